Source: an optimization exercise on an open RTL-to-GDS flow (aim: small area and a short achievable clock period). Production flows keep margins and buffers that such runs may drop.
Function was checked by simulation only, so behaviour that the tests miss may differ from the original.
Runs are listed by start time; runs that overlapped did not see each other's results, and the first one shown may already differ from the original design.
Some runs may be left out. An edit can pass the tests and still lose a function that they never use.

==> design/flow/design.v <==
package uart_pkg;
  typedef logic [7:0] byte_t;
  typedef enum logic [1:0] {
    RX_IDLE,
    RX_START,
    RX_DATA,
    RX_STOP
  } rx_state_e;
  typedef enum logic [1:0] {
    TX_IDLE,
    TX_START,
    TX_DATA,
    TX_STOP
  } tx_state_e;
endpackage
package dbg_pkg;
  typedef enum logic [7:0] {
    CODE_EOT  = 8'h04,
    CODE_ACK  = 8'h06,
    CMD_READ  = 8'h11,
    CMD_WRITE = 8'h12
  } cmd_e;
  typedef logic [$clog2(256)-1:0] mem_addr_t;
  typedef logic [15:0] len_t;
  typedef enum logic [2:0] {
    ENG_IDLE,
    ENG_ADDR,
    ENG_LEN,
    ENG_ACK,
    ENG_DATA,
    ENG_EOT
  } eng_state_e;
endpackage
module uart_rx (
  input  logic            clk,
  input  logic            arst_n_i,
  input  logic            uart_rx_i,
  output uart_pkg::byte_t rx_data_o,
  output logic            rx_valid_o
);
  localparam int CPB   = 8;
  localparam int CNT_W = $clog2(CPB);
  logic [1:0]       sync_q;
  logic             rx_bit;
  uart_pkg::rx_state_e        state_q;
  logic [CNT_W-1:0] cnt_q;
  logic [2:0]       bit_idx_q;
  uart_pkg::byte_t            shift_q;
  logic             half_end;
  logic             bit_end;
  assign rx_bit    = sync_q[1];
  assign half_end  = (cnt_q == CNT_W'(CPB / 2 - 1));
  assign bit_end   = (cnt_q == CNT_W'(CPB - 1));
  assign rx_data_o = shift_q;
  always_ff @(posedge clk or negedge arst_n_i) begin
    if (!arst_n_i) begin
      sync_q <= 2'b11;
    end else begin
      sync_q <= {sync_q[0], uart_rx_i};
    end
  end
  always_ff @(posedge clk or negedge arst_n_i) begin
    if (!arst_n_i) begin
      state_q    <= uart_pkg::RX_IDLE;
      cnt_q      <= '0;
      bit_idx_q  <= '0;
      rx_valid_o <= 1'b0;
    end else begin
      rx_valid_o <= 1'b0;
      case (state_q)
        uart_pkg::RX_IDLE: begin
          cnt_q <= '0;
          if (!rx_bit) begin
            state_q <= uart_pkg::RX_START;
          end
        end
        uart_pkg::RX_START: begin
          cnt_q <= cnt_q + 1'b1;
          if (half_end) begin
            cnt_q   <= '0;
            state_q <= rx_bit ? uart_pkg::RX_IDLE : uart_pkg::RX_DATA;
          end
        end
        uart_pkg::RX_DATA: begin
          cnt_q <= cnt_q + 1'b1;
          if (bit_end) begin
            bit_idx_q <= bit_idx_q + 1'b1;
            if (bit_idx_q == 3'd7) begin
              state_q <= uart_pkg::RX_STOP;
            end
          end
        end
        uart_pkg::RX_STOP: begin
          cnt_q <= cnt_q + 1'b1;
          if (bit_end) begin
            rx_valid_o <= rx_bit;
            state_q    <= uart_pkg::RX_IDLE;
          end
        end
        default: begin
          state_q <= uart_pkg::RX_IDLE;
        end
      endcase
    end
  end
  always_ff @(posedge clk) begin
    if (state_q == uart_pkg::RX_DATA && bit_end) begin
      shift_q <= {rx_bit, shift_q[7:1]};
    end
  end
endmodule
module byte_fifo #(
  parameter int DEPTH = 16
) (
  input  logic            clk,
  input  logic            arst_n_i,
  input  logic            push_i,
  input  uart_pkg::byte_t data_i,
  input  logic            pop_i,
  output uart_pkg::byte_t data_o,
  output logic            full_o,
  output logic            empty_o
);
  localparam int PTR_W = $clog2(DEPTH);
  localparam int CNT_W = $clog2(DEPTH + 1);
  uart_pkg::byte_t            mem_q [DEPTH];
  logic [PTR_W-1:0] wptr_q;
  logic [PTR_W-1:0] rptr_q;
  logic [CNT_W-1:0] count_q;
  logic             do_push;
  logic             do_pop;
  assign full_o  = (count_q == CNT_W'(DEPTH));
  assign empty_o = (count_q == '0);
  assign do_push = push_i && !full_o;
  assign do_pop  = pop_i && !empty_o;
  assign data_o  = mem_q[rptr_q];
  always_ff @(posedge clk or negedge arst_n_i) begin
    if (!arst_n_i) begin
      wptr_q  <= '0;
      rptr_q  <= '0;
      count_q <= '0;
    end else begin
      if (do_push) begin
        wptr_q <= (wptr_q == PTR_W'(DEPTH - 1)) ? '0 : wptr_q + 1'b1;
      end
      if (do_pop) begin
        rptr_q <= (rptr_q == PTR_W'(DEPTH - 1)) ? '0 : rptr_q + 1'b1;
      end
      count_q <= count_q + CNT_W'(do_push) - CNT_W'(do_pop);
    end
  end
  always_ff @(posedge clk) begin
    if (do_push) begin
      mem_q[wptr_q] <= data_i;
    end
  end
endmodule
module uart_tx (
  input  logic            clk,
  input  logic            arst_n_i,
  input  uart_pkg::byte_t tx_data_i,
  input  logic            tx_pending_i,
  output logic            tx_pop_o,
  output logic            uart_tx_o
);
  localparam int CPB   = 8;
  localparam int CNT_W = $clog2(CPB);
  uart_pkg::tx_state_e        state_q;
  logic [CNT_W-1:0] cnt_q;
  logic [2:0]       bit_idx_q;
  uart_pkg::byte_t            shift_q;
  logic             bit_end;
  logic             shift_en;
  assign bit_end  = (cnt_q == CNT_W'(CPB - 1));
  assign shift_en = bit_end && (state_q == uart_pkg::TX_START || state_q == uart_pkg::TX_DATA);
  assign tx_pop_o = tx_pending_i &&
                    (state_q == uart_pkg::TX_IDLE || (state_q == uart_pkg::TX_STOP && bit_end));
  always_ff @(posedge clk or negedge arst_n_i) begin
    if (!arst_n_i) begin
      state_q   <= uart_pkg::TX_IDLE;
      cnt_q     <= '0;
      bit_idx_q <= '0;
      uart_tx_o <= 1'b1;
    end else begin
      cnt_q <= bit_end ? '0 : cnt_q + 1'b1;
      case (state_q)
        uart_pkg::TX_IDLE: begin
          cnt_q <= '0;
          if (tx_pop_o) begin
            state_q   <= uart_pkg::TX_START;
            uart_tx_o <= 1'b0;
          end
        end
        uart_pkg::TX_START: begin
          if (bit_end) begin
            state_q   <= uart_pkg::TX_DATA;
            bit_idx_q <= '0;
            uart_tx_o <= shift_q[0];
          end
        end
        uart_pkg::TX_DATA: begin
          if (bit_end) begin
            bit_idx_q <= bit_idx_q + 1'b1;
            if (bit_idx_q == 3'd7) begin
              state_q   <= uart_pkg::TX_STOP;
              uart_tx_o <= 1'b1;
            end else begin
              uart_tx_o <= shift_q[0];
            end
          end
        end
        uart_pkg::TX_STOP: begin
          if (bit_end) begin
            state_q   <= tx_pop_o ? uart_pkg::TX_START : uart_pkg::TX_IDLE;
            uart_tx_o <= !tx_pop_o;
          end
        end
        default: begin
          state_q <= uart_pkg::TX_IDLE;
        end
      endcase
    end
  end
  always_ff @(posedge clk) begin
    if (tx_pop_o) begin
      shift_q <= tx_data_i;
    end else if (shift_en) begin
      shift_q <= {1'b0, shift_q[7:1]};
    end
  end
endmodule
module dbg_engine (
  input  logic               clk,
  input  logic               arst_n_i,
  input  uart_pkg::byte_t    rx_data_i,
  input  logic               rx_empty_i,
  output logic               rx_pop_o,
  output uart_pkg::byte_t    tx_data_o,
  output logic               tx_push_o,
  input  logic               tx_full_i,
  output logic               mem_req_o,
  output logic               mem_we_o,
  output dbg_pkg::mem_addr_t mem_addr_o,
  output uart_pkg::byte_t    mem_wdata_o,
  input  uart_pkg::byte_t    mem_rdata_i
);
  dbg_pkg::eng_state_e state_q;
  logic       is_write_q;
  logic [2:0] cnt_q;
  dbg_pkg::mem_addr_t  addr_q;
  dbg_pkg::len_t       len_q;
  logic       rd_pend_q;
  always_comb begin
    rx_pop_o    = 1'b0;
    tx_push_o   = 1'b0;
    tx_data_o   = dbg_pkg::CODE_ACK;
    mem_req_o   = 1'b0;
    mem_we_o    = is_write_q;
    mem_addr_o  = addr_q;
    mem_wdata_o = rx_data_i;
    case (state_q)
      dbg_pkg::ENG_IDLE: begin
        if (!rx_empty_i) begin
          if (rx_data_i == dbg_pkg::CODE_ACK) begin
            rx_pop_o  = !tx_full_i;
            tx_push_o = !tx_full_i;
          end else begin
            rx_pop_o = 1'b1;
          end
        end
      end
      dbg_pkg::ENG_ADDR, dbg_pkg::ENG_LEN: begin
        rx_pop_o = !rx_empty_i;
      end
      dbg_pkg::ENG_ACK: begin
        tx_push_o = !tx_full_i;
      end
      dbg_pkg::ENG_DATA: begin
        if (len_q != '0) begin
          if (is_write_q) begin
            rx_pop_o  = !rx_empty_i;
            mem_req_o = !rx_empty_i;
          end else if (!rd_pend_q) begin
            mem_req_o = 1'b1;
          end else begin
            tx_push_o = !tx_full_i;
            tx_data_o = mem_rdata_i;
          end
        end
      end
      dbg_pkg::ENG_EOT: begin
        tx_push_o = !tx_full_i;
        tx_data_o = dbg_pkg::CODE_EOT;
      end
      default: begin
        rx_pop_o = 1'b0;
      end
    endcase
  end
  always_ff @(posedge clk or negedge arst_n_i) begin
    if (!arst_n_i) begin
      state_q    <= dbg_pkg::ENG_IDLE;
      is_write_q <= 1'b0;
      cnt_q      <= '0;
      addr_q     <= '0;
      len_q      <= '0;
      rd_pend_q  <= 1'b0;
    end else begin
      case (state_q)
        dbg_pkg::ENG_IDLE: begin
          if (rx_pop_o && (rx_data_i == dbg_pkg::CMD_READ || rx_data_i == dbg_pkg::CMD_WRITE)) begin
            is_write_q <= (rx_data_i == dbg_pkg::CMD_WRITE);
            cnt_q      <= '0;
            state_q    <= dbg_pkg::ENG_ADDR;
          end
        end
        dbg_pkg::ENG_ADDR: begin
          if (rx_pop_o) begin
            cnt_q <= cnt_q + 1'b1;
            if (cnt_q == 3'd0) begin
              addr_q <= dbg_pkg::mem_addr_t'(rx_data_i);
            end
            if (cnt_q == 3'd7) begin
              state_q <= dbg_pkg::ENG_LEN;
            end
          end
        end
        dbg_pkg::ENG_LEN: begin
          if (rx_pop_o) begin
            cnt_q <= cnt_q + 1'b1;
            if (cnt_q == 3'd0) begin
              len_q[7:0] <= rx_data_i;
            end
            if (cnt_q == 3'd1) begin
              len_q[15:8] <= rx_data_i;
            end
            if (cnt_q == 3'd7) begin
              state_q <= dbg_pkg::ENG_ACK;
            end
          end
        end
        dbg_pkg::ENG_ACK: begin
          if (tx_push_o) begin
            rd_pend_q <= 1'b0;
            state_q   <= dbg_pkg::ENG_DATA;
          end
        end
        dbg_pkg::ENG_DATA: begin
          if (len_q == '0) begin
            state_q <= dbg_pkg::ENG_EOT;
          end else if (is_write_q) begin
            if (rx_pop_o) begin
              addr_q <= addr_q + 1'b1;
              len_q  <= len_q - 1'b1;
            end
          end else if (!rd_pend_q) begin
            rd_pend_q <= 1'b1;
          end else if (tx_push_o) begin
            rd_pend_q <= 1'b0;
            addr_q    <= addr_q + 1'b1;
            len_q     <= len_q - 1'b1;
          end
        end
        dbg_pkg::ENG_EOT: begin
          if (tx_push_o) begin
            state_q <= dbg_pkg::ENG_IDLE;
          end
        end
        default: begin
          state_q <= dbg_pkg::ENG_IDLE;
        end
      endcase
    end
  end
endmodule
module dbg_mem (
  input  logic               clk,
  input  logic               mem_req_i,
  input  logic               mem_we_i,
  input  dbg_pkg::mem_addr_t mem_addr_i,
  input  uart_pkg::byte_t    mem_wdata_i,
  output uart_pkg::byte_t    mem_rdata_o
);
  uart_pkg::byte_t mem_q [256];
  always_ff @(posedge clk) begin
    if (mem_req_i) begin
      if (mem_we_i) begin
        mem_q[mem_addr_i] <= mem_wdata_i;
      end else begin
        mem_rdata_o <= mem_q[mem_addr_i];
      end
    end
  end
endmodule
module uart_dbg_top (
  input  logic clk,
  input  logic arst_n_i,
  input  logic uart_rx_i,
  output logic uart_tx_o,
  output logic rx_overrun_o
);
  uart_pkg::byte_t     rx_data;
  logic      rx_valid;
  uart_pkg::byte_t     rx_head;
  logic      rx_pop;
  logic      rx_full;
  logic      rx_empty;
  uart_pkg::byte_t     tx_data;
  logic      tx_push;
  logic      tx_full;
  logic      tx_empty;
  uart_pkg::byte_t     tx_head;
  logic      tx_pop;
  logic      mem_req;
  logic      mem_we;
  dbg_pkg::mem_addr_t mem_addr;
  uart_pkg::byte_t     mem_wdata;
  uart_pkg::byte_t     mem_rdata;
  uart_rx u_uart_rx (
    .clk        (clk),
    .arst_n_i   (arst_n_i),
    .uart_rx_i  (uart_rx_i),
    .rx_data_o  (rx_data),
    .rx_valid_o (rx_valid)
  );
  byte_fifo #(
    .DEPTH (16)
  ) u_rx_fifo (
    .clk      (clk),
    .arst_n_i (arst_n_i),
    .push_i   (rx_valid),
    .data_i   (rx_data),
    .pop_i    (rx_pop),
    .data_o   (rx_head),
    .full_o   (rx_full),
    .empty_o  (rx_empty)
  );
  always_ff @(posedge clk or negedge arst_n_i) begin
    if (!arst_n_i) begin
      rx_overrun_o <= 1'b0;
    end else if (rx_valid && rx_full) begin
      rx_overrun_o <= 1'b1;
    end
  end
  dbg_engine u_dbg_engine (
    .clk         (clk),
    .arst_n_i    (arst_n_i),
    .rx_data_i   (rx_head),
    .rx_empty_i  (rx_empty),
    .rx_pop_o    (rx_pop),
    .tx_data_o   (tx_data),
    .tx_push_o   (tx_push),
    .tx_full_i   (tx_full),
    .mem_req_o   (mem_req),
    .mem_we_o    (mem_we),
    .mem_addr_o  (mem_addr),
    .mem_wdata_o (mem_wdata),
    .mem_rdata_i (mem_rdata)
  );
  dbg_mem u_dbg_mem (
    .clk         (clk),
    .mem_req_i   (mem_req),
    .mem_we_i    (mem_we),
    .mem_addr_i  (mem_addr),
    .mem_wdata_i (mem_wdata),
    .mem_rdata_o (mem_rdata)
  );
  byte_fifo #(
    .DEPTH (16)
  ) u_tx_fifo (
    .clk      (clk),
    .arst_n_i (arst_n_i),
    .push_i   (tx_push),
    .data_i   (tx_data),
    .pop_i    (tx_pop),
    .data_o   (tx_head),
    .full_o   (tx_full),
    .empty_o  (tx_empty)
  );
  uart_tx u_uart_tx (
    .clk          (clk),
    .arst_n_i     (arst_n_i),
    .tx_data_i    (tx_head),
    .tx_pending_i (!tx_empty),
    .tx_pop_o     (tx_pop),
    .uart_tx_o    (uart_tx_o)
  );
endmodule
==> design/flow/run.sh <==
#!/bin/bash
# synth_recipe.tcl (not shown) runs the flow's synth.tcl, then flattens the netlist and writes it again
# the make line also repeats each setting of config.mk as NAME=value (left out here)
make -C /OpenROAD-flow-scripts/flow DESIGN_CONFIG=/design/flow/config.mk WORK_HOME=/design/flow/orfs CLKGATE_MAP_FILE= SYNTH_SCRIPT=/design/flow/synth_recipe.tcl finish
==> design/flow/config.mk <==
export PLATFORM = sky130hd
export DESIGN_NAME = uart_dbg_top
export DESIGN_NICKNAME = uart_dbg_top
export VERILOG_FILES = /design/flow/design.v
export SDC_FILE = /design/flow/constraint.sdc
export NUM_CORES = 4
export LEC_CHECK = 0
export CAP_MARGIN = 20
export CORE_MARGIN = 2
export CORE_UTILIZATION = 40
export SLEW_MARGIN = 20
==> design/flow/constraint.sdc <==
create_clock -name core_clock -period 5.0 [get_ports {clk}]
set_input_delay 1.0000 -clock core_clock [delete_from_list [all_inputs] [get_ports {clk}]]
set_output_delay 1.0000 -clock core_clock [all_outputs]
set_load 0.01 [all_outputs]
==> results of run 1 <==
==> placed cells by master (no fill, tap or decap), drive strengths merged, types with 7 or more instances in the layout <==
| cell type | count |
|---|---|
| dfrtp | 76 |
| inv | 55 |
| and2 | 10 |
| a221oi | 8 |
| clkinvlp | 14 |
| clkinv | 107 |
| nor2 | 332 |
| mux2 | 22 |
| buf | 216 |
| and3 | 16 |
| a31oi | 18 |
| edfxtp | 2328 |
| a21oi | 46 |
| nor4 | 7 |
| a22oi | 23 |
| and4 | 11 |
| a22o | 11 |
| nand3 | 54 |
| o22a | 11 |
| xnor2 | 8 |
| a21o | 8 |
| bufinv | 22 |
| nand4 | 11 |
| nor2b | 23 |
| ha | 46 |
| o21ai | 46 |
| nor3 | 27 |
| nand2 | 83 |
| mux4 | 707 |
| nand2b | 9 |
| a211oi | 8 |
| clkbuf | 291 |
| mux2i | 24 |
==> layout make-up <==
| class | instances | area [sq um] | area share, % |
|---|---|---|---|
| Timing Repair Buffer | 219 | 2150 | 2.00 |
| Multi-Input combinational cell | 1647 | 21600 | 20.0 |
| Inverter | 45 | 191 | 0.178 |
| Tap cell | 3150 | 3940 | 3.67 |
| Antenna cell | 2 | 5.00 | 0.00466 |
| Clock inverter | 153 | 1540 | 1.43 |
| Sequential cell | 2407 | 71900 | 66.9 |
| Clock buffer | 291 | 6220 | 5.78 |
==> registers in the layout (all words and copies together) (netlist names), 4 cells and up, named ones only <==
signal and cells:
u_dbg_mem.mem_q 2048, u_rx_fifo.mem_q 128, u_tx_fifo.mem_q 128, u_dbg_engine.len_q 16
u_dbg_engine.addr_q 8, u_dbg_mem.mem_rdata_o 8, u_uart_rx.shift_q 8, u_uart_tx.shift_q 8
u_rx_fifo.count_q 5, u_tx_fifo.count_q 5, u_rx_fifo.rptr_q 4, u_rx_fifo.wptr_q 4
u_tx_fifo.rptr_q 4, u_tx_fifo.wptr_q 4
==> critical path, cell delays in order, from the launching register on <==
cell and delay (ns):
sky130_fd_sc_hd__dfrtp_1 0.81, sky130_fd_sc_hd__mux4_2 0.59, sky130_fd_sc_hd__mux2_2 0.30, sky130_fd_sc_hd__nor4_2 0.47, sky130_fd_sc_hd__nand4_1 0.21, sky130_fd_sc_hd__o2bb2ai_2 0.33
sky130_fd_sc_hd__or2_2 0.21, sky130_fd_sc_hd__inv_1 0.06, sky130_fd_sc_hd__ha_1 0.27, sky130_fd_sc_hd__inv_1 0.04, sky130_fd_sc_hd__ha_1 0.21, sky130_fd_sc_hd__fa_1 0.45
sky130_fd_sc_hd__a21oi_1 0.18, sky130_fd_sc_hd__nor2_1 0.06, sky130_fd_sc_hd__nor2_1 0.11, sky130_fd_sc_hd__xnor2_1 0.12
==> metal layers <==
| metal | part of all wire (%) | global-route usage [%] | up-vias |
|---|---|---|---|
| li1 | - | - | 18600 |
| met1 | 43 | 26.8 | 24600 |
| met2 | 48 | 29.8 | 1593 |
| met3 | 6.1 | 2.75 | 349 |
| met4 | 2.8 | 5.36 | 0 |
| met5 | 0 | 0 | - |
==> kinds of logic (layout without fill, tap and decap cells) <==
kind of cell / Yosys count / count (layout)
adders and majority gates: 48 / 48
DFF: 2407 / 2407
other: 0 / 2
xor gates and xnor gates: 14 / 14
muxes: 753 / 753
and+or+nand+nor: 614 / 614
buffers and inverters: 300 / 708
AOI/OAI and AO/OA: 218 / 218
==> worst min-delay path by stage <==
| stage | start | endpoint | slack [ns] | depth (start not counted) |
|---|---|---|---|---|
| 6_report | arst_n_i | u_uart_tx.bit_idx_q[2] | 0.20 | 1 |
| 5_1_grt | arst_n_i | u_uart_rx.cnt_q[2] | 0.21 | 1 |
| 4_1_cts | arst_n_i | u_uart_tx.bit_idx_q[2] | 0.17 | 1 |
| 3_5_place_dp | u_uart_rx.sync_q[0] | u_uart_rx.sync_q[1] | 0.35 | 0 |
| 3_3_place_gp | u_uart_rx.sync_q[0] | u_uart_rx.sync_q[1] | 0.35 | 0 |
| 2_1_floorplan | u_uart_rx.sync_q[0] | u_uart_rx.sync_q[1] | 0.35 | 0 |
==> stage by stage <==
stage / std cells / hold slack [ns] / TNS [ns] / worst slack [ns] / cell area [sq um]
after floorplan: 4354 / 0.345 / -38.75 / -0.0949 / 94700
after global placement: 7468 / 0.351 / 0 / 0.506 / 99700
after detailed placement: 7468 / 0.347 / 0 / 0.493 / 99700
after CTS: 7912 / 0.170 / 0 / 0.478 / 108000
after global routing: 7913 / 0.214 / 0 / 0.236 / 108000
final: 7914 / 0.202 / 0 / 0.506 / 108000
==> run_summary.xml, run 1 <==
<?xml version="1.0" encoding="UTF-8"?>
<metrics>
  <group name="status">
    <metric name="outcome" unit="">complete, no violations</metric>
  </group>
  <group name="synth">
    <metric name="synth-simple-area-share" unit="%">2.96</metric>
    <metric name="synth_cell_types" unit="">70</metric>
    <metric name="synth_top_area_cell" unit="">sky130_fd_sc_hd__edfxtp_1</metric>
    <metric name="ys_ff_latch" unit="">2407</metric>
    <metric name="synth-edff-count" unit="">2328</metric>
    <metric name="mean_area_per_synthesized_cell" unit="sq um">21.7</metric>
    <metric name="post_synth_inst_count" unit="">4354</metric>
    <metric name="synth_compound_area_share" unit="%">1.55</metric>
    <metric name="synthesis.nets" unit="">4405</metric>
    <metric name="yosysWarnings" unit="">6</metric>
    <metric name="synth_xor_xnor_area_share" unit="%">0.130</metric>
    <metric name="yosys-mux-area-fraction" unit="%">17.3</metric>
    <metric name="synth_most_common_cell" unit="">sky130_fd_sc_hd__edfxtp_1</metric>
    <metric name="seq_area_frac_synth" unit="%">76.0</metric>
    <metric name="yosys.area.top_type_share" unit="%">73.9</metric>
    <metric name="synth_area_leaders" unit="">sky130_fd_sc_hd__edfxtp_1 74%, sky130_fd_sc_hd__mux4_2 17%, sky130_fd_sc_hd__dfrtp_1 2.0%</metric>
    <metric name="netlist_top_cells_count" unit="">2328 x sky130_fd_sc_hd__edfxtp_1, 707 x sky130_fd_sc_hd__mux4_2, 332 x sky130_fd_sc_hd__nor2_1, 129 x sky130_fd_sc_hd__clkbuf_1, 83 x sky130_fd_sc_hd__nand2_1</metric>
    <metric name="yosys.area_share.adder" unit="%">0.651</metric>
    <metric name="synth-async-reset-ratio" unit="%">3.28</metric>
    <metric name="mappedNetlistArea" unit="sq mm">0.0946</metric>
    <metric name="dominantRegCellSynth" unit="">sky130_fd_sc_hd__edfxtp_1</metric>
    <metric name="synth_comb_area_leader" unit="">multiplexers</metric>
  </group>
  <group name="detailed_routing">
    <metric name="drtPass1Iterations" unit="">6</metric>
    <metric name="drc" unit="">0</metric>
    <metric name="antenna_violating_nets_post_route" unit="">0</metric>
    <metric name="drt_iter0_drc" unit="">5143</metric>
    <metric name="postRouteWirelength" unit="um">226000</metric>
    <metric name="via_count" unit="">45200</metric>
    <metric name="post_drt_via_cell_ratio" unit="">5.71</metric>
    <metric name="wire_per_inst" unit="um">28.6</metric>
  </group>
  <group name="sta">
    <metric name="timing.clock.skew" unit="ns">0.0612</metric>
    <metric name="tightest_slew_margin_relative_to_the_limit" unit="%">17.8</metric>
    <metric name="finalCritPeriodShare" unit="%">89.9</metric>
    <metric name="achievable-frequency" unit="GHz">0.223</metric>
    <metric name="finalMaxSlewViolations" unit="">0</metric>
    <metric name="fin_crit" unit="ns">4.49</metric>
    <metric name="grt_setup_unrepaired" unit="">no</metric>
    <metric name="setup_viol_count_final" unit="">0</metric>
    <metric name="final_hold_viol_count" unit="">0</metric>
    <metric name="worst_slew_pin_slew" unit="ns">1.23</metric>
  </group>
  <group name="global_routing">
    <metric name="grt_start_max_net_pins" unit="">185</metric>
    <metric name="grt_usage" unit="%">18.6</metric>
    <metric name="gr-total-overflow" unit="">0</metric>
    <metric name="first_global_vias" unit="">45700</metric>
    <metric name="grt_antenna_before_repair" unit="">4</metric>
    <metric name="first_pass_grt_wire_length" unit="um">330000</metric>
  </group>
  <group name="clocking">
    <metric name="cts_tree" unit="">built</metric>
    <metric name="cts_num_sinks" unit="">2407</metric>
    <metric name="hold_buffers" unit="">0</metric>
    <metric name="clk_latency" unit="ns">0.91</metric>
    <metric name="cts-htree-levels" unit="">4</metric>
    <metric name="clock_pin_slew_worst_setup_and_hold_paths" unit="ns">0.07</metric>
    <metric name="root_buffer_master" unit="">sky130_fd_sc_hd__clkbuf_16</metric>
    <metric name="postCtsResizedCells" unit="">0</metric>
    <metric name="postCtsSetupBuffers" unit="">0</metric>
    <metric name="cts-buffers-inserted" unit="">239</metric>
    <metric name="clock_tree.buffer_depth" unit="">3</metric>
  </group>
  <group name="worst_setup_path">
    <metric name="worst_setup_path_end_kind" unit="">flop</metric>
    <metric name="worstReg2RegEnd" unit="">u_rx_fifo.count_q[4]</metric>
    <metric name="worst_setup_endpoint" unit="">u_rx_fifo.count_q[4]</metric>
    <metric name="cp_data_required_time" unit="ns">5.80</metric>
    <metric name="slack_of_the_worst_reg_to_reg_path" unit="ns">0.51</metric>
    <metric name="kind_of_start_point_of_the_critical_path" unit="">flop</metric>
    <metric name="timing.reg2reg.worst_path_depth" unit="">15</metric>
    <metric name="critPathArrivalTime" unit="ns">5.30</metric>
    <metric name="crit_type" unit="">flop to flop</metric>
    <metric name="r2r_start" unit="">u_rx_fifo.rptr_q[1]</metric>
    <metric name="cp-startpoint" unit="">u_rx_fifo.rptr_q[1]</metric>
    <metric name="worstPathMaxFanout" unit="">12</metric>
  </group>
  <group name="die">
    <metric name="design.core.area" unit="sq mm">0.235</metric>
    <metric name="design.portCount" unit="">5</metric>
    <metric name="die_height" unit="um">490</metric>
    <metric name="num_rows" unit="">178</metric>
    <metric name="die_footprint" unit="sq mm">0.240</metric>
    <metric name="floorplan.die.width" unit="um">490</metric>
    <metric name="initial_utilization" unit="%">40.2</metric>
  </group>
  <group name="job">
    <metric name="cap_viol_max_count" unit="">0</metric>
  </group>
  <group name="finish">
    <metric name="n_fill_cell" unit="">19500</metric>
    <metric name="area.growth.synth_to_final" unit="%">13.6</metric>
    <metric name="finish.utilization" unit="%">45.7</metric>
    <metric name="drive_gt1_share" unit="%">27.9</metric>
    <metric name="final_net_count" unit="">4610</metric>
  </group>
  <group name="min_path">
    <metric name="timing.hold.worst.class" unit="">primary input to asynchronous set/reset pin</metric>
  </group>
  <group name="placement">
    <metric name="port_buffers" unit="">4</metric>
    <metric name="gpl.final_weighted_congestion" unit="">0.803</metric>
    <metric name="detailedPlacementHpwl" unit="um">139000</metric>
  </group>
</metrics>
Power of run 1 is not shown: the default activity estimate is doubtful for this run.
==> run 2: changes to the inputs <==
--- a/design/flow/design.v
+++ b/design/flow/design.v
@@ -111,2 +111,99 @@
 endmodule
+module rx_fifo (
+  input  logic            clk,
+  input  logic            arst_n_i,
+  input  logic            push_i,
+  input  uart_pkg::byte_t data_i,
+  input  logic            pop_i,
+  output uart_pkg::byte_t head_o,
+  output logic            head_ack_o,    
+  output logic            head_cmd_o,    
+  output logic            head_wr_o,     
+  output logic            full_o,
+  output logic            empty_o
+);
+  localparam int NSLOT = 16 - 1;
+  uart_pkg::byte_t slot_q [NSLOT];
+  uart_pkg::byte_t head_q;
+  uart_pkg::byte_t nxt_q;
+  logic            hack_q, hcmd_q, hwr_q;
+  logic [3:0]      wptr_q, rptr_q, rptr1_q;
+  logic [4:0]      count_q;
+  logic            empty_q, full_q, one_q, two_q;
+  assign head_o     = head_q;
+  assign head_ack_o = hack_q;
+  assign head_cmd_o = hcmd_q;
+  assign head_wr_o  = hwr_q;
+  assign full_o     = full_q;
+  assign empty_o    = empty_q;
+  logic do_push, do_pop;
+  assign do_push = push_i && !full_q;
+  assign do_pop  = pop_i && !empty_q;
+  logic to_head, to_slot;
+  assign to_head = do_push && (empty_q || (one_q && do_pop));
+  assign to_slot = do_push && !to_head;
+  logic from_slot;
+  assign from_slot = do_pop && !one_q;
+  logic [2:0] dec_in, dec_nxt;
+  assign dec_in  = {data_i == dbg_pkg::CODE_ACK,
+                    data_i == dbg_pkg::CMD_READ || data_i == dbg_pkg::CMD_WRITE,
+                    data_i == dbg_pkg::CMD_WRITE};
+  assign dec_nxt = {nxt_q == dbg_pkg::CODE_ACK,
+                    nxt_q == dbg_pkg::CMD_READ || nxt_q == dbg_pkg::CMD_WRITE,
+                    nxt_q == dbg_pkg::CMD_WRITE};
+  always_ff @(posedge clk) begin
+    if (to_head || from_slot) begin
+      if (empty_q || one_q) begin
+        head_q                  <= data_i;
+        {hack_q, hcmd_q, hwr_q} <= dec_in;
+      end else begin
+        head_q                  <= nxt_q;
+        {hack_q, hcmd_q, hwr_q} <= dec_nxt;
+      end
+    end
+  end
+  always_ff @(posedge clk) begin
+    if (from_slot || (one_q && do_push && !do_pop)) begin
+      nxt_q <= (one_q || two_q) ? data_i : slot_q[rptr1_q];
+    end
+  end
+  always_ff @(posedge clk) begin
+    if (do_push && !empty_q) begin
+      slot_q[wptr_q] <= data_i;
+    end
+  end
+  always_ff @(posedge clk or negedge arst_n_i) begin
+    if (!arst_n_i) begin
+      wptr_q  <= '0;
+      rptr_q  <= '0;
+      rptr1_q <= 4'd1;
+      count_q <= '0;
+      empty_q <= 1'b1;
+      full_q  <= 1'b0;
+      one_q   <= 1'b0;
+      two_q   <= 1'b0;
+    end else begin
+      if (to_slot) begin
+        wptr_q <= (wptr_q == 4'(NSLOT - 1)) ? '0 : wptr_q + 1'b1;
+      end
+      if (from_slot) begin
+        rptr_q  <= rptr1_q;
+        rptr1_q <= (rptr1_q == 4'(NSLOT - 1)) ? '0 : rptr1_q + 1'b1;
+      end
+      if (do_push && !do_pop) begin
+        count_q <= count_q + 1'b1;
+        empty_q <= 1'b0;
+        one_q   <= empty_q;
+        two_q   <= one_q;
+        full_q  <= (count_q == 5'(16 - 1));
+      end else if (do_pop && !do_push) begin
+        count_q <= count_q - 1'b1;
+        empty_q <= one_q;
+        one_q   <= two_q;
+        two_q   <= (count_q == 5'd3);
+        full_q  <= 1'b0;
+      end
+    end
+  end
+endmodule
 module byte_fifo #(
@@ -125,3 +222,3 @@
   localparam int CNT_W = $clog2(DEPTH + 1);
-  uart_pkg::byte_t            mem_q [DEPTH];
+  uart_pkg::byte_t  mem_q [DEPTH];
   logic [PTR_W-1:0] wptr_q;
@@ -129,8 +226,9 @@
   logic [CNT_W-1:0] count_q;
+  logic             empty_q, full_q;
   logic             do_push;
   logic             do_pop;
-  assign full_o  = (count_q == CNT_W'(DEPTH));
-  assign empty_o = (count_q == '0);
-  assign do_push = push_i && !full_o;
-  assign do_pop  = pop_i && !empty_o;
+  assign full_o  = full_q;
+  assign empty_o = empty_q;
+  assign do_push = push_i && !full_q;
+  assign do_pop  = pop_i && !empty_q;
   assign data_o  = mem_q[rptr_q];
@@ -141,10 +239,20 @@
       count_q <= '0;
+      empty_q <= 1'b1;
+      full_q  <= 1'b0;
     end else begin
       if (do_push) begin
-        wptr_q <= (wptr_q == PTR_W'(DEPTH - 1)) ? '0 : wptr_q + 1'b1;
+        wptr_q <= wptr_q + 1'b1;
       end
       if (do_pop) begin
-        rptr_q <= (rptr_q == PTR_W'(DEPTH - 1)) ? '0 : rptr_q + 1'b1;
+        rptr_q <= rptr_q + 1'b1;
+      end
+      if (do_push && !do_pop) begin
+        count_q <= count_q + 1'b1;
+        empty_q <= 1'b0;
+        full_q  <= (count_q == CNT_W'(DEPTH - 1));
+      end else if (do_pop && !do_push) begin
+        count_q <= count_q - 1'b1;
+        empty_q <= (count_q == CNT_W'(1));
+        full_q  <= 1'b0;
       end
-      count_q <= count_q + CNT_W'(do_push) - CNT_W'(do_pop);
     end
@@ -152,3 +260,3 @@
   always_ff @(posedge clk) begin
-    if (do_push) begin
+    if (!full_q) begin
       mem_q[wptr_q] <= data_i;
@@ -235,2 +343,5 @@
   input  uart_pkg::byte_t    rx_data_i,
+  input  logic               rx_ack_i,
+  input  logic               rx_cmd_i,
+  input  logic               rx_wr_i,
   input  logic               rx_empty_i,
@@ -240,4 +351,4 @@
   input  logic               tx_full_i,
-  output logic               mem_req_o,
-  output logic               mem_we_o,
+  output logic               mem_wr_o,
+  output logic               mem_adv_o,
   output dbg_pkg::mem_addr_t mem_addr_o,
@@ -246,128 +357,97 @@
 );
-  dbg_pkg::eng_state_e state_q;
+  logic st_idle_q, st_addr_q, st_len_q, st_ack_q, st_data_q, st_eot_q;
   logic       is_write_q;
   logic [2:0] cnt_q;
-  dbg_pkg::mem_addr_t  addr_q;
-  dbg_pkg::len_t       len_q;
+  dbg_pkg::mem_addr_t addr_q;
+  dbg_pkg::len_t      len_q;
+  logic       lz_q;        
   logic       rd_pend_q;
+  logic data_wr, data_rd_push;
+  assign mem_addr_o  = addr_q;
+  assign mem_wdata_o = rx_data_i;
+  assign data_wr      = st_data_q && !lz_q && is_write_q && !rx_empty_i;
+  assign data_rd_push = st_data_q && !lz_q && !is_write_q && rd_pend_q && !tx_full_i;
+  assign mem_wr_o  = data_wr;
+  assign mem_adv_o = step;
+  assign rx_pop_o = !rx_empty_i && ((st_idle_q && (!rx_ack_i || !tx_full_i)) ||
+                                    st_addr_q || st_len_q || (st_data_q && !lz_q && is_write_q));
+  assign tx_push_o = !tx_full_i && ((st_idle_q && !rx_empty_i && rx_ack_i) || st_ack_q ||
+                                    st_eot_q || (st_data_q && !lz_q && !is_write_q && rd_pend_q));
   always_comb begin
-    rx_pop_o    = 1'b0;
-    tx_push_o   = 1'b0;
-    tx_data_o   = dbg_pkg::CODE_ACK;
-    mem_req_o   = 1'b0;
-    mem_we_o    = is_write_q;
-    mem_addr_o  = addr_q;
-    mem_wdata_o = rx_data_i;
-    case (state_q)
-      dbg_pkg::ENG_IDLE: begin
-        if (!rx_empty_i) begin
-          if (rx_data_i == dbg_pkg::CODE_ACK) begin
-            rx_pop_o  = !tx_full_i;
-            tx_push_o = !tx_full_i;
-          end else begin
-            rx_pop_o = 1'b1;
-          end
-        end
+    if (st_data_q) begin
+      tx_data_o = mem_rdata_i;
+    end else if (st_eot_q) begin
+      tx_data_o = dbg_pkg::CODE_EOT;
+    end else begin
+      tx_data_o = dbg_pkg::CODE_ACK;
+    end
+  end
+  logic step;    
+  assign step = data_wr || data_rd_push;
+  logic start;   
+  assign start = st_idle_q && !rx_empty_i && rx_cmd_i;
+  always_ff @(posedge clk or negedge arst_n_i) begin
+    if (!arst_n_i) begin
+      st_idle_q <= 1'b1;
+      st_addr_q <= 1'b0;
+      st_len_q  <= 1'b0;
+      st_ack_q  <= 1'b0;
+      st_data_q <= 1'b0;
+      st_eot_q  <= 1'b0;
+    end else begin
+      if (start) begin
+        st_idle_q <= 1'b0;
+        st_addr_q <= 1'b1;
       end
-      dbg_pkg::ENG_ADDR, dbg_pkg::ENG_LEN: begin
-        rx_pop_o = !rx_empty_i;
+      if (st_addr_q && !rx_empty_i && cnt_q == 3'd7) begin
+        st_addr_q <= 1'b0;
+        st_len_q  <= 1'b1;
       end
-      dbg_pkg::ENG_ACK: begin
-        tx_push_o = !tx_full_i;
+      if (st_len_q && !rx_empty_i && cnt_q == 3'd7) begin
+        st_len_q <= 1'b0;
+        st_ack_q <= 1'b1;
       end
-      dbg_pkg::ENG_DATA: begin
-        if (len_q != '0) begin
-          if (is_write_q) begin
-            rx_pop_o  = !rx_empty_i;
-            mem_req_o = !rx_empty_i;
-          end else if (!rd_pend_q) begin
-            mem_req_o = 1'b1;
-          end else begin
-            tx_push_o = !tx_full_i;
-            tx_data_o = mem_rdata_i;
-          end
-        end
+      if (st_ack_q && !tx_full_i) begin
+        st_ack_q  <= 1'b0;
+        st_data_q <= 1'b1;
       end
-      dbg_pkg::ENG_EOT: begin
-        tx_push_o = !tx_full_i;
-        tx_data_o = dbg_pkg::CODE_EOT;
+      if (st_data_q && lz_q) begin
+        st_data_q <= 1'b0;
+        st_eot_q  <= 1'b1;
       end
-      default: begin
-        rx_pop_o = 1'b0;
+      if (st_eot_q && !tx_full_i) begin
+        st_eot_q  <= 1'b0;
+        st_idle_q <= 1'b1;
       end
-    endcase
+    end
   end
-  always_ff @(posedge clk or negedge arst_n_i) begin
-    if (!arst_n_i) begin
-      state_q    <= dbg_pkg::ENG_IDLE;
-      is_write_q <= 1'b0;
+  always_ff @(posedge clk) begin
+    if (start) begin
+      is_write_q <= rx_wr_i;
       cnt_q      <= '0;
-      addr_q     <= '0;
-      len_q      <= '0;
-      rd_pend_q  <= 1'b0;
-    end else begin
-      case (state_q)
-        dbg_pkg::ENG_IDLE: begin
-          if (rx_pop_o && (rx_data_i == dbg_pkg::CMD_READ || rx_data_i == dbg_pkg::CMD_WRITE)) begin
-            is_write_q <= (rx_data_i == dbg_pkg::CMD_WRITE);
-            cnt_q      <= '0;
-            state_q    <= dbg_pkg::ENG_ADDR;
-          end
-        end
-        dbg_pkg::ENG_ADDR: begin
-          if (rx_pop_o) begin
-            cnt_q <= cnt_q + 1'b1;
-            if (cnt_q == 3'd0) begin
-              addr_q <= dbg_pkg::mem_addr_t'(rx_data_i);
-            end
-            if (cnt_q == 3'd7) begin
-              state_q <= dbg_pkg::ENG_LEN;
-            end
-          end
-        end
-        dbg_pkg::ENG_LEN: begin
-          if (rx_pop_o) begin
-            cnt_q <= cnt_q + 1'b1;
-            if (cnt_q == 3'd0) begin
-              len_q[7:0] <= rx_data_i;
-            end
-            if (cnt_q == 3'd1) begin
-              len_q[15:8] <= rx_data_i;
-            end
-            if (cnt_q == 3'd7) begin
-              state_q <= dbg_pkg::ENG_ACK;
-            end
-          end
-        end
-        dbg_pkg::ENG_ACK: begin
-          if (tx_push_o) begin
-            rd_pend_q <= 1'b0;
-            state_q   <= dbg_pkg::ENG_DATA;
-          end
-        end
-        dbg_pkg::ENG_DATA: begin
-          if (len_q == '0) begin
-            state_q <= dbg_pkg::ENG_EOT;
-          end else if (is_write_q) begin
-            if (rx_pop_o) begin
-              addr_q <= addr_q + 1'b1;
-              len_q  <= len_q - 1'b1;
-            end
-          end else if (!rd_pend_q) begin
-            rd_pend_q <= 1'b1;
-          end else if (tx_push_o) begin
-            rd_pend_q <= 1'b0;
-            addr_q    <= addr_q + 1'b1;
-            len_q     <= len_q - 1'b1;
-          end
-        end
-        dbg_pkg::ENG_EOT: begin
-          if (tx_push_o) begin
-            state_q <= dbg_pkg::ENG_IDLE;
-          end
-        end
-        default: begin
-          state_q <= dbg_pkg::ENG_IDLE;
-        end
-      endcase
+    end
+    if ((st_addr_q || st_len_q) && !rx_empty_i) begin
+      cnt_q <= cnt_q + 1'b1;
+    end
+    if (st_addr_q && !rx_empty_i && cnt_q == 3'd0) begin
+      addr_q <= rx_data_i;
+    end else if (step) begin
+      addr_q <= addr_q + 1'b1;
+    end
+    if (st_len_q && !rx_empty_i && cnt_q == 3'd0) begin
+      len_q[7:0] <= rx_data_i;
+    end else if (st_len_q && !rx_empty_i && cnt_q == 3'd1) begin
+      len_q[15:8] <= rx_data_i;
+    end else if (step) begin
+      len_q <= len_q - 1'b1;
+    end
+    lz_q <= step ? (len_q == 16'd1) : (len_q == 16'd0);
+    if (st_ack_q) begin
+      rd_pend_q <= 1'b0;
+    end else if (st_data_q && !lz_q && !is_write_q) begin
+      if (!rd_pend_q) begin
+        rd_pend_q <= 1'b1;
+      end else if (!tx_full_i) begin
+        rd_pend_q <= 1'b0;
+      end
     end
@@ -377,18 +457,105 @@
   input  logic               clk,
-  input  logic               mem_req_i,
-  input  logic               mem_we_i,
-  input  dbg_pkg::mem_addr_t mem_addr_i,
-  input  uart_pkg::byte_t    mem_wdata_i,
-  output uart_pkg::byte_t    mem_rdata_o
+  input  logic               wr_i,
+  input  dbg_pkg::mem_addr_t waddr_i,
+  input  uart_pkg::byte_t    wdata_i,
+  input  dbg_pkg::mem_addr_t raddr_i,
+  output uart_pkg::byte_t    rdata_o
 );
-  uart_pkg::byte_t mem_q [256];
+  localparam int NRING = 256 / 4;
+  logic [1:0] ph_q;
   always_ff @(posedge clk) begin
-    if (mem_req_i) begin
-      if (mem_we_i) begin
-        mem_q[mem_addr_i] <= mem_wdata_i;
-      end else begin
-        mem_rdata_o <= mem_q[mem_addr_i];
+    ph_q <= ph_q + 2'd1;
+  end
+  logic            dv   [4];
+  logic [7:0]      da   [4];
+  uart_pkg::byte_t dd   [4];
+  logic [3:1]      dv_q;
+  logic [7:0]      da_q [3:1];
+  uart_pkg::byte_t dd_q [3:1];
+  always_comb begin
+    dv[0] = wr_i;
+    da[0] = waddr_i;
+    dd[0] = wdata_i;
+    for (int i = 1; i < 4; i++) begin
+      dv[i] = dv_q[i];
+      da[i] = da_q[i];
+      dd[i] = dd_q[i];
+    end
+  end
+  always_ff @(posedge clk) begin
+    for (int i = 1; i < 4; i++) begin
+      dv_q[i] <= dv[i-1];
+      da_q[i] <= da[i-1];
+      dd_q[i] <= dd[i-1];
+    end
+  end
+  logic [1:0]      nxt_pos;
+  uart_pkg::byte_t ex_data_q;
+  logic            ex_v;
+  logic [5:0]      ex_ring;
+  uart_pkg::byte_t ex_data;
+  assign nxt_pos = ~ph_q - 2'd1;
+  always_comb begin
+    ex_v    = 1'b0;
+    ex_ring = da[0][7:2];
+    ex_data = dd[0];
+    for (int i = 1; i < 4; i++) begin
+      if (dv[i] && da[i][1:0] == nxt_pos) begin
+        ex_ring = da[i][7:2];
+        ex_data = dd[i];
       end
     end
+    for (int i = 0; i < 4; i++) begin
+      if (dv[i] && da[i][1:0] == nxt_pos) begin
+        ex_v = 1'b1;
+      end
+    end
+  end
+  logic [3:0] ex_g0_q, ex_g1_q, ex_g2_q;
+  always_ff @(posedge clk) begin
+    for (int i = 0; i < 4; i++) begin
+      ex_g0_q[i] <= ex_v && ex_ring[1:0] == 2'(i);
+      ex_g1_q[i] <= ex_ring[3:2] == 2'(i);
+      ex_g2_q[i] <= ex_ring[5:4] == 2'(i);
+    end
+    ex_data_q <= ex_data;
   end
+  uart_pkg::byte_t ring_q [NRING][4];
+  for (genvar r = 0; r < NRING; r++) begin : g_ring
+    always_ff @(posedge clk) begin
+      ring_q[r][0] <= (ex_g0_q[r%4] && ex_g1_q[(r/4)%4] && ex_g2_q[r/16]) ? ex_data_q : ring_q[r][3];
+      ring_q[r][1] <= ring_q[r][0];
+      ring_q[r][2] <= ring_q[r][1];
+      ring_q[r][3] <= ring_q[r][2];
+    end
+  end
+  logic [1:0]         rx_lo;      
+  logic [5:0]         rx_ring;
+  logic [3:0]         rg0_q, rg1_q, rg2_q;
+  logic [1:0]         j_q, j_qq;
+  uart_pkg::byte_t    port;
+  uart_pkg::byte_t    port_q;
+  uart_pkg::byte_t    buf_q [4];
+  assign rx_lo   = ~ph_q;      
+  assign rx_ring = raddr_i[7:2] + 6'(rx_lo < raddr_i[1:0]);
+  always_ff @(posedge clk) begin
+    for (int i = 0; i < 4; i++) begin
+      rg0_q[i] <= rx_ring[1:0] == 2'(i);
+      rg1_q[i] <= rx_ring[3:2] == 2'(i);
+      rg2_q[i] <= rx_ring[5:4] == 2'(i);
+    end
+    j_q  <= rx_lo;
+    j_qq <= j_q;
+  end
+  always_comb begin
+    port = '0;
+    for (int r = 0; r < NRING; r++) begin
+      port = port | (ring_q[r][0] & {8{rg0_q[r%4] && rg1_q[(r/4)%4] && rg2_q[r/16]}});
+    end
+  end
+  always_ff @(posedge clk) begin
+    port_q        <= port;
+    buf_q[j_qq]   <= port_q;
+  end
+  assign rdata_o = buf_q[raddr_i[1:0]];
 endmodule
@@ -402,16 +569,17 @@
   uart_pkg::byte_t     rx_data;
-  logic      rx_valid;
+  logic                rx_valid;
   uart_pkg::byte_t     rx_head;
-  logic      rx_pop;
-  logic      rx_full;
-  logic      rx_empty;
+  logic                rx_ack, rx_cmd, rx_wr;
+  logic                rx_pop;
+  logic                rx_full;
+  logic                rx_empty;
   uart_pkg::byte_t     tx_data;
-  logic      tx_push;
-  logic      tx_full;
-  logic      tx_empty;
+  logic                tx_push;
+  logic                tx_full;
+  logic                tx_empty;
   uart_pkg::byte_t     tx_head;
-  logic      tx_pop;
-  logic      mem_req;
-  logic      mem_we;
-  dbg_pkg::mem_addr_t mem_addr;
+  logic                tx_pop;
+  logic                mem_wr;
+  logic                mem_adv;
+  dbg_pkg::mem_addr_t  mem_addr;
   uart_pkg::byte_t     mem_wdata;
@@ -425,13 +593,14 @@
   );
-  byte_fifo #(
-    .DEPTH (16)
-  ) u_rx_fifo (
-    .clk      (clk),
-    .arst_n_i (arst_n_i),
-    .push_i   (rx_valid),
-    .data_i   (rx_data),
-    .pop_i    (rx_pop),
-    .data_o   (rx_head),
-    .full_o   (rx_full),
-    .empty_o  (rx_empty)
+  rx_fifo u_rx_fifo (
+    .clk        (clk),
+    .arst_n_i   (arst_n_i),
+    .push_i     (rx_valid),
+    .data_i     (rx_data),
+    .pop_i      (rx_pop),
+    .head_o     (rx_head),
+    .head_ack_o (rx_ack),
+    .head_cmd_o (rx_cmd),
+    .head_wr_o  (rx_wr),
+    .full_o     (rx_full),
+    .empty_o    (rx_empty)
   );
@@ -448,2 +617,5 @@
     .rx_data_i   (rx_head),
+    .rx_ack_i    (rx_ack),
+    .rx_cmd_i    (rx_cmd),
+    .rx_wr_i     (rx_wr),
     .rx_empty_i  (rx_empty),
@@ -453,4 +625,4 @@
     .tx_full_i   (tx_full),
-    .mem_req_o   (mem_req),
-    .mem_we_o    (mem_we),
+    .mem_wr_o    (mem_wr),
+    .mem_adv_o   (mem_adv),
     .mem_addr_o  (mem_addr),
@@ -460,8 +632,8 @@
   dbg_mem u_dbg_mem (
-    .clk         (clk),
-    .mem_req_i   (mem_req),
-    .mem_we_i    (mem_we),
-    .mem_addr_i  (mem_addr),
-    .mem_wdata_i (mem_wdata),
-    .mem_rdata_o (mem_rdata)
+    .clk     (clk),
+    .wr_i    (mem_wr),
+    .waddr_i (mem_addr),
+    .wdata_i (mem_wdata),
+    .raddr_i (mem_addr),
+    .rdata_o (mem_rdata)
   );
--- a/design/flow/config.mk
+++ b/design/flow/config.mk
@@ -7,2 +7,3 @@
 export LEC_CHECK = 0
+export ABC_CLOCK_PERIOD_IN_PS = 2000
 export CAP_MARGIN = 20
@@ -10,2 +11,3 @@
 export CORE_UTILIZATION = 40
+export SETUP_SLACK_MARGIN = 2.5
 export SLEW_MARGIN = 20
==> run_summary.xml, run 2 <==
<?xml version="1.0" encoding="UTF-8"?>
<metrics>
  <group name="status">
    <metric name="outcome" unit="">complete, no violations</metric>
  </group>
  <group name="die">
    <metric name="design.portCount" unit="">5</metric>
    <metric name="floorplan.die.width" unit="um">426</metric>
    <metric name="die_footprint" unit="sq mm">0.181</metric>
    <metric name="die_height" unit="um">426</metric>
    <metric name="initial_utilization" unit="%">40.4</metric>
    <metric name="num_rows" unit="">154</metric>
    <metric name="design.core.area" unit="sq mm">0.176</metric>
  </group>
  <group name="synth">
    <metric name="yosys.area.top_type_share" unit="%">60.4</metric>
    <metric name="mean_area_per_synthesized_cell" unit="sq um">15.4</metric>
    <metric name="seq_area_frac_synth" unit="%">76.9</metric>
    <metric name="synth_top_area_cell" unit="">sky130_fd_sc_hd__dfxtp_1</metric>
    <metric name="yosysWarnings" unit="">13</metric>
    <metric name="synth_most_common_cell" unit="">sky130_fd_sc_hd__dfxtp_1</metric>
    <metric name="ys_ff_latch" unit="">2550</metric>
    <metric name="netlist_top_cells_count" unit="">2148 x sky130_fd_sc_hd__dfxtp_1, 528 x sky130_fd_sc_hd__mux2_2, 343 x sky130_fd_sc_hd__edfxtp_1, 171 x sky130_fd_sc_hd__nand2_1, 156 x sky130_fd_sc_hd__clkbuf_1</metric>
    <metric name="mappedNetlistArea" unit="sq mm">0.0712</metric>
    <metric name="synthesis.nets" unit="">4667</metric>
    <metric name="synth_area_leaders" unit="">sky130_fd_sc_hd__dfxtp_1 60%, sky130_fd_sc_hd__edfxtp_1 14%, sky130_fd_sc_hd__mux2_2 8.3%</metric>
    <metric name="dominantRegCellSynth" unit="">sky130_fd_sc_hd__dfxtp_1</metric>
    <metric name="synth-async-reset-ratio" unit="%">2.31</metric>
    <metric name="synth-edff-count" unit="">343</metric>
    <metric name="synth_cell_types" unit="">77</metric>
    <metric name="post_synth_inst_count" unit="">4623</metric>
  </group>
  <group name="global_routing">
    <metric name="first_global_vias" unit="">36600</metric>
    <metric name="gr-total-overflow" unit="">0</metric>
    <metric name="first_pass_grt_wire_length" unit="um">268000</metric>
    <metric name="grt_antenna_before_repair" unit="">3</metric>
    <metric name="grt_start_max_net_pins" unit="">61</metric>
    <metric name="grt_usage" unit="%">20.6</metric>
  </group>
  <group name="detailed_routing">
    <metric name="drtPass1Iterations" unit="">8</metric>
    <metric name="post_drt_via_cell_ratio" unit="">5.11</metric>
    <metric name="via_count" unit="">37200</metric>
    <metric name="wire_per_inst" unit="um">25.9</metric>
    <metric name="drc" unit="">0</metric>
    <metric name="drt_iter0_drc" unit="">3846</metric>
    <metric name="postRouteWirelength" unit="um">189000</metric>
    <metric name="antenna_violating_nets_post_route" unit="">0</metric>
  </group>
  <group name="clocking">
    <metric name="cts-htree-levels" unit="">4</metric>
    <metric name="clock_tree.buffer_depth" unit="">3</metric>
    <metric name="root_buffer_master" unit="">sky130_fd_sc_hd__clkbuf_16</metric>
    <metric name="cts_num_sinks" unit="">2550</metric>
    <metric name="hold_buffers" unit="">0</metric>
    <metric name="cts-buffers-inserted" unit="">233</metric>
    <metric name="clock_pin_slew_worst_setup_and_hold_paths" unit="ns">0.06</metric>
    <metric name="cts_tree" unit="">built</metric>
    <metric name="clk_latency" unit="ns">0.92</metric>
  </group>
  <group name="sta">
    <metric name="timing.clock.skew" unit="ns">0.0987</metric>
    <metric name="achievable-frequency" unit="GHz">0.386</metric>
    <metric name="finalMaxSlewViolations" unit="">0</metric>
    <metric name="tightest_slew_margin_relative_to_the_limit" unit="%">27.0</metric>
    <metric name="final_hold_viol_count" unit="">0</metric>
    <metric name="worst_slew_pin_slew" unit="ns">1.09</metric>
    <metric name="finalSetupTns" unit="ns">0</metric>
    <metric name="setup_viol_count_final" unit="">0</metric>
    <metric name="grt_setup_unrepaired" unit="">yes</metric>
    <metric name="finalCritPeriodShare" unit="%">51.8</metric>
    <metric name="fin_crit" unit="ns">2.59</metric>
  </group>
  <group name="worst_setup_path">
    <metric name="kind_of_start_point_of_the_critical_path" unit="">flop</metric>
    <metric name="critPathMaxStageDelay" unit="ns">0.55</metric>
    <metric name="critPathArrivalTime" unit="ns">3.29</metric>
    <metric name="slack_of_the_worst_reg_to_reg_path" unit="ns">2.41</metric>
    <metric name="worst_setup_path_end_kind" unit="">flop</metric>
    <metric name="timing.critical_path.mode_cell" unit="">sky130_fd_sc_hd__inv_2</metric>
    <metric name="crit_type" unit="">flop to flop</metric>
    <metric name="cp_data_required_time" unit="ns">5.70</metric>
    <metric name="cp-startpoint" unit="">u_rx_fifo.empty_q</metric>
    <metric name="worstReg2RegEnd" unit="">u_rx_fifo.count_q[4]</metric>
    <metric name="r2r_start" unit="">u_rx_fifo.empty_q</metric>
    <metric name="worstPathMaxFanout" unit="">5</metric>
    <metric name="timing.reg2reg.worst_path_depth" unit="">11</metric>
    <metric name="critical_path.cell_chain" unit="">and4bb_2 -&gt; a211o_4 -&gt; inv_2 -&gt; ha_4 -&gt; inv_2 -&gt; fa_2 -&gt; a21o_1 -&gt; a21oi_2 -&gt; xnor2_1 -&gt; nor2_1 -&gt; xor2_1</metric>
    <metric name="crit_path_top_delay_cell" unit="">sky130_fd_sc_hd__dfstp_2</metric>
  </group>
  <group name="placement">
    <metric name="placed_area" unit="sq mm">0.0737</metric>
    <metric name="detailedPlacementHpwl" unit="um">121000</metric>
    <metric name="port_buffers" unit="">4</metric>
    <metric name="gpl.final_weighted_congestion" unit="">0.933</metric>
  </group>
  <group name="finish">
    <metric name="top_regs" unit="">u_dbg_mem.ring_q: 2048 flops, u_tx_fifo.mem_q: 128 flops, u_rx_fifo.slot_q: 120 flops</metric>
    <metric name="design_area_final" unit="sq mm">0.0827</metric>
    <metric name="registers.top_by_ff_count" unit="">u_dbg_mem.ring_q</metric>
    <metric name="final_net_count" unit="">4769</metric>
    <metric name="drive_gt1_share" unit="%">24.0</metric>
    <metric name="largest_reg_flops" unit="">2048</metric>
    <metric name="area.growth.synth_to_final" unit="%">16.1</metric>
    <metric name="layout_common_cells" unit="">2125 x sky130_fd_sc_hd__dfxtp_1, 528 x sky130_fd_sc_hd__mux2_2, 343 x sky130_fd_sc_hd__edfxtp_1</metric>
    <metric name="layout_commonest_cell" unit="">sky130_fd_sc_hd__dfxtp_1</metric>
    <metric name="finish.utilization" unit="%">46.9</metric>
  </group>
  <group name="job">
    <metric name="cap_viol_max_count" unit="">0</metric>
  </group>
  <group name="min_path">
    <metric name="timing.hold.worst.class" unit="">primary input to asynchronous set/reset pin</metric>
  </group>
</metrics>
[run 2: changes by cell type after synthesis, sizes merged, moves of 109 or more]
cell and delta:
a22oi +109, dfxtp +2148, edfxtp -1985, mux2 +507, mux4 -641, nor2 -234
[run 2: kinds of logic (layout without fill, tap and decap cells)]
| group | after synthesis | count (layout) | share of synthesized area, % |
|---|---|---|---|
| multiplexers | 634 | 634 | 11.0 |
| flip-flops | 2550 | 2550 | 76.9 |
| buffers and inverters | 261 | 566 | 1.51 |
| AND/OR/NAND/NOR | 613 | 613 | 4.34 |
| other | 0 | 3 | 0 |
| XOR/XNOR | 47 | 47 | 0.589 |
| AO/OA/AOI/OAI | 477 | 477 | 4.90 |
| adder cells (fa/ha/maj) | 41 | 41 | 0.731 |
[run 2: repair_timing]
| action | CTS | global route |
|---|---|---|
| gates cloned | 0 | 0 |
| pin swaps | 1 | 9 |
| endpoints found under the setup margin | 81 | 102 |
| setup buffers | 11 | 21 |
| hold endpoints to repair | 0 | 0 |
| resized for setup | 57 | 39 |
[run 2: stage by stage]
stage / setup slack, ns / hold WS, ns / cells
final: 2.41 / 0.196 / 7271
after global routing: 2.29 / 0.241 / 7268
after CTS: 2.33 / 0.179 / 7246
after detailed placement: 1.98 / 0.312 / 6797
after global placement: 1.94 / 0.309 / 6797
after floorplan: 2.41 / 0.310 / 4623
[run 2: worst max-delay path by stage]
stage                           end
2_1_floorplan  u_rx_fifo.count_q[4]
3_3_place_gp   u_rx_fifo.count_q[4]
3_5_place_dp   u_rx_fifo.count_q[4]
4_1_cts        u_rx_fifo.count_q[4]
5_1_grt        u_rx_fifo.count_q[4]
6_report       u_rx_fifo.count_q[4]
[run 2: worst max-delay path: cells and delay by family (launching register included)]
kind | cells | cell delay, ns
AO/OA/AOI/OAI | 3 | 0.62
XOR/XNOR | 2 | 0.28
buffers and inverters | 2 | 0.16
flip-flops | 1 | 0.55
AND/OR/NAND/NOR | 2 | 0.33
adder cells (fa/ha/maj) | 2 | 0.52
[run 2: final cells by class]
type | count | area [sq um]
inverter | 38 | 146
timing repair buffer | 90 | 830
tap | 2340 | 2930
fill | 15200 | 93800
multi-input combinational | 1812 | 15600
antenna | 3 | 7.51
sequential | 2550 | 54900
clock inverter | 115 | 1640
clock buffer | 323 | 6650
[run 2: routing by layer]
metal	GRT usage [%]	vias up	part of all wire, %
met5	0	-	0
met4	7.37	0	3.6
met3	4.02	335	6.8
met2	30.3	1345	43
met1	30.0	18900	46
li1	-	16600	-
Power of run 2 is not shown: the default activity estimate is doubtful for this run.
==> run 3: changes to the inputs <==
--- a/design/flow/design.v
+++ b/design/flow/design.v
@@ -463,13 +463,16 @@
 );
-  localparam int NRING = 256 / 4;
-  logic [1:0] ph_q;
+  localparam int LB    = 3;                      
+  localparam int RL    = 1 << LB;                
+  localparam int NRING = 256 / RL;
+  localparam int RB    = 8 - LB;                 
+  logic [LB-1:0] ph_q;
   always_ff @(posedge clk) begin
-    ph_q <= ph_q + 2'd1;
+    ph_q <= ph_q + 1'b1;
   end
-  logic            dv   [4];
-  logic [7:0]      da   [4];
-  uart_pkg::byte_t dd   [4];
-  logic [3:1]      dv_q;
-  logic [7:0]      da_q [3:1];
-  uart_pkg::byte_t dd_q [3:1];
+  logic            dv   [RL];
+  logic [7:0]      da   [RL];
+  uart_pkg::byte_t dd   [RL];
+  logic            dv_q [1:RL-1];
+  logic [7:0]      da_q [1:RL-1];
+  uart_pkg::byte_t dd_q [1:RL-1];
   always_comb begin
@@ -478,3 +481,3 @@
     dd[0] = wdata_i;
-    for (int i = 1; i < 4; i++) begin
+    for (int i = 1; i < RL; i++) begin
       dv[i] = dv_q[i];
@@ -485,3 +488,3 @@
   always_ff @(posedge clk) begin
-    for (int i = 1; i < 4; i++) begin
+    for (int i = 1; i < RL; i++) begin
       dv_q[i] <= dv[i-1];
@@ -491,15 +494,17 @@
   end
-  logic [1:0]      nxt_pos;
+  logic [LB-1:0]   nxt_pos;
   uart_pkg::byte_t ex_data_q;
   logic            ex_v;
-  logic [5:0]      ex_ring;
+  logic [RB-1:0]   ex_ring;
   uart_pkg::byte_t ex_data;
-  assign nxt_pos = ~ph_q - 2'd1;
+  always_ff @(posedge clk) begin
+    nxt_pos <= ~ph_q - 2'd2;
+  end
   always_comb begin
     ex_v    = 1'b0;
-    ex_ring = da[0][7:2];
+    ex_ring = da[0][7:LB];
     ex_data = dd[0];
-    for (int i = 1; i < 4; i++) begin
-      if (dv[i] && da[i][1:0] == nxt_pos) begin
-        ex_ring = da[i][7:2];
+    for (int i = 1; i < RL; i++) begin
+      if (dv[i] && da[i][LB-1:0] == nxt_pos) begin
+        ex_ring = da[i][7:LB];
         ex_data = dd[i];
@@ -507,4 +512,4 @@
     end
-    for (int i = 0; i < 4; i++) begin
-      if (dv[i] && da[i][1:0] == nxt_pos) begin
+    for (int i = 0; i < RL; i++) begin
+      if (dv[i] && da[i][LB-1:0] == nxt_pos) begin
         ex_v = 1'b1;
@@ -513,3 +518,4 @@
   end
-  logic [3:0] ex_g0_q, ex_g1_q, ex_g2_q;
+  logic [3:0] ex_g0_q, ex_g1_q;
+  logic [1:0] ex_g2_q;
   always_ff @(posedge clk) begin
@@ -518,3 +524,5 @@
       ex_g1_q[i] <= ex_ring[3:2] == 2'(i);
-      ex_g2_q[i] <= ex_ring[5:4] == 2'(i);
+    end
+    for (int i = 0; i < 2; i++) begin
+      ex_g2_q[i] <= ex_ring[4] == 1'(i);
     end
@@ -522,20 +530,20 @@
   end
-  uart_pkg::byte_t ring_q [NRING][4];
+  uart_pkg::byte_t ring_q [NRING][RL];
   for (genvar r = 0; r < NRING; r++) begin : g_ring
     always_ff @(posedge clk) begin
-      ring_q[r][0] <= (ex_g0_q[r%4] && ex_g1_q[(r/4)%4] && ex_g2_q[r/16]) ? ex_data_q : ring_q[r][3];
-      ring_q[r][1] <= ring_q[r][0];
-      ring_q[r][2] <= ring_q[r][1];
-      ring_q[r][3] <= ring_q[r][2];
+      ring_q[r][0] <= (ex_g0_q[r%4] && ex_g1_q[(r/4)%4] && ex_g2_q[r/16]) ? ex_data_q
+                                                                          : ring_q[r][RL-1];
+      for (int s = 1; s < RL; s++) begin
+        ring_q[r][s] <= ring_q[r][s-1];
+      end
     end
   end
-  logic [1:0]         rx_lo;      
-  logic [5:0]         rx_ring;
-  logic [3:0]         rg0_q, rg1_q, rg2_q;
-  logic [1:0]         j_q, j_qq;
+  logic [LB-1:0]      rx_lo;      
+  logic [RB-1:0]      rx_ring;
+  logic [3:0]         rg0_q, rg1_q;
+  logic [1:0]         rg2_q;
   uart_pkg::byte_t    port;
-  uart_pkg::byte_t    port_q;
-  uart_pkg::byte_t    buf_q [4];
+  uart_pkg::byte_t    buf_q [RL];
   assign rx_lo   = ~ph_q;      
-  assign rx_ring = raddr_i[7:2] + 6'(rx_lo < raddr_i[1:0]);
+  assign rx_ring = raddr_i[7:LB] + RB'(rx_lo < raddr_i[LB-1:0]);
   always_ff @(posedge clk) begin
@@ -544,6 +552,6 @@
       rg1_q[i] <= rx_ring[3:2] == 2'(i);
-      rg2_q[i] <= rx_ring[5:4] == 2'(i);
     end
-    j_q  <= rx_lo;
-    j_qq <= j_q;
+    for (int i = 0; i < 2; i++) begin
+      rg2_q[i] <= rx_ring[4] == 1'(i);
+    end
   end
@@ -556,6 +564,12 @@
   always_ff @(posedge clk) begin
-    port_q        <= port;
-    buf_q[j_qq]   <= port_q;
+    buf_q[0] <= port;
+    for (int k = 1; k < RL; k++) begin
+      buf_q[k] <= buf_q[k-1];
+    end
+  end
+  logic [LB-1:0] rk_q;
+  always_ff @(posedge clk) begin
+    rk_q <= raddr_i[LB-1:0] + ph_q;
   end
-  assign rdata_o = buf_q[raddr_i[1:0]];
+  assign rdata_o = buf_q[rk_q];
 endmodule
==> run_summary.xml, run 3 <==
<?xml version="1.0" encoding="UTF-8"?>
<metrics>
  <group name="clocking">
    <metric name="hold_buffers" unit="">0</metric>
    <metric name="clock_tree.buffer_depth" unit="">3</metric>
    <metric name="root_buffer_master" unit="">sky130_fd_sc_hd__clkbuf_16</metric>
    <metric name="cts-buffers-inserted" unit="">226</metric>
    <metric name="clock_pin_slew_worst_setup_and_hold_paths" unit="ns">0.07</metric>
    <metric name="cts_tree" unit="">built</metric>
    <metric name="cts_num_sinks" unit="">2639</metric>
    <metric name="cts-htree-levels" unit="">4</metric>
    <metric name="clk_latency" unit="ns">0.84</metric>
  </group>
  <group name="synth">
    <metric name="netlist_top_cells_count" unit="">2269 x sky130_fd_sc_hd__dfxtp_1, 311 x sky130_fd_sc_hd__edfxtp_1, 277 x sky130_fd_sc_hd__mux2_2, 143 x sky130_fd_sc_hd__nand2_1, 110 x sky130_fd_sc_hd__clkbuf_1</metric>
    <metric name="synth-edff-count" unit="">311</metric>
    <metric name="yosysWarnings" unit="">15</metric>
    <metric name="synth_cell_types" unit="">65</metric>
    <metric name="dominantRegCellSynth" unit="">sky130_fd_sc_hd__dfxtp_1</metric>
    <metric name="seq_area_frac_synth" unit="%">82.6</metric>
    <metric name="synthesis.nets" unit="">4193</metric>
    <metric name="mappedNetlistArea" unit="sq mm">0.0681</metric>
    <metric name="yosys.area.top_type_share" unit="%">66.7</metric>
    <metric name="mean_area_per_synthesized_cell" unit="sq um">16.4</metric>
    <metric name="synth-async-reset-ratio" unit="%">2.24</metric>
    <metric name="ys_ff_latch" unit="">2639</metric>
    <metric name="post_synth_inst_count" unit="">4146</metric>
    <metric name="synth_top_area_cell" unit="">sky130_fd_sc_hd__dfxtp_1</metric>
    <metric name="synth_most_common_cell" unit="">sky130_fd_sc_hd__dfxtp_1</metric>
    <metric name="synth_area_leaders" unit="">sky130_fd_sc_hd__dfxtp_1 67%, sky130_fd_sc_hd__edfxtp_1 14%, sky130_fd_sc_hd__mux2_2 4.6%</metric>
  </group>
  <group name="die">
    <metric name="floorplan.die.width" unit="um">417</metric>
    <metric name="die_footprint" unit="sq mm">0.174</metric>
    <metric name="die_height" unit="um">417</metric>
    <metric name="design.portCount" unit="">5</metric>
    <metric name="design.core.area" unit="sq mm">0.169</metric>
    <metric name="initial_utilization" unit="%">40.2</metric>
    <metric name="num_rows" unit="">151</metric>
  </group>
  <group name="sta">
    <metric name="tightest_slew_margin_relative_to_the_limit" unit="%">26.5</metric>
    <metric name="grt_setup_unrepaired" unit="">yes</metric>
    <metric name="achievable-frequency" unit="GHz">0.398</metric>
    <metric name="final.setup.worst_slack" unit="ns">2.49</metric>
    <metric name="final_hold_viol_count" unit="">0</metric>
    <metric name="timing.clock.skew" unit="ns">0.0978</metric>
    <metric name="setup_viol_count_final" unit="">0</metric>
    <metric name="finalCritPeriodShare" unit="%">50.3</metric>
    <metric name="worst_slew_pin_slew" unit="ns">1.10</metric>
    <metric name="finalMaxSlewViolations" unit="">0</metric>
    <metric name="fin_crit" unit="ns">2.51</metric>
    <metric name="finalSetupTns" unit="ns">0</metric>
  </group>
  <group name="global_routing">
    <metric name="gr-total-overflow" unit="">0</metric>
    <metric name="grt_usage" unit="%">15.4</metric>
    <metric name="grt_antenna_before_repair" unit="">8</metric>
    <metric name="grt_start_max_net_pins" unit="">48</metric>
    <metric name="first_pass_grt_wire_length" unit="um">199000</metric>
    <metric name="first_global_vias" unit="">30700</metric>
  </group>
  <group name="finish">
    <metric name="finish.utilization" unit="%">46.9</metric>
    <metric name="final_net_count" unit="">4365</metric>
    <metric name="largest_reg_flops" unit="">2048</metric>
    <metric name="layout_commonest_cell" unit="">sky130_fd_sc_hd__dfxtp_1</metric>
    <metric name="layout_common_cells" unit="">2255 x sky130_fd_sc_hd__dfxtp_1, 311 x sky130_fd_sc_hd__edfxtp_1, 277 x sky130_fd_sc_hd__mux2_2</metric>
    <metric name="drive_gt1_share" unit="%">19.8</metric>
    <metric name="registers.top_by_ff_count" unit="">u_dbg_mem.ring_q</metric>
    <metric name="area.growth.synth_to_final" unit="%">16.6</metric>
    <metric name="top_regs" unit="">u_dbg_mem.ring_q: 2048 flops, u_tx_fifo.mem_q: 128 flops, u_rx_fifo.slot_q: 120 flops</metric>
  </group>
  <group name="placement">
    <metric name="port_buffers" unit="">4</metric>
    <metric name="dp_worst_setup_slack" unit="ns">1.80</metric>
    <metric name="detailedPlacementHpwl" unit="um">84800</metric>
    <metric name="gpl.final_weighted_congestion" unit="">0.921</metric>
  </group>
  <group name="status">
    <metric name="outcome" unit="">complete, no violations</metric>
  </group>
  <group name="detailed_routing">
    <metric name="drc" unit="">0</metric>
    <metric name="drtPass1Iterations" unit="">6</metric>
    <metric name="drt_iter0_drc" unit="">2274</metric>
    <metric name="via_count" unit="">31100</metric>
    <metric name="post_drt_via_cell_ratio" unit="">4.61</metric>
    <metric name="wire_per_inst" unit="um">20.0</metric>
    <metric name="postRouteWirelength" unit="um">134000</metric>
    <metric name="antenna_violating_nets_post_route" unit="">0</metric>
  </group>
  <group name="worst_setup_path">
    <metric name="timing.reg2reg.worst_path_depth" unit="">11</metric>
    <metric name="cp_data_required_time" unit="ns">5.66</metric>
    <metric name="critPathArrivalTime" unit="ns">3.17</metric>
    <metric name="worstReg2RegEnd" unit="">u_rx_fifo.count_q[4]</metric>
    <metric name="r2r_start" unit="">u_dbg_engine.st_idle_q</metric>
    <metric name="crit_type" unit="">flop to flop</metric>
    <metric name="worstPathMaxFanout" unit="">4</metric>
    <metric name="worst_setup_path_end_kind" unit="">flop</metric>
    <metric name="kind_of_start_point_of_the_critical_path" unit="">flop</metric>
    <metric name="slack_of_the_worst_reg_to_reg_path" unit="ns">2.49</metric>
  </group>
  <group name="min_path">
    <metric name="timing.hold.worst.class" unit="">primary input to asynchronous set/reset pin</metric>
  </group>
  <group name="job">
    <metric name="cap_viol_max_count" unit="">0</metric>
  </group>
</metrics>
## run 3: cell type report
cell class	count	area [sq um]
clock buffers	315	6670
flip-flops and latches	2639	56300
well taps	2218	2780
repair buffers	77	596
clock inverters	109	1490
inverters	46	181
diodes	1	2.50
fillers	14300	89900
multi-input cells	1328	11300
## run 3: critical path, cell delays in order, from the launching register on
cell and delay, ns:
sky130_fd_sc_hd__dfstp_2 0.38, sky130_fd_sc_hd__a21boi_4 0.14, sky130_fd_sc_hd__a2111oi_4 0.41, sky130_fd_sc_hd__or2_4 0.21, sky130_fd_sc_hd__ha_4 0.15, sky130_fd_sc_hd__inv_6 0.05, sky130_fd_sc_hd__fa_2 0.33, sky130_fd_sc_hd__a21o_1 0.20
sky130_fd_sc_hd__a21oi_2 0.13, sky130_fd_sc_hd__xnor2_1 0.13, sky130_fd_sc_hd__nor2_1 0.07, sky130_fd_sc_hd__xor2_1 0.16
## run 3: stage by stage
stage | instance area (sq um) | cells | hold WS, ns
after global placement | 70700 | 6273 | 0.310
after CTS | 79100 | 6715 | 0.102
after detailed placement | 70700 | 6274 | 0.312
after global routing | 79300 | 6732 | 0.164
final | 79300 | 6733 | 0.159
after floorplan | 68100 | 4146 | 0.310
## run 3: kinds of logic (layout without fill, tap and decap cells)
family | Yosys count | count (layout) | share of synthesized area, %
adder cells (fa/ha/maj) | 44 | 44 | 0.831
flip-flops | 2639 | 2639 | 82.6
multiplexers | 388 | 388 | 7.67
XOR/XNOR | 64 | 64 | 0.823
buffers and inverters | 180 | 547 | 1.04
AO/OA/AOI/OAI | 372 | 372 | 3.72
other | 0 | 1 | 0
AND/OR/NAND/NOR | 459 | 460 | 3.30
## run 3: worst max path at each step
stage	startpoint	to	cells past startpoint
after CTS	u_dbg_engine.st_data_q	u_rx_fifo.count_q[4]	11
after global routing	u_dbg_engine.st_idle_q	u_rx_fifo.count_q[4]	11
after global placement	u_uart_tx.cnt_q[0]	u_tx_fifo.count_q[3]	9
after floorplan	u_dbg_engine.st_data_q	u_rx_fifo.count_q[4]	12
final	u_dbg_engine.st_idle_q	u_rx_fifo.count_q[4]	11
after detailed placement	u_uart_tx.cnt_q[0]	u_tx_fifo.count_q[3]	9
## run 3: repair_timing
| item | 4_1_cts | 5_1_grt |
|---|---|---|
| setup buffers | 16 | 16 |
| resized for setup | 43 | 19 |
| cloned | 1 | 0 |
| pin swaps | 9 | 10 |
| setup endpoints to repair | 250 | 115 |
## run 3: per-layer routing
metal / up-vias / part of all wire, % / track usage (%)
li1: 14800 / - / -
met1: 15200 / 47 / 21.0
met2: 785 / 45 / 23.9
met3: 269 / 5.0 / 3.17
met4: 2 / 3.5 / 6.07
met5: - / 0.0097 / 0
Power of run 3 is not shown: the default activity estimate is doubtful for this run.
==> run 4: changes to the inputs <==
--- a/design/flow/config.mk
+++ b/design/flow/config.mk
@@ -11,2 +11,5 @@
 export CORE_UTILIZATION = 40
+export CTS_BUF_LIST = sky130_fd_sc_hd__clkbuf_16
+export CTS_CLUSTER_DIAMETER = 60
+export CTS_CLUSTER_SIZE = 24
 export SETUP_SLACK_MARGIN = 2.5
==> run_summary.xml, run 4 <==
<?xml version="1.0" encoding="UTF-8"?>
<metrics>
  <group name="finish">
    <metric name="layout_commonest_cell" unit="">sky130_fd_sc_hd__dfxtp_1</metric>
    <metric name="final_net_count" unit="">4273</metric>
    <metric name="area.growth.synth_to_final" unit="%">10.9</metric>
    <metric name="final_cell_count_no_fill" unit="">6507</metric>
    <metric name="drive_gt1_share" unit="%">15.9</metric>
    <metric name="finish.utilization" unit="%">44.6</metric>
    <metric name="registers.top_by_ff_count" unit="">u_dbg_mem.ring_q</metric>
    <metric name="design_area_final" unit="sq mm">0.0755</metric>
    <metric name="layout_common_cells" unit="">2255 x sky130_fd_sc_hd__dfxtp_1, 311 x sky130_fd_sc_hd__edfxtp_1, 277 x sky130_fd_sc_hd__mux2_2</metric>
    <metric name="top_regs" unit="">u_dbg_mem.ring_q: 2048 flops, u_tx_fifo.mem_q: 128 flops, u_rx_fifo.slot_q: 120 flops</metric>
    <metric name="largest_reg_flops" unit="">2048</metric>
  </group>
  <group name="worst_setup_path">
    <metric name="crit_type" unit="">flop to flop</metric>
    <metric name="worst_setup_path_end_kind" unit="">flop</metric>
    <metric name="crit_path_top_delay_cell" unit="">sky130_fd_sc_hd__a2111oi_4</metric>
    <metric name="kind_of_start_point_of_the_critical_path" unit="">flop</metric>
    <metric name="critPathArrivalTime" unit="ns">3.22</metric>
    <metric name="cp_data_required_time" unit="ns">5.68</metric>
    <metric name="critical_path.cell_chain" unit="">nor2b_4 -&gt; a2111oi_4 -&gt; or2_4 -&gt; ha_4 -&gt; inv_6 -&gt; fa_2 -&gt; a21o_1 -&gt; a21oi_2 -&gt; xnor2_1 -&gt; nor2_1 -&gt; xor2_1</metric>
    <metric name="critPathMaxStageDelay" unit="ns">0.44</metric>
    <metric name="critical-path-top-delay-family" unit="">compound AO/OA/AOI/OAI gates</metric>
    <metric name="slack_of_the_worst_reg_to_reg_path" unit="ns">2.46</metric>
    <metric name="worstPathMaxFanout" unit="">4</metric>
    <metric name="path_buf_inv" unit="">1</metric>
  </group>
  <group name="synth">
    <metric name="ys_ff_latch" unit="">2639</metric>
    <metric name="yosys.area_share.adder" unit="%">0.831</metric>
    <metric name="synth-edff-count" unit="">311</metric>
    <metric name="synth_compound_area_share" unit="%">3.72</metric>
    <metric name="netlist_top_cells_count" unit="">2269 x sky130_fd_sc_hd__dfxtp_1, 311 x sky130_fd_sc_hd__edfxtp_1, 277 x sky130_fd_sc_hd__mux2_2, 143 x sky130_fd_sc_hd__nand2_1, 110 x sky130_fd_sc_hd__clkbuf_1</metric>
    <metric name="synth_xor_xnor_area_share" unit="%">0.823</metric>
    <metric name="yosys-mux-area-fraction" unit="%">7.67</metric>
    <metric name="synth-simple-area-share" unit="%">3.30</metric>
    <metric name="synth_most_common_cell" unit="">sky130_fd_sc_hd__dfxtp_1</metric>
    <metric name="mappedNetlistArea" unit="sq mm">0.0681</metric>
    <metric name="synthesis.nets" unit="">4193</metric>
    <metric name="post_synth_inst_count" unit="">4146</metric>
    <metric name="synth-async-reset-ratio" unit="%">2.24</metric>
    <metric name="synth_top_area_cell" unit="">sky130_fd_sc_hd__dfxtp_1</metric>
    <metric name="synth_area_leaders" unit="">sky130_fd_sc_hd__dfxtp_1 67%, sky130_fd_sc_hd__edfxtp_1 14%, sky130_fd_sc_hd__mux2_2 4.6%</metric>
    <metric name="mean_area_per_synthesized_cell" unit="sq um">16.4</metric>
    <metric name="dominantRegCellSynth" unit="">sky130_fd_sc_hd__dfxtp_1</metric>
    <metric name="seq_area_frac_synth" unit="%">82.6</metric>
    <metric name="synth_cell_types" unit="">65</metric>
    <metric name="yosysWarnings" unit="">15</metric>
    <metric name="synth_comb_area_leader" unit="">multiplexers</metric>
    <metric name="yosys.area.top_type_share" unit="%">66.7</metric>
  </group>
  <group name="die">
    <metric name="design.portCount" unit="">5</metric>
    <metric name="die_height" unit="um">417</metric>
    <metric name="initial_utilization" unit="%">40.2</metric>
    <metric name="floorplan.die.width" unit="um">417</metric>
    <metric name="die_footprint" unit="sq mm">0.174</metric>
    <metric name="num_rows" unit="">151</metric>
    <metric name="design.core.area" unit="sq mm">0.169</metric>
  </group>
  <group name="global_routing">
    <metric name="first_global_vias" unit="">29700</metric>
    <metric name="first_pass_grt_wire_length" unit="um">196000</metric>
    <metric name="grt_antenna_before_repair" unit="">10</metric>
    <metric name="grt_usage" unit="%">15.2</metric>
    <metric name="gr-total-overflow" unit="">0</metric>
    <metric name="grt_start_max_net_pins" unit="">48</metric>
  </group>
  <group name="clocking">
    <metric name="cts_tree" unit="">built</metric>
    <metric name="root_buffer_master" unit="">sky130_fd_sc_hd__clkbuf_16</metric>
    <metric name="cts-htree-levels" unit="">4</metric>
    <metric name="cts-buffers-inserted" unit="">141</metric>
    <metric name="hold_buffers" unit="">0</metric>
    <metric name="clock_pin_slew_worst_setup_and_hold_paths" unit="ns">0.08</metric>
    <metric name="cts_num_sinks" unit="">2639</metric>
    <metric name="clk_latency" unit="ns">0.81</metric>
    <metric name="clock_tree.buffer_depth" unit="">3</metric>
  </group>
  <group name="sta">
    <metric name="grt_setup_unrepaired" unit="">yes</metric>
    <metric name="tightest_slew_margin_relative_to_the_limit" unit="%">27.0</metric>
    <metric name="finalCritPeriodShare" unit="%">50.8</metric>
    <metric name="worst_slew_pin_slew" unit="ns">1.09</metric>
    <metric name="finalMaxSlewViolations" unit="">0</metric>
    <metric name="final_hold_viol_count" unit="">0</metric>
    <metric name="fin_crit" unit="ns">2.54</metric>
    <metric name="finalSetupTns" unit="ns">0</metric>
    <metric name="setup_viol_count_final" unit="">0</metric>
    <metric name="achievable-frequency" unit="GHz">0.394</metric>
    <metric name="timing.clock.skew" unit="ns">0.0570</metric>
  </group>
  <group name="detailed_routing">
    <metric name="drt_iter0_drc" unit="">2543</metric>
    <metric name="via_count" unit="">30400</metric>
    <metric name="antenna_violating_nets_post_route" unit="">0</metric>
    <metric name="drtPass1Iterations" unit="">6</metric>
    <metric name="wire_per_inst" unit="um">20.3</metric>
    <metric name="post_drt_via_cell_ratio" unit="">4.67</metric>
    <metric name="postRouteWirelength" unit="um">132000</metric>
    <metric name="drc" unit="">0</metric>
  </group>
  <group name="placement">
    <metric name="detailedPlacementHpwl" unit="um">84800</metric>
    <metric name="gpl.final_weighted_congestion" unit="">0.921</metric>
    <metric name="placed_area" unit="sq mm">0.0707</metric>
    <metric name="port_buffers" unit="">4</metric>
    <metric name="cell_count_after_placement" unit="">6274</metric>
  </group>
  <group name="min_path">
    <metric name="timing.hold.worst.class" unit="">primary input to asynchronous set/reset pin</metric>
  </group>
  <group name="job">
    <metric name="cap_viol_max_count" unit="">0</metric>
  </group>
  <group name="status">
    <metric name="outcome" unit="">complete, no violations</metric>
  </group>
</metrics>
[run 4: changes by cell type in the layout (fill, tap and decap cells not counted), sizes merged]
| cell | previous run | this run |
|---|---|---|
| inv | 53 | 78 |
| clkinvlp | 14 | 1 |
| clkbuf | 315 | 144 |
| buf | 75 | 68 |
| clkdlybuf4s15 | 1 | 0 |
| bufinv | 25 | 5 |
| diode | 1 | 4 |
| clkinv | 63 | 21 |
[run 4: routing by layer]
| layer | GRT usage (%) | wire length, um | up-vias | part of all wire (%) |
|---|---|---|---|---|
| li1 | - | - | 14500 | - |
| met1 | 21.0 | 62200 | 14900 | 47 |
| met5 | 0 | 27 | - | 0.020 |
| met4 | 6.01 | 5020 | 4 | 3.8 |
| met2 | 23.6 | 58800 | 707 | 44 |
| met3 | 2.76 | 6270 | 278 | 4.7 |
[run 4: timing repair]
item / in CTS / in global routing
cloned: 1 / 0
endpoints found under the setup margin: 287 / 117
gates resized for setup: 46 / 16
setup buffers: 17 / 7
pin swaps: 9 / 3
[run 4: worst paths after layout]
check | from | endpoint | cells after the start
min in group core_clock | u_dbg_mem.ring_q[93][2] | u_dbg_mem.ring_q[94][2] | 0
worst max-delay path | u_dbg_engine.st_data_q | u_rx_fifo.count_q[4] | 11
worst max register to register | u_dbg_engine.st_data_q | u_rx_fifo.count_q[4] | 11
max in group asynchronous | arst_n_i | u_dbg_engine.st_data_q | 2
worst min register to register | u_dbg_mem.ring_q[93][2] | u_dbg_mem.ring_q[94][2] | 0
worst min-delay path | arst_n_i | u_uart_tx.state_q[0] | 1
[run 4: layout make-up]
| type | instances | area (sq um) |
|---|---|---|
| Fill cell | 14700 | 93800 |
| Sequential cell | 2639 | 56300 |
| Multi-Input combinational cell | 1328 | 11300 |
| Clock buffer | 143 | 3580 |
| Tap cell | 2218 | 2780 |
| Clock inverter | 59 | 771 |
| Timing Repair Buffer | 70 | 542 |
| Inverter | 46 | 181 |
| Antenna cell | 4 | 10.0 |
[run 4: per-stage QoR]
stage | setup slack (ns) | hold WS, ns
final | 2.46 | 0.161
after global routing | 2.33 | 0.162
after CTS | 2.42 | 0.101
after detailed placement | 1.80 | 0.312
after global placement | 1.84 | 0.310
after floorplan | 2.52 | 0.310
[run 4: cells by family after synthesis]
| family | after synthesis |
|---|---|
| AOI/OAI and AO/OA | 372 |
| adders and majority gates | 44 |
| xor gates and xnor gates | 64 |
| buffers and inverters | 180 |
| DFF | 2639 |
| muxes | 388 |
| and+or+nand+nor | 459 |
Power of run 4 is not shown: the default activity estimate is doubtful for this run.
==> run 5: changes to the inputs <==
--- a/design/flow/design.v
+++ b/design/flow/design.v
@@ -170,3 +170,3 @@
   always_ff @(posedge clk) begin
-    if (do_push && !empty_q) begin
+    if (!full_q) begin
       slot_q[wptr_q] <= data_i;
@@ -281,2 +281,4 @@
   logic             shift_en;
+  logic             tx_n_q;      
+  assign uart_tx_o = !tx_n_q;
   assign bit_end  = (cnt_q == CNT_W'(CPB - 1));
@@ -290,3 +292,3 @@
       bit_idx_q <= '0;
-      uart_tx_o <= 1'b1;
+      tx_n_q    <= 1'b0;
     end else begin
@@ -298,3 +300,3 @@
             state_q   <= uart_pkg::TX_START;
-            uart_tx_o <= 1'b0;
+            tx_n_q    <= 1'b1;
           end
@@ -305,3 +307,3 @@
             bit_idx_q <= '0;
-            uart_tx_o <= shift_q[0];
+            tx_n_q    <= !shift_q[0];
           end
@@ -313,5 +315,5 @@
               state_q   <= uart_pkg::TX_STOP;
-              uart_tx_o <= 1'b1;
+              tx_n_q    <= 1'b0;
             end else begin
-              uart_tx_o <= shift_q[0];
+              tx_n_q    <= !shift_q[0];
             end
@@ -322,3 +324,3 @@
             state_q   <= tx_pop_o ? uart_pkg::TX_START : uart_pkg::TX_IDLE;
-            uart_tx_o <= !tx_pop_o;
+            tx_n_q    <= tx_pop_o;
           end
==> run_summary.xml, run 5 <==
<?xml version="1.0" encoding="UTF-8"?>
<metrics>
  <group name="clocking">
    <metric name="cts_num_sinks" unit="">2639</metric>
    <metric name="clock_tree.buffer_depth" unit="">3</metric>
    <metric name="root_buffer_master" unit="">sky130_fd_sc_hd__clkbuf_16</metric>
    <metric name="clk_latency" unit="ns">0.81</metric>
    <metric name="cts_tree" unit="">built</metric>
    <metric name="clock_pin_slew_worst_setup_and_hold_paths" unit="ns">0.09</metric>
    <metric name="cts-buffers-inserted" unit="">147</metric>
    <metric name="cts-htree-levels" unit="">4</metric>
  </group>
  <group name="worst_setup_path">
    <metric name="worst_setup_endpoint" unit="">u_dbg_mem.ex_g1_q[1]</metric>
    <metric name="critPathMaxStageDelay" unit="ns">0.74</metric>
    <metric name="critical_path.cell_chain" unit="">xor2_1 -&gt; or4b_1 -&gt; and2_4 -&gt; a211oi_1 -&gt; a221o_1 -&gt; and2b_1</metric>
    <metric name="crit_type" unit="">flop to flop</metric>
    <metric name="worst_setup_path_end_kind" unit="">flop</metric>
    <metric name="worstReg2RegEnd" unit="">u_dbg_mem.ex_g1_q[1]</metric>
    <metric name="cp-startpoint" unit="">u_dbg_mem.nxt_pos[2]</metric>
    <metric name="worstPathMaxFanout" unit="">10</metric>
    <metric name="timing.reg2reg.worst_path_depth" unit="">6</metric>
    <metric name="r2r_start" unit="">u_dbg_mem.nxt_pos[2]</metric>
    <metric name="crit_path_top_delay_cell" unit="">sky130_fd_sc_hd__or4b_1</metric>
    <metric name="kind_of_start_point_of_the_critical_path" unit="">flop</metric>
    <metric name="slack_of_the_worst_reg_to_reg_path" unit="ns">2.56</metric>
    <metric name="cp_data_required_time" unit="ns">5.71</metric>
    <metric name="critPathArrivalTime" unit="ns">3.14</metric>
  </group>
  <group name="synth">
    <metric name="netlist_top_cells_count" unit="">2269 x sky130_fd_sc_hd__dfxtp_1, 311 x sky130_fd_sc_hd__edfxtp_1, 287 x sky130_fd_sc_hd__mux2_2, 116 x sky130_fd_sc_hd__clkbuf_1, 110 x sky130_fd_sc_hd__nand2_1</metric>
    <metric name="yosysWarnings" unit="">15</metric>
    <metric name="yosys.area.top_type_share" unit="%">66.6</metric>
    <metric name="synth_most_common_cell" unit="">sky130_fd_sc_hd__dfxtp_1</metric>
    <metric name="yosys-mux-area-fraction" unit="%">7.88</metric>
    <metric name="synth_area_leaders" unit="">sky130_fd_sc_hd__dfxtp_1 67%, sky130_fd_sc_hd__edfxtp_1 14%, sky130_fd_sc_hd__mux2_2 4.7%</metric>
    <metric name="ys_ff_latch" unit="">2639</metric>
    <metric name="synth-async-reset-ratio" unit="%">2.24</metric>
    <metric name="synth-edff-count" unit="">311</metric>
    <metric name="post_synth_inst_count" unit="">4111</metric>
    <metric name="synth_comb_area_leader" unit="">multiplexers</metric>
    <metric name="dominantRegCellSynth" unit="">sky130_fd_sc_hd__dfxtp_1</metric>
    <metric name="synth-simple-area-share" unit="%">3.17</metric>
    <metric name="mappedNetlistArea" unit="sq mm">0.0682</metric>
    <metric name="synth_compound_area_share" unit="%">3.76</metric>
    <metric name="synthesis.nets" unit="">4158</metric>
    <metric name="yosys.area_share.adder" unit="%">0.830</metric>
    <metric name="mean_area_per_synthesized_cell" unit="sq um">16.6</metric>
    <metric name="synth_xor_xnor_area_share" unit="%">0.822</metric>
    <metric name="synth_top_area_cell" unit="">sky130_fd_sc_hd__dfxtp_1</metric>
    <metric name="synth_cell_types" unit="">69</metric>
    <metric name="seq_area_frac_synth" unit="%">82.5</metric>
  </group>
  <group name="finish">
    <metric name="top_regs" unit="">u_dbg_mem.ring_q: 2048 flops, u_tx_fifo.mem_q: 128 flops, u_rx_fifo.slot_q: 120 flops</metric>
    <metric name="area.growth.synth_to_final" unit="%">11.2</metric>
    <metric name="area.sequential" unit="sq mm">0.0563</metric>
    <metric name="layout_commonest_cell" unit="">sky130_fd_sc_hd__dfxtp_1</metric>
    <metric name="layout_common_cells" unit="">2255 x sky130_fd_sc_hd__dfxtp_1, 311 x sky130_fd_sc_hd__edfxtp_1, 287 x sky130_fd_sc_hd__mux2_2</metric>
    <metric name="n_fill_cell" unit="">14800</metric>
    <metric name="drive_gt1_share" unit="%">16.5</metric>
    <metric name="largest_reg_flops" unit="">2048</metric>
    <metric name="registers.top_by_ff_count" unit="">u_dbg_mem.ring_q</metric>
    <metric name="multi_input_area" unit="sq mm">0.0114</metric>
    <metric name="final_net_count" unit="">4235</metric>
  </group>
  <group name="detailed_routing">
    <metric name="drt_iter0_drc" unit="">2505</metric>
    <metric name="via_count" unit="">30400</metric>
    <metric name="antenna_violating_nets_post_route" unit="">0</metric>
    <metric name="post_drt_via_cell_ratio" unit="">4.69</metric>
    <metric name="drtPass1Iterations" unit="">5</metric>
    <metric name="postRouteWirelength" unit="um">132000</metric>
    <metric name="drc" unit="">0</metric>
    <metric name="wire_per_inst" unit="um">20.4</metric>
  </group>
  <group name="sta">
    <metric name="tightest_slew_margin_relative_to_the_limit" unit="%">29.8</metric>
    <metric name="final_hold_viol_count" unit="">0</metric>
    <metric name="timing.clock.skew" unit="ns">0.0292</metric>
    <metric name="setup_viol_count_final" unit="">0</metric>
    <metric name="achievable-frequency" unit="GHz">0.410</metric>
    <metric name="grt_setup_unrepaired" unit="">yes</metric>
    <metric name="fin_crit" unit="ns">2.44</metric>
    <metric name="finalMaxSlewViolations" unit="">0</metric>
    <metric name="finalCritPeriodShare" unit="%">48.7</metric>
    <metric name="worst_slew_pin_slew" unit="ns">1.05</metric>
    <metric name="finalSetupTns" unit="ns">0</metric>
  </group>
  <group name="global_routing">
    <metric name="grt_start_max_net_pins" unit="">51</metric>
    <metric name="grt_usage" unit="%">15.1</metric>
    <metric name="first_pass_grt_wire_length" unit="um">194000</metric>
    <metric name="first_global_vias" unit="">29600</metric>
    <metric name="grt_antenna_before_repair" unit="">6</metric>
    <metric name="gr-total-overflow" unit="">0</metric>
  </group>
  <group name="min_path">
    <metric name="timing.hold.worst.class" unit="">flop to flop</metric>
  </group>
  <group name="die">
    <metric name="floorplan.die.width" unit="um">417</metric>
    <metric name="initial_utilization" unit="%">40.3</metric>
    <metric name="die_footprint" unit="sq mm">0.174</metric>
    <metric name="num_rows" unit="">151</metric>
    <metric name="die_height" unit="um">417</metric>
    <metric name="design.portCount" unit="">5</metric>
    <metric name="design.core.area" unit="sq mm">0.169</metric>
  </group>
  <group name="placement">
    <metric name="gpl.final_weighted_congestion" unit="">0.891</metric>
    <metric name="port_buffers" unit="">4</metric>
    <metric name="detailedPlacementHpwl" unit="um">83900</metric>
  </group>
  <group name="job">
    <metric name="cap_viol_max_count" unit="">0</metric>
  </group>
  <group name="status">
    <metric name="outcome" unit="">complete, no violations</metric>
  </group>
</metrics>
-- run 5: final cells by class --
class / instances / share of cell area [%]
antenna: 3 / 0.00990
clock buffer: 151 / 4.98
clock inverter: 73 / 1.18
inverter: 39 / 0.196
multi-input combinational: 1293 / 15.0
sequential: 2639 / 74.2
tap: 2218 / 3.66
timing repair buffer: 68 / 0.715
-- run 5: stage by stage --
| step | cells | utilization, % | setup WS [ns] | hold WS (ns) | cell area [sq um] |
|---|---|---|---|---|---|
| detailed placement | 6230 | 41.8 | 1.93 | 0.312 | 70700 |
| finish | 6484 | 44.8 | 2.56 | 0.312 | 75800 |
| floorplan | 4111 | - | 2.45 | 0.310 | 68200 |
| global route | 6481 | 44.8 | 2.49 | 0.310 | 75800 |
| CTS | 6471 | 44.7 | 2.50 | 0.307 | 75700 |
| global placement | 6230 | 41.8 | 1.95 | 0.309 | 70700 |
-- run 5: how the worst min path moves through the flow --
stage | endpoint | depth (start not counted) | from | slack [ns]
final | u_dbg_mem.ring_q[51][1] | 0 | u_dbg_mem.ring_q[50][1] | 0.31
after global routing | u_dbg_mem.ring_q[52][4] | 0 | u_dbg_mem.ring_q[51][4] | 0.31
after CTS | u_dbg_mem.ring_q[61][7] | 0 | u_dbg_mem.ring_q[60][7] | 0.31
after detailed placement | u_dbg_mem.ring_q[122][1] | 0 | u_dbg_mem.ring_q[121][1] | 0.31
after global placement | u_dbg_mem.ring_q[76][5] | 0 | u_dbg_mem.ring_q[75][5] | 0.31
after floorplan | u_dbg_mem.ring_q[100][0] | 0 | u_dbg_mem.ring_q[99][0] | 0.31
-- run 5: what timing repair did --
action                                  in CTS  in global routing
hold buffers                                 1                  0
endpoints found under the hold margin        7                  0
resized for setup                           35                 17
pin swaps                                    4                  5
setup buffers                               16                  9
endpoints found under the setup margin     183                 81
-- run 5: layer usage --
metal | wire (um) | vias to the layer above | global-route usage (%)
met5 | 12 | - | 0
met4 | 5420 | 2 | 6.47
met3 | 6540 | 278 | 2.86
met2 | 57700 | 727 | 22.8
met1 | 62400 | 15100 | 21.2
li1 | - | 14400 | -
-- run 5: worst max-delay path, delay by kind of cell (launching register included) --
family / cells / cell delay [ns]
AND/OR/NAND/NOR: 3 / 1.22
flip-flops: 1 / 0.49
AO/OA/AOI/OAI: 2 / 0.49
XOR/XNOR: 1 / 0.14
-- run 5: cells by family after synthesis --
family / Yosys count
AO/OA/AOI/OAI: 354
XOR/XNOR: 64
adder cells (fa/ha/maj): 44
buffers and inverters: 179
flip-flops: 2639
multiplexers: 401
AND/OR/NAND/NOR: 430
Power of run 5 is not shown: the default activity estimate is doubtful for this run.
==> run 6: changes to the inputs <==
--- a/design/flow/config.mk
+++ b/design/flow/config.mk
@@ -14,3 +14,3 @@
 export CTS_CLUSTER_SIZE = 24
-export SETUP_SLACK_MARGIN = 2.5
+export SETUP_SLACK_MARGIN = 2.8
 export SLEW_MARGIN = 20
==> run_summary.xml, run 6 <==
<?xml version="1.0" encoding="UTF-8"?>
<metrics>
  <group name="status">
    <metric name="outcome" unit="">complete, no violations</metric>
  </group>
  <group name="worst_setup_path">
    <metric name="worstPathMaxFanout" unit="">5</metric>
    <metric name="worst_setup_path_end_kind" unit="">flop</metric>
    <metric name="critPathMaxStageDelay" unit="ns">0.45</metric>
    <metric name="kind_of_start_point_of_the_critical_path" unit="">flop</metric>
    <metric name="r2r_start" unit="">u_dbg_engine.st_data_q</metric>
    <metric name="critical_path.cell_chain" unit="">nor2b_4 -&gt; a2111o_1 -&gt; nand2b_4 -&gt; ha_4 -&gt; inv_6 -&gt; fa_2 -&gt; a21o_1 -&gt; a21oi_2 -&gt; xnor2_1 -&gt; nor2_1 -&gt; xor2_1</metric>
    <metric name="timing.reg2reg.worst_path_depth" unit="">11</metric>
    <metric name="worstReg2RegEnd" unit="">u_rx_fifo.count_q[4]</metric>
    <metric name="crit_path_top_delay_cell" unit="">sky130_fd_sc_hd__a2111o_1</metric>
    <metric name="critPathArrivalTime" unit="ns">3.11</metric>
    <metric name="cp_data_required_time" unit="ns">5.67</metric>
    <metric name="crit_type" unit="">flop to flop</metric>
    <metric name="slack_of_the_worst_reg_to_reg_path" unit="ns">2.57</metric>
  </group>
  <group name="synth">
    <metric name="synth-simple-area-share" unit="%">3.17</metric>
    <metric name="synth_cell_types" unit="">69</metric>
    <metric name="post_synth_inst_count" unit="">4111</metric>
    <metric name="mean_area_per_synthesized_cell" unit="sq um">16.6</metric>
    <metric name="synthesis.nets" unit="">4158</metric>
    <metric name="synth_compound_area_share" unit="%">3.76</metric>
    <metric name="synth-edff-count" unit="">311</metric>
    <metric name="synth_top_area_cell" unit="">sky130_fd_sc_hd__dfxtp_1</metric>
    <metric name="yosys.area_share.adder" unit="%">0.830</metric>
    <metric name="mappedNetlistArea" unit="sq mm">0.0682</metric>
    <metric name="yosys.area.top_type_share" unit="%">66.6</metric>
    <metric name="synth-async-reset-ratio" unit="%">2.24</metric>
    <metric name="ys_ff_latch" unit="">2639</metric>
    <metric name="synth_xor_xnor_area_share" unit="%">0.822</metric>
    <metric name="dominantRegCellSynth" unit="">sky130_fd_sc_hd__dfxtp_1</metric>
    <metric name="synth_most_common_cell" unit="">sky130_fd_sc_hd__dfxtp_1</metric>
    <metric name="synth_comb_area_leader" unit="">multiplexers</metric>
    <metric name="netlist_top_cells_count" unit="">2269 x sky130_fd_sc_hd__dfxtp_1, 311 x sky130_fd_sc_hd__edfxtp_1, 287 x sky130_fd_sc_hd__mux2_2, 116 x sky130_fd_sc_hd__clkbuf_1, 110 x sky130_fd_sc_hd__nand2_1</metric>
    <metric name="seq_area_frac_synth" unit="%">82.5</metric>
    <metric name="yosys-mux-area-fraction" unit="%">7.88</metric>
    <metric name="synth_area_leaders" unit="">sky130_fd_sc_hd__dfxtp_1 67%, sky130_fd_sc_hd__edfxtp_1 14%, sky130_fd_sc_hd__mux2_2 4.7%</metric>
    <metric name="yosysWarnings" unit="">15</metric>
  </group>
  <group name="finish">
    <metric name="top_regs" unit="">u_dbg_mem.ring_q: 2048 flops, u_tx_fifo.mem_q: 128 flops, u_rx_fifo.slot_q: 120 flops</metric>
    <metric name="final_net_count" unit="">4269</metric>
    <metric name="layout_common_cells" unit="">2252 x sky130_fd_sc_hd__dfxtp_1, 311 x sky130_fd_sc_hd__edfxtp_1, 272 x sky130_fd_sc_hd__mux2_2</metric>
    <metric name="area.growth.synth_to_final" unit="%">12.4</metric>
    <metric name="drive_gt1_share" unit="%">18.6</metric>
    <metric name="registers.top_by_ff_count" unit="">u_dbg_mem.ring_q</metric>
    <metric name="largest_reg_flops" unit="">2048</metric>
    <metric name="layout_commonest_cell" unit="">sky130_fd_sc_hd__dfxtp_1</metric>
  </group>
  <group name="detailed_routing">
    <metric name="drtPass1Iterations" unit="">8</metric>
    <metric name="drt_iter0_drc" unit="">2647</metric>
    <metric name="antenna_violating_nets_post_route" unit="">0</metric>
    <metric name="drc" unit="">0</metric>
    <metric name="wire_per_inst" unit="um">20.9</metric>
    <metric name="via_count" unit="">30700</metric>
    <metric name="post_drt_via_cell_ratio" unit="">4.72</metric>
    <metric name="postRouteWirelength" unit="um">136000</metric>
  </group>
  <group name="global_routing">
    <metric name="grt_usage" unit="%">15.6</metric>
    <metric name="first_global_vias" unit="">30000</metric>
    <metric name="grt_start_max_net_pins" unit="">48</metric>
    <metric name="grt_antenna_before_repair" unit="">4</metric>
    <metric name="gr-total-overflow" unit="">0</metric>
    <metric name="first_pass_grt_wire_length" unit="um">200000</metric>
  </group>
  <group name="die">
    <metric name="design.core.area" unit="sq mm">0.169</metric>
    <metric name="initial_utilization" unit="%">40.3</metric>
    <metric name="die_height" unit="um">417</metric>
    <metric name="floorplan.die.width" unit="um">417</metric>
    <metric name="die_footprint" unit="sq mm">0.174</metric>
    <metric name="num_rows" unit="">151</metric>
    <metric name="design.portCount" unit="">5</metric>
  </group>
  <group name="sta">
    <metric name="finalMaxSlewViolations" unit="">0</metric>
    <metric name="setup_viol_count_final" unit="">0</metric>
    <metric name="worst_slew_pin_slew" unit="ns">1.05</metric>
    <metric name="final_hold_viol_count" unit="">0</metric>
    <metric name="fin_crit" unit="ns">2.43</metric>
    <metric name="finalSetupTns" unit="ns">0</metric>
    <metric name="tightest_slew_margin_relative_to_the_limit" unit="%">29.5</metric>
    <metric name="grt_setup_unrepaired" unit="">yes</metric>
    <metric name="finalCritPeriodShare" unit="%">48.7</metric>
    <metric name="timing.clock.skew" unit="ns">0.0498</metric>
    <metric name="achievable-frequency" unit="GHz">0.411</metric>
  </group>
  <group name="placement">
    <metric name="port_buffers" unit="">4</metric>
    <metric name="detailedPlacementHpwl" unit="um">86200</metric>
    <metric name="gpl.final_weighted_congestion" unit="">0.948</metric>
  </group>
  <group name="clocking">
    <metric name="cts_tree" unit="">built</metric>
    <metric name="clock_pin_slew_worst_setup_and_hold_paths" unit="ns">0.08</metric>
    <metric name="cts-buffers-inserted" unit="">143</metric>
    <metric name="root_buffer_master" unit="">sky130_fd_sc_hd__clkbuf_16</metric>
    <metric name="clk_latency" unit="ns">0.81</metric>
    <metric name="cts-htree-levels" unit="">4</metric>
    <metric name="hold_buffers" unit="">0</metric>
    <metric name="clock_tree.buffer_depth" unit="">3</metric>
    <metric name="cts_num_sinks" unit="">2639</metric>
  </group>
  <group name="job">
    <metric name="cap_viol_max_count" unit="">0</metric>
  </group>
  <group name="min_path">
    <metric name="timing.hold.worst.class" unit="">primary input to asynchronous set/reset pin</metric>
  </group>
</metrics>
==> run 6: cell counts after synthesis <==
No cell type changed its count.
==> run 6: critical path: cells and delay by family (launching register included) <==
kind / cells / cell delay [ns]
AO/OA/AOI/OAI: 3 / 0.77
adder cells (fa/ha/maj): 2 / 0.49
flip-flops: 1 / 0.41
AND/OR/NAND/NOR: 3 / 0.32
XOR/XNOR: 2 / 0.28
buffers and inverters: 1 / 0.05
==> run 6: worst max-delay path by stage <==
| stage | startpoint | slack, ns | endpoint | cells after the start |
|---|---|---|---|---|
| finish | u_dbg_engine.st_data_q | 2.57 | u_rx_fifo.count_q[4] | 11 |
| global route | u_dbg_engine.st_data_q | 2.44 | u_rx_fifo.count_q[4] | 11 |
| CTS | u_dbg_engine.st_data_q | 2.53 | u_rx_fifo.count_q[4] | 11 |
| detailed placement | u_rx_fifo.rptr1_q[0] | 1.95 | u_rx_fifo.nxt_q[1] | 4 |
| global placement | u_rx_fifo.rptr1_q[0] | 1.97 | u_rx_fifo.nxt_q[1] | 4 |
| floorplan | u_dbg_engine.st_data_q | 2.52 | u_rx_fifo.count_q[4] | 12 |
==> run 6: routing by layer <==
| metal | up-vias | wire length [um] | GRT usage (%) |
|---|---|---|---|
| met1 | 15300 | 64100 | 21.9 |
| met2 | 741 | 59900 | 23.6 |
| met5 | - | 14 | 0 |
| li1 | 14400 | - | - |
| met4 | 2 | 5530 | 6.40 |
| met3 | 270 | 6600 | 2.91 |
==> run 6: cell families (layout without fill, tap and decap cells) <==
group / Yosys count / in the layout
AOI/OAI and AO/OA: 354 / 354
buffers and inverters: 179 / 354
muxes: 401 / 401
other: 0 / 3
and+or+nand+nor: 430 / 430
DFF: 2639 / 2639
adders and majority gates: 44 / 44
xor gates and xnor gates: 64 / 64
==> run 6: area by class of cell <==
type | count | area [sq um]
clock inverter | 62 | 842
antenna | 3 | 7.51
fill | 14600 | 92700
timing repair buffer | 106 | 1050
clock buffer | 147 | 3680
tap | 2218 | 2780
multi-input combinational | 1293 | 11800
inverter | 39 | 151
sequential | 2639 | 56300
==> run 6: stage by stage <==
step,worst slack [ns],hold WS (ns),area (sq um),cells,util [%]
6_report,2.57,0.269,76600,6507,45.3
5_1_grt,2.44,0.266,76600,6504,45.3
4_1_cts,2.53,0.216,76000,6472,44.9
2_1_floorplan,2.52,0.310,68300,4111,-
3_3_place_gp,1.97,0.310,70800,6228,41.8
3_5_place_dp,1.95,0.312,70800,6228,41.8
==> run 6: timing repair <==
| action | CTS | global route |
|---|---|---|
| pin swaps | 13 | 19 |
| gates resized for setup | 106 | 63 |
| cloned | 3 | 1 |
| setup buffers | 32 | 31 |
| endpoints found under the setup margin | 265 | 259 |
Power of run 6 is not shown: the default activity estimate is doubtful for this run.
==> run 7: changes to the inputs <==
--- a/design/flow/design.v
+++ b/design/flow/design.v
@@ -124,3 +124,3 @@
 );
-  localparam int NSLOT = 16 - 1;
+  localparam int NSLOT = 16 - 2;
   uart_pkg::byte_t slot_q [NSLOT];
@@ -129,3 +129,3 @@
   logic            hack_q, hcmd_q, hwr_q;
-  logic [3:0]      wptr_q, rptr_q, rptr1_q;
+  logic [3:0]      wptr_q, rptr_q;
   logic [4:0]      count_q;
@@ -141,7 +141,2 @@
   assign do_pop  = pop_i && !empty_q;
-  logic to_head, to_slot;
-  assign to_head = do_push && (empty_q || (one_q && do_pop));
-  assign to_slot = do_push && !to_head;
-  logic from_slot;
-  assign from_slot = do_pop && !one_q;
   logic [2:0] dec_in, dec_nxt;
@@ -154,3 +149,3 @@
   always_ff @(posedge clk) begin
-    if (to_head || from_slot) begin
+    if (do_pop || (empty_q && do_push)) begin
       if (empty_q || one_q) begin
@@ -165,4 +160,4 @@
   always_ff @(posedge clk) begin
-    if (from_slot || (one_q && do_push && !do_pop)) begin
-      nxt_q <= (one_q || two_q) ? data_i : slot_q[rptr1_q];
+    if ((do_pop && !one_q) || (one_q && do_push)) begin
+      nxt_q <= (one_q || two_q) ? data_i : slot_q[rptr_q];
     end
@@ -174,2 +169,5 @@
   end
+  logic to_slot, from_slot;
+  assign to_slot   = do_push && !empty_q && !one_q && !(two_q && do_pop);
+  assign from_slot = do_pop && !one_q && !two_q;
   always_ff @(posedge clk or negedge arst_n_i) begin
@@ -178,3 +176,2 @@
       rptr_q  <= '0;
-      rptr1_q <= 4'd1;
       count_q <= '0;
@@ -189,4 +186,3 @@
       if (from_slot) begin
-        rptr_q  <= rptr1_q;
-        rptr1_q <= (rptr1_q == 4'(NSLOT - 1)) ? '0 : rptr1_q + 1'b1;
+        rptr_q <= (rptr_q == 4'(NSLOT - 1)) ? '0 : rptr_q + 1'b1;
       end
==> run_summary.xml, run 7 <==
<?xml version="1.0" encoding="UTF-8"?>
<metrics>
  <group name="sta">
    <metric name="final.setup.worst_slack" unit="ns">2.64</metric>
    <metric name="finalSetupTns" unit="ns">0</metric>
    <metric name="final_hold_viol_count" unit="">0</metric>
    <metric name="finalCritPeriodShare" unit="%">47.2</metric>
    <metric name="fin_crit" unit="ns">2.36</metric>
    <metric name="finalHoldWorstSlack" unit="ns">0.295</metric>
    <metric name="tightest_slew_margin_relative_to_the_limit" unit="%">26.3</metric>
    <metric name="worst_slew_pin_slew" unit="ns">1.10</metric>
    <metric name="achievable-frequency" unit="GHz">0.424</metric>
    <metric name="setup_viol_count_final" unit="">0</metric>
    <metric name="grt_setup_unrepaired" unit="">yes</metric>
    <metric name="timing.clock.skew" unit="ns">0.0588</metric>
    <metric name="finalMaxSlewViolations" unit="">0</metric>
  </group>
  <group name="clocking">
    <metric name="root_buffer_master" unit="">sky130_fd_sc_hd__clkbuf_16</metric>
    <metric name="cts-htree-levels" unit="">4</metric>
    <metric name="clk_latency" unit="ns">0.81</metric>
    <metric name="clock_tree.buffer_depth" unit="">3</metric>
    <metric name="clock_pin_slew_worst_setup_and_hold_paths" unit="ns">0.09</metric>
    <metric name="cts_num_sinks" unit="">2631</metric>
    <metric name="cts-buffers-inserted" unit="">143</metric>
    <metric name="cts_tree" unit="">built</metric>
  </group>
  <group name="synth">
    <metric name="mappedNetlistArea" unit="sq mm">0.0678</metric>
    <metric name="synth_top_area_cell" unit="">sky130_fd_sc_hd__dfxtp_1</metric>
    <metric name="seq_area_frac_synth" unit="%">82.6</metric>
    <metric name="post_synth_inst_count" unit="">4088</metric>
    <metric name="synth-edff-count" unit="">303</metric>
    <metric name="yosysWarnings" unit="">15</metric>
    <metric name="mean_area_per_synthesized_cell" unit="sq um">16.6</metric>
    <metric name="synth_most_common_cell" unit="">sky130_fd_sc_hd__dfxtp_1</metric>
    <metric name="ys_ff_latch" unit="">2631</metric>
    <metric name="yosys.area.top_type_share" unit="%">67.0</metric>
    <metric name="dominantRegCellSynth" unit="">sky130_fd_sc_hd__dfxtp_1</metric>
    <metric name="synth_area_leaders" unit="">sky130_fd_sc_hd__dfxtp_1 67%, sky130_fd_sc_hd__edfxtp_1 13%, sky130_fd_sc_hd__mux2_2 4.9%</metric>
    <metric name="synth-async-reset-ratio" unit="%">2.24</metric>
    <metric name="synth_cell_types" unit="">69</metric>
    <metric name="synthesis.nets" unit="">4135</metric>
    <metric name="netlist_top_cells_count" unit="">2269 x sky130_fd_sc_hd__dfxtp_1, 303 x sky130_fd_sc_hd__edfxtp_1, 294 x sky130_fd_sc_hd__mux2_2, 117 x sky130_fd_sc_hd__clkbuf_1, 106 x sky130_fd_sc_hd__nand2_1</metric>
  </group>
  <group name="placement">
    <metric name="detailedPlacementHpwl" unit="um">87400</metric>
    <metric name="port_buffers" unit="">4</metric>
    <metric name="dp_worst_setup_slack" unit="ns">2.07</metric>
    <metric name="gpl.final_weighted_congestion" unit="">0.960</metric>
  </group>
  <group name="die">
    <metric name="design.core.area" unit="sq mm">0.169</metric>
    <metric name="die_height" unit="um">416</metric>
    <metric name="initial_utilization" unit="%">40.1</metric>
    <metric name="die_footprint" unit="sq mm">0.173</metric>
    <metric name="num_rows" unit="">151</metric>
    <metric name="design.portCount" unit="">5</metric>
    <metric name="floorplan.die.width" unit="um">416</metric>
  </group>
  <group name="worst_setup_path">
    <metric name="path_buf_inv" unit="">2</metric>
    <metric name="worstPathMaxFanout" unit="">2</metric>
    <metric name="path_depth" unit="">2</metric>
    <metric name="worst_setup_path_end_kind" unit="">output pin</metric>
    <metric name="critical-path-top-delay-family" unit="">flip-flops</metric>
    <metric name="timing.reg2reg.worst_path_depth" unit="">2</metric>
    <metric name="critPathMaxStageDelay" unit="ns">0.38</metric>
    <metric name="crit_path_top_delay_cell" unit="">sky130_fd_sc_hd__dfrtp_1</metric>
    <metric name="critical_path.cell_chain" unit="">inv_2 -&gt; buf_6</metric>
    <metric name="crit_type" unit="">flop to output pin</metric>
    <metric name="cp_data_required_time" unit="ns">4.00</metric>
    <metric name="critPathArrivalTime" unit="ns">1.36</metric>
    <metric name="kind_of_start_point_of_the_critical_path" unit="">flop</metric>
  </group>
  <group name="min_path">
    <metric name="timing.hold.worst.class" unit="">flop to flop</metric>
    <metric name="worst_hold_path.num_cells" unit="">0</metric>
  </group>
  <group name="global_routing">
    <metric name="first_pass_grt_wire_length" unit="um">197000</metric>
    <metric name="grt_start_max_net_pins" unit="">56</metric>
    <metric name="gr-total-overflow" unit="">0</metric>
    <metric name="first_global_vias" unit="">29400</metric>
    <metric name="grt_antenna_before_repair" unit="">11</metric>
    <metric name="grt_usage" unit="%">15.4</metric>
  </group>
  <group name="detailed_routing">
    <metric name="wire_per_inst" unit="um">20.9</metric>
    <metric name="drc" unit="">0</metric>
    <metric name="via_count" unit="">30400</metric>
    <metric name="postRouteWirelength" unit="um">135000</metric>
    <metric name="antenna_violating_nets_post_route" unit="">0</metric>
    <metric name="post_drt_via_cell_ratio" unit="">4.70</metric>
    <metric name="drt_iter0_drc" unit="">2675</metric>
    <metric name="drtPass1Iterations" unit="">7</metric>
  </group>
  <group name="finish">
    <metric name="layout_common_cells" unit="">2248 x sky130_fd_sc_hd__dfxtp_1, 303 x sky130_fd_sc_hd__edfxtp_1, 288 x sky130_fd_sc_hd__mux2_2</metric>
    <metric name="area.sequential" unit="sq mm">0.0561</metric>
    <metric name="final_net_count" unit="">4239</metric>
    <metric name="finish.utilization" unit="%">45.0</metric>
    <metric name="layout_commonest_cell" unit="">sky130_fd_sc_hd__dfxtp_1</metric>
    <metric name="area.growth.synth_to_final" unit="%">12.1</metric>
    <metric name="top_regs" unit="">u_dbg_mem.ring_q: 2048 flops, u_tx_fifo.mem_q: 128 flops, u_rx_fifo.slot_q: 112 flops</metric>
    <metric name="largest_reg_flops" unit="">2048</metric>
    <metric name="n_fill_cell" unit="">14600</metric>
    <metric name="drive_gt1_share" unit="%">18.7</metric>
    <metric name="registers.top_by_ff_count" unit="">u_dbg_mem.ring_q</metric>
    <metric name="multi_input_area" unit="sq mm">0.0117</metric>
  </group>
  <group name="job">
    <metric name="cap_viol_max_count" unit="">0</metric>
  </group>
  <group name="status">
    <metric name="outcome" unit="">complete, no violations</metric>
  </group>
</metrics>
-- run 7: changes by cell type in the layout (fill, tap and decap cells not counted), sizes merged, moves of 6 or more --
cell and delta:
a221o -6, a22o -14, a32o -6, a32oi +6
buf -13, edfxtp -8, inv +8, mux2 +7
mux2i -10, nor4 +7, o21ai -6
-- run 7: area by class of cell --
type	instances	share of cell area, %
flip-flops and latches	2631	73.8
multi-input cells	1276	15.3
clock buffers	146	4.81
well taps	2218	3.65
repair buffers	97	1.23
clock inverters	60	0.975
inverters	43	0.226
diodes	2	0.00659
-- run 7: metrics by stage --
stage / std cells / area, sq um
floorplan: 4088 / 68000
global placement: 6214 / 70500
detailed placement: 6214 / 70500
CTS: 6450 / 75500
global route: 6471 / 76000
finish: 6473 / 76000
-- run 7: path summary, 6_finish.rpt --
path / from / slack [ns] / endpoint
min in group asynchronous: arst_n_i / 0.57 / u_uart_tx.tx_n_q
worst max-delay path: u_uart_tx.tx_n_q / 2.64 / uart_tx_o
worst max register to register: u_dbg_mem.ex_g2_q[0] / 2.68 / u_dbg_mem.ring_q[64][0]
max in group asynchronous: arst_n_i / 3.44 / u_rx_fifo.rptr_q[0]
worst min register to register: u_dbg_mem.ring_q[242][5] / 0.29 / u_dbg_mem.ring_q[243][5]
worst min-delay path: u_dbg_mem.ring_q[242][5] / 0.29 / u_dbg_mem.ring_q[243][5]
-- run 7: cells by family (layout without fill, tap and decap cells) --
family / after synthesis / in the layout / share of synthesized area (%)
compound gates: 344 / 344 / 3.61
xor+xnor: 66 / 66 / 0.864
fa+ha+maj: 44 / 44 / 0.834
buf+inv: 182 / 346 / 1.08
flops: 2631 / 2631 / 82.6
mux: 396 / 396 / 7.83
other cells: 0 / 2 / 0
simple gates: 425 / 426 / 3.16
-- run 7: repair_timing --
| item | in CTS | in global routing |
|---|---|---|
| endpoints found under the setup margin | 273 | 212 |
| resized for setup | 94 | 65 |
| gates cloned | 1 | 5 |
| pin swaps | 14 | 19 |
| hold buffers | 1 | 0 |
| setup buffers | 28 | 16 |
| endpoints found under the hold margin | 4 | 0 |
-- run 7: routing by layer --
metal  vias to the layer above  routed length, um  share of wire (%)  GRT usage (%)
li1                      14300                  -                  -              -
met1                     15000              61500                 45           21.3
met2                       804              60300                 45           23.8
met3                       272               7830                5.8           3.28
met4                         8               5470                4.0           6.14
met5                         -                 54              0.040              0
Power of run 7 is not shown: the default activity estimate is doubtful for this run.
==> run 8: changes to the inputs <==
--- a/design/flow/config.mk
+++ b/design/flow/config.mk
@@ -14,3 +14,3 @@
 export CTS_CLUSTER_SIZE = 24
-export SETUP_SLACK_MARGIN = 2.8
+export SETUP_SLACK_MARGIN = 3.1
 export SLEW_MARGIN = 20
==> run_summary.xml, run 8 <==
<?xml version="1.0" encoding="UTF-8"?>
<metrics>
  <group name="finish">
    <metric name="largest_reg_flops" unit="">2048</metric>
    <metric name="final_net_count" unit="">4327</metric>
    <metric name="area.growth.synth_to_final" unit="%">14.8</metric>
    <metric name="top_regs" unit="">u_dbg_mem.ring_q: 2048 flops, u_tx_fifo.mem_q: 128 flops, u_rx_fifo.slot_q: 112 flops</metric>
    <metric name="drive_gt1_share" unit="%">22.9</metric>
    <metric name="layout_commonest_cell" unit="">sky130_fd_sc_hd__dfxtp_1</metric>
    <metric name="registers.top_by_ff_count" unit="">u_dbg_mem.ring_q</metric>
    <metric name="layout_common_cells" unit="">2237 x sky130_fd_sc_hd__dfxtp_1, 303 x sky130_fd_sc_hd__edfxtp_1, 281 x sky130_fd_sc_hd__mux2_2</metric>
    <metric name="design_area_final" unit="sq mm">0.0778</metric>
  </group>
  <group name="detailed_routing">
    <metric name="antenna_violating_nets_post_route" unit="">0</metric>
    <metric name="drtPass1Iterations" unit="">6</metric>
    <metric name="wire_per_inst" unit="um">20.9</metric>
    <metric name="postRouteWirelength" unit="um">137000</metric>
    <metric name="drt_iter0_drc" unit="">2889</metric>
    <metric name="via_count" unit="">31000</metric>
    <metric name="drc" unit="">0</metric>
    <metric name="post_drt_via_cell_ratio" unit="">4.72</metric>
  </group>
  <group name="worst_setup_path">
    <metric name="worst_setup_path_end_kind" unit="">output pin</metric>
    <metric name="critPathMaxStageDelay" unit="ns">0.39</metric>
    <metric name="worstPathMaxFanout" unit="">2</metric>
    <metric name="critical_path.cell_chain" unit="">buf_2</metric>
    <metric name="slack_of_the_worst_reg_to_reg_path" unit="ns">2.72</metric>
    <metric name="path_buf_inv" unit="">1</metric>
    <metric name="cp_data_required_time" unit="ns">4.00</metric>
    <metric name="crit_path_top_delay_cell" unit="">sky130_fd_sc_hd__dfrtp_1</metric>
    <metric name="critPathArrivalTime" unit="ns">1.34</metric>
    <metric name="kind_of_start_point_of_the_critical_path" unit="">flop</metric>
    <metric name="critical-path-top-delay-family" unit="">flip-flops</metric>
    <metric name="crit_type" unit="">flop to output pin</metric>
  </group>
  <group name="sta">
    <metric name="finalMaxSlewViolations" unit="">0</metric>
    <metric name="achievable-frequency" unit="GHz">0.428</metric>
    <metric name="timing.clock.skew" unit="ns">0.0357</metric>
    <metric name="grt_setup_unrepaired" unit="">yes</metric>
    <metric name="finalHoldWorstSlack" unit="ns">0.308</metric>
    <metric name="setup_viol_count_final" unit="">0</metric>
    <metric name="final_hold_viol_count" unit="">0</metric>
    <metric name="tightest_slew_margin_relative_to_the_limit" unit="%">24.1</metric>
    <metric name="fin_crit" unit="ns">2.34</metric>
    <metric name="finalSetupTns" unit="ns">0</metric>
    <metric name="finalCritPeriodShare" unit="%">46.7</metric>
    <metric name="worst_slew_pin_slew" unit="ns">1.14</metric>
  </group>
  <group name="clocking">
    <metric name="root_buffer_master" unit="">sky130_fd_sc_hd__clkbuf_16</metric>
    <metric name="hold_buffers" unit="">0</metric>
    <metric name="clock_tree.buffer_depth" unit="">3</metric>
    <metric name="cts-htree-levels" unit="">4</metric>
    <metric name="cts_tree" unit="">built</metric>
    <metric name="clock_pin_slew_worst_setup_and_hold_paths" unit="ns">0.08</metric>
    <metric name="cts-buffers-inserted" unit="">144</metric>
    <metric name="cts_num_sinks" unit="">2631</metric>
    <metric name="clk_latency" unit="ns">0.81</metric>
  </group>
  <group name="synth">
    <metric name="synth_most_common_cell" unit="">sky130_fd_sc_hd__dfxtp_1</metric>
    <metric name="synth_cell_types" unit="">69</metric>
    <metric name="dominantRegCellSynth" unit="">sky130_fd_sc_hd__dfxtp_1</metric>
    <metric name="post_synth_inst_count" unit="">4088</metric>
    <metric name="yosys-mux-area-fraction" unit="%">7.83</metric>
    <metric name="mappedNetlistArea" unit="sq mm">0.0678</metric>
    <metric name="synth-edff-count" unit="">303</metric>
    <metric name="synth-simple-area-share" unit="%">3.16</metric>
    <metric name="ys_ff_latch" unit="">2631</metric>
    <metric name="synth-async-reset-ratio" unit="%">2.24</metric>
    <metric name="synth_top_area_cell" unit="">sky130_fd_sc_hd__dfxtp_1</metric>
    <metric name="synth_comb_area_leader" unit="">multiplexers</metric>
    <metric name="synth_compound_area_share" unit="%">3.61</metric>
    <metric name="netlist_top_cells_count" unit="">2269 x sky130_fd_sc_hd__dfxtp_1, 303 x sky130_fd_sc_hd__edfxtp_1, 294 x sky130_fd_sc_hd__mux2_2, 117 x sky130_fd_sc_hd__clkbuf_1, 106 x sky130_fd_sc_hd__nand2_1</metric>
    <metric name="mean_area_per_synthesized_cell" unit="sq um">16.6</metric>
    <metric name="yosys.area_share.adder" unit="%">0.834</metric>
    <metric name="seq_area_frac_synth" unit="%">82.6</metric>
    <metric name="synth_area_leaders" unit="">sky130_fd_sc_hd__dfxtp_1 67%, sky130_fd_sc_hd__edfxtp_1 13%, sky130_fd_sc_hd__mux2_2 4.9%</metric>
    <metric name="yosys.area.top_type_share" unit="%">67.0</metric>
    <metric name="yosysWarnings" unit="">15</metric>
    <metric name="synth_xor_xnor_area_share" unit="%">0.864</metric>
    <metric name="synthesis.nets" unit="">4135</metric>
  </group>
  <group name="global_routing">
    <metric name="grt_usage" unit="%">15.6</metric>
    <metric name="first_global_vias" unit="">30000</metric>
    <metric name="grt_antenna_before_repair" unit="">7</metric>
    <metric name="grt_use_met3" unit="%">3.01</metric>
    <metric name="grt_start_max_net_pins" unit="">60</metric>
    <metric name="first_pass_grt_wire_length" unit="um">199000</metric>
    <metric name="grt-busiest-layer" unit="">met2</metric>
    <metric name="gr-total-overflow" unit="">0</metric>
    <metric name="globalRouteMet2Util" unit="%">23.6</metric>
    <metric name="global_route.usage.met1" unit="%">22.2</metric>
  </group>
  <group name="placement">
    <metric name="port_buffers" unit="">4</metric>
    <metric name="detailedPlacementHpwl" unit="um">86900</metric>
    <metric name="placed_area" unit="sq mm">0.0706</metric>
    <metric name="gpl.final_weighted_congestion" unit="">0.956</metric>
  </group>
  <group name="die">
    <metric name="initial_utilization" unit="%">40.1</metric>
    <metric name="num_rows" unit="">151</metric>
    <metric name="die_footprint" unit="sq mm">0.173</metric>
    <metric name="die_height" unit="um">416</metric>
    <metric name="floorplan.die.width" unit="um">416</metric>
    <metric name="design.portCount" unit="">5</metric>
    <metric name="design.core.area" unit="sq mm">0.169</metric>
  </group>
  <group name="job">
    <metric name="cap_viol_max_count" unit="">0</metric>
  </group>
  <group name="status">
    <metric name="outcome" unit="">complete, no violations</metric>
  </group>
  <group name="min_path">
    <metric name="timing.hold.worst.class" unit="">flop to flop</metric>
  </group>
</metrics>
## run 8: cell families (layout without fill, tap and decap cells)
logic type	Yosys count	count (layout)
flip-flops	2631	2631
other	0	4
AND/OR/NAND/NOR	425	426
multiplexers	396	396
adder cells (fa/ha/maj)	44	44
XOR/XNOR	66	66
AO/OA/AOI/OAI	344	344
buffers and inverters	182	434
## run 8: path summary, 6_finish.rpt
| check | cells after the start | endpoint | startpoint |
|---|---|---|---|
| min | 0 | u_dbg_mem.ring_q[243][6] | u_dbg_mem.ring_q[242][6] |
| max in group asynchronous | 2 | u_tx_fifo.rptr_q[0] | arst_n_i |
| min in group asynchronous | 2 | u_tx_fifo.rptr_q[3] | arst_n_i |
| max | 1 | rx_overrun_o | rx_overrun_o |
| max reg2reg | 5 | u_rx_fifo.nxt_q[7] | u_rx_fifo.rptr_q[0] |
| min reg2reg | 0 | u_dbg_mem.ring_q[243][6] | u_dbg_mem.ring_q[242][6] |
## run 8: final cells by class
type,count,area [sq um]
repair buffers,184,1940
multi-input cells,1276,12300
flip-flops and latches,2631,56100
clock inverters,59,771
clock buffers,148,3700
diodes,4,10.0
inverters,43,175
well taps,2218,2780
fillers,14400,91100
## run 8: what timing repair did
| item | in CTS | in global routing |
|---|---|---|
| setup buffers | 58 | 69 |
| pin swaps | 26 | 46 |
| cloned | 7 | 3 |
| endpoints found under the setup margin | 580 | 363 |
| gates resized for setup | 204 | 122 |
## run 8: metrics by stage
step / util (%) / std cells / worst slack (ns)
CTS: 45.4 / 6487 / 2.58
detailed placement: 41.8 / 6215 / 2.07
finish: 46.1 / 6563 / 2.66
floorplan: - / 4088 / 2.75
global placement: 41.8 / 6213 / 2.06
global route: 46.1 / 6559 / 2.59
## run 8: routing by layer
metal	share of wire [%]	up-vias	routed length (um)
met5	0.010	-	14
met3	5.4	289	7430
met1	47	15300	64900
met4	3.8	2	5180
met2	43	864	59400
li1	-	14500	-
Power of run 8 is not shown: the default activity estimate is doubtful for this run.
==> run 9: changes to the inputs <==
--- a/design/flow/design.v
+++ b/design/flow/design.v
@@ -130,3 +130,2 @@
   logic [3:0]      wptr_q, rptr_q;
-  logic [4:0]      count_q;
   logic            empty_q, full_q, one_q, two_q;
@@ -172,2 +171,5 @@
   assign from_slot = do_pop && !one_q && !two_q;
+  logic [3:0] wptr_inc, rptr_inc;
+  assign wptr_inc = (wptr_q == 4'(NSLOT - 1)) ? '0 : wptr_q + 1'b1;
+  assign rptr_inc = (rptr_q == 4'(NSLOT - 1)) ? '0 : rptr_q + 1'b1;
   always_ff @(posedge clk or negedge arst_n_i) begin
@@ -176,3 +178,2 @@
       rptr_q  <= '0;
-      count_q <= '0;
       empty_q <= 1'b1;
@@ -183,9 +184,8 @@
       if (to_slot) begin
-        wptr_q <= (wptr_q == 4'(NSLOT - 1)) ? '0 : wptr_q + 1'b1;
+        wptr_q <= wptr_inc;
       end
       if (from_slot) begin
-        rptr_q <= (rptr_q == 4'(NSLOT - 1)) ? '0 : rptr_q + 1'b1;
+        rptr_q <= rptr_inc;
       end
       if (do_push && !do_pop) begin
-        count_q <= count_q + 1'b1;
         empty_q <= 1'b0;
@@ -193,8 +193,7 @@
         two_q   <= one_q;
-        full_q  <= (count_q == 5'(16 - 1));
+        full_q  <= !empty_q && !one_q && (wptr_inc == rptr_q);
       end else if (do_pop && !do_push) begin
-        count_q <= count_q - 1'b1;
         empty_q <= one_q;
         one_q   <= two_q;
-        two_q   <= (count_q == 5'd3);
+        two_q   <= !empty_q && !one_q && !two_q && (rptr_inc == wptr_q);
         full_q  <= 1'b0;
@@ -217,3 +216,2 @@
   localparam int PTR_W = $clog2(DEPTH);
-  localparam int CNT_W = $clog2(DEPTH + 1);
   uart_pkg::byte_t  mem_q [DEPTH];
@@ -221,3 +219,2 @@
   logic [PTR_W-1:0] rptr_q;
-  logic [CNT_W-1:0] count_q;
   logic             empty_q, full_q;
@@ -234,3 +231,2 @@
       rptr_q  <= '0;
-      count_q <= '0;
       empty_q <= 1'b1;
@@ -245,8 +241,6 @@
       if (do_push && !do_pop) begin
-        count_q <= count_q + 1'b1;
         empty_q <= 1'b0;
-        full_q  <= (count_q == CNT_W'(DEPTH - 1));
+        full_q  <= (PTR_W'(wptr_q + 1'b1) == rptr_q);
       end else if (do_pop && !do_push) begin
-        count_q <= count_q - 1'b1;
-        empty_q <= (count_q == CNT_W'(1));
+        empty_q <= (PTR_W'(rptr_q + 1'b1) == wptr_q);
         full_q  <= 1'b0;
--- a/design/flow/config.mk
+++ b/design/flow/config.mk
@@ -14,3 +14,3 @@
 export CTS_CLUSTER_SIZE = 24
-export SETUP_SLACK_MARGIN = 3.1
+export SETUP_SLACK_MARGIN = 2.8
 export SLEW_MARGIN = 20
==> run_summary.xml, run 9 <==
<?xml version="1.0" encoding="UTF-8"?>
<metrics>
  <group name="sta">
    <metric name="finalMaxSlewViolations" unit="">0</metric>
    <metric name="timing.clock.skew" unit="ns">0.0791</metric>
    <metric name="final_hold_viol_count" unit="">0</metric>
    <metric name="fin_crit" unit="ns">2.32</metric>
    <metric name="tightest_slew_margin_relative_to_the_limit" unit="%">31.3</metric>
    <metric name="worst_slew_pin_slew" unit="ns">1.03</metric>
    <metric name="achievable-frequency" unit="GHz">0.431</metric>
    <metric name="setup_viol_count_final" unit="">0</metric>
    <metric name="finalSetupTns" unit="ns">0</metric>
    <metric name="grt_setup_unrepaired" unit="">yes</metric>
    <metric name="finalCritPeriodShare" unit="%">46.4</metric>
  </group>
  <group name="clocking">
    <metric name="root_buffer_master" unit="">sky130_fd_sc_hd__clkbuf_16</metric>
    <metric name="cts-htree-levels" unit="">4</metric>
    <metric name="hold_buffers" unit="">0</metric>
    <metric name="cts_tree" unit="">built</metric>
    <metric name="clk_latency" unit="ns">0.81</metric>
    <metric name="clock_pin_slew_worst_setup_and_hold_paths" unit="ns">0.09</metric>
    <metric name="clock_tree.buffer_depth" unit="">3</metric>
    <metric name="cts-buffers-inserted" unit="">143</metric>
    <metric name="cts_num_sinks" unit="">2621</metric>
  </group>
  <group name="worst_setup_path">
    <metric name="crit_path_top_delay_cell" unit="">sky130_fd_sc_hd__dfrtp_1</metric>
    <metric name="worstPathMaxFanout" unit="">2</metric>
    <metric name="r2r_start" unit="">u_dbg_mem.ex_g2_q[0]</metric>
    <metric name="path_buf_inv" unit="">2</metric>
    <metric name="worst_setup_path_end_kind" unit="">output pin</metric>
    <metric name="slack_of_the_worst_reg_to_reg_path" unit="ns">2.75</metric>
    <metric name="critPathArrivalTime" unit="ns">1.32</metric>
    <metric name="crit_type" unit="">flop to output pin</metric>
    <metric name="critical_path.cell_chain" unit="">inv_2 -&gt; buf_6</metric>
    <metric name="critical-path-top-delay-family" unit="">flip-flops</metric>
    <metric name="cp_data_required_time" unit="ns">4.00</metric>
    <metric name="kind_of_start_point_of_the_critical_path" unit="">flop</metric>
    <metric name="timing.reg2reg.worst_path_depth" unit="">2</metric>
    <metric name="critPathMaxStageDelay" unit="ns">0.38</metric>
    <metric name="worstReg2RegEnd" unit="">u_dbg_mem.ring_q[112][7]</metric>
  </group>
  <group name="global_routing">
    <metric name="grt_start_max_net_pins" unit="">50</metric>
    <metric name="gr-total-overflow" unit="">0</metric>
    <metric name="first_global_vias" unit="">29900</metric>
    <metric name="grt_antenna_before_repair" unit="">3</metric>
    <metric name="grt_usage" unit="%">15.0</metric>
    <metric name="first_pass_grt_wire_length" unit="um">194000</metric>
  </group>
  <group name="synth">
    <metric name="synth_cell_types" unit="">76</metric>
    <metric name="synthesis.nets" unit="">4125</metric>
    <metric name="synth-edff-count" unit="">303</metric>
    <metric name="yosysWarnings" unit="">15</metric>
    <metric name="synth-async-reset-ratio" unit="%">1.87</metric>
    <metric name="post_synth_inst_count" unit="">4086</metric>
    <metric name="mappedNetlistArea" unit="sq mm">0.0676</metric>
    <metric name="synth_most_common_cell" unit="">sky130_fd_sc_hd__dfxtp_1</metric>
    <metric name="seq_area_frac_synth" unit="%">82.5</metric>
    <metric name="yosys.area.top_type_share" unit="%">67.2</metric>
    <metric name="dominantRegCellSynth" unit="">sky130_fd_sc_hd__dfxtp_1</metric>
    <metric name="netlist_top_cells_count" unit="">2269 x sky130_fd_sc_hd__dfxtp_1, 303 x sky130_fd_sc_hd__edfxtp_1, 295 x sky130_fd_sc_hd__mux2_2, 115 x sky130_fd_sc_hd__nand2_1, 112 x sky130_fd_sc_hd__clkbuf_1</metric>
    <metric name="synth_top_area_cell" unit="">sky130_fd_sc_hd__dfxtp_1</metric>
    <metric name="mean_area_per_synthesized_cell" unit="sq um">16.5</metric>
    <metric name="ys_ff_latch" unit="">2621</metric>
    <metric name="synth_area_leaders" unit="">sky130_fd_sc_hd__dfxtp_1 67%, sky130_fd_sc_hd__edfxtp_1 13%, sky130_fd_sc_hd__mux2_2 4.9%</metric>
  </group>
  <group name="finish">
    <metric name="area.growth.synth_to_final" unit="%">12.2</metric>
    <metric name="layout_commonest_cell" unit="">sky130_fd_sc_hd__dfxtp_1</metric>
    <metric name="area.sequential" unit="sq mm">0.0558</metric>
    <metric name="n_fill_cell" unit="">14500</metric>
    <metric name="final_cell_count_no_fill" unit="">6457</metric>
    <metric name="multi_input_area" unit="sq mm">0.0117</metric>
    <metric name="top_regs" unit="">u_dbg_mem.ring_q: 2048 flops, u_tx_fifo.mem_q: 128 flops, u_rx_fifo.slot_q: 112 flops</metric>
    <metric name="largest_reg_flops" unit="">2048</metric>
    <metric name="layout_common_cells" unit="">2249 x sky130_fd_sc_hd__dfxtp_1, 303 x sky130_fd_sc_hd__edfxtp_1, 289 x sky130_fd_sc_hd__mux2_2</metric>
    <metric name="registers.top_by_ff_count" unit="">u_dbg_mem.ring_q</metric>
    <metric name="final_net_count" unit="">4218</metric>
    <metric name="drive_gt1_share" unit="%">18.8</metric>
  </group>
  <group name="placement">
    <metric name="cell_count_after_placement" unit="">6183</metric>
    <metric name="gpl.final_weighted_congestion" unit="">0.874</metric>
    <metric name="detailedPlacementHpwl" unit="um">80400</metric>
    <metric name="port_buffers" unit="">4</metric>
  </group>
  <group name="detailed_routing">
    <metric name="postRouteWirelength" unit="um">131000</metric>
    <metric name="drtPass1Iterations" unit="">7</metric>
    <metric name="via_count" unit="">30200</metric>
    <metric name="antenna_violating_nets_post_route" unit="">0</metric>
    <metric name="drc" unit="">0</metric>
    <metric name="drt_iter0_drc" unit="">2145</metric>
    <metric name="wire_per_inst" unit="um">20.3</metric>
    <metric name="post_drt_via_cell_ratio" unit="">4.67</metric>
  </group>
  <group name="die">
    <metric name="initial_utilization" unit="%">40.4</metric>
    <metric name="design.core.area" unit="sq mm">0.167</metric>
    <metric name="num_rows" unit="">150</metric>
    <metric name="die_footprint" unit="sq mm">0.172</metric>
    <metric name="design.portCount" unit="">5</metric>
    <metric name="die_height" unit="um">415</metric>
    <metric name="floorplan.die.width" unit="um">415</metric>
  </group>
  <group name="min_path">
    <metric name="min_to" unit="">u_dbg_mem.ring_q[156][0]</metric>
    <metric name="hold_start" unit="">u_dbg_mem.ring_q[155][0]</metric>
    <metric name="timing.hold.worst.class" unit="">flop to flop</metric>
    <metric name="worst_hold_path.num_cells" unit="">0</metric>
  </group>
  <group name="job">
    <metric name="cap_viol_max_count" unit="">0</metric>
  </group>
  <group name="status">
    <metric name="outcome" unit="">complete, no violations</metric>
  </group>
</metrics>
[run 9: changes by cell type in the layout (fill, tap and decap cells not counted), sizes merged, moves of 9 or more]
cell	before	now
a221oi	27	18
a22oi	47	65
buf	181	80
dfrtp	54	44
nand2	106	115
nor4	19	8
o21ai	77	68
o22ai	18	30
xor2	16	26
[run 9: timing repair]
item / in CTS / in global routing
gates resized for setup: 134 / 78
setup buffers: 30 / 23
gates cloned: 1 / 1
pin swaps: 8 / 11
endpoints found under the setup margin: 356 / 226
[run 9: kinds of logic (layout without fill, tap and decap cells)]
| family | Yosys count | in the layout | share of synthesized area, % |
|---|---|---|---|
| XOR/XNOR | 70 | 70 | 0.919 |
| other | 0 | 5 | 0 |
| buffers and inverters | 172 | 333 | 1.02 |
| AO/OA/AOI/OAI | 351 | 351 | 3.68 |
| AND/OR/NAND/NOR | 433 | 434 | 3.21 |
| adder cells (fa/ha/maj) | 36 | 36 | 0.678 |
| multiplexers | 403 | 403 | 7.96 |
| flip-flops | 2621 | 2621 | 82.5 |
[run 9: metrics by stage]
stage | hold slack [ns] | utilization [%] | instance area [sq um] | setup slack (ns)
after floorplan | 0.310 | - | 67600 | 2.81
after detailed placement | 0.312 | 41.8 | 70000 | 1.88
final | 0.288 | 45.3 | 75800 | 2.68
after global routing | 0.298 | 45.3 | 75800 | 2.60
after global placement | 0.309 | 41.8 | 70000 | 1.95
after CTS | 0.287 | 44.9 | 75200 | 2.59
[run 9: final cells by class]
type,count,share of cell area [%]
antenna,5,0.0165
clock buffer,144,4.76
clock inverter,70,1.18
inverter,37,0.188
multi-input combinational,1294,15.5
sequential,2621,73.7
tap,2204,3.64
timing repair buffer,82,1.08
[run 9: how the worst max path moves through the flow]
stage	cells after the start	endpoint	start
after floorplan	5	u_uart_tx.shift_q[0]	u_tx_fifo.rptr_q[0]
after global placement	6	u_dbg_mem.ex_g0_q[1]	u_dbg_mem.ph_q[0]
after detailed placement	6	u_dbg_mem.ex_g0_q[0]	u_dbg_mem.ph_q[0]
after CTS	2	uart_tx_o	u_uart_tx.tx_n_q
after global routing	2	uart_tx_o	u_uart_tx.tx_n_q
final	2	uart_tx_o	u_uart_tx.tx_n_q
[run 9: per-layer routing]
metal,track usage (%),vias to the layer above,share of wire [%],wire length [um]
met4,5.28,2,3.1,4060
met1,21.1,15100,48,62500
met3,2.49,236,4.2,5460
li1,-,14300,-,-
met5,0,-,0.0099,13
met2,23.4,598,45,59300
Power of run 9 is not shown: the default activity estimate is doubtful for this run.
==> run 10: changes to the inputs <==
--- a/design/flow/config.mk
+++ b/design/flow/config.mk
@@ -14,3 +14,3 @@
 export CTS_CLUSTER_SIZE = 24
-export SETUP_SLACK_MARGIN = 2.8
+export SETUP_SLACK_MARGIN = 3.0
 export SLEW_MARGIN = 20
==> run_summary.xml, run 10 <==
<?xml version="1.0" encoding="UTF-8"?>
<metrics>
  <group name="clocking">
    <metric name="root_buffer_master" unit="">sky130_fd_sc_hd__clkbuf_16</metric>
    <metric name="clock_pin_slew_worst_setup_and_hold_paths" unit="ns">0.09</metric>
    <metric name="cts-buffers-inserted" unit="">142</metric>
    <metric name="clock_tree.buffer_depth" unit="">3</metric>
    <metric name="clk_latency" unit="ns">0.81</metric>
    <metric name="hold_buffers" unit="">0</metric>
    <metric name="cts_num_sinks" unit="">2621</metric>
    <metric name="cts_tree" unit="">built</metric>
    <metric name="cts-htree-levels" unit="">4</metric>
  </group>
  <group name="die">
    <metric name="die_height" unit="um">415</metric>
    <metric name="num_rows" unit="">150</metric>
    <metric name="floorplan.die.width" unit="um">415</metric>
    <metric name="design.core.area" unit="sq mm">0.167</metric>
    <metric name="design.portCount" unit="">5</metric>
    <metric name="initial_utilization" unit="%">40.4</metric>
    <metric name="die_footprint" unit="sq mm">0.172</metric>
  </group>
  <group name="finish">
    <metric name="largest_reg_flops" unit="">2048</metric>
    <metric name="n_fill_cell" unit="">14300</metric>
    <metric name="layout_common_cells" unit="">2247 x sky130_fd_sc_hd__dfxtp_1, 303 x sky130_fd_sc_hd__edfxtp_1, 288 x sky130_fd_sc_hd__mux2_2</metric>
    <metric name="top_regs" unit="">u_dbg_mem.ring_q: 2048 flops, u_tx_fifo.mem_q: 128 flops, u_rx_fifo.slot_q: 112 flops</metric>
    <metric name="registers.top_by_ff_count" unit="">u_dbg_mem.ring_q</metric>
    <metric name="drive_gt1_share" unit="%">21.9</metric>
    <metric name="layout_commonest_cell" unit="">sky130_fd_sc_hd__dfxtp_1</metric>
    <metric name="final_net_count" unit="">4283</metric>
    <metric name="area.growth.synth_to_final" unit="%">14.2</metric>
  </group>
  <group name="detailed_routing">
    <metric name="postRouteWirelength" unit="um">134000</metric>
    <metric name="drc" unit="">0</metric>
    <metric name="drtPass1Iterations" unit="">5</metric>
    <metric name="wire_per_inst" unit="um">20.6</metric>
    <metric name="via_count" unit="">30600</metric>
    <metric name="drt_iter0_drc" unit="">2586</metric>
    <metric name="post_drt_via_cell_ratio" unit="">4.70</metric>
    <metric name="antenna_violating_nets_post_route" unit="">0</metric>
  </group>
  <group name="synth">
    <metric name="synth_top_area_cell" unit="">sky130_fd_sc_hd__dfxtp_1</metric>
    <metric name="yosysWarnings" unit="">15</metric>
    <metric name="ys_ff_latch" unit="">2621</metric>
    <metric name="mappedNetlistArea" unit="sq mm">0.0676</metric>
    <metric name="dominantRegCellSynth" unit="">sky130_fd_sc_hd__dfxtp_1</metric>
    <metric name="seq_area_frac_synth" unit="%">82.5</metric>
    <metric name="synth_area_leaders" unit="">sky130_fd_sc_hd__dfxtp_1 67%, sky130_fd_sc_hd__edfxtp_1 13%, sky130_fd_sc_hd__mux2_2 4.9%</metric>
    <metric name="synth-async-reset-ratio" unit="%">1.87</metric>
    <metric name="yosys.area.top_type_share" unit="%">67.2</metric>
    <metric name="synth_most_common_cell" unit="">sky130_fd_sc_hd__dfxtp_1</metric>
    <metric name="mean_area_per_synthesized_cell" unit="sq um">16.5</metric>
    <metric name="post_synth_inst_count" unit="">4086</metric>
    <metric name="synth-edff-count" unit="">303</metric>
    <metric name="synth_cell_types" unit="">76</metric>
    <metric name="synthesis.nets" unit="">4125</metric>
    <metric name="netlist_top_cells_count" unit="">2269 x sky130_fd_sc_hd__dfxtp_1, 303 x sky130_fd_sc_hd__edfxtp_1, 295 x sky130_fd_sc_hd__mux2_2, 115 x sky130_fd_sc_hd__nand2_1, 112 x sky130_fd_sc_hd__clkbuf_1</metric>
  </group>
  <group name="job">
    <metric name="cap_viol_max_count" unit="">0</metric>
  </group>
  <group name="global_routing">
    <metric name="gr-total-overflow" unit="">0</metric>
    <metric name="first_global_vias" unit="">29800</metric>
    <metric name="grt_antenna_before_repair" unit="">6</metric>
    <metric name="first_pass_grt_wire_length" unit="um">196000</metric>
    <metric name="grt_usage" unit="%">15.3</metric>
    <metric name="grt_start_max_net_pins" unit="">50</metric>
  </group>
  <group name="min_path">
    <metric name="timing.hold.worst.class" unit="">flop to flop</metric>
    <metric name="hold_start" unit="">u_dbg_mem.ring_q[228][4]</metric>
  </group>
  <group name="worst_setup_path">
    <metric name="crit_type" unit="">flop to output pin</metric>
    <metric name="cp-startpoint" unit="">rx_overrun_o</metric>
    <metric name="critPathArrivalTime" unit="ns">1.31</metric>
    <metric name="path_buf_inv" unit="">1</metric>
    <metric name="worstPathMaxFanout" unit="">2</metric>
    <metric name="critical_path.cell_chain" unit="">buf_2</metric>
    <metric name="cp_data_required_time" unit="ns">4.00</metric>
    <metric name="worst_setup_path_end_kind" unit="">output pin</metric>
    <metric name="critPathMaxStageDelay" unit="ns">0.39</metric>
    <metric name="kind_of_start_point_of_the_critical_path" unit="">flop</metric>
    <metric name="r2r_start" unit="">u_tx_fifo.rptr_q[0]</metric>
    <metric name="critical-path-top-delay-family" unit="">flip-flops</metric>
    <metric name="crit_path_top_delay_cell" unit="">sky130_fd_sc_hd__dfrtp_1</metric>
  </group>
  <group name="placement">
    <metric name="port_buffers" unit="">4</metric>
    <metric name="detailedPlacementHpwl" unit="um">81900</metric>
    <metric name="gpl.final_weighted_congestion" unit="">0.880</metric>
  </group>
  <group name="sta">
    <metric name="setup_viol_count_final" unit="">0</metric>
    <metric name="achievable-frequency" unit="GHz">0.432</metric>
    <metric name="fin_crit" unit="ns">2.31</metric>
    <metric name="timing.clock.skew" unit="ns">0.0400</metric>
    <metric name="finalCritPeriodShare" unit="%">46.3</metric>
    <metric name="tightest_slew_margin_relative_to_the_limit" unit="%">46.2</metric>
    <metric name="final_hold_viol_count" unit="">0</metric>
    <metric name="grt_setup_unrepaired" unit="">yes</metric>
    <metric name="finalMaxSlewViolations" unit="">0</metric>
    <metric name="finalSetupTns" unit="ns">0</metric>
    <metric name="worst_slew_pin_slew" unit="ns">0.807</metric>
  </group>
  <group name="status">
    <metric name="outcome" unit="">complete, no violations</metric>
  </group>
</metrics>
[run 10: cell counts after synthesis]
No cell type changed its count.
[run 10: layout make-up]
class | count | area [sq um] | share of cell area (%)
inverters | 37 | 143 | 0.185
flip-flops and latches | 2621 | 55800 | 72.4
multi-input cells | 1293 | 12300 | 15.9
clock inverters | 66 | 771 | 0.999
clock buffers | 147 | 3680 | 4.77
repair buffers | 149 | 1680 | 2.17
well taps | 2204 | 2760 | 3.57
diodes | 3 | 7.51 | 0.00973
[run 10: stage by stage]
| step | cell area (sq um) | instances | worst slack, ns | utilization (%) | hold slack (ns) |
|---|---|---|---|---|---|
| after detailed placement | 70100 | 6185 | 2.10 | 41.9 | 0.312 |
| after global routing | 77200 | 6518 | 2.62 | 46.1 | 0.312 |
| after global placement | 70100 | 6184 | 2.18 | 41.9 | 0.309 |
| after CTS | 76100 | 6474 | 2.60 | 45.5 | 0.275 |
| final | 77200 | 6520 | 2.69 | 46.1 | 0.311 |
| after floorplan | 67700 | 4086 | 2.86 | - | 0.310 |
[run 10: logic make-up after synthesis]
family,count (synthesis),synth area share [%]
fa+ha+maj,36,0.678
flops,2621,82.5
buf+inv,172,1.02
compound gates,351,3.68
simple gates,433,3.21
mux,403,7.96
xor+xnor,70,0.919
[run 10: repair_timing]
action	4_1_cts	5_1_grt
gates cloned	5	2
pin swaps	45	72
setup buffers	71	41
gates resized for setup	214	141
setup endpoints to repair	485	283
[run 10: worst paths after layout]
kind | endpoint | slack, ns | cells past startpoint
worst max-delay path | rx_overrun_o | 2.69 | 1
worst min-delay path | u_dbg_mem.ring_q[229][4] | 0.31 | 0
worst max register to register | u_uart_tx.shift_q[1] | 2.77 | 5
worst min register to register | u_dbg_mem.ring_q[229][4] | 0.31 | 0
max in group asynchronous | u_rx_fifo.rptr_q[2] | 4.18 | 2
min in group asynchronous | u_uart_tx.state_q[0] | 0.33 | 2
[run 10: per-layer routing]
| metal | up-vias | track usage, % | wire (um) |
|---|---|---|---|
| met5 | - | 0 | 0 |
| met4 | 0 | 5.13 | 3680 |
| met3 | 216 | 2.63 | 6750 |
| met2 | 683 | 23.1 | 59100 |
| met1 | 15300 | 22.3 | 65000 |
| li1 | 14400 | - | - |
Power of run 10 is not shown: the default activity estimate is doubtful for this run.
==> run 11: changes to the inputs <==
--- a/design/flow/config.mk
+++ b/design/flow/config.mk
@@ -13,4 +13,4 @@
 export CTS_CLUSTER_DIAMETER = 60
-export CTS_CLUSTER_SIZE = 24
-export SETUP_SLACK_MARGIN = 3.0
+export CTS_CLUSTER_SIZE = 28
+export SETUP_SLACK_MARGIN = 2.8
 export SLEW_MARGIN = 20
==> run_summary.xml, run 11 <==
<?xml version="1.0" encoding="UTF-8"?>
<metrics>
  <group name="worst_setup_path">
    <metric name="critPathArrivalTime" unit="ns">1.31</metric>
    <metric name="worstPathMaxFanout" unit="">2</metric>
    <metric name="kind_of_start_point_of_the_critical_path" unit="">flop</metric>
    <metric name="timing.reg2reg.worst_path_depth" unit="">5</metric>
    <metric name="cp_data_required_time" unit="ns">4.00</metric>
    <metric name="slack_of_the_worst_reg_to_reg_path" unit="ns">2.73</metric>
    <metric name="r2r_start" unit="">u_tx_fifo.rptr_q[0]</metric>
    <metric name="worst_setup_path_end_kind" unit="">output pin</metric>
    <metric name="crit_type" unit="">flop to output pin</metric>
    <metric name="worstReg2RegEnd" unit="">u_uart_tx.shift_q[2]</metric>
    <metric name="cp-startpoint" unit="">u_uart_tx.tx_n_q</metric>
  </group>
  <group name="global_routing">
    <metric name="first_global_vias" unit="">29700</metric>
    <metric name="gr-total-overflow" unit="">0</metric>
    <metric name="grt_usage" unit="%">14.9</metric>
    <metric name="grt_start_max_net_pins" unit="">50</metric>
    <metric name="first_pass_grt_wire_length" unit="um">193000</metric>
    <metric name="grt_antenna_before_repair" unit="">5</metric>
  </group>
  <group name="finish">
    <metric name="layout_common_cells" unit="">2247 x sky130_fd_sc_hd__dfxtp_1, 303 x sky130_fd_sc_hd__edfxtp_1, 288 x sky130_fd_sc_hd__mux2_2</metric>
    <metric name="largest_reg_flops" unit="">2048</metric>
    <metric name="finish.utilization" unit="%">45.3</metric>
    <metric name="top_regs" unit="">u_dbg_mem.ring_q: 2048 flops, u_tx_fifo.mem_q: 128 flops, u_rx_fifo.slot_q: 112 flops</metric>
    <metric name="design_area_final" unit="sq mm">0.0758</metric>
    <metric name="layout_commonest_cell" unit="">sky130_fd_sc_hd__dfxtp_1</metric>
    <metric name="drive_gt1_share" unit="%">18.9</metric>
    <metric name="area.growth.synth_to_final" unit="%">12.1</metric>
    <metric name="n_fill_cell" unit="">14500</metric>
    <metric name="final_net_count" unit="">4212</metric>
    <metric name="registers.top_by_ff_count" unit="">u_dbg_mem.ring_q</metric>
  </group>
  <group name="clocking">
    <metric name="cts-htree-levels" unit="">4</metric>
    <metric name="root_buffer_master" unit="">sky130_fd_sc_hd__clkbuf_16</metric>
    <metric name="cts_num_sinks" unit="">2621</metric>
    <metric name="clock_pin_slew_worst_setup_and_hold_paths" unit="ns">0.10</metric>
    <metric name="clk_latency" unit="ns">0.80</metric>
    <metric name="cts_tree" unit="">built</metric>
    <metric name="cts-buffers-inserted" unit="">133</metric>
    <metric name="clock_tree.buffer_depth" unit="">3</metric>
  </group>
  <group name="die">
    <metric name="design.portCount" unit="">5</metric>
    <metric name="design.core.area" unit="sq mm">0.167</metric>
    <metric name="initial_utilization" unit="%">40.4</metric>
    <metric name="floorplan.die.width" unit="um">415</metric>
    <metric name="num_rows" unit="">150</metric>
    <metric name="die_height" unit="um">415</metric>
    <metric name="die_footprint" unit="sq mm">0.172</metric>
  </group>
  <group name="sta">
    <metric name="grt_setup_unrepaired" unit="">yes</metric>
    <metric name="finalCritPeriodShare" unit="%">46.2</metric>
    <metric name="finalMaxSlewViolations" unit="">0</metric>
    <metric name="finalSetupTns" unit="ns">0</metric>
    <metric name="tightest_slew_margin_relative_to_the_limit" unit="%">33.8</metric>
    <metric name="setup_viol_count_final" unit="">0</metric>
    <metric name="final_hold_viol_count" unit="">0</metric>
    <metric name="worst_slew_pin_slew" unit="ns">0.993</metric>
    <metric name="fin_crit" unit="ns">2.31</metric>
    <metric name="timing.clock.skew" unit="ns">0.0490</metric>
    <metric name="achievable-frequency" unit="GHz">0.433</metric>
  </group>
  <group name="job">
    <metric name="cap_viol_max_count" unit="">0</metric>
  </group>
  <group name="synth">
    <metric name="yosys.area.top_type_share" unit="%">67.2</metric>
    <metric name="synth-async-reset-ratio" unit="%">1.87</metric>
    <metric name="mappedNetlistArea" unit="sq mm">0.0676</metric>
    <metric name="netlist_top_cells_count" unit="">2269 x sky130_fd_sc_hd__dfxtp_1, 303 x sky130_fd_sc_hd__edfxtp_1, 295 x sky130_fd_sc_hd__mux2_2, 115 x sky130_fd_sc_hd__nand2_1, 112 x sky130_fd_sc_hd__clkbuf_1</metric>
    <metric name="seq_area_frac_synth" unit="%">82.5</metric>
    <metric name="synthesis.nets" unit="">4125</metric>
    <metric name="synth_top_area_cell" unit="">sky130_fd_sc_hd__dfxtp_1</metric>
    <metric name="yosysWarnings" unit="">15</metric>
    <metric name="ys_ff_latch" unit="">2621</metric>
    <metric name="synth_cell_types" unit="">76</metric>
    <metric name="synth_area_leaders" unit="">sky130_fd_sc_hd__dfxtp_1 67%, sky130_fd_sc_hd__edfxtp_1 13%, sky130_fd_sc_hd__mux2_2 4.9%</metric>
    <metric name="post_synth_inst_count" unit="">4086</metric>
    <metric name="mean_area_per_synthesized_cell" unit="sq um">16.5</metric>
    <metric name="dominantRegCellSynth" unit="">sky130_fd_sc_hd__dfxtp_1</metric>
    <metric name="synth_most_common_cell" unit="">sky130_fd_sc_hd__dfxtp_1</metric>
    <metric name="synth-edff-count" unit="">303</metric>
  </group>
  <group name="min_path">
    <metric name="min_to" unit="">u_dbg_mem.ring_q[157][7]</metric>
    <metric name="timing.hold.worst.class" unit="">flop to flop</metric>
    <metric name="hold_start" unit="">u_dbg_mem.ring_q[156][7]</metric>
    <metric name="worst_hold_path.num_cells" unit="">0</metric>
  </group>
  <group name="detailed_routing">
    <metric name="via_count" unit="">30100</metric>
    <metric name="drt_iter0_drc" unit="">2292</metric>
    <metric name="post_drt_via_cell_ratio" unit="">4.66</metric>
    <metric name="drtPass1Iterations" unit="">5</metric>
    <metric name="antenna_violating_nets_post_route" unit="">0</metric>
    <metric name="postRouteWirelength" unit="um">131000</metric>
    <metric name="wire_per_inst" unit="um">20.3</metric>
    <metric name="drc" unit="">0</metric>
  </group>
  <group name="placement">
    <metric name="port_buffers" unit="">4</metric>
    <metric name="gpl.final_weighted_congestion" unit="">0.874</metric>
    <metric name="detailedPlacementHpwl" unit="um">80400</metric>
    <metric name="placed_area" unit="sq mm">0.0700</metric>
  </group>
  <group name="status">
    <metric name="outcome" unit="">complete, no violations</metric>
  </group>
</metrics>
==> run 11: final cells by class <==
| cell class | instances | area [sq um] | share of cell area [%] |
|---|---|---|---|
| well taps | 2204 | 2760 | 3.64 |
| inverters | 37 | 143 | 0.188 |
| multi-input cells | 1294 | 11700 | 15.4 |
| clock inverters | 80 | 1070 | 1.41 |
| flip-flops and latches | 2621 | 55800 | 73.7 |
| clock buffers | 135 | 3380 | 4.46 |
| repair buffers | 86 | 907 | 1.20 |
| diodes | 1 | 2.50 | 0.00330 |
==> run 11: worst max-delay path by stage <==
| stage | to | cells past startpoint |
|---|---|---|
| finish | uart_tx_o | 2 |
| global placement | u_dbg_mem.ex_g0_q[1] | 6 |
| global route | uart_tx_o | 2 |
| detailed placement | u_dbg_mem.ex_g0_q[0] | 6 |
| CTS | u_rx_fifo.slot_q[11][1] | 2 |
| floorplan | u_uart_tx.shift_q[0] | 5 |
==> run 11: cells by family after synthesis <==
logic type,after synthesis,share of synthesized area (%)
AND/OR/NAND/NOR,433,3.21
flip-flops,2621,82.5
adder cells (fa/ha/maj),36,0.678
XOR/XNOR,70,0.919
buffers and inverters,172,1.02
AO/OA/AOI/OAI,351,3.68
multiplexers,403,7.96
==> run 11: worst max-delay path: stages, from the launching register on <==
cell                      delay [ns]
sky130_fd_sc_hd__dfrtp_1        0.38
sky130_fd_sc_hd__inv_2          0.06
sky130_fd_sc_hd__buf_6          0.10
==> run 11: per-stage QoR <==
| step | hold WS [ns] | setup slack [ns] | instances |
|---|---|---|---|
| after floorplan | 0.310 | 2.81 | 4086 |
| after global placement | 0.309 | 1.95 | 6183 |
| after detailed placement | 0.312 | 1.88 | 6183 |
| after CTS | 0.286 | 2.61 | 6432 |
| after global routing | 0.295 | 2.61 | 6457 |
| final | 0.288 | 2.69 | 6458 |
==> run 11: timing repair <==
item	CTS	global route
endpoints found under the setup margin	355	257
hold buffers	0	0
gates cloned	2	2
resized for setup	140	71
pin swaps	8	13
setup buffers	32	23
==> run 11: metal layers <==
layer / track usage (%) / up-vias / wire, um / part of all wire [%]
met4: 4.93 / 4 / 4030 / 3.1
met5: 0 / - / 27 / 0.021
met3: 2.58 / 234 / 6200 / 4.7
met2: 23.4 / 626 / 58900 / 45
li1: - / 14300 / - / -
met1: 20.9 / 15000 / 62100 / 47
Power of run 11 is not shown: the default activity estimate is doubtful for this run.

[what the ideal ports hide]
No port has a modelled driver above. Below, the same layouts with a new extraction and two added sets of constraints. Step 1 assumes that a clkbuf_16 drives the clock port and a buf_2 every other input. Step 2 also shifts input and output timing later by t, the mid clock arrival at the registers, as if the neighbouring blocks saw the same clock. a / b / c = no drivers / after step 1 / after step 2; a / b = the first two.
run | t (ns) | setup slack, ns | clock arrival spread, ns | worst register clock-pin slew, ns
run 1 | 0.960 | 0.506 / 0.506 / 0.506 | 0.073 / 0.073 | 0.07 / 0.07
run 2 | 0.954 | 2.412 / 2.412 / 2.412 | 0.102 / 0.102 | 0.07 / 0.07
run 3 | 0.877 | 2.486 / 2.473 / 2.486 | 0.103 / 0.103 | 0.07 / 0.07
run 4 | 0.860 | 2.460 / 2.460 / 2.460 | 0.058 / 0.058 | 0.09 / 0.09
run 5 | 0.867 | 2.563 / 2.516 / 2.563 | 0.038 / 0.038 | 0.09 / 0.09
run 6 | 0.860 | 2.565 / 2.565 / 2.565 | 0.052 / 0.052 | 0.09 / 0.09
run 7 | 0.863 | 2.639 / 2.556 / 2.644 | 0.069 / 0.069 | 0.09 / 0.09
run 8 | 0.865 | 2.665 / 2.592 / 2.721 | 0.044 / 0.044 | 0.10 / 0.10
run 9 | 0.846 | 2.680 / 2.607 / 2.752 | 0.084 / 0.085 | 0.09 / 0.09
run 10 | 0.868 | 2.687 / 2.612 / 2.770 | 0.042 / 0.042 | 0.10 / 0.10
run 11 | 0.853 | 2.689 / 2.608 / 2.726 | 0.056 / 0.057 | 0.10 / 0.10
After both steps every run listed still meets setup and hold. Setup slack includes reset recovery checks.
